Source: an optimization exercise on an open RTL-to-GDS flow (aim: small area and a short achievable clock period). Production flows keep margins and buffers that such runs may drop.
At most, simulation tests tie the RTL to the original design; equivalence was not proved.
The runs stand in the order in which they began. Some may have run side by side, so a run need not build on the results above it, and the first need not be the original design.
The series may have gaps, and a smaller design here may also do less where the tests do not look.
Only the layout flow was run in runs 7 to 9, 17 and 18; the RTL was not checked for function there.
The clock port is modelled as an ideal driver; clocking choices that lean on that would not hold on a real chip.
Power figures rest on the tool's default switching activity, not on a simulated workload.

==> design/flow/design.v <==
package noc_pkg;
	localparam int num_nodes = 8;
	localparam int node_w = $clog2(num_nodes);
	localparam int num_ports = 3;
	localparam int num_vcs = 2;
	localparam int vc_w = $clog2(num_vcs);
	localparam int vc_depth = 2;
	localparam int flit_data_w = 15;
	localparam int flit_w = 2 + vc_w + flit_data_w;
	localparam int kind_lsb = vc_w + flit_data_w;
	localparam int vc_lsb = flit_data_w;
	localparam logic [1:0] port_anticlockwise = 2'd0;
	localparam logic [1:0] port_clockwise = 2'd1;
	localparam logic [1:0] port_across = 2'd2;
	localparam logic [1:0] port_local = 2'd3;
	localparam logic [1:0] kind_tail = 2'b00;
	localparam logic [1:0] kind_head = 2'b01;
	localparam logic [1:0] kind_body = 2'b10;
	localparam logic [1:0] kind_header = 2'b11;
	function automatic logic [1:0] route_dir(input logic [2:0] dest,
		input logic [2:0] cur);
		logic [2:0] d;
		d = dest - cur;
		case (d)
			3'd0: route_dir = port_local;
			3'd1, 3'd2: route_dir = port_clockwise;
			3'd6, 3'd7: route_dir = port_anticlockwise;
			default: route_dir = port_across;
		endcase
	endfunction
endpackage
`timescale 1ns/100ps
module vc_fifo #(
	parameter int depth = noc_pkg::vc_depth
) (
	input logic clk,
	input logic reset,
	input logic wr_en,
	input logic [noc_pkg::flit_w-1:0] wr_flit,
	input logic rd_en,
	output logic [noc_pkg::flit_w-1:0] front,
	output logic full,
	output logic empty
);
	localparam int flit_w = noc_pkg::flit_w;
	logic [flit_w-1:0] mem [0:depth-1];
	logic [$clog2(depth)-1:0] wr_ptr;
	logic [$clog2(depth)-1:0] rd_ptr;
	logic [$clog2(depth+1)-1:0] count;
	logic do_wr;
	logic do_rd;
	assign do_wr = wr_en && !full;
	assign do_rd = rd_en && !empty;
	assign full = (count == depth);
	assign empty = (count == 0);
	assign front = mem[rd_ptr];
	always_ff @(posedge clk)
	begin
		if (do_wr)
			mem[wr_ptr] <= wr_flit;
	end
	always_ff @(posedge clk)
	begin
		if (reset)
		begin
			wr_ptr <= '0;
			rd_ptr <= '0;
			count <= '0;
		end
		else
		begin
			if (do_wr)
				wr_ptr <= (wr_ptr == depth - 1) ? '0 : wr_ptr + 1'b1;
			if (do_rd)
				rd_ptr <= (rd_ptr == depth - 1) ? '0 : rd_ptr + 1'b1;
			case ({do_wr, do_rd})
				2'b10: count <= count + 1'b1;
				2'b01: count <= count - 1'b1;
				default: count <= count;
			endcase
		end
	end
endmodule
`timescale 1ns/100ps
module input_port (
	input logic clk,
	input logic reset,
	input logic [noc_pkg::flit_w-1:0] flit,
	input logic valid,
	output logic [noc_pkg::num_vcs-1:0] vc_free,
	output logic [noc_pkg::num_vcs-1:0] vc_full,
	output logic [noc_pkg::num_vcs*noc_pkg::flit_w-1:0] front,
	output logic [noc_pkg::num_vcs-1:0] not_empty,
	input logic [noc_pkg::num_vcs-1:0] dequeue
);
	localparam int num_vcs = noc_pkg::num_vcs;
	localparam int flit_w = noc_pkg::flit_w;
	localparam int kind_lsb = noc_pkg::kind_lsb;
	logic [num_vcs-1:0] wr_en;
	logic [num_vcs-1:0] full;
	logic [num_vcs-1:0] empty;
	logic [num_vcs-1:0] reserved;
	logic [num_vcs-1:0] set_res;
	logic [num_vcs-1:0] clr_res;
	logic opens_packet;
	logic [1:0] in_kind;
	assign in_kind = flit[kind_lsb +: 2];
	assign opens_packet = (in_kind == noc_pkg::kind_head) || (in_kind == noc_pkg::kind_header);
	for (genvar v = 0; v < num_vcs; v++)
	begin : g_vc
		logic [1:0] front_kind;
		assign wr_en[v] = valid && (flit[noc_pkg::vc_lsb +: noc_pkg::vc_w] == v) && !full[v];
		vc_fifo #(
			.depth(noc_pkg::vc_depth)
		) i_vc_fifo (
			.clk(clk),
			.reset(reset),
			.wr_en(wr_en[v]),
			.wr_flit(flit),
			.rd_en(dequeue[v]),
			.front(front[v*flit_w +: flit_w]),
			.full(full[v]),
			.empty(empty[v])
		);
		assign set_res[v] = wr_en[v] && opens_packet;
		assign front_kind = front[v*flit_w + kind_lsb +: 2];
		assign clr_res[v] = dequeue[v] && !empty[v] &&
			((front_kind == noc_pkg::kind_tail) || (front_kind == noc_pkg::kind_header));
	end
	assign not_empty = ~empty;
	assign vc_free = ~reserved;
	assign vc_full = full;
	always_ff @(posedge clk)
	begin
		if (reset)
		begin
			reserved <= '0;
		end
		else
		begin
			for (int v = 0; v < num_vcs; v++)
			begin
				if (set_res[v])
					reserved[v] <= 1'b1;
				else if (clr_res[v])
					reserved[v] <= 1'b0;
			end
		end
	end
endmodule
`timescale 1ns/100ps
module rr_arbiter #(
	parameter int width = 6
) (
	input logic clk,
	input logic reset,
	input logic [width-1:0] req,
	input logic advance,
	output logic [width-1:0] grant
);
	logic [$clog2(width)-1:0] ptr;
	logic [$clog2(width)-1:0] winner;
	logic found;
	logic [$clog2(width):0] cand;
	always_comb
	begin
		grant = '0;
		winner = '0;
		found = 1'b0;
		cand = '0;
		for (int i = 0; i < width; i++)
		begin
			cand = ptr + i;
			if (cand >= width)
				cand = cand - width;
			if (!found && req[cand])
			begin
				found = 1'b1;
				grant[cand] = 1'b1;
				winner = cand[$clog2(width)-1:0];
			end
		end
	end
	always_ff @(posedge clk)
	begin
		if (reset)
			ptr <= '0;
		else if (advance && found)
			ptr <= (winner == width - 1) ? '0 : winner + 1'b1;
	end
endmodule
`timescale 1ns/100ps
module output_switch #(
	parameter logic [noc_pkg::node_w-1:0] node_id = '0
) (
	input logic clk,
	input logic reset,
	input logic [noc_pkg::num_vcs*noc_pkg::flit_w-1:0] across_front,
	input logic [noc_pkg::num_vcs-1:0] across_not_empty,
	output logic [noc_pkg::num_vcs-1:0] across_dequeue,
	input logic [noc_pkg::num_vcs*noc_pkg::flit_w-1:0] clockwise_front,
	input logic [noc_pkg::num_vcs-1:0] clockwise_not_empty,
	output logic [noc_pkg::num_vcs-1:0] clockwise_dequeue,
	input logic [noc_pkg::num_vcs*noc_pkg::flit_w-1:0] anticlockwise_front,
	input logic [noc_pkg::num_vcs-1:0] anticlockwise_not_empty,
	output logic [noc_pkg::num_vcs-1:0] anticlockwise_dequeue,
	input logic [noc_pkg::num_ports*noc_pkg::num_vcs-1:0] adj_vc_free,
	input logic [noc_pkg::num_ports*noc_pkg::num_vcs-1:0] adj_vc_full,
	output logic [noc_pkg::flit_w-1:0] out_flit_across,
	output logic [noc_pkg::flit_w-1:0] out_flit_clockwise,
	output logic [noc_pkg::flit_w-1:0] out_flit_anticlockwise,
	output logic [noc_pkg::num_ports-1:0] out_valid,
	output logic [noc_pkg::flit_w-1:0] eject_flit,
	output logic eject_valid
);
	localparam int num_ports = noc_pkg::num_ports;
	localparam int num_vcs = noc_pkg::num_vcs;
	localparam int num_bufs = num_ports * num_vcs;
	localparam int flit_w = noc_pkg::flit_w;
	localparam int kind_lsb = noc_pkg::kind_lsb;
	localparam int vc_lsb = noc_pkg::vc_lsb;
	localparam int dest_lsb = noc_pkg::flit_data_w - noc_pkg::node_w;
	logic [num_bufs-1:0][flit_w-1:0] front_a;
	logic [num_bufs-1:0] nonempty;
	logic [num_bufs-1:0] deq;
	logic [num_bufs-1:0] head_front;
	logic [num_bufs-1:0][1:0] dir;
	logic [num_bufs-1:0][1:0] lock_dir;
	logic [num_ports:0][num_bufs-1:0] req;
	logic [num_ports:0][num_bufs-1:0] grant;
	logic [num_ports:0][flit_w-1:0] win_flit;
	logic [num_ports:0][2:0] win_idx;
	logic [num_ports:0][flit_w-1:0] flit_q;
	logic [num_ports:0] valid_q;
	logic [num_ports:0] out_locked;
	logic [num_ports:0][2:0] lock_owner;
	for (genvar v = 0; v < num_vcs; v++)
	begin : g_gather
		assign front_a[noc_pkg::port_anticlockwise*num_vcs+v] = anticlockwise_front[v*flit_w +: flit_w];
		assign front_a[noc_pkg::port_clockwise*num_vcs+v] = clockwise_front[v*flit_w +: flit_w];
		assign front_a[noc_pkg::port_across*num_vcs+v] = across_front[v*flit_w +: flit_w];
	end
	assign nonempty[noc_pkg::port_anticlockwise*num_vcs +: num_vcs] = anticlockwise_not_empty;
	assign nonempty[noc_pkg::port_clockwise*num_vcs +: num_vcs] = clockwise_not_empty;
	assign nonempty[noc_pkg::port_across*num_vcs +: num_vcs] = across_not_empty;
	assign anticlockwise_dequeue = deq[noc_pkg::port_anticlockwise*num_vcs +: num_vcs];
	assign clockwise_dequeue = deq[noc_pkg::port_clockwise*num_vcs +: num_vcs];
	assign across_dequeue = deq[noc_pkg::port_across*num_vcs +: num_vcs];
	always_comb
	begin
		for (int b = 0; b < num_bufs; b++)
		begin
			head_front[b] = (front_a[b][kind_lsb +: 2] == noc_pkg::kind_head) ||
				(front_a[b][kind_lsb +: 2] == noc_pkg::kind_header);
			dir[b] = head_front[b] ?
				noc_pkg::route_dir(front_a[b][dest_lsb +: 3], node_id) : lock_dir[b];
		end
	end
	always_comb
	begin
		logic ok_lock;
		logic ok_flow;
		ok_lock = 1'b0;
		ok_flow = 1'b0;
		for (int o = 0; o <= num_ports; o++)
		begin
			for (int b = 0; b < num_bufs; b++)
			begin
				ok_lock = !out_locked[o] || (lock_owner[o] == b);
				if (o == noc_pkg::port_local)
					ok_flow = 1'b1;
				else if (head_front[b])
					ok_flow = adj_vc_free[o*num_vcs+front_a[b][vc_lsb]] &&
						!adj_vc_full[o*num_vcs+front_a[b][vc_lsb]];
				else
					ok_flow = !adj_vc_full[o*num_vcs+front_a[b][vc_lsb]];
				req[o][b] = nonempty[b] && (dir[b] == o) && ok_lock && ok_flow;
			end
		end
	end
	for (genvar o = 0; o <= num_ports; o++)
	begin : g_arb
		rr_arbiter #(
			.width(num_bufs)
		) i_rr_arbiter (
			.clk(clk),
			.reset(reset),
			.req(req[o]),
			.advance(|grant[o]),
			.grant(grant[o])
		);
	end
	always_comb
	begin
		deq = '0;
		for (int o = 0; o <= num_ports; o++)
		begin
			win_flit[o] = '0;
			win_idx[o] = '0;
			for (int b = 0; b < num_bufs; b++)
			begin
				if (grant[o][b])
				begin
					win_flit[o] = front_a[b];
					win_idx[o] = b[2:0];
				end
			end
			deq = deq | grant[o];
		end
	end
	always_ff @(posedge clk)
	begin
		flit_q <= win_flit;
	end
	always_ff @(posedge clk)
	begin
		if (reset)
		begin
			valid_q <= '0;
			out_locked <= '0;
			lock_owner <= '0;
			for (int b = 0; b < num_bufs; b++)
				lock_dir[b] <= noc_pkg::port_local;
		end
		else
		begin
			for (int o = 0; o <= num_ports; o++)
			begin
				valid_q[o] <= |grant[o];
				if (|grant[o] && win_flit[o][kind_lsb +: 2] == noc_pkg::kind_head)
				begin
					out_locked[o] <= 1'b1;
					lock_owner[o] <= win_idx[o];
				end
				else if (|grant[o] && win_flit[o][kind_lsb +: 2] == noc_pkg::kind_tail)
					out_locked[o] <= 1'b0;
			end
			for (int b = 0; b < num_bufs; b++)
			begin
				if (deq[b] && front_a[b][kind_lsb +: 2] == noc_pkg::kind_head)
					lock_dir[b] <= dir[b];
			end
		end
	end
	assign out_flit_across = flit_q[noc_pkg::port_across];
	assign out_flit_clockwise = flit_q[noc_pkg::port_clockwise];
	assign out_flit_anticlockwise = flit_q[noc_pkg::port_anticlockwise];
	assign out_valid = valid_q[num_ports-1:0];
	assign eject_flit = flit_q[noc_pkg::port_local];
	assign eject_valid = valid_q[noc_pkg::port_local];
endmodule
`timescale 1ns/100ps
module spidergon_node #(
	parameter logic [noc_pkg::node_w-1:0] node_id = 0
) (
	input logic clk,
	input logic reset,
	input logic [noc_pkg::flit_w-1:0] in_flit_across,
	input logic [noc_pkg::flit_w-1:0] in_flit_clockwise,
	input logic [noc_pkg::flit_w-1:0] in_flit_anticlockwise,
	input logic [noc_pkg::num_ports-1:0] in_valid,
	output logic [noc_pkg::num_ports*noc_pkg::num_vcs-1:0] vc_free,
	output logic [noc_pkg::num_ports*noc_pkg::num_vcs-1:0] vc_full,
	output logic [noc_pkg::flit_w-1:0] out_flit_across,
	output logic [noc_pkg::flit_w-1:0] out_flit_clockwise,
	output logic [noc_pkg::flit_w-1:0] out_flit_anticlockwise,
	output logic [noc_pkg::num_ports-1:0] out_valid,
	input logic [noc_pkg::num_ports*noc_pkg::num_vcs-1:0] adj_vc_free,
	input logic [noc_pkg::num_ports*noc_pkg::num_vcs-1:0] adj_vc_full,
	output logic [noc_pkg::flit_w-1:0] eject_flit,
	output logic eject_valid
);
	localparam int num_vcs = noc_pkg::num_vcs;
	localparam int flit_w = noc_pkg::flit_w;
	logic [num_vcs*flit_w-1:0] across_front;
	logic [num_vcs*flit_w-1:0] clockwise_front;
	logic [num_vcs*flit_w-1:0] anticlockwise_front;
	logic [num_vcs-1:0] across_not_empty;
	logic [num_vcs-1:0] clockwise_not_empty;
	logic [num_vcs-1:0] anticlockwise_not_empty;
	logic [num_vcs-1:0] across_dequeue;
	logic [num_vcs-1:0] clockwise_dequeue;
	logic [num_vcs-1:0] anticlockwise_dequeue;
	input_port i_input_port_across (
		.clk(clk),
		.reset(reset),
		.flit(in_flit_across),
		.valid(in_valid[noc_pkg::port_across]),
		.vc_free(vc_free[noc_pkg::port_across*num_vcs +: num_vcs]),
		.vc_full(vc_full[noc_pkg::port_across*num_vcs +: num_vcs]),
		.front(across_front),
		.not_empty(across_not_empty),
		.dequeue(across_dequeue)
	);
	input_port i_input_port_clockwise (
		.clk(clk),
		.reset(reset),
		.flit(in_flit_clockwise),
		.valid(in_valid[noc_pkg::port_clockwise]),
		.vc_free(vc_free[noc_pkg::port_clockwise*num_vcs +: num_vcs]),
		.vc_full(vc_full[noc_pkg::port_clockwise*num_vcs +: num_vcs]),
		.front(clockwise_front),
		.not_empty(clockwise_not_empty),
		.dequeue(clockwise_dequeue)
	);
	input_port i_input_port_anticlockwise (
		.clk(clk),
		.reset(reset),
		.flit(in_flit_anticlockwise),
		.valid(in_valid[noc_pkg::port_anticlockwise]),
		.vc_free(vc_free[noc_pkg::port_anticlockwise*num_vcs +: num_vcs]),
		.vc_full(vc_full[noc_pkg::port_anticlockwise*num_vcs +: num_vcs]),
		.front(anticlockwise_front),
		.not_empty(anticlockwise_not_empty),
		.dequeue(anticlockwise_dequeue)
	);
	output_switch #(
		.node_id(node_id)
	) i_output_switch (
		.clk(clk),
		.reset(reset),
		.across_front(across_front),
		.across_not_empty(across_not_empty),
		.across_dequeue(across_dequeue),
		.clockwise_front(clockwise_front),
		.clockwise_not_empty(clockwise_not_empty),
		.clockwise_dequeue(clockwise_dequeue),
		.anticlockwise_front(anticlockwise_front),
		.anticlockwise_not_empty(anticlockwise_not_empty),
		.anticlockwise_dequeue(anticlockwise_dequeue),
		.adj_vc_free(adj_vc_free),
		.adj_vc_full(adj_vc_full),
		.out_flit_across(out_flit_across),
		.out_flit_clockwise(out_flit_clockwise),
		.out_flit_anticlockwise(out_flit_anticlockwise),
		.out_valid(out_valid),
		.eject_flit(eject_flit),
		.eject_valid(eject_valid)
	);
endmodule
==> design/flow/run.sh <==
#!/bin/bash
# synth_recipe.tcl (not shown) runs the flow's synth.tcl, then flattens the netlist and writes it again
# the make line also repeats each setting of config.mk as NAME=value (left out here)
make -C /OpenROAD-flow-scripts/flow DESIGN_CONFIG=/design/flow/config.mk WORK_HOME=/design/flow/orfs CLKGATE_MAP_FILE= SYNTH_SCRIPT=/design/flow/synth_recipe.tcl finish
==> design/flow/config.mk <==
export PLATFORM = sky130hd
export DESIGN_NAME = spidergon_node
export DESIGN_NICKNAME = spidergon_node
export VERILOG_FILES = /design/flow/design.v
export SDC_FILE = /design/flow/constraint.sdc
export NUM_CORES = 4
export LEC_CHECK = 0
export CAP_MARGIN = 20
export CORE_MARGIN = 2
export CORE_UTILIZATION = 40
export SLEW_MARGIN = 20
==> design/flow/constraint.sdc <==
create_clock -name core_clock -period 6.0 [get_ports {clk}]
set_input_delay 1.2000 -clock core_clock [delete_from_list [all_inputs] [get_ports {clk}]]
set_output_delay 1.2000 -clock core_clock [all_outputs]
set_load 0.01 [all_outputs]
==> flow_metrics.tcl, run 1 <==
set metrics [dict create \
    setup_viol_count_final 0 \
    asyncSetResetFlopFracSynth_pct 0 \
    mappedNetlistArea_um2 26000 \
    yosys-top-cells-count "sky130_fd_sc_hd__edfxtp_1 (216), sky130_fd_sc_hd__nor2_1 (213), sky130_fd_sc_hd__nand2_1 (205), sky130_fd_sc_hd__dfxtp_1 (152), sky130_fd_sc_hd__ha_1 (146)" \
    multiInputGateArea_um2 15400 \
    synth_edf_count 216 \
    synthFlopType "sky130_fd_sc_hd__edfxtp_1" \
    cp_data_required_time_ns 6.51 \
    clock_path_buffers 3 \
    grt_antenna_before_repair 1 \
    clkTransAtPathRegs_ns 0.06 \
    worst_skew_pair.late_latency_ns 0.58 \
    drtPass1Iterations 6 \
    utilization_pct 47.7 \
    worst_slew_margin_rel_pct 28.1 \
    synth_nets 3028 \
    pin_count_of_the_biggest_net_entering_global_routing 49 \
    final_max_slew_viol_count 0 \
    full_die_area_um2 67100 \
    tightestPinTransition_ns 1.07 \
    post_synth_main_area_contributors "sky130_fd_sc_hd__edfxtp_1 (25%), sky130_fd_sc_hd__dfxtp_1 (12%), sky130_fd_sc_hd__ha_1 (7.0%), sky130_fd_sc_hd__mux2i_1 (5.5%), sky130_fd_sc_hd__nor2_1 (3.1%)" \
    status "complete, no violations" \
    buffer_ports.inserted 158 \
    first_pass_grt_wire_length_um 146000 \
    hp-class "flip-flop to flip-flop" \
    diodes 0 \
    synthesized_flop_and_latch_total 368 \
    drt_iter0_drc 2761 \
    p_per_area_nw_per_um2 501 \
    rsz_0062_raised_after_global_routing "false" \
    hold_violations 0 \
    post-route-drc-count 0 \
    synth_top_area_share_pct 24.9 \
    vdd_drop_max_uv 291 \
    timing.critical_path.to_type "flip-flop" \
    seq_area_frac_synth_pct 36.6 \
    layout.nets 3227 \
    finalWorstPathRequiredPeriod_ns 5.74 \
    cts_max_level 2 \
    setup_tns_ns 0 \
    critical_path_peak_fanout 15 \
    ff2ff_setup_slack_ns 0.26 \
    total_routing_usage_gr_pct 28.7 \
    core-area_um2 64300 \
    final_cycle_utilization_of_the_critical_path_pct 95.7 \
    design.portCount 159 \
    vias 24000 \
    final-seq-area_um2 9530 \
    yosysUniqueCellTypes 114 \
    reg2regPathDepth 15 \
    route.detailed.vias_per_inst 6.14 \
    area_growth_pct 17.8 \
    drive_gt1_share_pct 12.5 \
    die-height_um 259 \
    syn_area_per_cell_um2 9.26 \
    wirelength_um 99400 \
    rows 93 \
    floorplan.initialDensity_pct 40.5 \
    ant_nets 0 \
    hpwlAfterDp_um 74900 \
    wl_per_cell_um 25.5 \
    filler_cell_count 6044 \
    critPathArrivalTime_ns 6.25 \
    syn-instance-count 2811 \
    reported_leakage_power_uw 0.0113 \
    ctsHoldBuffers 0 \
    cap_viol_max_count 0 \
    gp_congestion 0.973 \
    grt_pass1_vias 22800 \
    clock.fmax_ghz 0.174 \
    synth.yosys.warnings 4 \
    setup.worst_path.class "flip-flop to flip-flop" \
    clock_sink_count 368 \
    crit_path_start_kind "flip-flop" \
    library_cell_with_the_highest_instance_count_after_synthesis "sky130_fd_sc_hd__edfxtp_1" \
    grt_overflow_total 0 \
    die_width_um 259 \
    final.setup_skew_ns 0.0198 \
    tritoncts "done" \
    clock_tree.root_cell "sky130_fd_sc_hd__clkbuf_16" \
    cts_inserted_buffers 42 \
    synthDominantAreaCellType "sky130_fd_sc_hd__edfxtp_1" \
]
## repair_timing
item,in CTS,in global routing
setup buffers,0,0
setup endpoints to repair,0,11
gates resized for setup,0,5
## sequential cells by signal (all words and copies together) (netlist names), 4 cells and up, named ones only
register,cells
i_output_switch.out_locked,4
i_output_switch.flit_q,72
i_input_port_across.g_vc.i_vc_fifo.mem,72
i_output_switch.valid_q,4
i_output_switch.lock_dir,12
i_input_port_clockwise.g_vc.i_vc_fifo.count,4
i_input_port_anticlockwise.g_vc.i_vc_fifo.count,4
i_output_switch.lock_owner,12
i_output_switch.g_arb.i_rr_arbiter.ptr,12
i_input_port_anticlockwise.g_vc.i_vc_fifo.mem,72
i_input_port_across.g_vc.i_vc_fifo.count,4
i_input_port_clockwise.g_vc.i_vc_fifo.mem,72
## layer usage
layer,wire length [um],global-route usage [%]
met4,4290,11.5
met2,45500,47.0
met1,42000,38.0
met5,15,0
met3,7570,4.21
## cell families (layout without fill, tap and decap cells)
group	Yosys count	after routing	synth area share [%]
mux	224	224	9.43
flops	368	368	36.6
xor+xnor	71	71	2.39
simple gates	898	898	17.8
compound gates	817	817	22.1
buf+inv	287	520	4.68
fa+ha+maj	146	146	7.02
## power by group
group | internal (uW) | switching [uW] | total (uW)
sequential | 3120 | 321 | 3440
combinational | 3450 | 5750 | 9200
clock | 1600 | 1120 | 2730
total | 8170 | 7190 | 15400
## placed cells by master, fill, tap and decap left out, drive strengths merged, types with 23 or more instances in the layout
cell type / instances
xnor2: 45
o22ai: 114
nand2: 206
ha: 146
nand4: 54
nor2: 214
clkbuf: 51
nand2b: 27
xor2: 26
and3: 29
a31oi: 30
and2: 66
o211ai: 37
a221oi: 33
mux2: 65
inv: 132
nand3: 77
buf: 153
edfxtp: 216
mux2i: 159
a211oi: 71
nor3: 64
or3: 23
nor4: 28
nor2b: 33
clkdlybuf4s50: 157
a21oi: 137
o21ai: 155
dfxtp: 152
## through the flow
| stage | power, uW | instance area, um^2 | std cells | worst slack [ns] | hold WS [ns] |
|---|---|---|---|---|---|
| 2_1_floorplan | 9050 | 26000 | 2811 | 0.161 | 0.446 |
| 3_3_place_gp | 12400 | 29200 | 3821 | 0.0585 | 0.459 |
| 3_5_place_dp | 12400 | 29200 | 3821 | 0.0815 | 0.465 |
| 4_1_cts | 15200 | 30600 | 3899 | 0.282 | 0.475 |
| 5_1_grt | 16200 | 30700 | 3899 | 0.0470 | 0.501 |
| 6_report | 15400 | 30700 | 3899 | 0.258 | 0.470 |
## worst min path at each step
stage | slack, ns | start | cells after the start | endpoint
2_1_floorplan | 0.45 | i_output_switch.lock_dir[7] | 2 | i_output_switch.lock_dir[7]
3_3_place_gp | 0.46 | i_output_switch.g_arb[1].i_rr_arbiter.ptr[1] | 2 | i_output_switch.g_arb[1].i_rr_arbiter.ptr[1]
3_5_place_dp | 0.47 | i_output_switch.g_arb[1].i_rr_arbiter.ptr[1] | 2 | i_output_switch.g_arb[1].i_rr_arbiter.ptr[1]
4_1_cts | 0.48 | i_output_switch.g_arb[1].i_rr_arbiter.ptr[1] | 2 | i_output_switch.g_arb[1].i_rr_arbiter.ptr[1]
5_1_grt | 0.50 | i_output_switch.g_arb[1].i_rr_arbiter.ptr[1] | 2 | i_output_switch.g_arb[1].i_rr_arbiter.ptr[1]
6_report | 0.47 | i_output_switch.g_arb[1].i_rr_arbiter.ptr[1] | 2 | i_output_switch.g_arb[1].i_rr_arbiter.ptr[1]
## final cells by class
type	instances	share of cell area [%]
multi-input combinational	2156	50.1
timing repair buffer	310	8.98
clock inverter	27	1.09
tap	855	3.49
inverter	132	1.62
sequential	368	31.1
clock buffer	51	3.64
## worst max-delay path, stage by stage (launching register included)
cell                       delay [ns]
sky130_fd_sc_hd__dfxtp_1         0.77
sky130_fd_sc_hd__mux2i_4         0.66
sky130_fd_sc_hd__mux2_2          0.41
sky130_fd_sc_hd__a221oi_1        0.54
sky130_fd_sc_hd__and3_1          0.31
sky130_fd_sc_hd__o22a_1          0.14
sky130_fd_sc_hd__nand4_1         0.26
sky130_fd_sc_hd__or3b_2          0.57
sky130_fd_sc_hd__o31ai_1         0.41
sky130_fd_sc_hd__a211oi_2        0.12
sky130_fd_sc_hd__buf_4           0.25
sky130_fd_sc_hd__and4_1          0.25
sky130_fd_sc_hd__nor2_1          0.17
sky130_fd_sc_hd__ha_1            0.29
sky130_fd_sc_hd__or3_1           0.37
sky130_fd_sc_hd__a21oi_1         0.16
==> run 2: changes to the inputs <==
==> design/flow/design.v (replaced) <==
package noc_pkg;
	localparam int num_nodes = 8;
	localparam int node_w = $clog2(num_nodes);
	localparam int num_ports = 3;
	localparam int num_vcs = 2;
	localparam int vc_w = $clog2(num_vcs);
	localparam int vc_depth = 2;
	localparam int flit_data_w = 15;
	localparam int flit_w = 2 + vc_w + flit_data_w;
	localparam int kind_lsb = vc_w + flit_data_w;
	localparam int vc_lsb = flit_data_w;
	localparam logic [1:0] port_anticlockwise = 2'd0;
	localparam logic [1:0] port_clockwise = 2'd1;
	localparam logic [1:0] port_across = 2'd2;
	localparam logic [1:0] port_local = 2'd3;
	localparam logic [1:0] kind_tail = 2'b00;
	localparam logic [1:0] kind_head = 2'b01;
	localparam logic [1:0] kind_body = 2'b10;
	localparam logic [1:0] kind_header = 2'b11;
	function automatic logic [1:0] route_dir(input logic [2:0] dest,
		input logic [2:0] cur);
		logic [2:0] d;
		d = dest - cur;
		case (d)
			3'd0: route_dir = port_local;
			3'd1, 3'd2: route_dir = port_clockwise;
			3'd6, 3'd7: route_dir = port_anticlockwise;
			default: route_dir = port_across;
		endcase
	endfunction
endpackage
`timescale 1ns/100ps
module spidergon_node #(
	parameter logic [noc_pkg::node_w-1:0] node_id = 0
) (
	input logic clk,
	input logic reset,
	input logic [noc_pkg::flit_w-1:0] in_flit_across,
	input logic [noc_pkg::flit_w-1:0] in_flit_clockwise,
	input logic [noc_pkg::flit_w-1:0] in_flit_anticlockwise,
	input logic [noc_pkg::num_ports-1:0] in_valid,
	output logic [noc_pkg::num_ports*noc_pkg::num_vcs-1:0] vc_free,
	output logic [noc_pkg::num_ports*noc_pkg::num_vcs-1:0] vc_full,
	output logic [noc_pkg::flit_w-1:0] out_flit_across,
	output logic [noc_pkg::flit_w-1:0] out_flit_clockwise,
	output logic [noc_pkg::flit_w-1:0] out_flit_anticlockwise,
	output logic [noc_pkg::num_ports-1:0] out_valid,
	input logic [noc_pkg::num_ports*noc_pkg::num_vcs-1:0] adj_vc_free,
	input logic [noc_pkg::num_ports*noc_pkg::num_vcs-1:0] adj_vc_full,
	output logic [noc_pkg::flit_w-1:0] eject_flit,
	output logic eject_valid
);
	localparam int nb = 6;
	localparam int sw = 17;
	logic [2:0][noc_pkg::flit_w-1:0] in_f;
	assign in_f[0] = in_flit_anticlockwise;
	assign in_f[1] = in_flit_clockwise;
	assign in_f[2] = in_flit_across;
	logic [nb-1:0][sw-1:0] mem0, mem1;
	logic [nb-1:0] rd;        
	logic [nb-1:0] ne;        
	logic [nb-1:0] full;
	logic [nb-1:0] free;      
	logic [nb-1:0][1:0] ldir;
	logic [nb-1:0] wr_en;
	logic [nb-1:0] deq;
	logic [nb-1:0][1:0] fk;   
	logic [nb-1:0][2:0] fdest;
	logic [nb-1:0] head;      
	logic [nb-1:0][1:0] dir;
	logic [nb-1:0][sw-1:0] back;
	logic [3:0][nb-1:0] sel_q;
	logic [3:0][nb-1:0] lk;
	logic [3:0][nb-1:1] mask;
	logic [3:0][nb-1:0] req;
	logic [3:0][nb-1:0] grant;
	for (genvar b = 0; b < nb; b++)
	begin : g_buf
		localparam int p = b / 2;
		localparam int v = b % 2;
		logic [sw-1:0] fr;
		assign wr_en[b] = in_valid[p] && (in_f[p][15] == v) && !full[b];
		assign fr = rd[b] ? mem1[b] : mem0[b];
		assign back[b] = rd[b] ? mem0[b] : mem1[b];
		assign fk[b] = fr[16:15];
		assign fdest[b] = fr[14:12];
		assign head[b] = fk[b][0];
		assign dir[b] = head[b] ? noc_pkg::route_dir(fdest[b], node_id) : ldir[b];
		always_ff @(posedge clk)
		begin
			if (wr_en[b] && !(rd[b] ^ ne[b]))
				mem0[b] <= {in_f[p][17:16], in_f[p][14:0]};
			if (wr_en[b] && (rd[b] ^ ne[b]))
				mem1[b] <= {in_f[p][17:16], in_f[p][14:0]};
		end
		always_ff @(posedge clk)
		begin
			if (reset)
			begin
				rd[b] <= 1'b0;
				ne[b] <= 1'b0;
				full[b] <= 1'b0;
				free[b] <= 1'b1;
				ldir[b] <= noc_pkg::port_local;
			end
			else
			begin
				rd[b] <= rd[b] ^ deq[b];
				ne[b] <= wr_en[b] || (ne[b] && !(deq[b] && !full[b]));
				full[b] <= full[b] ? !deq[b] : (ne[b] && wr_en[b] && !deq[b]);
				if (wr_en[b] && in_f[p][16])
					free[b] <= 1'b0;
				else if (deq[b] && (fk[b][1] == fk[b][0]))
					free[b] <= 1'b1;
				if (deq[b] && fk[b] == noc_pkg::kind_head)
					ldir[b] <= dir[b];
			end
		end
		assign deq[b] = grant[0][b] | grant[1][b] | grant[2][b] | grant[3][b];
	end
	assign vc_free = free;
	assign vc_full = full;
	for (genvar o = 0; o < 4; o++)
	begin : g_out
		logic [nb-1:0] hi;
		logic [nb-1:0] sel;
		logic [nb-1:0] kill;
		logic [sw-1:0] of;
		for (genvar b = 0; b < nb; b++)
		begin : g_req
			logic ok_lock;
			logic ok_flow;
			assign ok_lock = !(|lk[o]) || lk[o][b];
			if (o == 3)
				assign ok_flow = 1'b1;
			else
				assign ok_flow = !adj_vc_full[o*2 + b%2] && (!head[b] || adj_vc_free[o*2 + b%2]);
			assign req[o][b] = ne[b] && (dir[b] == o) && ok_lock && ok_flow;
		end
		assign hi = req[o] & {mask[o], 1'b0};
		assign sel = (|hi) ? hi : req[o];
		assign kill[0] = 1'b0;
		for (genvar b = 1; b < nb; b++)
		begin : g_kill
			assign kill[b] = kill[b-1] | sel[b-1];
		end
		assign grant[o] = sel & ~kill;
		always_ff @(posedge clk)
		begin
			if (reset)
			begin
				sel_q[o] <= '0;
				lk[o] <= '0;
				mask[o] <= '0;
			end
			else
			begin
				sel_q[o] <= grant[o];
				for (int b = 0; b < nb; b++)
				begin
					if (grant[o][b])
						lk[o][b] <= (fk[b] == noc_pkg::kind_head) ||
							(fk[b] != noc_pkg::kind_tail && lk[o][b]);
				end
				if (|req[o])
					mask[o] <= kill[nb-1:1];
			end
		end
		always_comb
		begin
			of = '0;
			for (int b = 0; b < nb; b++)
				if (sel_q[o][b])
					of = of | back[b];
		end
		assign g_out_flit[o] = {of[16:15], sel_q[o][1] | sel_q[o][3] | sel_q[o][5], of[14:0]};
		assign g_out_valid[o] = |sel_q[o];
	end
	logic [3:0][noc_pkg::flit_w-1:0] g_out_flit;
	logic [3:0] g_out_valid;
	assign out_flit_anticlockwise = g_out_flit[0];
	assign out_flit_clockwise = g_out_flit[1];
	assign out_flit_across = g_out_flit[2];
	assign eject_flit = g_out_flit[3];
	assign out_valid = g_out_valid[2:0];
	assign eject_valid = g_out_valid[3];
endmodule
==> flow_metrics.tcl, run 2 <==
set metrics [dict create \
    status "complete, no violations" \
    finalWorstPathRequiredPeriod_ns 4.49 \
    cp_data_required_time_ns 6.47 \
    clock_sink_count 308 \
    yosys-top-cells-count "sky130_fd_sc_hd__a22oi_1 (208), sky130_fd_sc_hd__edfxtp_1 (204), sky130_fd_sc_hd__dfxtp_1 (104), sky130_fd_sc_hd__mux2_2 (104), sky130_fd_sc_hd__nand3_1 (79)" \
    cap_viol_max_count 0 \
    multiInputGateArea_um2 6870 \
    die_width_um 202 \
    synthesized_flop_and_latch_total 308 \
    layout_commonest_cell "sky130_fd_sc_hd__a22oi_1" \
    tightestPinTransition_ns 1.20 \
    syn_area_per_cell_um2 11.3 \
    core-area_um2 38600 \
    cts_resized 0 \
    final-seq-area_um2 8210 \
    clock_path_buffers 3 \
    seq_area_frac_synth_pct 52.6 \
    yosysUniqueCellTypes 95 \
    cts_inserted_buffers 36 \
    asyncSetResetFlopFracSynth_pct 0 \
    design.portCount 159 \
    synth.yosys.warnings 1 \
    crit_path_start_kind "flip-flop" \
    biggestRegsByFlops "mem0 x102, mem1 x102, sel_q x24" \
    tritoncts "done" \
    buffer_ports.inserted 158 \
    mappedNetlistArea_um2 15600 \
    first_pass_grt_wire_length_um 81300 \
    timing.critical_path.cells "nand2_1 -> a2111oi_0 -> o211ai_1 -> o21bai_1 -> o2111ai_1 -> o211a_1 -> o2111ai_1 -> a21oi_1 -> o31a_1 -> mux2i_1" \
    drive_gt1_share_pct 14.8 \
    critPathBufInv 0 \
    synth_edf_count 204 \
    critical_path.reg2reg.endpoint "ldir[11]" \
    syn-instance-count 1386 \
    setup_tns_ns 0 \
    hp-class "flip-flop to flip-flop" \
    ctsHoldBuffers 0 \
    cpLargestDelayFamily "compound AO/OA/AOI/OAI gates" \
    hold_violations 0 \
    synth_top_area_share_pct 39.2 \
    post-route-cell-area_um2 18800 \
    wl_per_cell_um 26.9 \
    final_max_slew_viol_count 0 \
    ant_nets 0 \
    route.detailed.vias_per_inst 6.29 \
    diodes 0 \
    ff2ff_setup_slack_ns 1.51 \
    critPathArrivalTime_ns 4.96 \
    placedInstanceArea_um2 17700 \
    critical_path_depth 10 \
    crit_path_top_delay_cell "sky130_fd_sc_hd__a2111oi_0" \
    drt_iter0_drc 1482 \
    hpwlAfterDp_um 39600 \
    final.setup_skew_ns 0.0228 \
    vias 13000 \
    grt_pass1_vias 12600 \
    synthFlopType "sky130_fd_sc_hd__edfxtp_1" \
    worst_skew_pair.late_latency_ns 0.55 \
    synth_nets 1463 \
    clock_tree.root_cell "sky130_fd_sc_hd__clkbuf_16" \
    p_per_area_nw_per_um2 300 \
    max_stage_delay_ns 0.96 \
    full_die_area_um2 40600 \
    post_synth_main_area_contributors "sky130_fd_sc_hd__edfxtp_1 (39%), sky130_fd_sc_hd__dfxtp_1 (13%), sky130_fd_sc_hd__a22oi_1 (10%), sky130_fd_sc_hd__mux2_2 (7.5%), sky130_fd_sc_hd__nand3_1 (2.5%)" \
    critical_path_peak_fanout 11 \
    r2r_start "rd[4]" \
    floorplan.initialDensity_pct 40.5 \
    setup_viol_count_final 0 \
    post-route-drc-count 0 \
    total_routing_usage_gr_pct 26.8 \
    layout.cells.most_common_list "sky130_fd_sc_hd__a22oi_1 (208), sky130_fd_sc_hd__edfxtp_1 (204), sky130_fd_sc_hd__clkdlybuf4s50_1 (157), sky130_fd_sc_hd__mux2_2 (104), sky130_fd_sc_hd__dfxtp_1 (104)" \
    gp_congestion 0.956 \
    grt_antenna_before_repair 0 \
    critical_path.startpoint "rd[4]" \
    synthDominantAreaCellType "sky130_fd_sc_hd__edfxtp_1" \
    reg2regPathDepth 10 \
    cts_max_level 2 \
    area_growth_pct 20.3 \
    wirelength_um 55600 \
    setup.worst_path.class "flip-flop to flip-flop" \
    clkTransAtPathRegs_ns 0.06 \
    vdd_drop_max_uv 255 \
    final_cycle_utilization_of_the_critical_path_pct 74.9 \
    timing.critical_path.to_type "flip-flop" \
    grt_overflow_total 0 \
    rsz_0062_raised_after_global_routing "false" \
    filler_cell_count 3559 \
    reported_leakage_power_uw 0.00630 \
    endpoint "ldir[11]" \
    rows 72 \
    drtPass1Iterations 7 \
    worst_slew_margin_rel_pct 19.9 \
    clock.fmax_ghz 0.222 \
    die-height_um 202 \
    pin_count_of_the_biggest_net_entering_global_routing 70 \
    crit_path_frequent_cell "sky130_fd_sc_hd__o2111ai_1" \
    postCtsSetupRepairBufs 0 \
    library_cell_with_the_highest_instance_count_after_synthesis "sky130_fd_sc_hd__a22oi_1" \
    layout.nets 1604 \
]
## run 2: cell count changes in the layout (fill, tap and decap cells not counted), sizes merged, moves of 47 or more
| cell | before | now |
|---|---|---|
| nand2 | 206 | 46 |
| inv | 132 | 45 |
| o21ai | 155 | 23 |
| dfxtp | 152 | 104 |
| a22oi | 20 | 208 |
| buf | 153 | 28 |
| a211oi | 71 | 13 |
| and2 | 66 | 9 |
| nand4 | 54 | 7 |
| o22ai | 114 | 3 |
| mux2i | 159 | 17 |
| ha | 146 | 6 |
| nor2 | 214 | 79 |
| a21oi | 137 | 66 |
## run 2: how the worst min path moves through the flow
stage	slack [ns]	cells past startpoint	startpoint	endpoint
3_3_place_gp	0.44	1	ldir[1]	ldir[1]
3_5_place_dp	0.45	1	ldir[1]	ldir[1]
5_1_grt	0.48	1	ldir[0]	ldir[0]
4_1_cts	0.46	2	mask[2]	mask[2]
2_1_floorplan	0.43	1	ldir[1]	ldir[1]
6_report	0.46	2	mask[2]	mask[2]
## run 2: final cells by class
class / count / share of cell area, %
Inverter: 43 / 0.859
Timing Repair Buffer: 185 / 9.49
Sequential cell: 308 / 43.7
Clock inverter: 12 / 0.799
Tap cell: 518 / 3.45
Multi-Input combinational cell: 953 / 36.6
Clock buffer: 50 / 5.13
## run 2: kinds of logic (layout without fill, tap and decap cells)
kind of cell / Yosys count / count (layout) / synth area share, %
XOR/XNOR: 17 / 17 / 0.954
adder cells (fa/ha/maj): 6 / 6 / 0.481
AND/OR/NAND/NOR: 387 / 387 / 13.7
AO/OA/AOI/OAI: 422 / 422 / 19.9
buffers and inverters: 125 / 290 / 3.47
multiplexers: 121 / 121 / 8.90
flip-flops: 308 / 308 / 52.6
## run 2: worst reg2reg max path, delay by kind of cell, from the launching register on
kind	cells	cell delay, ns
compound gates	8	3.31
flops	1	0.76
mux	1	0.19
simple gates	1	0.16
## run 2: per-stage QoR
stage	utilization [%]	std cells	total power [uW]	hold slack, ns	worst slack (ns)
after CTS	48.7	2069	5660	0.462	1.62
after detailed placement	45.8	2007	3560	0.453	1.30
after floorplan	-	1386	3110	0.426	2.30
after global placement	45.8	2007	3550	0.438	1.26
after global routing	48.7	2069	5830	0.478	1.24
final	48.7	2069	5640	0.456	1.51
## run 2: power breakdown
group,internal (uW),switching (uW),leakage (uW)
Clock,1220,883,0.000530
Combinational,399,626,0.00306
Sequential,2400,111,0.00272
## run 2: layer usage
metal / wire length, um / share of wire (%) / up-vias / track usage (%)
li1: - / - / 5768 / -
met3: 4910 / 8.8 / 152 / 5.22
met5: 0 / 0 / - / 0
met2: 25100 / 45 / 800 / 41.9
met4: 3050 / 5.5 / 0 / 14.1
met1: 22500 / 40 / 6286 / 35.2
==> run 3: changes to the inputs <==
--- a/design/flow/config.mk
+++ b/design/flow/config.mk
@@ -10,2 +10,3 @@
 export CORE_UTILIZATION = 40
+export SETUP_SLACK_MARGIN = 2.5
 export SLEW_MARGIN = 20
==> flow_metrics.tcl, run 3 <==
set metrics [dict create \
    final_max_slew_viol_count 0 \
    post-route-drc-count 0 \
    worst_slew_margin_rel_pct 31.0 \
    synthesized_flop_and_latch_total 308 \
    pin_count_of_the_biggest_net_entering_global_routing 79 \
    synthDominantAreaCellType "sky130_fd_sc_hd__edfxtp_1" \
    synth_nets 1463 \
    cts_inserted_buffers 35 \
    hp-class "flip-flop to flip-flop" \
    rows 72 \
    finalWorstPathRequiredPeriod_ns 3.56 \
    met3_wirelength_um 5260 \
    seq_area_frac_synth_pct 52.6 \
    first_pass_grt_wire_length_um 83600 \
    cts_max_level 2 \
    biggestRegsByFlops "mem0 x102, mem1 x102, sel_q x24" \
    p_per_area_nw_per_um2 291 \
    tightestPinTransition_ns 1.01 \
    synth_adder_area_share_pct 0.481 \
    yosys-top-cells-count "sky130_fd_sc_hd__a22oi_1 (208), sky130_fd_sc_hd__edfxtp_1 (204), sky130_fd_sc_hd__dfxtp_1 (104), sky130_fd_sc_hd__mux2_2 (104), sky130_fd_sc_hd__nand3_1 (79)" \
    yosysUniqueCellTypes 95 \
    setup_viol_count_final 0 \
    worst_skew_pair.late_latency_ns 0.54 \
    grt_pass1_vias 12800 \
    layout.cells.most_common_list "sky130_fd_sc_hd__edfxtp_1 (204), sky130_fd_sc_hd__a22oi_1 (201), sky130_fd_sc_hd__buf_4 (86), sky130_fd_sc_hd__mux2_2 (85), sky130_fd_sc_hd__dfxtp_1 (84)" \
    synth.yosys.warnings 1 \
    hold_violations 0 \
    vias 13600 \
    synth_simple_gate_area_share_pct 13.7 \
    design.portCount 159 \
    synth_comb_area_leader "compound AO/OA/AOI/OAI gates" \
    cp_data_required_time_ns 6.41 \
    layout.nets 1681 \
    clkTransAtPathRegs_ns 0.06 \
    syn-instance-count 1386 \
    critPathArrivalTime_ns 3.97 \
    post-route-cell-area_um2 20300 \
    final_cycle_utilization_of_the_critical_path_pct 59.3 \
    hpwlAfterDp_um 39100 \
    core-area_um2 38600 \
    drt_iter0_drc 1561 \
    total_routing_usage_gr_pct 27.5 \
    vdd_drop_max_uv 249 \
    route.detailed.vias_per_inst 6.31 \
    status "complete, no violations" \
    library_cell_with_the_highest_instance_count_after_synthesis "sky130_fd_sc_hd__a22oi_1" \
    clock.fmax_ghz 0.281 \
    synth_top_area_share_pct 39.2 \
    full_die_area_um2 40600 \
    grt_overflow_total 0 \
    tritoncts "done" \
    gp_congestion 0.912 \
    synthFlopType "sky130_fd_sc_hd__edfxtp_1" \
    compound_gate_fraction_of_synth_area_pct 19.9 \
    post_synth_main_area_contributors "sky130_fd_sc_hd__edfxtp_1 (39%), sky130_fd_sc_hd__dfxtp_1 (13%), sky130_fd_sc_hd__a22oi_1 (10%), sky130_fd_sc_hd__mux2_2 (7.5%), sky130_fd_sc_hd__nand3_1 (2.5%)" \
    die-height_um 202 \
    area_growth_pct 30.1 \
    setup.worst_path.class "input pin to flip-flop" \
    clock_sink_count 308 \
    dr_wl_met2_um 26800 \
    buffer_ports.inserted 158 \
    floorplan.initialDensity_pct 40.5 \
    asyncSetResetFlopFracSynth_pct 0 \
    drtPass1Iterations 7 \
    portion_of_netlist_area_occupied_by_mux_cells_pct 8.90 \
    wl_per_cell_um 27.1 \
    rsz_0062_raised_after_global_routing "true" \
    ctsHoldBuffers 0 \
    drive_gt1_share_pct 25.4 \
    ant_nets 0 \
    syn_area_per_cell_um2 11.3 \
    filler_cell_count 3422 \
    post_synth_xor_area_fraction_pct 0.954 \
    clock_tree.root_cell "sky130_fd_sc_hd__clkbuf_16" \
    wirelength_um 58200 \
    crit_path_start_kind "input pin" \
    synth_edf_count 204 \
    critical_path_peak_fanout 4 \
    die_width_um 202 \
    grt_antenna_before_repair 4 \
    multiInputGateArea_um2 7520 \
    cap_viol_max_count 0 \
    clock_path_buffers 3 \
    reported_leakage_power_uw 0.00738 \
    highest_layer_used_for_signal_routing "met5" \
    final-seq-area_um2 8260 \
    final.setup_skew_ns 0.0249 \
    layout_commonest_cell "sky130_fd_sc_hd__edfxtp_1" \
    mappedNetlistArea_um2 15600 \
    setup_tns_ns 0 \
    detail_route.wirelength.met1_um 22900 \
    timing.critical_path.to_type "flip-flop" \
    placedInstanceArea_um2 17700 \
]
-- run 3: where the power goes --
group	internal, uW	switching (uW)
sequential	2400	110
clock	1280	869
combinational	531	713
total	4210	1690
-- run 3: metrics by stage --
step                      worst slack (ns)  hold WS, ns  std cells  power (uW)  utilization (%)
after floorplan                       2.47        0.426       1386        3120                -
after global placement                1.28        0.438       2005        3550             45.9
after detailed placement              1.30        0.454       2005        3560             45.9
after CTS                             2.34        0.459       2095        5810             50.5
after global routing                  2.37        0.499       2147        6090             52.7
final                                 2.44        0.457       2148        5900             52.7
-- run 3: area by class of cell --
type | instances | area share, %
antenna | 1 | 0.0123
timing repair buffer | 263 | 12.7
multi-input combinational | 953 | 37.1
tap | 518 | 3.19
clock buffer | 44 | 4.58
sequential | 308 | 40.7
clock inverter | 18 | 1.03
inverter | 43 | 0.795
-- run 3: final timing paths --
kind	startpoint	end	slack, ns	cells after the start
min	mask[2]	mask[2]	0.46	2
max reg2reg	rd[1]	ldir[3]	2.45	12
min reg2reg	mask[2]	mask[2]	0.46	2
max	adj_vc_free[1]	ldir[3]	2.44	10
-- run 3: kinds of logic (layout without fill, tap and decap cells) --
group                      count (synthesis)  count (layout)
DFF                                      308             308
other                                      0               1
muxes                                    121             121
and+or+nand+nor                          387             387
AOI/OAI and AO/OA                        422             422
buffers and inverters                    125             368
adders and majority gates                  6               6
xor gates and xnor gates                  17              17
-- run 3: repair_timing --
action,4_1_cts,5_1_grt
endpoints found under the setup margin,126,89
setup buffers,22,50
resized for setup,166,110
gates cloned,6,1
pin swaps,13,49
-- run 3: per-layer routing --
metal  GRT usage [%]  vias up
met1            36.3     6577
met4            14.0        2
li1                -     5927
met5               0        -
met3            4.78      181
met2            43.5      875
-- run 3: worst max-delay path: stages --
cell	delay (ns)
sky130_fd_sc_hd__dlygate4sd2_1	0.33
sky130_fd_sc_hd__o21bai_2	0.23
sky130_fd_sc_hd__nor4_4	0.05
sky130_fd_sc_hd__buf_4	0.16
sky130_fd_sc_hd__a221o_2	0.38
sky130_fd_sc_hd__or3_4	0.43
sky130_fd_sc_hd__and2_4	0.17
sky130_fd_sc_hd__or4_4	0.57
sky130_fd_sc_hd__and3_4	0.20
sky130_fd_sc_hd__a211o_1	0.26
==> run 4: changes to the inputs <==
--- a/design/flow/config.mk
+++ b/design/flow/config.mk
@@ -10,3 +10,3 @@
 export CORE_UTILIZATION = 40
-export SETUP_SLACK_MARGIN = 2.5
+export SETUP_SLACK_MARGIN = 3.5
 export SLEW_MARGIN = 20
==> flow_metrics.tcl, run 4 <==
set metrics [dict create \
    status "complete, no violations" \
    final_cycle_utilization_of_the_critical_path_pct 57.6 \
    final.setup_skew_ns 0.0295 \
    timing.critical_path.to_type "flip-flop" \
    hpwlAfterDp_um 39100 \
    final_max_slew_viol_count 0 \
    drtPass1Iterations 5 \
    p_per_area_nw_per_um2 265 \
    layout.cells.most_common_list "sky130_fd_sc_hd__edfxtp_1 (204), sky130_fd_sc_hd__buf_4 (161), sky130_fd_sc_hd__a22oi_2 (149), sky130_fd_sc_hd__buf_6 (99), sky130_fd_sc_hd__mux2_4 (84)" \
    p_total_uw 6340 \
    pin_count_of_the_biggest_net_entering_global_routing 64 \
    clock_path_buffers 3 \
    wl_per_cell_um 28.2 \
    hp-class "flip-flop to flip-flop" \
    post-route-drc-count 0 \
    hold_violations 0 \
    syn_area_per_cell_um2 11.3 \
    hold_path_sink "mask[2]" \
    setup_viol_count_final 0 \
    cpLargestDelayFamily "compound AO/OA/AOI/OAI gates" \
    tritoncts "done" \
    tightestPinTransition_ns 0.971 \
    cp_data_required_time_ns 6.45 \
    asyncSetResetFlopFracSynth_pct 0 \
    cap_viol_max_count 0 \
    critPathBufInv 2 \
    setup_tns_ns 0 \
    r2r_start "rd[2]" \
    hold_path.startpoint "mask[2]" \
    grt_pass1_vias 13500 \
    drive_gt1_share_pct 54.9 \
    filler_cell_count 3026 \
    worst_hold_path.num_cells 2 \
    syn-instance-count 1386 \
    ctsHoldBuffers 0 \
    worst_skew_pair.late_latency_ns 0.57 \
    die-height_um 202 \
    mappedNetlistArea_um2 15600 \
    area_growth_pct 53.4 \
    ff2ff_setup_slack_ns 2.54 \
    drt_iter0_drc 1518 \
    synthesized_flop_and_latch_total 308 \
    crit_path_top_delay_cell "sky130_fd_sc_hd__a211oi_2" \
    synth_top_area_share_pct 39.2 \
    route.detailed.vias_per_inst 6.31 \
    full_die_area_um2 40600 \
    critical_path_peak_fanout 5 \
    buffer_ports.inserted 158 \
    critPathArrivalTime_ns 3.90 \
    finalWorstPathRequiredPeriod_ns 3.46 \
    clock.fmax_ghz 0.289 \
    synth_edf_count 204 \
    first_pass_grt_wire_length_um 90100 \
    die_width_um 202 \
    synth.yosys.warnings 1 \
    placed_cells 2000 \
    yosysUniqueCellTypes 95 \
    timing.critical_path.cells "buf_16 -> mux2i_4 -> and2_4 -> nor2_2 -> a211oi_2 -> a22o_1 -> a21oi_4 -> nor3b_2 -> buf_4 -> or4_4 -> and3_1 -> a211o_1" \
    timing.final.ws_setup_ns 2.54 \
    grt_antenna_before_repair 2 \
    core-area_um2 38600 \
    clkTransAtPathRegs_ns 0.06 \
    critical_path.reg2reg.endpoint "ldir[6]" \
    utilization_pct 62.1 \
    worst_slew_margin_rel_pct 33.4 \
    rsz_0062_raised_after_global_routing "true" \
    max_stage_delay_ns 0.53 \
    floorplan.initialDensity_pct 40.5 \
    layout.cells.non_filler 2300 \
    post_synth_main_area_contributors "sky130_fd_sc_hd__edfxtp_1 (39%), sky130_fd_sc_hd__dfxtp_1 (13%), sky130_fd_sc_hd__a22oi_1 (10%), sky130_fd_sc_hd__mux2_2 (7.5%), sky130_fd_sc_hd__nand3_1 (2.5%)" \
    reported_leakage_power_uw 0.00887 \
    setup.worst_path.class "flip-flop to flip-flop" \
    total_routing_usage_gr_pct 29.8 \
    wirelength_um 64900 \
    grt_overflow_total 0 \
    vdd_drop_max_uv 211 \
    rows 72 \
    cts_max_level 2 \
    biggestRegsByFlops "mem0 x102, mem1 x102, sel_q x24" \
    layout_commonest_cell "sky130_fd_sc_hd__edfxtp_1" \
    cts_inserted_buffers 36 \
    reg2regPathDepth 12 \
    vias 14500 \
    synthDominantAreaCellType "sky130_fd_sc_hd__edfxtp_1" \
    ant_nets 0 \
    clock_tree.root_cell "sky130_fd_sc_hd__clkbuf_16" \
    design.portCount 159 \
    place_worst_setup_slack_ns 1.57 \
    gp_congestion 0.906 \
    layout.nets 1836 \
    seq_area_frac_synth_pct 52.6 \
    clock_sink_count 308 \
    synthFlopType "sky130_fd_sc_hd__edfxtp_1" \
    crit_path_start_kind "flip-flop" \
    yosys-top-cells-count "sky130_fd_sc_hd__a22oi_1 (208), sky130_fd_sc_hd__edfxtp_1 (204), sky130_fd_sc_hd__dfxtp_1 (104), sky130_fd_sc_hd__mux2_2 (104), sky130_fd_sc_hd__nand3_1 (79)" \
    library_cell_with_the_highest_instance_count_after_synthesis "sky130_fd_sc_hd__a22oi_1" \
    synth_nets 1463 \
]
==> run 4: logic make-up after synthesis <==
kind of cell,synth area share (%)
AOI/OAI and AO/OA,19.9
buffers and inverters,3.47
xor gates and xnor gates,0.954
DFF,52.6
and+or+nand+nor,13.7
adders and majority gates,0.481
muxes,8.90
==> run 4: worst max path at each step <==
stage,slack [ns],depth (start not counted),to,startpoint
3_3_place_gp,1.60,10,ldir[6],adj_vc_free[5]
2_1_floorplan,2.47,11,ldir[3],adj_vc_free[0]
6_report,2.54,12,ldir[6],rd[2]
3_5_place_dp,1.57,10,ldir[6],adj_vc_free[5]
4_1_cts,2.64,7,out_flit_clockwise[0],rd[4]
5_1_grt,2.46,12,ldir[6],rd[2]
==> run 4: layer usage <==
| layer | vias up | GRT usage [%] | part of all wire, % | routed length [um] |
|---|---|---|---|---|
| met5 | - | 0 | 0.020 | 13 |
| met3 | 220 | 6.24 | 9.4 | 6110 |
| li1 | 6242 | - | - | - |
| met4 | 2 | 14.5 | 6.2 | 4030 |
| met1 | 7203 | 39.5 | 39 | 25200 |
| met2 | 841 | 46.6 | 45 | 29500 |
==> run 4: worst reg2reg max path, stage by stage, from the launching register on <==
cell and delay (ns):
sky130_fd_sc_hd__dfxtp_4 0.41, sky130_fd_sc_hd__buf_16 0.14, sky130_fd_sc_hd__mux2i_4 0.31, sky130_fd_sc_hd__and2_4 0.21, sky130_fd_sc_hd__nor2_2 0.05, sky130_fd_sc_hd__a211oi_2 0.53
sky130_fd_sc_hd__a22o_1 0.37, sky130_fd_sc_hd__a21oi_4 0.07, sky130_fd_sc_hd__nor3b_2 0.17, sky130_fd_sc_hd__buf_4 0.17, sky130_fd_sc_hd__or4_4 0.50, sky130_fd_sc_hd__and3_1 0.16
sky130_fd_sc_hd__a211o_1 0.26
==> run 4: power by group <==
part	switching [uW]	internal, uW	total [uW]
clock network	914	1120	2040
registers	121	2400	2520
logic	943	837	1780
total	1980	4360	6340
==> run 4: metrics by stage <==
stage	cell area (um^2)	hold WS (ns)
6_report	23900	0.465
5_1_grt	23900	0.489
4_1_cts	21500	0.463
3_5_place_dp	18100	0.450
3_3_place_gp	18100	0.444
2_1_floorplan	16200	0.430
==> run 4: cell type report <==
class / instances / area [um^2] / area share [%]
clock inverter: 19 / 110 / 0.460
sequential: 308 / 8290 / 34.6
tap: 518 / 648 / 2.71
multi-input combinational: 953 / 9660 / 40.4
timing repair buffer: 417 / 4110 / 17.2
antenna: 1 / 2.50 / 0.0104
clock buffer: 41 / 940 / 3.92
inverter: 43 / 189 / 0.789
==> run 4: what timing repair did <==
item                       4_1_cts  5_1_grt
setup endpoints to repair      294      238
cloned                           9        2
setup buffers                  119      109
pin swaps                       94      176
resized for setup              628      395
==> run 5: changes to the inputs <==
--- a/design/flow/design.v
+++ b/design/flow/design.v
@@ -114,3 +114,3 @@
 					free[b] <= 1'b1;
-				if (deq[b] && fk[b] == noc_pkg::kind_head)
+				if (ne[b] && fk[b] == noc_pkg::kind_head)
 					ldir[b] <= dir[b];
@@ -125,4 +125,3 @@
 		logic [nb-1:0] hi;
-		logic [nb-1:0] sel;
-		logic [nb-1:0] kill;
+				logic [nb-1:1] kill;
 		logic [sw-1:0] of;
@@ -140,9 +139,12 @@
 		assign hi = req[o] & {mask[o], 1'b0};
-		assign sel = (|hi) ? hi : req[o];
-		assign kill[0] = 1'b0;
-		for (genvar b = 1; b < nb; b++)
-		begin : g_kill
-			assign kill[b] = kill[b-1] | sel[b-1];
+		for (genvar b = 0; b < nb; b++)
+		begin : g_grant
+			if (b == 0)
+				assign grant[o][b] = req[o][b] && !(|hi);
+			else
+				assign grant[o][b] = req[o][b] && (mask[o][b] ? !(|hi[b-1:0]) :
+					!(|hi) && !(|req[o][b-1:0]));
+			if (b > 0)
+				assign kill[b] = |grant[o][b-1:0];
 		end
-		assign grant[o] = sel & ~kill;
 		always_ff @(posedge clk)
==> flow_metrics.tcl, run 5 <==
set metrics [dict create \
    status "complete, no violations" \
    power.share.clock_pct 32.7 \
    clock_tree.root_cell "sky130_fd_sc_hd__clkbuf_16" \
    cts_inserted_buffers 35 \
    layout_commonest_cell "sky130_fd_sc_hd__edfxtp_1" \
    tritoncts "done" \
    worst_slew_margin_rel_pct 25.3 \
    seq_area_frac_synth_pct 53.2 \
    power.internal_uw 4500 \
    post_synth_main_area_contributors "sky130_fd_sc_hd__edfxtp_1 (40%), sky130_fd_sc_hd__dfxtp_1 (13%), sky130_fd_sc_hd__a22oi_1 (10%), sky130_fd_sc_hd__mux2_2 (7.5%), sky130_fd_sc_hd__nand3_1 (2.7%)" \
    crit_path_top_delay_cell "sky130_fd_sc_hd__or4_4" \
    layout.nets 1821 \
    synth_nets 1475 \
    clkTransAtPathRegs_ns 0.06 \
    cap_viol_max_count 0 \
    grt_overflow_total 0 \
    setup_viol_count_final 0 \
    p_per_area_nw_per_um2 270 \
    ant_nets 0 \
    asyncSetResetFlopFracSynth_pct 0 \
    rsz_0062_raised_after_global_routing "true" \
    vias 14700 \
    max_stage_delay_ns 0.53 \
    timing.critical_path.cells "buf_6 -> mux2i_4 -> buf_12 -> nor2_2 -> or4_4 -> or3_4 -> and2_4 -> a31oi_4 -> nor3_4 -> nor4_4 -> mux2_4" \
    layout.cells.most_common_list "sky130_fd_sc_hd__edfxtp_1 (204), sky130_fd_sc_hd__a22oi_2 (174), sky130_fd_sc_hd__buf_4 (128), sky130_fd_sc_hd__buf_6 (116), sky130_fd_sc_hd__mux2_4 (85)" \
    floorplan.initialDensity_pct 40.8 \
    final-seq-area_um2 8290 \
    tightestPinTransition_ns 1.12 \
    clock.fmax_ghz 0.304 \
    share_seq_of_total_power_pct 39.1 \
    critical_path_peak_fanout 7 \
    syn_area_per_cell_um2 11.0 \
    power_switching_uw 2000 \
    drtPass1Iterations 5 \
    drt_iter0_drc 1669 \
    hpwlAfterDp_um 39500 \
    critPathBufInv 2 \
    synthesized_flop_and_latch_total 308 \
    hold_violations 0 \
    core-area_um2 37800 \
    hp-class "flip-flop to flip-flop" \
    filler_cell_count 2862 \
    setup.worst_path.class "flip-flop to flip-flop" \
    finalWorstPathRequiredPeriod_ns 3.29 \
    die_width_um 200 \
    synth.yosys.warnings 1 \
    design.portCount 159 \
    library_cell_with_the_highest_instance_count_after_synthesis "sky130_fd_sc_hd__a22oi_1" \
    rows 71 \
    multiInputGateArea_um2 9800 \
    comb_power_share_pct 28.2 \
    mappedNetlistArea_um2 15400 \
    yosys-top-cells-count "sky130_fd_sc_hd__a22oi_1 (208), sky130_fd_sc_hd__edfxtp_1 (204), sky130_fd_sc_hd__dfxtp_1 (104), sky130_fd_sc_hd__mux2_2 (103), sky130_fd_sc_hd__nand3_1 (83)" \
    final_max_slew_viol_count 0 \
    ctsHoldBuffers 0 \
    clock_sink_count 308 \
    synthFlopType "sky130_fd_sc_hd__edfxtp_1" \
    timing.critical_path.to_type "flip-flop" \
    sw_frac_of_total_pct 30.8 \
    p_total_uw 6500 \
    die-height_um 200 \
    buffer_ports.inserted 158 \
    synth_edf_count 204 \
    syn-instance-count 1398 \
    worst_skew_pair.late_latency_ns 0.55 \
    full_die_area_um2 40200 \
    crit_path_start_kind "flip-flop" \
    clock_path_buffers 3 \
    reported_leakage_power_uw 0.00877 \
    biggestRegsByFlops "mem0 x102, mem1 x102, sel_q x24" \
    yosysUniqueCellTypes 83 \
    area_growth_pct 55.8 \
    pin_count_of_the_biggest_net_entering_global_routing 60 \
    cpLargestDelayFamily "simple AND/OR/NAND/NOR gates" \
    cp_data_required_time_ns 6.43 \
    route.detailed.vias_per_inst 6.46 \
    critPathArrivalTime_ns 3.71 \
    synthDominantAreaCellType "sky130_fd_sc_hd__edfxtp_1" \
    wl_per_cell_um 28.9 \
    first_pass_grt_wire_length_um 92700 \
    final.setup_skew_ns 0.0205 \
    total_routing_usage_gr_pct 30.8 \
    drive_gt1_share_pct 55.0 \
    gp_congestion 0.962 \
    cts_max_level 2 \
    grt_pass1_vias 14200 \
    vdd_drop_max_uv 279 \
    setup_tns_ns 0 \
    synth_top_area_share_pct 39.7 \
    grt_antenna_before_repair 1 \
    final_cycle_utilization_of_the_critical_path_pct 54.8 \
    post-route-drc-count 0 \
    wirelength_um 65900 \
]
## run 5: cell count changes in the layout (fill, tap and decap cells not counted), sizes merged, moves of 6 or more
cell / delta
o211ai: +7
nor2b: -22
xnor2: -9
nand2: +28
or4: -6
a31oi: +7
o21ai: +13
buf: -22
nand2b: +6
## run 5: power by group through the flow
stage | clock (uW) | sequential (uW) | combinational (uW)
6_report | 2130 | 2540 | 1840
4_1_cts | 2140 | 2530 | 1610
3_3_place_gp | 0 | 2590 | 1090
5_1_grt | 2220 | 2550 | 1900
2_1_floorplan | 0 | 2500 | 742
3_5_place_dp | 0 | 2600 | 1100
## run 5: cell families (layout without fill, tap and decap cells)
| kind of cell | count (synthesis) | count (layout) | synth area share, % |
|---|---|---|---|
| multiplexers | 122 | 122 | 8.92 |
| other | 0 | 1 | 0 |
| buffers and inverters | 129 | 501 | 3.28 |
| XOR/XNOR | 9 | 9 | 0.511 |
| AND/OR/NAND/NOR | 400 | 400 | 14.1 |
| adder cells (fa/ha/maj) | 6 | 6 | 0.487 |
| AO/OA/AOI/OAI | 424 | 424 | 19.5 |
| flip-flops | 308 | 308 | 53.2 |
## run 5: per-layer routing
metal | part of all wire, % | routed length (um) | global-route usage (%)
met1 | 40 | 26000 | 40.7
met2 | 45 | 29500 | 48.4
met3 | 9.7 | 6420 | 6.28
met4 | 6.0 | 3950 | 14.8
met5 | 0 | 0 | 0
## run 5: path summary, 6_finish.rpt
| path | start | endpoint | slack [ns] | depth (start not counted) |
|---|---|---|---|---|
| setup / recovery | rd[1] | rd[4] | 2.71 | 11 |
| hold / removal | free[5] | free[5] | 0.48 | 2 |
| setup reg to reg | rd[1] | rd[4] | 2.71 | 11 |
| hold reg to reg | free[5] | free[5] | 0.48 | 2 |
## run 5: worst register-to-register path, delay by kind of cell, from the launching register on
| family | cells | cell delay, ns |
|---|---|---|
| compound gates | 1 | 0.22 |
| buf+inv | 2 | 0.30 |
| flops | 1 | 0.46 |
| mux | 2 | 0.63 |
| simple gates | 6 | 1.58 |
## run 5: per-stage QoR
step                hold slack (ns)  setup WS (ns)  instances  util [%]  area [um^2]
finish                        0.478           2.71       2282      63.5        24000
CTS                           0.477           2.77       2222      59.7        22600
global route                  0.509           2.66       2281      63.5        24000
global placement              0.459           1.93       2002      47.3        17900
floorplan                     0.441           2.76       1398         -        16000
detailed placement            0.471           1.84       2002      47.3        17900
## run 5: layout make-up
| class | instances | share of cell area (%) |
|---|---|---|
| multi-input cells | 961 | 40.8 |
| flip-flops and latches | 308 | 34.5 |
| repair buffers | 393 | 16.7 |
| clock buffers | 47 | 3.96 |
| well taps | 511 | 2.66 |
| inverters | 45 | 0.723 |
| clock inverters | 16 | 0.682 |
| diodes | 1 | 0.0104 |
## run 5: repair_timing
action | in CTS | in global routing
gates resized for setup | 894 | 210
pin swaps | 209 | 165
endpoints found under the setup margin | 335 | 287
cloned | 9 | 0
setup buffers | 148 | 59
==> run 6: changes to the inputs <==
--- a/design/flow/config.mk
+++ b/design/flow/config.mk
@@ -10,3 +10,3 @@
 export CORE_UTILIZATION = 40
-export SETUP_SLACK_MARGIN = 3.5
+export SETUP_SLACK_MARGIN = 3.0
 export SLEW_MARGIN = 20
==> flow_metrics.tcl, run 6 <==
set metrics [dict create \
    status "complete, no violations" \
    grt_overflow_total 0 \
    synthDominantAreaCellType "sky130_fd_sc_hd__edfxtp_1" \
    hold_path.startpoint "ldir[3]" \
    yosysUniqueCellTypes 83 \
    synth_top_area_share_pct 39.7 \
    area_growth_pct 53.5 \
    yosys-top-cells-count "sky130_fd_sc_hd__a22oi_1 (208), sky130_fd_sc_hd__edfxtp_1 (204), sky130_fd_sc_hd__dfxtp_1 (104), sky130_fd_sc_hd__mux2_2 (103), sky130_fd_sc_hd__nand3_1 (83)" \
    power.share.clock_pct 32.2 \
    die_width_um 200 \
    endpoint "ne[5]" \
    cap_viol_max_count 0 \
    hp-class "flip-flop to flip-flop" \
    synthesized_flop_and_latch_total 308 \
    finalWorstPathRequiredPeriod_ns 3.68 \
    die-height_um 200 \
    drive_gt1_share_pct 51.6 \
    power_switching_uw 1990 \
    wl_per_cell_um 28.9 \
    worst_slew_margin_rel_pct 29.5 \
    final_max_slew_viol_count 0 \
    synthFlopType "sky130_fd_sc_hd__edfxtp_1" \
    ant_nets 0 \
    cp_data_required_time_ns 6.42 \
    floorplan.initialDensity_pct 40.8 \
    layout.nets 1838 \
    critical_path.startpoint "rd[1]" \
    cts_max_level 2 \
    p_total_uw 6480 \
    timing.final.ws_setup_ns 2.32 \
    clock_sink_count 308 \
    vdd_drop_max_uv 216 \
    reg2regPathDepth 13 \
    first_pass_grt_wire_length_um 91900 \
    layout.cells.most_common_list "sky130_fd_sc_hd__edfxtp_1 (204), sky130_fd_sc_hd__buf_4 (152), sky130_fd_sc_hd__a22oi_2 (150), sky130_fd_sc_hd__buf_6 (103), sky130_fd_sc_hd__mux2_4 (92)" \
    vias 14800 \
    critPathArrivalTime_ns 4.10 \
    hpwlAfterDp_um 40000 \
    biggestRegsByFlops "mem0 x102, mem1 x102, sel_q x24" \
    rows 71 \
    ff2ff_setup_slack_ns 2.32 \
    post_synth_main_area_contributors "sky130_fd_sc_hd__edfxtp_1 (40%), sky130_fd_sc_hd__dfxtp_1 (13%), sky130_fd_sc_hd__a22oi_1 (10%), sky130_fd_sc_hd__mux2_2 (7.5%), sky130_fd_sc_hd__nand3_1 (2.7%)" \
    full_die_area_um2 40200 \
    reported_leakage_power_uw 0.00878 \
    final_cycle_utilization_of_the_critical_path_pct 61.3 \
    total_routing_usage_gr_pct 30.4 \
    timing.critical_path.to_type "flip-flop" \
    library_cell_with_the_highest_instance_count_after_synthesis "sky130_fd_sc_hd__a22oi_1" \
    hold_violations 0 \
    synth_nets 1475 \
    asyncSetResetFlopFracSynth_pct 0 \
    buffer_ports.inserted 158 \
    mappedNetlistArea_um2 15400 \
    placed_cells 2003 \
    layout.cells.non_filler 2298 \
    setup_viol_count_final 0 \
    rsz_0062_raised_after_global_routing "true" \
    layout_commonest_cell "sky130_fd_sc_hd__edfxtp_1" \
    post-route-drc-count 0 \
    critical_path_peak_fanout 6 \
    setup_tns_ns 0 \
    clock.fmax_ghz 0.272 \
    design.portCount 159 \
    seq_area_frac_synth_pct 53.2 \
    p_per_area_nw_per_um2 274 \
    comb_power_share_pct 28.6 \
    drtPass1Iterations 9 \
    route.detailed.vias_per_inst 6.42 \
    synth_edf_count 204 \
    cts_inserted_buffers 35 \
    pin_count_of_the_biggest_net_entering_global_routing 71 \
    core-area_um2 37800 \
    gp_congestion 0.962 \
    r2r_start "rd[1]" \
    clkTransAtPathRegs_ns 0.06 \
    worst_skew_pair.late_latency_ns 0.53 \
    wirelength_um 66500 \
    clock_path_buffers 3 \
    synth.yosys.warnings 1 \
    share_seq_of_total_power_pct 39.2 \
    crit_path_start_kind "flip-flop" \
    clock_tree.root_cell "sky130_fd_sc_hd__clkbuf_16" \
    place_worst_setup_slack_ns 1.69 \
    grt_antenna_before_repair 2 \
    final.setup_skew_ns 0.0290 \
    grt_pass1_vias 13900 \
    drt_iter0_drc 1635 \
    setup.worst_path.class "flip-flop to flip-flop" \
    tightestPinTransition_ns 1.06 \
    syn-instance-count 1398 \
    power.internal_uw 4490 \
    sw_frac_of_total_pct 30.7 \
    tritoncts "done" \
    critical_path.reg2reg.endpoint "ne[5]" \
    fin_hold_ws_ns 0.481 \
    syn_area_per_cell_um2 11.0 \
]
run 6: worst min-delay path by stage:
stage                     to  cells past startpoint
finish               ldir[3]                      2
floorplan            ldir[3]                      2
global route         ldir[3]                      2
CTS                  mask[5]                      2
global placement     ldir[3]                      2
detailed placement  mask[15]                      2
run 6: worst max-delay path, stage by stage, from the launching register on:
cell	delay, ns
sky130_fd_sc_hd__dfxtp_4	0.38
sky130_fd_sc_hd__buf_8	0.14
sky130_fd_sc_hd__buf_16	0.13
sky130_fd_sc_hd__or3b_4	0.37
sky130_fd_sc_hd__a211o_4	0.39
sky130_fd_sc_hd__and2_4	0.20
sky130_fd_sc_hd__and4_4	0.24
sky130_fd_sc_hd__a222oi_1	0.60
sky130_fd_sc_hd__buf_4	0.29
sky130_fd_sc_hd__nand3_4	0.08
sky130_fd_sc_hd__a21oi_4	0.22
sky130_fd_sc_hd__nor4b_4	0.09
sky130_fd_sc_hd__buf_4	0.17
sky130_fd_sc_hd__o31a_1	0.23
run 6: layout make-up:
class / count / area [um^2]
diodes: 1 / 2.50
clock buffers: 47 / 1000
clock inverters: 15 / 106
fillers: 2925 / 14200
inverters: 45 / 183
multi-input cells: 961 / 9390
flip-flops and latches: 308 / 8290
well taps: 511 / 639
repair buffers: 410 / 4070
run 6: cells by family (layout without fill, tap and decap cells):
| group | after synthesis | after routing | share of synthesized area, % |
|---|---|---|---|
| other | 0 | 1 | 0 |
| adder cells (fa/ha/maj) | 6 | 6 | 0.487 |
| AO/OA/AOI/OAI | 424 | 424 | 19.5 |
| flip-flops | 308 | 308 | 53.2 |
| buffers and inverters | 129 | 517 | 3.28 |
| AND/OR/NAND/NOR | 400 | 400 | 14.1 |
| XOR/XNOR | 9 | 9 | 0.511 |
| multiplexers | 122 | 122 | 8.92 |
run 6: what timing repair did:
item                                   CTS  global route
setup endpoints to repair              168           184
endpoints found under the hold margin    0             0
setup buffers                          133            85
pin swaps                              113           190
resized for setup                      590           451
hold buffers                             0             0
gates cloned                             8             5
run 6: power groups by stage:
stage | Sequential [uW] | Clock (uW) | Combinational, uW
final | 2540 | 2090 | 1850
after floorplan | 2500 | 0 | 663
after CTS | 2520 | 2100 | 1480
after global placement | 2560 | 0 | 1080
after detailed placement | 2560 | 0 | 1080
after global routing | 2550 | 2180 | 1920
run 6: metrics by stage:
| stage | area, um^2 | util [%] |
|---|---|---|
| finish | 23700 | 62.6 |
| global route | 23700 | 62.6 |
| CTS | 21300 | 56.3 |
| detailed placement | 17600 | 46.4 |
| global placement | 17600 | 46.4 |
| floorplan | 15500 | - |
run 6: routing by layer:
layer / wire length [um] / global-route usage (%)
met1: 25600 / 40.2
met2: 29100 / 47.3
met3: 7100 / 6.83
met4: 4640 / 14.8
met5: 0 / 0
==> run 7: changes to the inputs <==
--- a/design/flow/design.v
+++ b/design/flow/design.v
@@ -66,12 +66,13 @@
 	logic [nb-1:0] deq;
-	logic [nb-1:0][1:0] fk;   
-	logic [nb-1:0][2:0] fdest;
-	logic [nb-1:0] head;      
+	logic [nb-1:0][sw-1:0] fr;  
+	logic [nb-1:0][1:0] fk;     
+	logic [nb-1:0] head;        
 	logic [nb-1:0][1:0] dir;
-	logic [nb-1:0][sw-1:0] back;
-	logic [3:0][nb-1:0] sel_q;
+	logic [nb-1:0][3:0] dir_oh;
 	logic [3:0][nb-1:0] lk;
 	logic [3:0][nb-1:1] mask;
-	logic [3:0][nb-1:0] req;
 	logic [3:0][nb-1:0] grant;
+	logic [3:0] any_req;
+	logic [3:0][noc_pkg::flit_w-1:0] flit_q;
+	logic [3:0] valid_q;
 	for (genvar b = 0; b < nb; b++)
@@ -80,10 +81,11 @@
 		localparam int v = b % 2;
-		logic [sw-1:0] fr;
 		assign wr_en[b] = in_valid[p] && (in_f[p][15] == v) && !full[b];
-		assign fr = rd[b] ? mem1[b] : mem0[b];
-		assign back[b] = rd[b] ? mem0[b] : mem1[b];
-		assign fk[b] = fr[16:15];
-		assign fdest[b] = fr[14:12];
+		assign fr[b] = rd[b] ? mem1[b] : mem0[b];
+		assign fk[b] = fr[b][16:15];
 		assign head[b] = fk[b][0];
-		assign dir[b] = head[b] ? noc_pkg::route_dir(fdest[b], node_id) : ldir[b];
+		assign dir[b] = head[b] ? noc_pkg::route_dir(fr[b][14:12], node_id) : ldir[b];
+		for (genvar o = 0; o < 4; o++)
+		begin : g_dir
+			assign dir_oh[b][o] = (dir[b] == o);
+		end
 		always_ff @(posedge clk)
@@ -124,26 +126,70 @@
 	begin : g_out
-		logic [nb-1:0] hi;
-				logic [nb-1:1] kill;
-		logic [sw-1:0] of;
+		logic [nb-1:0] pr;         
+		logic [nb-1:0] ok_flow;
+		logic [nb-1:0] blocked;
+		logic [nb-1:0] me;         
+		logic [1:0] take_head;
+		logic [1:0] take_any;
+		logic [3:0] cls_req;   
+		logic [noc_pkg::flit_w-1:0] win_flit;
+		assign me = {mask[o], 1'b0};
+		for (genvar v = 0; v < 2; v++)
+		begin : g_flags
+			if (o == 3)
+			begin : g_eject
+				assign take_any[v] = 1'b1;
+				assign take_head[v] = 1'b1;
+			end
+			else
+			begin : g_link
+				assign take_any[v] = !adj_vc_full[o*2 + v];
+				assign take_head[v] = !adj_vc_full[o*2 + v] && adj_vc_free[o*2 + v];
+			end
+		end
 		for (genvar b = 0; b < nb; b++)
 		begin : g_req
-			logic ok_lock;
-			logic ok_flow;
-			assign ok_lock = !(|lk[o]) || lk[o][b];
-			if (o == 3)
-				assign ok_flow = 1'b1;
-			else
-				assign ok_flow = !adj_vc_full[o*2 + b%2] && (!head[b] || adj_vc_free[o*2 + b%2]);
-			assign req[o][b] = ne[b] && (dir[b] == o) && ok_lock && ok_flow;
-		end
-		assign hi = req[o] & {mask[o], 1'b0};
+			assign pr[b] = ne[b] && dir_oh[b][o] && (!(|lk[o]) || lk[o][b]);
+			assign ok_flow[b] = head[b] ? take_head[b%2] : take_any[b%2];
+		end
+		for (genvar v = 0; v < 2; v++)
+		begin : g_cls
+			assign cls_req[v*2] = (pr[v] && !head[v]) || (pr[v+2] && !head[v+2]) || (pr[v+4] && !head[v+4]);
+			assign cls_req[v*2+1] = (pr[v] && head[v]) || (pr[v+2] && head[v+2]) || (pr[v+4] && head[v+4]);
+		end
+		assign any_req[o] = (take_any[0] && cls_req[0]) || (take_head[0] && cls_req[1]) ||
+			(take_any[1] && cls_req[2]) || (take_head[1] && cls_req[3]);
 		for (genvar b = 0; b < nb; b++)
-		begin : g_grant
-			if (b == 0)
-				assign grant[o][b] = req[o][b] && !(|hi);
-			else
-				assign grant[o][b] = req[o][b] && (mask[o][b] ? !(|hi[b-1:0]) :
-					!(|hi) && !(|req[o][b-1:0]));
-			if (b > 0)
-				assign kill[b] = |grant[o][b-1:0];
+		begin : g_blk
+			logic [3:0] ahead;   
+			for (genvar v = 0; v < 2; v++)
+			begin : g_v
+				for (genvar h = 0; h < 2; h++)
+				begin : g_h
+					logic [2:0] t;
+					for (genvar i = 0; i < 3; i++)
+					begin : g_i
+						localparam int j = v + 2*i;
+						if (j == b)
+							assign t[i] = 1'b0;
+						else
+							assign t[i] = pr[j] && (head[j] == h) &&
+								((me[j] && !me[b]) || ((me[j] == me[b]) && (j < b)));
+					end
+					assign ahead[v*2+h] = |t;
+				end
+			end
+			assign blocked[b] = (take_any[0] && ahead[0]) || (take_head[0] && ahead[1]) ||
+				(take_any[1] && ahead[2]) || (take_head[1] && ahead[3]);
+			assign grant[o][b] = pr[b] && ok_flow[b] && !blocked[b];
+		end
+		always_comb
+		begin
+			win_flit = '0;
+			for (int b = 0; b < nb; b++)
+				if (grant[o][b])
+					win_flit = win_flit | {fr[b][16:15], 1'(b % 2), fr[b][14:0]};
+		end
+		always_ff @(posedge clk)
+		begin
+			flit_q[o] <= win_flit;
 		end
@@ -153,3 +199,3 @@
 			begin
-				sel_q[o] <= '0;
+				valid_q[o] <= 1'b0;
 				lk[o] <= '0;
@@ -159,3 +205,3 @@
 			begin
-				sel_q[o] <= grant[o];
+				valid_q[o] <= any_req[o];
 				for (int b = 0; b < nb; b++)
@@ -166,24 +212,14 @@
 				end
-				if (|req[o])
-					mask[o] <= kill[nb-1:1];
-			end
-		end
-		always_comb
-		begin
-			of = '0;
-			for (int b = 0; b < nb; b++)
-				if (sel_q[o][b])
-					of = of | back[b];
-		end
-		assign g_out_flit[o] = {of[16:15], sel_q[o][1] | sel_q[o][3] | sel_q[o][5], of[14:0]};
-		assign g_out_valid[o] = |sel_q[o];
+				if (any_req[o])
+					for (int b = 1; b < nb; b++)
+						mask[o][b] <= |(grant[o] & ((6'd1 << b) - 6'd1));
+			end
+		end
 	end
-	logic [3:0][noc_pkg::flit_w-1:0] g_out_flit;
-	logic [3:0] g_out_valid;
-	assign out_flit_anticlockwise = g_out_flit[0];
-	assign out_flit_clockwise = g_out_flit[1];
-	assign out_flit_across = g_out_flit[2];
-	assign eject_flit = g_out_flit[3];
-	assign out_valid = g_out_valid[2:0];
-	assign eject_valid = g_out_valid[3];
+	assign out_flit_anticlockwise = flit_q[0];
+	assign out_flit_clockwise = flit_q[1];
+	assign out_flit_across = flit_q[2];
+	assign eject_flit = flit_q[3];
+	assign out_valid = valid_q[2:0];
+	assign eject_valid = valid_q[3];
 endmodule
--- a/design/flow/config.mk
+++ b/design/flow/config.mk
@@ -10,3 +10,3 @@
 export CORE_UTILIZATION = 40
-export SETUP_SLACK_MARGIN = 3.0
+export SETUP_SLACK_MARGIN = 3.5
 export SLEW_MARGIN = 20
==> flow_metrics.tcl, run 7 <==
set metrics [dict create \
    die-height_um 215 \
    global_route.peak_usage_layer "met2" \
    p_per_area_nw_per_um2 273 \
    post_synth_xor_area_fraction_pct 0.443 \
    first_pass_grt_wire_length_um 117000 \
    synthDominantAreaCellType "sky130_fd_sc_hd__edfxtp_1" \
    clkTransAtPathRegs_ns 0.06 \
    crit_path_start_kind "flip-flop" \
    setup.worst_path.class "flip-flop to flip-flop" \
    wl_per_cell_um 31.2 \
    synthesized_flop_and_latch_total 360 \
    synth_edf_count 204 \
    pin_count_of_the_biggest_net_entering_global_routing 51 \
    design.portCount 159 \
    yosysUniqueCellTypes 109 \
    gr-usage-met2_pct 52.7 \
    drt_iter0_drc 2681 \
    yosys-top-cells-count "sky130_fd_sc_hd__edfxtp_1 (204), sky130_fd_sc_hd__nand2_1 (160), sky130_fd_sc_hd__dfxtp_1 (156), sky130_fd_sc_hd__nor2_1 (104), sky130_fd_sc_hd__a21oi_1 (97)" \
    hold_violations 0 \
    timing.critical_path.to_type "flip-flop" \
    grt_pass1_vias 17300 \
    reg2regPathDepth 15 \
    critical_path.reg2reg.endpoint "flit_q[53]" \
    crit_path_top_delay_cell "sky130_fd_sc_hd__a311o_2" \
    total_routing_usage_gr_pct 34.6 \
    cts_inserted_buffers 40 \
    tritoncts "done" \
    tightestPinTransition_ns 0.812 \
    mappedNetlistArea_um2 17800 \
    biggestRegsByFlops "mem0 x102, mem1 x102, flit_q x72" \
    syn_area_per_cell_um2 11.0 \
    final_cycle_utilization_of_the_critical_path_pct 55.6 \
    synth.yosys.warnings 1 \
    cp_data_required_time_ns 6.48 \
    p_total_uw 7640 \
    reported_leakage_power_uw 0.0104 \
    grt_antenna_before_repair 8 \
    post-route-drc-count 0 \
    r2r_start "rd[3]" \
    status "complete, no violations" \
    synth_simple_gate_area_share_pct 16.5 \
    synth_nets 1700 \
    power_switching_uw 2370 \
    synth_comb_area_leader "compound AO/OA/AOI/OAI gates" \
    share_seq_of_total_power_pct 38.3 \
    seq_area_frac_synth_pct 52.0 \
    wirelength_um 85200 \
    gp_congestion 1.03 \
    synth_adder_area_share_pct 0.422 \
    die_width_um 215 \
    critical_path_peak_fanout 7 \
    vias 18000 \
    cts_max_level 2 \
    clock_sink_count 360 \
    asyncSetResetFlopFracSynth_pct 0 \
    worst_slew_margin_rel_pct 45.9 \
    vdd_drop_max_uv 234 \
    clock_path_buffers 3 \
    final.setup_skew_ns 0.0448 \
    ctsHoldBuffers 0 \
    ff2ff_setup_slack_ns 2.67 \
    synthFlopType "sky130_fd_sc_hd__edfxtp_1" \
    cap_viol_max_count 0 \
    sw_frac_of_total_pct 31.0 \
    drive_gt1_share_pct 45.3 \
    rows 77 \
    library_cell_with_the_highest_instance_count_after_synthesis "sky130_fd_sc_hd__edfxtp_1" \
    clock.fmax_ghz 0.300 \
    timing.final.ws_setup_ns 2.67 \
    setup_viol_count_final 0 \
    place_worst_setup_slack_ns 1.41 \
    drtPass1Iterations 9 \
    power.internal_uw 5280 \
    area_growth_pct 57.5 \
    hp-class "flip-flop to flip-flop" \
    setup_tns_ns 0 \
    rsz_0062_raised_after_global_routing "true" \
    power.share.clock_pct 35.7 \
    post_synth_main_area_contributors "sky130_fd_sc_hd__edfxtp_1 (34%), sky130_fd_sc_hd__dfxtp_1 (18%), sky130_fd_sc_hd__mux2_2 (5.1%), sky130_fd_sc_hd__nand2_1 (3.4%), sky130_fd_sc_hd__a222oi_1 (3.0%)" \
    syn-instance-count 1623 \
    buffer_ports.inserted 158 \
    timing.critical_path.cells "buf_12 -> buf_6 -> buf_8 -> buf_6 -> a311o_2 -> nor4_4 -> a311oi_4 -> buf_4 -> or4b_4 -> a211oi_4 -> buf_12 -> buf_8 -> buf_16 -> a222oi_1 -> nand2_1" \
    layout.nets 2177 \
    core-area_um2 44000 \
    max_stage_delay_ns 0.44 \
    globalRouteMet1Util_pct 42.1 \
    ant_nets 0 \
    synth_top_area_share_pct 34.4 \
    finalWorstPathRequiredPeriod_ns 3.33 \
    worst_hold_path.num_cells 2 \
    floorplan.initialDensity_pct 40.4 \
    comb_power_share_pct 26.0 \
    layout_commonest_cell "sky130_fd_sc_hd__edfxtp_1" \
    clock_tree.root_cell "sky130_fd_sc_hd__clkbuf_16" \
    portion_of_netlist_area_occupied_by_mux_cells_pct 7.21 \
    final_max_slew_viol_count 0 \
    hold_path.startpoint "free[3]" \
    hpwlAfterDp_um 49600 \
    global_route.usage.met3_pct 10.8 \
    hold_path_sink "free[3]" \
    critPathArrivalTime_ns 3.81 \
    layout.cells.most_common_list "sky130_fd_sc_hd__edfxtp_1 (204), sky130_fd_sc_hd__buf_4 (177), sky130_fd_sc_hd__nand2_1 (149), sky130_fd_sc_hd__dfxtp_1 (127), sky130_fd_sc_hd__buf_6 (102)" \
    worst_skew_pair.late_latency_ns 0.61 \
    route.detailed.vias_per_inst 6.60 \
    full_die_area_um2 46200 \
    grt_overflow_total 0 \
    compound_gate_fraction_of_synth_area_pct 19.9 \
]
[run 7: worst max-delay path: cells and delay by family, from the launching register on]
family,cells,cell delay (ns)
AO/OA/AOI/OAI,4,1.09
buffers and inverters,8,1.07
flip-flops,1,0.35
AND/OR/NAND/NOR,3,0.70
[run 7: final cells by class]
cell class	instances	area [um^2]
clock buffer	50	1150
timing repair buffer	517	5670
clock inverter	24	309
sequential	360	9310
inverter	45	243
tap	592	741
multi-input combinational	1136	10600
antenna	2	5.00
fill	3296	16000
[run 7: repair_timing]
| item | 4_1_cts | 5_1_grt |
|---|---|---|
| setup buffers | 230 | 70 |
| setup endpoints to repair | 368 | 223 |
| gates cloned | 29 | 2 |
| gates resized for setup | 586 | 212 |
| pin swaps | 175 | 157 |
[run 7: how the worst max path moves through the flow]
| stage | from | endpoint | slack, ns |
|---|---|---|---|
| 4_1_cts | rd[3] | rd[5] | 2.86 |
| 5_1_grt | mem0[46] | flit_q[17] | 2.61 |
| 3_3_place_gp | rd[5] | rd[1] | 1.45 |
| 2_1_floorplan | adj_vc_free[5] | rd[5] | 3.08 |
| 6_report | rd[3] | flit_q[53] | 2.67 |
| 3_5_place_dp | rd[5] | rd[1] | 1.41 |
[run 7: stage by stage]
| step | util (%) | cells | hold slack, ns | instance area, um^2 |
|---|---|---|---|---|
| 3_3_place_gp | 46.4 | 2318 | 0.461 | 20400 |
| 6_report | 63.6 | 2726 | 0.472 | 28000 |
| 2_1_floorplan | - | 1623 | 0.456 | 18500 |
| 3_5_place_dp | 46.4 | 2319 | 0.471 | 20400 |
| 5_1_grt | 63.6 | 2725 | 0.497 | 28000 |
| 4_1_cts | 60.1 | 2652 | 0.484 | 26500 |
[run 7: logic make-up after synthesis]
family                   count (synthesis)
flip-flops                             360
adder cells (fa/ha/maj)                  6
AND/OR/NAND/NOR                        538
buffers and inverters                  136
AO/OA/AOI/OAI                          463
multiplexers                           111
XOR/XNOR                                 9
[run 7: power by group through the flow]
stage               registers (uW)  logic (uW)  clock network, uW
floorplan                     2940         745                  0
global placement              2950        1320                  0
detailed placement            2950        1320                  0
CTS                           2910        1740               2740
global route                  2940        2040               2840
finish                        2920        1990               2730
[run 7: layer usage]
| layer | part of all wire [%] | vias to the layer above | wire length, um |
|---|---|---|---|
| met4 | 9.4 | 10 | 8010 |
| met3 | 12 | 546 | 10600 |
| met5 | 0.11 | - | 92 |
| met1 | 35 | 8648 | 29900 |
| li1 | - | 7397 | - |
| met2 | 43 | 1397 | 36500 |
==> run 8: changes to the inputs <==
--- a/design/flow/config.mk
+++ b/design/flow/config.mk
@@ -10,3 +10,3 @@
 export CORE_UTILIZATION = 40
-export SETUP_SLACK_MARGIN = 3.5
+export SETUP_SLACK_MARGIN = 4.0
 export SLEW_MARGIN = 20
==> flow_metrics.tcl, run 8 <==
set metrics [dict create \
    final.setup_skew_ns 0.0378 \
    setup_viol_count_final 0 \
    library_cell_with_the_highest_instance_count_after_synthesis "sky130_fd_sc_hd__edfxtp_1" \
    crit_path_frequent_cell "sky130_fd_sc_hd__buf_6" \
    rsz_0062_raised_after_global_routing "true" \
    setup.worst_path.class "flip-flop to flip-flop" \
    syn-instance-count 1623 \
    hpwlAfterDp_um 51400 \
    grt_overflow_total 0 \
    reg2regPathDepth 16 \
    hold_violations 0 \
    wirelength_um 83900 \
    power_switching_uw 2360 \
    gp_congestion 1.03 \
    status "complete, no violations" \
    synth_edf_count 204 \
    synthDominantAreaCellType "sky130_fd_sc_hd__edfxtp_1" \
    drive_gt1_share_pct 52.5 \
    full_die_area_um2 46200 \
    vias 17600 \
    layout_commonest_cell "sky130_fd_sc_hd__edfxtp_1" \
    drt_iter0_drc 2336 \
    asyncSetResetFlopFracSynth_pct 0 \
    pin_count_of_the_biggest_net_entering_global_routing 52 \
    hp-class "flip-flop to flip-flop" \
    first_pass_grt_wire_length_um 115000 \
    biggestRegsByFlops "mem0 x102, mem1 x102, flit_q x72" \
    final_cycle_utilization_of_the_critical_path_pct 54.8 \
    finalWorstPathRequiredPeriod_ns 3.29 \
    layout.nets 2186 \
    cpLargestDelayFamily "compound AO/OA/AOI/OAI gates" \
    synth_nets 1700 \
    synthesized_flop_and_latch_total 360 \
    timing.critical_path.cells "buf_6 -> buf_6 -> nor2b_4 -> o21ai_4 -> o21a_4 -> buf_6 -> nor4_4 -> buf_6 -> buf_6 -> buf_6 -> a21oi_4 -> and3b_2 -> buf_6 -> o21a_4 -> a22oi_2 -> nand2_1" \
    setup_tns_ns 0 \
    die-height_um 215 \
    drtPass1Iterations 11 \
    core-area_um2 44000 \
    clkTransAtPathRegs_ns 0.06 \
    grt_antenna_before_repair 3 \
    buffer_ports.inserted 158 \
    timing.critical_path.to_type "flip-flop" \
    post_synth_main_area_contributors "sky130_fd_sc_hd__edfxtp_1 (34%), sky130_fd_sc_hd__dfxtp_1 (18%), sky130_fd_sc_hd__mux2_2 (5.1%), sky130_fd_sc_hd__nand2_1 (3.4%), sky130_fd_sc_hd__a222oi_1 (3.0%)" \
    wl_per_cell_um 30.7 \
    design.portCount 159 \
    cts_max_level 2 \
    layout.cells.most_common_list "sky130_fd_sc_hd__edfxtp_1 (204), sky130_fd_sc_hd__buf_4 (200), sky130_fd_sc_hd__buf_6 (160), sky130_fd_sc_hd__nand2_1 (145), sky130_fd_sc_hd__nor2_1 (77)" \
    ff2ff_setup_slack_ns 2.71 \
    crit_path_top_delay_cell "sky130_fd_sc_hd__edfxtp_1" \
    max_stage_delay_ns 0.42 \
    synth_top_area_share_pct 34.4 \
    rows 77 \
    critPathBufInv 7 \
    mappedNetlistArea_um2 17800 \
    cts_inserted_buffers 41 \
    vdd_drop_max_uv 199 \
    area_growth_pct 56.8 \
    crit_path_start_kind "flip-flop" \
    syn_area_per_cell_um2 11.0 \
    critPathArrivalTime_ns 3.73 \
    route.detailed.vias_per_inst 6.45 \
    grt_pass1_vias 17000 \
    post-route-drc-count 0 \
    yosysUniqueCellTypes 109 \
    share_seq_of_total_power_pct 39.1 \
    ant_nets 0 \
    power.share.clock_pct 34.6 \
    place_worst_setup_slack_ns 1.40 \
    clock.fmax_ghz 0.304 \
    clock_tree.root_cell "sky130_fd_sc_hd__clkbuf_16" \
    synthFlopType "sky130_fd_sc_hd__edfxtp_1" \
    reported_leakage_power_uw 0.0102 \
    cp_data_required_time_ns 6.44 \
    die_width_um 215 \
    seq_area_frac_synth_pct 52.0 \
    worst_skew_pair.late_latency_ns 0.61 \
    critical_path_peak_fanout 6 \
    fin_hold_ws_ns 0.490 \
    power.internal_uw 5220 \
    timing.final.ws_setup_ns 2.71 \
    worst_hold_path.num_cells 2 \
    utilization_pct 63.3 \
    tritoncts "done" \
    p_per_area_nw_per_um2 271 \
    cap_viol_max_count 0 \
    floorplan.initialDensity_pct 40.4 \
    yosys-top-cells-count "sky130_fd_sc_hd__edfxtp_1 (204), sky130_fd_sc_hd__nand2_1 (160), sky130_fd_sc_hd__dfxtp_1 (156), sky130_fd_sc_hd__nor2_1 (104), sky130_fd_sc_hd__a21oi_1 (97)" \
    clock_sink_count 360 \
    diodes 0 \
    worst_slew_margin_rel_pct 48.9 \
    critical_path_depth 16 \
    total_routing_usage_gr_pct 33.9 \
    sw_frac_of_total_pct 31.1 \
    clock_path_buffers 3 \
    tightestPinTransition_ns 0.745 \
    comb_power_share_pct 26.4 \
    final_max_slew_viol_count 0 \
    synth.yosys.warnings 1 \
]
==> run 8: cell counts after synthesis <==
Identical to the previous run, type by type.
==> run 8: power groups by stage <==
stage                     Clock, uW  Sequential, uW  Combinational, uW
final                          2620            2960               2000
after global routing           2730            2960               2050
after CTS                      2630            2940               1760
after detailed placement          0            2990               1320
after global placement            0            2990               1310
after floorplan                   0            2940                789
==> run 8: path summary, 6_finish.rpt <==
kind	start	end
worst max-delay path	mem0[65]	flit_q[70]
worst max register to register	mem0[65]	flit_q[70]
worst min-delay path	free[3]	free[3]
worst min register to register	free[3]	free[3]
==> run 8: final cells by class <==
class	count	area [um^2]
Clock inverter	21	284
Fill cell	3382	16100
Tap cell	592	741
Clock buffer	54	1110
Inverter	45	267
Sequential cell	360	9410
Timing Repair Buffer	522	5520
Multi-Input combinational cell	1139	10600
==> run 8: logic make-up (layout without fill, tap and decap cells) <==
family          Yosys count  after routing  share of synthesized area [%]
simple gates            538            543                           16.5
compound gates          463            470                           19.9
flops                   360            360                           52.0
buf+inv                 136            642                           3.52
mux                     111            111                           7.21
xor+xnor                  9              9                          0.443
fa+ha+maj                 6              6                          0.422
==> run 8: layer usage <==
metal | GRT usage (%) | share of wire, % | up-vias
li1 | - | - | 7395
met1 | 41.8 | 37 | 8588
met2 | 54.6 | 45 | 1217
met3 | 7.53 | 9.9 | 427
met4 | 19.9 | 7.9 | 0
met5 | 0 | 0 | -
==> run 8: through the flow <==
| stage | total power (uW) | std cells | cell area (um^2) |
|---|---|---|---|
| detailed placement | 4300 | 2315 | 20700 |
| global route | 7750 | 2733 | 27900 |
| finish | 7570 | 2733 | 27900 |
| floorplan | 3730 | 1623 | 18900 |
| global placement | 4300 | 2315 | 20700 |
| CTS | 7330 | 2641 | 26300 |
==> run 8: worst reg2reg max path, cell delays in order (launching register included) <==
cell and delay [ns]:
sky130_fd_sc_hd__edfxtp_1 0.42, sky130_fd_sc_hd__buf_6 0.15, sky130_fd_sc_hd__buf_6 0.11, sky130_fd_sc_hd__nor2b_4 0.12, sky130_fd_sc_hd__o21ai_4 0.10, sky130_fd_sc_hd__o21a_4 0.22
sky130_fd_sc_hd__buf_6 0.12, sky130_fd_sc_hd__nor4_4 0.27, sky130_fd_sc_hd__buf_6 0.17, sky130_fd_sc_hd__buf_6 0.11, sky130_fd_sc_hd__buf_6 0.09, sky130_fd_sc_hd__a21oi_4 0.06
sky130_fd_sc_hd__and3b_2 0.25, sky130_fd_sc_hd__buf_6 0.14, sky130_fd_sc_hd__o21a_4 0.26, sky130_fd_sc_hd__a22oi_2 0.40, sky130_fd_sc_hd__nand2_1 0.16
==> run 8: repair_timing <==
action / in CTS / in global routing
setup endpoints to repair: 448 / 393
hold buffers: 0 / 0
pin swaps: 176 / 127
gates resized for setup: 944 / 190
setup buffers: 229 / 84
gates cloned: 22 / 8
==> run 9: changes to the inputs <==
--- a/design/flow/config.mk
+++ b/design/flow/config.mk
@@ -10,3 +10,4 @@
 export CORE_UTILIZATION = 40
-export SETUP_SLACK_MARGIN = 4.0
+export SETUP_SLACK_MARGIN = 2.5
 export SLEW_MARGIN = 20
+export TNS_END_PERCENT = 5
==> flow_metrics.tcl, run 9 <==
set metrics [dict create \
    status "complete, no violations" \
    yosysUniqueCellTypes 109 \
    synth_nets 1700 \
    synth.yosys.warnings 1 \
    clock.fmax_ghz 0.280 \
    final_max_slew_viol_count 0 \
    yosys-top-cells-count "sky130_fd_sc_hd__edfxtp_1 (204), sky130_fd_sc_hd__nand2_1 (160), sky130_fd_sc_hd__dfxtp_1 (156), sky130_fd_sc_hd__nor2_1 (104), sky130_fd_sc_hd__a21oi_1 (97)" \
    critical_path_peak_fanout 25 \
    rsz_0062_raised_after_global_routing "true" \
    worst_slew_margin_rel_pct 34.8 \
    full_die_area_um2 46200 \
    wl_per_cell_um 29.3 \
    die_width_um 215 \
    final_cycle_utilization_of_the_critical_path_pct 59.5 \
    seq_area_frac_synth_pct 52.0 \
    post-route-drc-count 0 \
    setup_tns_ns 0 \
    drt_iter0_drc 2027 \
    hpwlAfterDp_um 51500 \
    layout.cells.most_common_list "sky130_fd_sc_hd__edfxtp_1 (204), sky130_fd_sc_hd__nand2_1 (159), sky130_fd_sc_hd__clkdlybuf4s50_1 (157), sky130_fd_sc_hd__dfxtp_1 (153), sky130_fd_sc_hd__nor2_1 (103)" \
    design.portCount 159 \
    library_cell_with_the_highest_instance_count_after_synthesis "sky130_fd_sc_hd__edfxtp_1" \
    floorplan.initialDensity_pct 40.4 \
    timing.final.ws_setup_ns 2.43 \
    area_growth_pct 22.7 \
    reported_leakage_power_uw 0.00744 \
    worst_skew_pair.late_latency_ns 0.59 \
    setup.worst_path.class "flip-flop to flip-flop" \
    p_per_area_nw_per_um2 306 \
    layout.nets 1874 \
    cts_max_level 2 \
    vdd_drop_max_uv 236 \
    gp_congestion 0.963 \
    utilization_pct 49.6 \
    clock_tree.root_cell "sky130_fd_sc_hd__clkbuf_16" \
    biggestRegsByFlops "mem0 x102, mem1 x102, flit_q x72" \
    timing.critical_path.cells "buf_6 -> mux2i_4 -> buf_4 -> a21boi_0 -> and2_1 -> nor3b_2 -> o21ai_1 -> or4b_1 -> a211oi_4 -> buf_6 -> nor4_4 -> mux2_1" \
    die-height_um 215 \
    clock_path_buffers 3 \
    tritoncts "done" \
    total_routing_usage_gr_pct 29.9 \
    hp-class "flip-flop to flip-flop" \
    syn_area_per_cell_um2 11.0 \
    mappedNetlistArea_um2 17800 \
    clkTransAtPathRegs_ns 0.06 \
    layout.cells.non_filler 2423 \
    synthFlopType "sky130_fd_sc_hd__edfxtp_1" \
    cts_inserted_buffers 40 \
    grt_overflow_total 0 \
    ctsHoldBuffers 0 \
    crit_path_start_kind "flip-flop" \
    tightestPinTransition_ns 0.977 \
    clock_sink_count 360 \
    hold_violations 0 \
    drive_gt1_share_pct 17.2 \
    grt_antenna_before_repair 5 \
    asyncSetResetFlopFracSynth_pct 0 \
    final.setup_skew_ns 0.0331 \
    finalWorstPathRequiredPeriod_ns 3.57 \
    buffer_ports.inserted 158 \
    critPathBufInv 3 \
    cpLargestDelayFamily "simple AND/OR/NAND/NOR gates" \
    placed_cells 2323 \
    cp_data_required_time_ns 6.47 \
    route.detailed.vias_per_inst 6.36 \
    synthDominantAreaCellType "sky130_fd_sc_hd__edfxtp_1" \
    synthesized_flop_and_latch_total 360 \
    timing.critical_path.to_type "flip-flop" \
    ant_nets 0 \
    layout_commonest_cell "sky130_fd_sc_hd__edfxtp_1" \
    max_stage_delay_ns 0.60 \
    crit_path_frequent_cell "sky130_fd_sc_hd__buf_6" \
    syn-instance-count 1623 \
    rows 77 \
    wirelength_um 71000 \
    synth_edf_count 204 \
    crit_path_top_delay_cell "sky130_fd_sc_hd__or4b_1" \
    critPathArrivalTime_ns 4.04 \
    post_synth_main_area_contributors "sky130_fd_sc_hd__edfxtp_1 (34%), sky130_fd_sc_hd__dfxtp_1 (18%), sky130_fd_sc_hd__mux2_2 (5.1%), sky130_fd_sc_hd__nand2_1 (3.4%), sky130_fd_sc_hd__a222oi_1 (3.0%)" \
    synth_top_area_share_pct 34.4 \
    place_worst_setup_slack_ns 1.57 \
    first_pass_grt_wire_length_um 102000 \
    grt_pass1_vias 15200 \
    core-area_um2 44000 \
    setup_viol_count_final 0 \
    cap_viol_max_count 0 \
    filler_cell_count 4011 \
    p_total_uw 6680 \
    pin_count_of_the_biggest_net_entering_global_routing 38 \
    drtPass1Iterations 10 \
    vias 15400 \
]
-- run 9: changes by cell type in the layout (fill, tap and decap cells not counted), sizes merged, moves of 3 or more --
cell,previous run,this run
clkdlybuf4s15,6,0
o211a,7,3
and2,22,18
buf,447,64
clkdlybuf4s50,51,157
inv,38,42
o21a,8,5
clkbuf,64,54
bufinv,6,2
dlygate4sd2,6,0
-- run 9: cells by family after synthesis --
logic type | count (synthesis) | synth area share (%)
buffers and inverters | 136 | 3.52
xor gates and xnor gates | 9 | 0.443
adders and majority gates | 6 | 0.422
muxes | 111 | 7.21
and+or+nand+nor | 538 | 16.5
DFF | 360 | 52.0
AOI/OAI and AO/OA | 463 | 19.9
-- run 9: timing repair --
action	in CTS	in global routing
setup buffers	15	8
setup endpoints to repair	115	106
pin swaps	4	15
cloned	0	1
resized for setup	34	38
-- run 9: through the flow --
step	cell area, um^2	hold slack, ns
global route	21800	0.513
CTS	21600	0.495
finish	21800	0.494
detailed placement	20000	0.486
global placement	20000	0.478
floorplan	17800	0.456
-- run 9: final cells by class --
type	instances	area, um^2	share of cell area [%]
clock buffers	53	1080	4.95
multi-input cells	1128	8250	37.8
clock inverters	21	184	0.843
inverters	45	176	0.808
flip-flops and latches	360	9250	42.4
well taps	592	741	3.39
repair buffers	222	2130	9.76
diodes	2	5.00	0.0229
-- run 9: metal layers --
layer	vias up	wire, um	GRT usage, %	share of wire (%)
li1	6742	-	-	-
met1	7487	26800	36.3	38
met2	929	33100	48.6	47
met3	257	5990	5.76	8.4
met4	4	5110	19.6	7.2
met5	-	22	0	0.031
-- run 9: worst register-to-register path: cells and delay by family, from the launching register on --
family          cells  cell delay, ns
mux                 2            0.54
simple gates        4            1.22
compound gates      3            0.72
buf+inv             3            0.67
flops               1            0.30
-- run 9: worst paths after layout --
kind,from,to,slack [ns],cells after the start
setup reg to reg,rd[5],rd[5],2.43,12
hold / removal,free[3],free[3],0.49,2
hold reg to reg,free[3],free[3],0.49,2
setup / recovery,rd[5],rd[5],2.43,12
-- run 9: power breakdown --
group	switching (uW)	leakage [uW]	total (uW)	internal, uW
Clock	1030	0.000607	2390	1360
Combinational	880	0.00369	1390	510
Sequential	108	0.00314	2900	2800
==> run 10: changes to the inputs <==
==> design/flow/design.v: back to that of run 5 <==
--- a/design/flow/config.mk
+++ b/design/flow/config.mk
@@ -9,5 +9,4 @@
 export CORE_MARGIN = 2
-export CORE_UTILIZATION = 40
+export CORE_UTILIZATION = 60
 export SETUP_SLACK_MARGIN = 2.5
 export SLEW_MARGIN = 20
-export TNS_END_PERCENT = 5
==> flow_metrics.tcl, run 10 <==
set metrics [dict create \
    filler_cell_count 1633 \
    layout_commonest_cell "sky130_fd_sc_hd__edfxtp_1" \
    p_per_area_nw_per_um2 297 \
    critPathArrivalTime_ns 2.36 \
    worst_slew_margin_rel_pct 21.1 \
    worst_skew_pair.late_latency_ns 0.59 \
    full_die_area_um2 27000 \
    rsz_0062_raised_after_global_routing "true" \
    ctsHoldBuffers 0 \
    grt_antenna_before_repair 3 \
    synth_nets 1475 \
    design.portCount 159 \
    area_growth_pct 23.8 \
    cts_inserted_buffers 30 \
    setup_viol_count_final 0 \
    tritoncts "done" \
    hp-class "flip-flop to flip-flop" \
    seq_area_frac_synth_pct 53.2 \
    die-height_um 164 \
    critical_path_peak_fanout 14 \
    crit_path_start_kind "flip-flop" \
    final_cycle_utilization_of_the_critical_path_pct 59.4 \
    synthFlopType "sky130_fd_sc_hd__edfxtp_1" \
    biggestRegsByFlops "mem0 x102, mem1 x102, sel_q x24" \
    setup.worst_path.class "flip-flop to primary output" \
    clock_path_buffers 3 \
    grt_pass1_vias 12900 \
    clkTransAtPathRegs_ns 0.07 \
    synth_top_area_share_pct 39.7 \
    clock_tree.root_cell "sky130_fd_sc_hd__clkbuf_16" \
    post-route-cell-area_um2 19100 \
    cap_viol_max_count 0 \
    total_routing_usage_gr_pct 39.6 \
    syn_area_per_cell_um2 11.0 \
    library_cell_with_the_highest_instance_count_after_synthesis "sky130_fd_sc_hd__a22oi_1" \
    detail_route.wirelength.met1_um 19900 \
    status "complete, no violations" \
    clock.fmax_ghz 0.281 \
    reported_leakage_power_uw 0.00693 \
    met3_wirelength_um 6040 \
    mappedNetlistArea_um2 15400 \
    rows 58 \
    gp_congestion 1.00 \
    hpwlAfterDp_um 36300 \
    cp_data_required_time_ns 4.80 \
    synthesized_flop_and_latch_total 308 \
    post_synth_main_area_contributors "sky130_fd_sc_hd__edfxtp_1 (40%), sky130_fd_sc_hd__dfxtp_1 (13%), sky130_fd_sc_hd__a22oi_1 (10%), sky130_fd_sc_hd__mux2_2 (7.5%), sky130_fd_sc_hd__nand3_1 (2.7%)" \
    synth.yosys.warnings 1 \
    clock_sink_count 308 \
    grt_overflow_total 0 \
    dr_wl_met2_um 24200 \
    layout.nets 1619 \
    drt_iter0_drc 2092 \
    core-area_um2 25200 \
    timing.critical_path.to_type "primary output" \
    yosys-top-cells-count "sky130_fd_sc_hd__a22oi_1 (208), sky130_fd_sc_hd__edfxtp_1 (204), sky130_fd_sc_hd__dfxtp_1 (104), sky130_fd_sc_hd__mux2_2 (103), sky130_fd_sc_hd__nand3_1 (83)" \
    asyncSetResetFlopFracSynth_pct 0 \
    buffer_ports.inserted 158 \
    pin_count_of_the_biggest_net_entering_global_routing 86 \
    tightestPinTransition_ns 1.15 \
    first_pass_grt_wire_length_um 79200 \
    placedInstanceArea_um2 17300 \
    diodes 0 \
    vias 13700 \
    vdd_drop_max_uv 306 \
    cts_max_level 1 \
    ant_nets 0 \
    hold_violations 0 \
    post-route-drc-count 0 \
    finalWorstPathRequiredPeriod_ns 3.56 \
    final_max_slew_viol_count 0 \
    wl_per_cell_um 28.7 \
    yosysUniqueCellTypes 83 \
    drtPass1Iterations 6 \
    setup_tns_ns 0 \
    synthDominantAreaCellType "sky130_fd_sc_hd__edfxtp_1" \
    highest_layer_used_for_signal_routing "met5" \
    layout.cells.most_common_list "sky130_fd_sc_hd__edfxtp_1 (204), sky130_fd_sc_hd__a22oi_1 (195), sky130_fd_sc_hd__mux2_2 (88), sky130_fd_sc_hd__clkdlybuf4s50_1 (85)" \
    wirelength_um 54300 \
    die_width_um 164 \
    syn-instance-count 1398 \
    synth_edf_count 204 \
    drive_gt1_share_pct 20.0 \
    floorplan.initialDensity_pct 61.3 \
    final.setup_skew_ns 0.0225 \
    route.detailed.vias_per_inst 7.22 \
]
run 10: cell types whose count changed in the layout (fill, tap and decap cells not counted), moves of 31 or more:
| cell | before | now |
|---|---|---|
| sky130_fd_sc_hd__clkdlybuf4s50_1 | 157 | 85 |
| sky130_fd_sc_hd__nand2_1 | 159 | 74 |
| sky130_fd_sc_hd__a22oi_1 | 32 | 195 |
| sky130_fd_sc_hd__nor2_1 | 103 | 72 |
| sky130_fd_sc_hd__a21oi_1 | 91 | 59 |
| sky130_fd_sc_hd__a222oi_1 | 53 | 1 |
| sky130_fd_sc_hd__nand3_1 | 18 | 76 |
| sky130_fd_sc_hd__dlygate4sd2_1 | 0 | 53 |
| sky130_fd_sc_hd__a221oi_1 | 34 | 3 |
| sky130_fd_sc_hd__dfxtp_1 | 153 | 76 |
run 10: where the power goes:
group | internal [uW] | switching (uW)
logic | 492 | 729
registers | 2410 | 115
clock network | 1090 | 831
run 10: area by class of cell:
class,count,area (um^2),area share (%)
Multi-Input combinational cell,961,7250,38.0
Sequential cell,308,8280,43.3
Tap cell,330,413,2.16
Timing Repair Buffer,196,2000,10.4
Inverter,45,169,0.884
Clock inverter,13,149,0.779
Clock buffer,37,851,4.45
run 10: path summary, 6_finish.rpt:
path	to	start	slack (ns)	cells after the start
worst max-delay path	out_flit_anticlockwise[12]	rd[5]	2.44	5
worst min-delay path	mask[16]	mask[16]	0.48	2
worst max register to register	rd[3]	rd[5]	2.45	11
worst min register to register	mask[16]	mask[16]	0.48	2
run 10: worst max-delay path: stages (launching register included):
cell and delay, ns:
sky130_fd_sc_hd__dfxtp_4 0.39, sky130_fd_sc_hd__bufbuf_16 0.30, sky130_fd_sc_hd__mux2_2 0.40, sky130_fd_sc_hd__a22oi_1 0.20, sky130_fd_sc_hd__nand3_1 0.17, sky130_fd_sc_hd__dlygate4sd2_1 0.33
run 10: timing repair:
item	in CTS	in global routing
setup endpoints to repair	145	95
pin swaps	3	21
gates resized for setup	156	94
gates cloned	5	0
setup buffers	8	4
run 10: per-layer routing:
metal  track usage (%)  vias up
li1                  -     5798
met1              51.3     6492
met2              61.8     1078
met3              7.53      281
met4              23.8        2
met5                 0        -
run 10: cell families (layout without fill, tap and decap cells):
kind of cell / Yosys count / after routing / share of synthesized area (%)
compound gates: 424 / 424 / 19.5
simple gates: 400 / 400 / 14.1
flops: 308 / 308 / 53.2
buf+inv: 129 / 291 / 3.28
mux: 122 / 122 / 8.92
xor+xnor: 9 / 9 / 0.511
fa+ha+maj: 6 / 6 / 0.487
run 10: through the flow:
| step | worst slack, ns | power (uW) | std cells | hold WS, ns | utilization [%] |
|---|---|---|---|---|---|
| after floorplan | 2.63 | 3150 | 1398 | 0.441 | - |
| after detailed placement | 1.68 | 3610 | 1823 | 0.466 | 68.6 |
| after global routing | 2.36 | 5810 | 1890 | 0.512 | 75.9 |
| after global placement | 1.66 | 3600 | 1823 | 0.455 | 68.6 |
| after CTS | 2.32 | 5570 | 1886 | 0.480 | 74.4 |
| final | 2.44 | 5670 | 1890 | 0.482 | 75.9 |
==> run 11: changes to the inputs <==
==> design/flow/flow/run.sh (new file) <==
#!/bin/bash
# The standard layout, with plain buf_2 cells as the port buffers instead of the
# delay-cell buffers buffer_ports would pick; every port still gets its own buffer
set -euo pipefail
export BUFFER_PORTS_ARGS="-buffer_cell sky130_fd_sc_hd__buf_2"
bash standard.sh > standard_flow.log 2>&1
==> design/flow/standard.sh (new file) <==
#!/bin/bash
# synth_recipe.tcl (not shown) runs the flow's synth.tcl, then flattens the netlist and writes it again
# the make line also repeats each setting of config.mk as NAME=value (left out here)
make -C /OpenROAD-flow-scripts/flow DESIGN_CONFIG=/design/flow/config.mk WORK_HOME=/design/flow/orfs CLKGATE_MAP_FILE= SYNTH_SCRIPT=/design/flow/synth_recipe.tcl "${@:-finish}"
removed: design/flow/run.sh
==> flow_metrics.tcl, run 11 <==
set metrics [dict create \
    post_synth_xor_area_fraction_pct 0.511 \
    tightestPinTransition_ns 1.15 \
    crit_path_top_delay_cell "sky130_fd_sc_hd__o2111a_1" \
    synth_simple_gate_area_share_pct 14.1 \
    mappedNetlistArea_um2 15400 \
    area_growth_pct 17.7 \
    cp_data_required_time_ns 6.39 \
    vdd_drop_max_uv 268 \
    route.detailed.vias_per_inst 7.11 \
    grt_pass1_vias 12800 \
    core-area_um2 25200 \
    drtPass1Iterations 7 \
    status "complete, no violations" \
    cts_max_level 2 \
    wirelength_um 54200 \
    placedInstanceArea_um2 16500 \
    synth_edf_count 204 \
    grt_overflow_total 0 \
    setup.worst_path.class "flip-flop to flip-flop" \
    synth.yosys.warnings 1 \
    synth_nets 1475 \
    synth_top_area_share_pct 39.7 \
    final_max_slew_viol_count 0 \
    layout_commonest_cell "sky130_fd_sc_hd__a22oi_1" \
    synthDominantAreaCellType "sky130_fd_sc_hd__edfxtp_1" \
    reported_leakage_power_uw 0.00663 \
    critPathArrivalTime_ns 3.89 \
    yosys-top-cells-count "sky130_fd_sc_hd__a22oi_1 (208), sky130_fd_sc_hd__edfxtp_1 (204), sky130_fd_sc_hd__dfxtp_1 (104), sky130_fd_sc_hd__mux2_2 (103), sky130_fd_sc_hd__nand3_1 (83)" \
    clock_sink_count 308 \
    hpwlAfterDp_um 36900 \
    place_worst_setup_slack_ns 1.87 \
    drt_iter0_drc 2068 \
    total_routing_usage_gr_pct 39.6 \
    syn_area_per_cell_um2 11.0 \
    hold_violations 0 \
    seq_area_frac_synth_pct 53.2 \
    final_cycle_utilization_of_the_critical_path_pct 58.3 \
    critical_path_peak_fanout 28 \
    ctsHoldBuffers 0 \
    cap_viol_max_count 0 \
    full_die_area_um2 27000 \
    clkTransAtPathRegs_ns 0.06 \
    buffer_ports.inserted 158 \
    post-route-drc-count 0 \
    cts_inserted_buffers 34 \
    crit_path_frequent_cell "sky130_fd_sc_hd__nor2_1" \
    vias 13500 \
    layout.nets 1617 \
    timing.critical_path.cells "buf_6 -> mux2i_4 -> buf_12 -> buf_4 -> nor2_1 -> nor3_1 -> o2111a_1 -> a22oi_1 -> a21oi_1 -> nor2_1 -> nor3b_4 -> mux2_2" \
    setup_viol_count_final 0 \
    gp_congestion 1.04 \
    grt_antenna_before_repair 2 \
    clock_path_buffers 3 \
    synth_adder_area_share_pct 0.487 \
    drive_gt1_share_pct 27.1 \
    floorplan.initialDensity_pct 61.3 \
    crit_path_start_kind "flip-flop" \
    finalWorstPathRequiredPeriod_ns 3.50 \
    rows 58 \
    setup_tns_ns 0 \
    biggestRegsByFlops "mem0 x102, mem1 x102, sel_q x24" \
    library_cell_with_the_highest_instance_count_after_synthesis "sky130_fd_sc_hd__a22oi_1" \
    first_pass_grt_wire_length_um 78700 \
    rsz_0062_raised_after_global_routing "false" \
    timing.final.ws_setup_ns 2.50 \
    ant_nets 0 \
    die_width_um 164 \
    layout.cells.most_common_list "sky130_fd_sc_hd__a22oi_1 (207), sky130_fd_sc_hd__edfxtp_1 (204), sky130_fd_sc_hd__buf_2 (158), sky130_fd_sc_hd__mux2_2 (103), sky130_fd_sc_hd__dfxtp_1 (95)" \
    layout.cells.non_filler 1892 \
    post-route-cell-area_um2 18200 \
    synthFlopType "sky130_fd_sc_hd__edfxtp_1" \
    worst_skew_pair.late_latency_ns 0.52 \
    synth_comb_area_leader "compound AO/OA/AOI/OAI gates" \
    tritoncts "done" \
    die-height_um 164 \
    final.setup_skew_ns 0.0228 \
    synthesized_flop_and_latch_total 308 \
    syn-instance-count 1398 \
    worst_slew_margin_rel_pct 23.6 \
    placed_cells 1820 \
    timing.critical_path.to_type "flip-flop" \
    hp-class "flip-flop to flip-flop" \
    compound_gate_fraction_of_synth_area_pct 19.5 \
    wl_per_cell_um 28.7 \
    clock.fmax_ghz 0.286 \
    pin_count_of_the_biggest_net_entering_global_routing 61 \
    post_synth_main_area_contributors "sky130_fd_sc_hd__edfxtp_1 (40%), sky130_fd_sc_hd__dfxtp_1 (13%), sky130_fd_sc_hd__a22oi_1 (10%), sky130_fd_sc_hd__mux2_2 (7.5%), sky130_fd_sc_hd__nand3_1 (2.7%)" \
    max_stage_delay_ns 0.44 \
    portion_of_netlist_area_occupied_by_mux_cells_pct 8.92 \
    p_per_area_nw_per_um2 322 \
    asyncSetResetFlopFracSynth_pct 0 \
    design.portCount 159 \
    clock_tree.root_cell "sky130_fd_sc_hd__clkbuf_16" \
    yosysUniqueCellTypes 83 \
]
==> run 11: cell types whose count changed in the layout (fill, tap and decap cells not counted), sizes merged, moves of 6 or more <==
cell           delta
buf             +156
clkdlybuf4s50    -85
dlygate4sd2      -53
clkdlybuf4s15     -6
dlymetal6s2s      -6
==> run 11: final cells by class <==
class | count | area (um^2)
clock buffers | 41 | 908
multi-input cells | 961 | 7080
repair buffers | 190 | 1100
diodes | 1 | 2.50
fillers | 1824 | 7030
flip-flops and latches | 308 | 8220
clock inverters | 16 | 265
inverters | 45 | 169
well taps | 330 | 413
==> run 11: final timing paths <==
| path | start | endpoint | slack [ns] | cells past startpoint |
|---|---|---|---|---|
| hold / removal | free[4] | free[4] | 0.47 | 2 |
| setup / recovery | rd[5] | rd[3] | 2.50 | 12 |
| hold reg to reg | free[4] | free[4] | 0.47 | 2 |
| setup reg to reg | rd[5] | rd[3] | 2.50 | 12 |
==> run 11: timing repair <==
| action | in CTS | in global routing |
|---|---|---|
| setup buffers | 8 | 6 |
| endpoints found under the setup margin | 73 | 32 |
| gates resized for setup | 38 | 37 |
| pin swaps | 4 | 7 |
==> run 11: cell families after synthesis <==
| logic type | count (synthesis) |
|---|---|
| buf+inv | 129 |
| xor+xnor | 9 |
| simple gates | 400 |
| fa+ha+maj | 6 |
| flops | 308 |
| compound gates | 424 |
| mux | 122 |
==> run 11: per-layer routing <==
| metal | up-vias | routed length (um) | track usage, % |
|---|---|---|---|
| li1 | 5807 | - | - |
| met3 | 238 | 6350 | 8.76 |
| met2 | 1037 | 24000 | 61.5 |
| met1 | 6375 | 19800 | 50.3 |
| met4 | 0 | 4070 | 25.2 |
| met5 | - | 0 | 0 |
==> run 11: critical path: cells and delay by family (launching register included) <==
family	cells	cell delay [ns]
AOI/OAI and AO/OA	3	0.93
buffers and inverters	3	0.56
DFF	1	0.32
muxes	2	0.76
and+or+nand+nor	4	0.79
==> run 11: through the flow <==
step	total power, uW	hold WS [ns]	utilization, %
global route	5980	0.503	72.1
finish	5840	0.472	72.1
CTS	5760	0.475	71.1
detailed placement	3540	0.463	65.4
floorplan	3150	0.441	-
global placement	3530	0.451	65.3
==> run 11: where the power goes <==
| part | switching, uW | internal (uW) | total (uW) |
|---|---|---|---|
| registers | 106 | 2410 | 2520 |
| logic | 713 | 394 | 1110 |
| clock network | 834 | 1380 | 2210 |
==> run 12: changes to the inputs <==
--- a/design/flow/config.mk
+++ b/design/flow/config.mk
@@ -10,3 +10,6 @@
 export CORE_UTILIZATION = 60
-export SETUP_SLACK_MARGIN = 2.5
+export CTS_CLUSTER_DIAMETER = 100
+export CTS_CLUSTER_SIZE = 20
+export SETUP_SLACK_MARGIN = 2.8
 export SLEW_MARGIN = 20
+export TNS_END_PERCENT = 0
==> flow_metrics.tcl, run 12 <==
set metrics [dict create \
    status "complete, no violations" \
    syn-instance-count 1398 \
    finalWorstPathRequiredPeriod_ns 3.36 \
    layout.cells.non_filler 1921 \
    setup.worst_path.class "flip-flop to primary output" \
    timing.critical_path.to_type "primary output" \
    tritoncts "done" \
    placed_cells 1816 \
    floorplan.initialDensity_pct 61.3 \
    drive_gt1_share_pct 34.5 \
    ff2ff_setup_slack_ns 2.74 \
    ant_nets 0 \
    cts_inserted_buffers 19 \
    reported_leakage_power_uw 0.00701 \
    synthesized_flop_and_latch_total 308 \
    diodes 0 \
    biggestRegsByFlops "mem0 x102, mem1 x102, sel_q x24" \
    grt_pass1_vias 12800 \
    cap_viol_max_count 0 \
    gp_congestion 0.965 \
    die_width_um 164 \
    placedInstanceArea_um2 16400 \
    layout.nets 1655 \
    pin_count_of_the_biggest_net_entering_global_routing 64 \
    max_stage_delay_ns 1.02 \
    setup_tns_ns 0 \
    grt_antenna_before_repair 1 \
    route.detailed.vias_per_inst 7.24 \
    global_route.usage.met3_pct 7.02 \
    p_total_uw 5220 \
    yosys-top-cells-count "sky130_fd_sc_hd__a22oi_1 (208), sky130_fd_sc_hd__edfxtp_1 (204), sky130_fd_sc_hd__dfxtp_1 (104), sky130_fd_sc_hd__mux2_2 (103), sky130_fd_sc_hd__nand3_1 (83)" \
    gr-usage-met2_pct 60.8 \
    setup_viol_count_final 0 \
    library_cell_with_the_highest_instance_count_after_synthesis "sky130_fd_sc_hd__a22oi_1" \
    cp_data_required_time_ns 4.80 \
    clock_sink_count 308 \
    post_synth_main_area_contributors "sky130_fd_sc_hd__edfxtp_1 (40%), sky130_fd_sc_hd__dfxtp_1 (13%), sky130_fd_sc_hd__a22oi_1 (10%), sky130_fd_sc_hd__mux2_2 (7.5%), sky130_fd_sc_hd__nand3_1 (2.7%)" \
    clock_path_buffers 3 \
    rows 58 \
    final_max_slew_viol_count 0 \
    clkTransAtPathRegs_ns 0.10 \
    vdd_drop_max_uv 340 \
    r2r_start "rd[1]" \
    p_per_area_nw_per_um2 274 \
    worst_slew_margin_rel_pct 27.9 \
    synth_top_area_share_pct 39.7 \
    synth_nets 1475 \
    mappedNetlistArea_um2 15400 \
    vias 13900 \
    hold_violations 0 \
    asyncSetResetFlopFracSynth_pct 0 \
    final-seq-area_um2 8280 \
    core-area_um2 25200 \
    die-height_um 164 \
    worst_skew_pair.late_latency_ns 0.53 \
    yosysUniqueCellTypes 83 \
    synthFlopType "sky130_fd_sc_hd__edfxtp_1" \
    crit_path_start_kind "flip-flop" \
    drt_iter0_drc 2067 \
    syn_area_per_cell_um2 11.0 \
    clock_tree.root_cell "sky130_fd_sc_hd__clkbuf_16" \
    grt_overflow_total 0 \
    clock.fmax_ghz 0.298 \
    reg2regPathDepth 10 \
    hpwlAfterDp_um 35900 \
    final_cycle_utilization_of_the_critical_path_pct 56.0 \
    multiInputGateArea_um2 7910 \
    wl_per_cell_um 29.1 \
    timing.critical_path.cells "a22oi_1 -> nand3_2 -> buf_2" \
    buffer_ports.inserted 158 \
    area_growth_pct 23.4 \
    synthDominantAreaCellType "sky130_fd_sc_hd__edfxtp_1" \
    design.portCount 159 \
    filler_cell_count 1649 \
    critical_path_peak_fanout 18 \
    total_routing_usage_gr_pct 39.4 \
    endpoint "eject_flit[17]" \
    tightestPinTransition_ns 1.05 \
    first_pass_grt_wire_length_um 78600 \
    post-route-drc-count 0 \
    layout_commonest_cell "sky130_fd_sc_hd__edfxtp_1" \
    seq_area_frac_synth_pct 53.2 \
    synth.yosys.warnings 1 \
    synth_edf_count 204 \
    global_route.peak_usage_layer "met2" \
    crit_path_top_delay_cell "sky130_fd_sc_hd__dfxtp_1" \
    wirelength_um 55900 \
    rsz_0062_raised_after_global_routing "true" \
    cts_max_level 1 \
    critical_path.startpoint "sel_q[20]" \
    critPathArrivalTime_ns 2.16 \
    final.setup_skew_ns 0.0222 \
    post-route-cell-area_um2 19000 \
    hp-class "flip-flop to flip-flop" \
    globalRouteMet1Util_pct 51.6 \
    layout.cells.most_common_list "sky130_fd_sc_hd__edfxtp_1 (204), sky130_fd_sc_hd__a22oi_1 (178), sky130_fd_sc_hd__buf_2 (159), sky130_fd_sc_hd__dfxtp_1 (78), sky130_fd_sc_hd__nand3_1 (76)" \
    full_die_area_um2 27000 \
    critical_path.reg2reg.endpoint "ne[0]" \
    drtPass1Iterations 9 \
]
==> run 12: cell families (layout without fill, tap and decap cells) <==
logic type	Yosys count	after routing	synth area share, %
buf+inv	129	321	3.28
simple gates	400	400	14.1
fa+ha+maj	6	6	0.487
mux	122	122	8.92
flops	308	308	53.2
xor+xnor	9	9	0.511
compound gates	424	425	19.5
==> run 12: worst min path at each step <==
| stage | end | slack (ns) | cells past startpoint | start |
|---|---|---|---|---|
| 3_3_place_gp | free[5] | 0.45 | 2 | free[5] |
| 6_report | free[5] | 0.47 | 2 | free[5] |
| 3_5_place_dp | free[5] | 0.46 | 2 | free[5] |
| 5_1_grt | free[1] | 0.51 | 2 | free[1] |
| 2_1_floorplan | ldir[3] | 0.44 | 2 | ldir[3] |
| 4_1_cts | free[5] | 0.48 | 2 | free[5] |
==> run 12: area by class of cell <==
cell class	count	share of cell area [%]
Clock buffer	31	2.73
Inverter	45	0.907
Clock inverter	3	0.138
Sequential cell	308	43.5
Multi-Input combinational cell	962	41.5
Tap cell	330	2.17
Timing Repair Buffer	242	9.04
==> run 12: stage by stage <==
| step | hold WS [ns] | worst slack (ns) | utilization (%) |
|---|---|---|---|
| 2_1_floorplan | 0.441 | 2.48 | - |
| 3_3_place_gp | 0.454 | 1.78 | 65.2 |
| 3_5_place_dp | 0.460 | 1.66 | 65.2 |
| 4_1_cts | 0.481 | 2.76 | 71.4 |
| 5_1_grt | 0.512 | 2.60 | 75.6 |
| 6_report | 0.471 | 2.64 | 75.6 |
==> run 12: worst max-delay path, delay by kind of cell (launching register included) <==
family,cells,cell delay [ns]
DFF,1,1.02
AOI/OAI and AO/OA,1,0.27
and+or+nand+nor,1,0.18
buffers and inverters,1,0.16
==> run 12: layer usage <==
layer  vias up  routed length [um]
li1       5869                   -
met1      6568               20500
met2      1155               24100
met3       316                6340
met4         0                4970
met5         -                   0
==> run 12: what timing repair did <==
item | in CTS | in global routing
hold buffers | 0 | 0
cloned | 8 | 4
setup endpoints to repair | 164 | 113
setup buffers | 26 | 33
gates resized for setup | 147 | 162
pin swaps | 19 | 49
==> run 12: report_power, final <==
part           internal, uW  switching, uW  leakage, uW  total (uW)
Clock                   606            719     0.000261        1330
Sequential             2410            130      0.00273        2540
Combinational           563            798      0.00401        1360
==> run 13: changes to the inputs <==
--- a/design/flow/design.v
+++ b/design/flow/design.v
@@ -97,5 +97,8 @@
 		begin
+			rd[b] <= rd[b] ^ deq[b];
+		end
+		always_ff @(posedge clk)
+		begin
 			if (reset)
 			begin
-				rd[b] <= 1'b0;
 				ne[b] <= 1'b0;
@@ -107,3 +110,2 @@
 			begin
-				rd[b] <= rd[b] ^ deq[b];
 				ne[b] <= wr_en[b] || (ne[b] && !(deq[b] && !full[b]));
==> flow_metrics.tcl, run 13 <==
set metrics [dict create \
    cap_viol_max_count 0 \
    utilization_pct 71.3 \
    floorplan.initialDensity_pct 61.2 \
    cts_max_level 1 \
    wl_per_cell_um 28.2 \
    gp_congestion 0.976 \
    crit_path_start_kind "flip-flop" \
    layout.cells.non_filler 1872 \
    rows 58 \
    timing.final.ws_setup_ns 2.68 \
    drive_gt1_share_pct 29.5 \
    final.setup_skew_ns 0.0151 \
    synthesized_flop_and_latch_total 308 \
    cts_inserted_buffers 19 \
    timing.critical_path.to_type "primary output" \
    synth_nets 1460 \
    post-route-drc-count 0 \
    critical_path_peak_fanout 18 \
    syn-instance-count 1383 \
    grt_pass1_vias 12100 \
    yosysUniqueCellTypes 86 \
    placed_cells 1802 \
    full_die_area_um2 27100 \
    first_pass_grt_wire_length_um 74700 \
    layout_commonest_cell "sky130_fd_sc_hd__edfxtp_1" \
    worst_skew_pair.late_latency_ns 0.52 \
    grt_overflow_total 0 \
    mappedNetlistArea_um2 15500 \
    finalWorstPathRequiredPeriod_ns 3.32 \
    library_cell_with_the_highest_instance_count_after_synthesis "sky130_fd_sc_hd__a22oi_1" \
    drt_iter0_drc 2219 \
    worst_slew_margin_rel_pct 28.6 \
    hpwlAfterDp_um 35700 \
    drtPass1Iterations 8 \
    hold_violations 0 \
    clkTransAtPathRegs_ns 0.09 \
    clock_path_buffers 3 \
    final_max_slew_viol_count 0 \
    die_width_um 165 \
    p_per_area_nw_per_um2 382 \
    ctsHoldBuffers 0 \
    synth.yosys.warnings 1 \
    buffer_ports.inserted 158 \
    tritoncts "done" \
    seq_area_frac_synth_pct 53.1 \
    biggestRegsByFlops "mem0 x102, mem1 x102, sel_q x24" \
    core-area_um2 25300 \
    yosys-top-cells-count "sky130_fd_sc_hd__a22oi_1 (207), sky130_fd_sc_hd__edfxtp_1 (204), sky130_fd_sc_hd__mux2_2 (106), sky130_fd_sc_hd__dfxtp_1 (104), sky130_fd_sc_hd__nor2_1 (84)" \
    synthDominantAreaCellType "sky130_fd_sc_hd__edfxtp_1" \
    design.portCount 159 \
    reported_leakage_power_uw 0.00677 \
    place_worst_setup_slack_ns 1.76 \
    die-height_um 165 \
    clock_sink_count 308 \
    tightestPinTransition_ns 1.07 \
    total_routing_usage_gr_pct 37.2 \
    route.detailed.vias_per_inst 7.12 \
    layout.nets 1607 \
    ant_nets 0 \
    setup_tns_ns 0 \
    synth_edf_count 204 \
    vias 13300 \
    wirelength_um 52800 \
    layout.cells.most_common_list "sky130_fd_sc_hd__edfxtp_1 (204), sky130_fd_sc_hd__a22oi_1 (193), sky130_fd_sc_hd__buf_2 (158), sky130_fd_sc_hd__nor2_1 (83), sky130_fd_sc_hd__dfxtp_1 (82)" \
    rsz_0062_raised_after_global_routing "true" \
    final_cycle_utilization_of_the_critical_path_pct 55.4 \
    setup_viol_count_final 0 \
    post_synth_main_area_contributors "sky130_fd_sc_hd__edfxtp_1 (40%), sky130_fd_sc_hd__dfxtp_1 (13%), sky130_fd_sc_hd__a22oi_1 (10%), sky130_fd_sc_hd__mux2_2 (7.7%), sky130_fd_sc_hd__nand3_1 (2.6%)" \
    fin_hold_ws_ns 0.484 \
    clock.fmax_ghz 0.301 \
    cp_data_required_time_ns 4.80 \
    hp-class "flip-flop to flip-flop" \
    pin_count_of_the_biggest_net_entering_global_routing 41 \
    setup.worst_path.class "flip-flop to primary output" \
    critPathArrivalTime_ns 2.12 \
    clock_tree.root_cell "sky130_fd_sc_hd__clkbuf_16" \
    synthFlopType "sky130_fd_sc_hd__edfxtp_1" \
    vdd_drop_max_uv 419 \
    synth_top_area_share_pct 39.6 \
    area_growth_pct 16.5 \
    asyncSetResetFlopFracSynth_pct 0 \
    grt_antenna_before_repair 4 \
    status "complete, no violations" \
    syn_area_per_cell_um2 11.2 \
]
[run 13: cell types whose count changed after synthesis, moves of 7 or more]
cell,change
sky130_fd_sc_hd__a21oi_1,-14
sky130_fd_sc_hd__inv_1,-12
sky130_fd_sc_hd__nand2_1,+7
sky130_fd_sc_hd__nand2b_1,-7
sky130_fd_sc_hd__nor2_1,+10
sky130_fd_sc_hd__o21ai_0,-12
[run 13: worst max-delay path, stage by stage (launching register included)]
cell and delay [ns]:
sky130_fd_sc_hd__dfxtp_1 0.99, sky130_fd_sc_hd__a22oi_1 0.23, sky130_fd_sc_hd__nand3_1 0.22, sky130_fd_sc_hd__buf_2 0.16
[run 13: path summary, 6_finish.rpt]
kind	depth (start not counted)	to	slack, ns	start
worst min-delay path	2	mask[10]	0.48	mask[10]
worst max-delay path	3	out_flit_anticlockwise[17]	2.68	sel_q[4]
worst max register to register	11	free[2]	2.71	rd[2]
worst min register to register	2	mask[10]	0.48	mask[10]
[run 13: power by group]
part           switching (uW)  leakage (uW)  internal, uW
logic                    1670       0.00378          1120
registers                 234       0.00273          2570
clock network             694      0.000260           612
[run 13: cells by family after synthesis]
logic type,count (synthesis),synth area share (%)
simple gates,419,14.9
compound gates,395,18.5
flops,308,53.1
mux,124,9.15
buf+inv,117,2.99
xor+xnor,14,0.793
fa+ha+maj,6,0.486
[run 13: metal layers]
metal	part of all wire, %	track usage (%)
met5	0.042	0
met4	6.1	16.9
met3	12	8.06
met2	44	57.2
met1	38	50.7
[run 13: stage by stage]
step                      area (um^2)  total power (uW)
final                           18000              6890
after global routing            18000              7090
after CTS                       17300              6470
after detailed placement        16500              5010
after global placement          16500              4990
after floorplan                 15500              4210
[run 13: cell type report]
type                    instances  area, um^2
well taps                     330         413
clock buffers                  31         531
fillers                      1841        7240
multi-input cells             958        7330
clock inverters                 1        11.3
diodes                          1        2.50
flip-flops and latches        308        8260
repair buffers                207        1330
inverters                      36         138
[run 13: what timing repair did]
item | CTS | global route
gates resized for setup | 46 | 112
endpoints found under the setup margin | 164 | 139
setup buffers | 13 | 20
pin swaps | 2 | 22
cloned | 1 | 3
==> run 14: changes to the inputs <==
--- a/design/flow/design.v
+++ b/design/flow/design.v
@@ -97,8 +97,5 @@
 		begin
-			rd[b] <= rd[b] ^ deq[b];
-		end
-		always_ff @(posedge clk)
-		begin
 			if (reset)
 			begin
+				rd[b] <= 1'b0;
 				ne[b] <= 1'b0;
@@ -110,2 +107,3 @@
 			begin
+				rd[b] <= rd[b] ^ deq[b];
 				ne[b] <= wr_en[b] || (ne[b] && !(deq[b] && !full[b]));
==> design/flow/flow/run.sh (replaced) <==
#!/bin/bash
# The standard layout with two changes: plain buf_2 cells as the port buffers (every
# port still gets its own buffer), and before clock tree synthesis the flip-flops that
# drive many loads are given a stronger drive (same cell type, dfxtp_1 -> dfxtp_4)
set -euo pipefail
here=$(pwd)
export BUFFER_PORTS_ARGS="-buffer_cell sky130_fd_sc_hd__buf_2"
export PRE_CTS_TCL="$here/flow/upsize.tcl"
export UPSIZE_FANOUT=8
bash standard.sh > standard_flow.log 2>&1
==> design/flow/flow/upsize.tcl (new file) <==
# size up weak flip-flops that drive many loads (drive strength only, same cell type)
set n 0
foreach inst [all_registers] {
  set master [get_property $inst ref_name]
  if {$master eq "sky130_fd_sc_hd__dfxtp_1"} {
    set q [get_pins -of_objects $inst -filter "direction==output"]
    set fo [llength [get_pins -of_objects [get_nets -of_objects $q] -filter "direction==input"]]
    if {$fo >= $::env(UPSIZE_FANOUT)} { replace_cell $inst sky130_fd_sc_hd__dfxtp_4; incr n }
  }
}
puts "upsized $n flip-flops"
==> flow_metrics.tcl, run 14 <==
set metrics [dict create \
    status "complete, no violations" \
    grt_antenna_before_repair 0 \
    reported_leakage_power_uw 0.00702 \
    synthesized_flop_and_latch_total 308 \
    placed_cells 1816 \
    synth_nets 1475 \
    pin_count_of_the_biggest_net_entering_global_routing 64 \
    buffer_ports.inserted 158 \
    synthDominantAreaCellType "sky130_fd_sc_hd__edfxtp_1" \
    filler_cell_count 1634 \
    biggestRegsByFlops "mem0 x102, mem1 x102, sel_q x24" \
    syn-instance-count 1398 \
    finalWorstPathRequiredPeriod_ns 3.29 \
    layout_commonest_cell "sky130_fd_sc_hd__edfxtp_1" \
    crit_path_start_kind "flip-flop" \
    yosysUniqueCellTypes 83 \
    tightestPinTransition_ns 1.12 \
    worst_slew_margin_rel_pct 25.4 \
    seq_area_frac_synth_pct 53.2 \
    layout.cells.most_common_list "sky130_fd_sc_hd__edfxtp_1 (204), sky130_fd_sc_hd__a22oi_1 (172), sky130_fd_sc_hd__buf_2 (158), sky130_fd_sc_hd__nand3_1 (76), sky130_fd_sc_hd__mux2_4 (75)" \
    hp-class "flip-flop to flip-flop" \
    post-route-drc-count 0 \
    syn_area_per_cell_um2 11.0 \
    post_synth_main_area_contributors "sky130_fd_sc_hd__edfxtp_1 (40%), sky130_fd_sc_hd__dfxtp_1 (13%), sky130_fd_sc_hd__a22oi_1 (10%), sky130_fd_sc_hd__mux2_2 (7.5%), sky130_fd_sc_hd__nand3_1 (2.7%)" \
    drive_gt1_share_pct 35.1 \
    library_cell_with_the_highest_instance_count_after_synthesis "sky130_fd_sc_hd__a22oi_1" \
    clock.fmax_ghz 0.304 \
    cts_inserted_buffers 19 \
    synth.yosys.warnings 1 \
    asyncSetResetFlopFracSynth_pct 0 \
    core-area_um2 25200 \
    rsz_0062_raised_after_global_routing "true" \
    setup_viol_count_final 0 \
    final.setup_skew_ns 0.0321 \
    setup.worst_path.class "flip-flop to primary output" \
    worst_hold_path.num_cells 2 \
    diodes 0 \
    floorplan.initialDensity_pct 61.3 \
    drtPass1Iterations 9 \
    layout.cells.non_filler 1919 \
    synth_top_area_share_pct 39.7 \
    tritoncts "done" \
    mappedNetlistArea_um2 15400 \
    die-height_um 164 \
    critPathArrivalTime_ns 2.09 \
    final_max_slew_viol_count 0 \
    reg2regPathDepth 11 \
    design.portCount 159 \
    grt_pass1_vias 12600 \
    worst_skew_pair.late_latency_ns 0.54 \
    hold_violations 0 \
    die_width_um 164 \
    timing.critical_path.to_type "primary output" \
    vias 14000 \
    layout.nets 1653 \
    gp_congestion 0.965 \
    grt_overflow_total 0 \
    total_routing_usage_gr_pct 38.8 \
    drt_iter0_drc 1994 \
    hpwlAfterDp_um 35900 \
    first_pass_grt_wire_length_um 77400 \
    cp_data_required_time_ns 4.80 \
    clkTransAtPathRegs_ns 0.09 \
    rows 58 \
    full_die_area_um2 27000 \
    yosys-top-cells-count "sky130_fd_sc_hd__a22oi_1 (208), sky130_fd_sc_hd__edfxtp_1 (204), sky130_fd_sc_hd__dfxtp_1 (104), sky130_fd_sc_hd__mux2_2 (103), sky130_fd_sc_hd__nand3_1 (83)" \
    wirelength_um 56600 \
    clock_sink_count 308 \
    p_per_area_nw_per_um2 274 \
    place_worst_setup_slack_ns 1.66 \
    vdd_drop_max_uv 341 \
    ant_nets 0 \
    final_cycle_utilization_of_the_critical_path_pct 54.8 \
    synthFlopType "sky130_fd_sc_hd__edfxtp_1" \
    critical_path_peak_fanout 8 \
    cap_viol_max_count 0 \
    timing.final.ws_setup_ns 2.71 \
    area_growth_pct 24.1 \
    setup_tns_ns 0 \
    wl_per_cell_um 29.5 \
    synth_edf_count 204 \
    route.detailed.vias_per_inst 7.31 \
]
run 14: cell types whose count changed after synthesis, sizes merged, moves of 5 or more:
cell,before,now
a211oi,22,16
a21oi,47,62
and3,13,8
inv,36,45
nand2,81,74
nand2b,6,13
nor2,84,74
nor2b,18,12
o21ai,25,36
run 14: path summary, 6_finish.rpt:
kind	slack (ns)	from	to
hold / removal	0.47	free[5]	free[5]
hold reg to reg	0.47	free[5]	free[5]
setup / recovery	2.71	rd[1]	eject_flit[14]
setup reg to reg	2.73	rd[1]	rd[1]
run 14: power breakdown:
group	internal (uW)	total, uW	switching [uW]	leakage [uW]
clock	606	1330	724	0.000261
sequential	2400	2540	133	0.00274
combinational	569	1370	806	0.00401
total	3580	5240	1660	0.00702
run 14: cells by family (layout without fill, tap and decap cells):
group / after synthesis / in the layout / share of synthesized area (%)
adder cells (fa/ha/maj): 6 / 6 / 0.487
multiplexers: 122 / 122 / 8.92
buffers and inverters: 129 / 319 / 3.28
AND/OR/NAND/NOR: 400 / 400 / 14.1
AO/OA/AOI/OAI: 424 / 425 / 19.5
flip-flops: 308 / 308 / 53.2
XOR/XNOR: 9 / 9 / 0.511
run 14: per-stage QoR:
| step | power (uW) | util [%] | hold WS (ns) | area [um^2] |
|---|---|---|---|---|
| final | 5240 | 76.0 | 0.472 | 19100 |
| after global routing | 5370 | 76.0 | 0.512 | 19100 |
| after CTS | 4940 | 70.6 | 0.481 | 17800 |
| after detailed placement | 3530 | 65.2 | 0.460 | 16400 |
| after global placement | 3520 | 65.2 | 0.454 | 16400 |
| after floorplan | 3150 | - | 0.441 | 15400 |
run 14: worst max-delay path: stages (launching register included):
cell	delay [ns]
sky130_fd_sc_hd__dfxtp_4	0.43
sky130_fd_sc_hd__buf_12	0.17
sky130_fd_sc_hd__mux2_4	0.36
sky130_fd_sc_hd__a22oi_1	0.24
sky130_fd_sc_hd__nand3_1	0.18
sky130_fd_sc_hd__buf_2	0.19
run 14: final cells by class:
class,count,area (um^2),area share [%]
clock inverters,3,26.3,0.137
clock buffers,31,520,2.72
well taps,330,413,2.16
repair buffers,240,1720,9.01
inverters,45,176,0.922
multi-input cells,962,7950,41.5
flip-flops and latches,308,8340,43.5
run 14: what timing repair did:
| item | 4_1_cts | 5_1_grt |
|---|---|---|
| setup buffers | 14 | 43 |
| hold buffers | 0 | 0 |
| endpoints found under the setup margin | 163 | 120 |
| pin swaps | 11 | 57 |
| cloned | 4 | 8 |
| gates resized for setup | 87 | 201 |
run 14: metal layers:
metal	track usage [%]	up-vias	part of all wire, %
li1	-	5857	-
met1	50.8	6681	36
met2	60.7	1179	43
met3	6.11	317	12
met4	24.3	0	8.2
met5	0	-	0
==> run 15: changes to the inputs <==
--- a/design/flow/config.mk
+++ b/design/flow/config.mk
@@ -12,2 +12,3 @@
 export CTS_CLUSTER_SIZE = 20
+export PLACE_DENSITY = 0.75
 export SETUP_SLACK_MARGIN = 2.8
==> flow_metrics.tcl, run 15 <==
set metrics [dict create \
    critPathBufInv 4 \
    max_stage_delay_ns 0.47 \
    cts_inserted_buffers 19 \
    layout.nets 1650 \
    worst_slew_margin_rel_pct 24.1 \
    hp-class "flip-flop to flip-flop" \
    rows 58 \
    vdd_drop_max_uv 267 \
    wirelength_um 56100 \
    grt_pass1_vias 12900 \
    finalWorstPathRequiredPeriod_ns 3.37 \
    mappedNetlistArea_um2 15400 \
    cpLargestDelayFamily "simple AND/OR/NAND/NOR gates" \
    timing.critical_path.to_type "flip-flop" \
    diodes 0 \
    syn_area_per_cell_um2 11.0 \
    clkTransAtPathRegs_ns 0.10 \
    rsz_0062_raised_after_global_routing "true" \
    status "complete, no violations" \
    library_cell_with_the_highest_instance_count_after_synthesis "sky130_fd_sc_hd__a22oi_1" \
    cp_data_required_time_ns 6.41 \
    filler_cell_count 1767 \
    wl_per_cell_um 29.3 \
    setup.worst_path.class "flip-flop to flip-flop" \
    design.portCount 159 \
    route.detailed.vias_per_inst 7.21 \
    syn-instance-count 1398 \
    grt_overflow_total 0 \
    buffer_ports.inserted 158 \
    crit_path_start_kind "flip-flop" \
    die-height_um 164 \
    final.setup_skew_ns 0.0199 \
    yosys-top-cells-count "sky130_fd_sc_hd__a22oi_1 (208), sky130_fd_sc_hd__edfxtp_1 (204), sky130_fd_sc_hd__dfxtp_1 (104), sky130_fd_sc_hd__mux2_2 (103), sky130_fd_sc_hd__nand3_1 (83)" \
    post-route-cell-area_um2 18500 \
    place_worst_setup_slack_ns 1.97 \
    cap_viol_max_count 0 \
    critical_path_peak_fanout 7 \
    floorplan.initialDensity_pct 61.3 \
    post_synth_main_area_contributors "sky130_fd_sc_hd__edfxtp_1 (40%), sky130_fd_sc_hd__dfxtp_1 (13%), sky130_fd_sc_hd__a22oi_1 (10%), sky130_fd_sc_hd__mux2_2 (7.5%), sky130_fd_sc_hd__nand3_1 (2.7%)" \
    crit_path_top_delay_cell "sky130_fd_sc_hd__or3_1" \
    layout_commonest_cell "sky130_fd_sc_hd__edfxtp_1" \
    die_width_um 164 \
    final_cycle_utilization_of_the_critical_path_pct 56.2 \
    ctsHoldBuffers 0 \
    clock.fmax_ghz 0.297 \
    hpwlAfterDp_um 36800 \
    tritoncts "done" \
    core-area_um2 25200 \
    vias 13800 \
    area_growth_pct 19.7 \
    synth_top_area_share_pct 39.7 \
    clock_sink_count 308 \
    grt_antenna_before_repair 2 \
    biggestRegsByFlops "mem0 x102, mem1 x102, sel_q x24" \
    pin_count_of_the_biggest_net_entering_global_routing 57 \
    full_die_area_um2 27000 \
    setup_viol_count_final 0 \
    yosysUniqueCellTypes 83 \
    placedInstanceArea_um2 16500 \
    worst_skew_pair.late_latency_ns 0.53 \
    synthesized_flop_and_latch_total 308 \
    final_max_slew_viol_count 0 \
    asyncSetResetFlopFracSynth_pct 0 \
    post-route-drc-count 0 \
    drt_iter0_drc 1965 \
    hold_violations 0 \
    ant_nets 0 \
    total_routing_usage_gr_pct 40.0 \
    crit_path_frequent_cell "sky130_fd_sc_hd__a31oi_2" \
    drtPass1Iterations 7 \
    synth_nets 1475 \
    synthFlopType "sky130_fd_sc_hd__edfxtp_1" \
    synthDominantAreaCellType "sky130_fd_sc_hd__edfxtp_1" \
    seq_area_frac_synth_pct 53.2 \
    timing.final.ws_setup_ns 2.63 \
    layout.cells.most_common_list "sky130_fd_sc_hd__edfxtp_1 (204), sky130_fd_sc_hd__a22oi_1 (202), sky130_fd_sc_hd__buf_2 (158), sky130_fd_sc_hd__mux2_2 (94)" \
    timing.critical_path.cells "buf_12 -> mux2i_2 -> buf_6 -> clkinvlp_4 -> nor2_4 -> a31oi_2 -> or3_1 -> and2_2 -> a31oi_2 -> nor3_2 -> buf_4 -> nor4_4 -> mux2_4" \
    setup_tns_ns 0 \
    gp_congestion 1.03 \
    synth.yosys.warnings 1 \
    drive_gt1_share_pct 31.1 \
    p_per_area_nw_per_um2 275 \
    synth_edf_count 204 \
    first_pass_grt_wire_length_um 79600 \
    reported_leakage_power_uw 0.00672 \
    critPathArrivalTime_ns 3.78 \
    tightestPinTransition_ns 1.14 \
]
## run 15: kinds of logic after synthesis
| kind of cell | after synthesis | synth area share [%] |
|---|---|---|
| compound gates | 424 | 19.5 |
| simple gates | 400 | 14.1 |
| flops | 308 | 53.2 |
| buf+inv | 129 | 3.28 |
| mux | 122 | 8.92 |
| xor+xnor | 9 | 0.511 |
| fa+ha+maj | 6 | 0.487 |
## run 15: final timing paths
check,from,endpoint,slack [ns],depth (start not counted)
setup reg to reg,rd[1],rd[4],2.63,13
setup / recovery,rd[1],rd[4],2.63,13
hold / removal,free[5],free[5],0.49,2
hold reg to reg,free[5],free[5],0.49,2
## run 15: layout make-up
cell class	count	area, um^2	area share, %
tap	330	413	2.24
inverter	45	173	0.935
multi-input combinational	962	7380	40.0
timing repair buffer	237	1650	8.91
sequential	308	8310	45.0
clock inverter	3	25.0	0.135
clock buffer	31	520	2.82
## run 15: worst reg2reg max path, cell delays in order (launching register included)
cell and delay (ns):
sky130_fd_sc_hd__dfxtp_4 0.40, sky130_fd_sc_hd__buf_12 0.14, sky130_fd_sc_hd__mux2i_2 0.24, sky130_fd_sc_hd__buf_6 0.19, sky130_fd_sc_hd__clkinvlp_4 0.17, sky130_fd_sc_hd__nor2_4 0.22
sky130_fd_sc_hd__a31oi_2 0.13, sky130_fd_sc_hd__or3_1 0.47, sky130_fd_sc_hd__and2_2 0.24, sky130_fd_sc_hd__a31oi_2 0.20, sky130_fd_sc_hd__nor3_2 0.07, sky130_fd_sc_hd__buf_4 0.15
sky130_fd_sc_hd__nor4_4 0.30, sky130_fd_sc_hd__mux2_4 0.35
## run 15: per-stage QoR
step	cells	total power, uW	util (%)	hold WS [ns]
after floorplan	1398	3150	-	0.441
after global placement	1828	3510	65.6	0.454
after detailed placement	1828	3530	65.6	0.464
after CTS	1883	4920	70.8	0.499
after global routing	1916	5210	73.3	0.519
final	1916	5090	73.3	0.494
## run 15: power by group
group	switching, uW	internal, uW	total (uW)
logic	757	494	1250
registers	113	2400	2520
clock network	714	607	1320
total	1580	3500	5090
## run 15: repair_timing
| item | CTS | global route |
|---|---|---|
| pin swaps | 10 | 30 |
| setup endpoints to repair | 163 | 123 |
| gates cloned | 3 | 6 |
| gates resized for setup | 87 | 61 |
| setup buffers | 18 | 27 |
## run 15: routing by layer
| layer | vias to the layer above | wire length [um] | global-route usage [%] |
|---|---|---|---|
| met5 | - | 23 | 0 |
| met4 | 4 | 4670 | 25.2 |
| met3 | 270 | 6680 | 8.71 |
| met2 | 1128 | 24700 | 61.8 |
| met1 | 6552 | 20000 | 51.2 |
| li1 | 5859 | - | - |
==> run 16: changes to the inputs <==
--- a/design/flow/flow/run.sh
+++ b/design/flow/flow/run.sh
@@ -9,2 +9,3 @@
 export UPSIZE_FANOUT=8
+export SETUP_MOVE_SEQUENCE="unbuffer,sizeup,swap"
 bash standard.sh > standard_flow.log 2>&1
--- a/design/flow/config.mk
+++ b/design/flow/config.mk
@@ -12,3 +12,2 @@
 export CTS_CLUSTER_SIZE = 20
-export PLACE_DENSITY = 0.75
 export SETUP_SLACK_MARGIN = 2.8
==> flow_metrics.tcl, run 16 <==
set metrics [dict create \
    yosys-top-cells-count "sky130_fd_sc_hd__a22oi_1 (208), sky130_fd_sc_hd__edfxtp_1 (204), sky130_fd_sc_hd__dfxtp_1 (104), sky130_fd_sc_hd__mux2_2 (103), sky130_fd_sc_hd__nand3_1 (83)" \
    rsz_0062_raised_after_global_routing "true" \
    synthFlopType "sky130_fd_sc_hd__edfxtp_1" \
    synth_top_area_share_pct 39.7 \
    setup_viol_count_final 0 \
    synthesized_flop_and_latch_total 308 \
    crit_path_top_delay_cell "sky130_fd_sc_hd__a222oi_1" \
    design.portCount 159 \
    rows 58 \
    ff2ff_setup_slack_ns 2.37 \
    critical_path_peak_fanout 30 \
    p_total_uw 4880 \
    drive_gt1_share_pct 25.6 \
    grt_pass1_vias 12300 \
    worst_skew_pair.late_latency_ns 0.53 \
    clkTransAtPathRegs_ns 0.09 \
    grt_overflow_total 0 \
    full_die_area_um2 27000 \
    total_routing_usage_gr_pct 37.7 \
    layout.cells.non_filler 1852 \
    crit_path_start_kind "flip-flop" \
    hold_violations 0 \
    drt_iter0_drc 1946 \
    clock.fmax_ghz 0.276 \
    critical_path.reg2reg.endpoint "rd[5]" \
    biggestRegsByFlops "mem0 x102, mem1 x102, sel_q x24" \
    cp_data_required_time_ns 6.42 \
    seq_area_frac_synth_pct 53.2 \
    gp_congestion 0.965 \
    ant_nets 0 \
    reg2regPathDepth 11 \
    final_max_slew_viol_count 0 \
    route.detailed.vias_per_inst 7.09 \
    synth.yosys.warnings 1 \
    floorplan.initialDensity_pct 61.3 \
    cap_viol_max_count 0 \
    die-height_um 164 \
    timing.critical_path.to_type "flip-flop" \
    first_pass_grt_wire_length_um 75600 \
    placed_cells 1816 \
    clock_sink_count 308 \
    post_synth_main_area_contributors "sky130_fd_sc_hd__edfxtp_1 (40%), sky130_fd_sc_hd__dfxtp_1 (13%), sky130_fd_sc_hd__a22oi_1 (10%), sky130_fd_sc_hd__mux2_2 (7.5%), sky130_fd_sc_hd__nand3_1 (2.7%)" \
    wirelength_um 51600 \
    critPathArrivalTime_ns 4.04 \
    synth_edf_count 204 \
    tritoncts "done" \
    layout.nets 1584 \
    layout.cells.most_common_list "sky130_fd_sc_hd__a22oi_1 (207), sky130_fd_sc_hd__edfxtp_1 (204), sky130_fd_sc_hd__buf_2 (158), sky130_fd_sc_hd__mux2_2 (103), sky130_fd_sc_hd__nand3_1 (80)" \
    layout_commonest_cell "sky130_fd_sc_hd__a22oi_1" \
    status "complete, no violations" \
    syn_area_per_cell_um2 11.0 \
    setup.worst_path.class "flip-flop to flip-flop" \
    mappedNetlistArea_um2 15400 \
    library_cell_with_the_highest_instance_count_after_synthesis "sky130_fd_sc_hd__a22oi_1" \
    final.setup_skew_ns 0.0191 \
    buffer_ports.inserted 158 \
    vias 13100 \
    area_growth_pct 12.5 \
    synth_nets 1475 \
    postCtsSetupRepairBufs 0 \
    drtPass1Iterations 9 \
    core-area_um2 25200 \
    pin_count_of_the_biggest_net_entering_global_routing 64 \
    vdd_drop_max_uv 336 \
    critical_path.startpoint "rd[1]" \
    timing.critical_path.cells "buf_12 -> mux2i_4 -> inv_2 -> nor2_4 -> a31oi_4 -> and4_4 -> a222oi_1 -> nand3_1 -> a21oi_4 -> nor4b_4 -> mux2_1" \
    cts_inserted_buffers 19 \
    worst_slew_margin_rel_pct 24.0 \
    hpwlAfterDp_um 35900 \
    p_per_area_nw_per_um2 281 \
    finalWorstPathRequiredPeriod_ns 3.63 \
    tightestPinTransition_ns 1.14 \
    reported_leakage_power_uw 0.00622 \
    max_stage_delay_ns 0.88 \
    utilization_pct 69.0 \
    die_width_um 164 \
    asyncSetResetFlopFracSynth_pct 0 \
    syn-instance-count 1398 \
    final_cycle_utilization_of_the_critical_path_pct 60.4 \
    setup_tns_ns 0 \
    r2r_start "rd[1]" \
    synthDominantAreaCellType "sky130_fd_sc_hd__edfxtp_1" \
    hp-class "flip-flop to flip-flop" \
    endpoint "rd[5]" \
    post-route-drc-count 0 \
    yosysUniqueCellTypes 83 \
    grt_antenna_before_repair 1 \
    wl_per_cell_um 27.9 \
]
run 16: cell counts after synthesis:
Identical to the previous run, type by type.
run 16: worst min-delay path by stage:
stage,start,endpoint,slack (ns),depth (start not counted)
2_1_floorplan,ldir[3],ldir[3],0.44,2
3_3_place_gp,free[5],free[5],0.45,2
5_1_grt,mask[2],mask[2],0.50,2
3_5_place_dp,free[5],free[5],0.46,2
6_report,free[5],free[5],0.47,2
4_1_cts,mask[2],mask[2],0.48,2
run 16: report_power, final:
group	total [uW]	internal [uW]	leakage, uW	switching [uW]
clock network	1320	606	0.000261	715
registers	2510	2400	0.00274	112
logic	1040	368	0.00322	674
run 16: layout make-up:
class | count | area [um^2]
clock inverters | 3 | 26.3
clock buffers | 31 | 520
well taps | 330 | 413
repair buffers | 172 | 928
diodes | 2 | 5.00
multi-input cells | 961 | 6980
flip-flops and latches | 308 | 8320
inverters | 45 | 169
fillers | 1904 | 7820
run 16: worst max-delay path: cells and delay by family (launching register included):
kind,cells,cell delay [ns]
AO/OA/AOI/OAI,3,1.23
buffers and inverters,2,0.34
flip-flops,1,0.35
multiplexers,2,0.86
AND/OR/NAND/NOR,4,0.73
run 16: cells by family (layout without fill, tap and decap cells):
group / count (synthesis) / in the layout / share of synthesized area [%]
other cells: 0 / 2 / 0
simple gates: 400 / 400 / 14.1
fa+ha+maj: 6 / 6 / 0.487
compound gates: 424 / 424 / 19.5
mux: 122 / 122 / 8.92
buf+inv: 129 / 251 / 3.28
xor+xnor: 9 / 9 / 0.511
flops: 308 / 308 / 53.2
run 16: timing repair:
item	CTS	global route
hold buffers	0	0
pin swaps	11	1
gates resized for setup	54	1
endpoints found under the setup margin	163	153
run 16: layer usage:
metal  share of wire [%]  GRT usage [%]  vias up
met3                  11           6.21      249
met4                 7.6           23.4        0
met1                  37           49.0     6169
met2                  44           59.1     1009
li1                    -              -     5709
met5                   0              0        -
run 16: metrics by stage:
| step | instance area (um^2) | hold slack [ns] | worst slack, ns |
|---|---|---|---|
| final | 17400 | 0.472 | 2.37 |
| after global routing | 17400 | 0.498 | 2.24 |
| after CTS | 17400 | 0.480 | 2.48 |
| after detailed placement | 16400 | 0.460 | 1.66 |
| after global placement | 16400 | 0.454 | 1.78 |
| after floorplan | 15400 | 0.441 | 2.48 |
==> run 17: changes to the inputs <==
--- a/design/flow/design.v
+++ b/design/flow/design.v
@@ -97,5 +97,8 @@
 		begin
+			rd[b] <= (rd[b] && !reset) ^ deq[b];
+		end
+		always_ff @(posedge clk)
+		begin
 			if (reset)
 			begin
-				rd[b] <= 1'b0;
 				ne[b] <= 1'b0;
@@ -107,3 +110,2 @@
 			begin
-				rd[b] <= rd[b] ^ deq[b];
 				ne[b] <= wr_en[b] || (ne[b] && !(deq[b] && !full[b]));
--- a/design/flow/flow/run.sh
+++ b/design/flow/flow/run.sh
@@ -9,3 +9,2 @@
 export UPSIZE_FANOUT=8
-export SETUP_MOVE_SEQUENCE="unbuffer,sizeup,swap"
 bash standard.sh > standard_flow.log 2>&1
--- a/design/flow/config.mk
+++ b/design/flow/config.mk
@@ -12,2 +12,3 @@
 export CTS_CLUSTER_SIZE = 20
+export PLACE_DENSITY = 0.75
 export SETUP_SLACK_MARGIN = 2.8
==> flow_metrics.tcl, run 17 <==
set metrics [dict create \
    status "complete, no violations" \
    synthDominantAreaCellType "sky130_fd_sc_hd__edfxtp_1" \
    power.share.clock_pct 21.5 \
    setup_viol_count_final 0 \
    sw_frac_of_total_pct 36.0 \
    drive_gt1_share_pct 26.4 \
    gp_congestion 1.05 \
    clock.fmax_ghz 0.294 \
    yosys-top-cells-count "sky130_fd_sc_hd__a22oi_1 (209), sky130_fd_sc_hd__edfxtp_1 (204), sky130_fd_sc_hd__mux2_2 (106), sky130_fd_sc_hd__dfxtp_1 (104), sky130_fd_sc_hd__nand3_1 (84)" \
    layout_commonest_cell "sky130_fd_sc_hd__a22oi_1" \
    layout.cells.most_common_list "sky130_fd_sc_hd__a22oi_1 (209), sky130_fd_sc_hd__edfxtp_1 (204), sky130_fd_sc_hd__buf_2 (158), sky130_fd_sc_hd__mux2_2 (106), sky130_fd_sc_hd__nand3_1 (84)" \
    reg2regPathDepth 12 \
    p_per_area_nw_per_um2 346 \
    ant_nets 0 \
    vdd_drop_max_uv 318 \
    yosysUniqueCellTypes 87 \
    worst_slew_margin_rel_pct 27.8 \
    buffer_ports.inserted 158 \
    critical_path.reg2reg.endpoint "rd[5]" \
    filler_cell_count 1843 \
    setup.worst_path.class "flip-flop to flip-flop" \
    r2r_start "rd[2]" \
    synth_top_area_share_pct 39.4 \
    tritoncts "done" \
    final_cycle_utilization_of_the_critical_path_pct 56.7 \
    share_seq_of_total_power_pct 43.3 \
    worst_skew_pair.late_latency_ns 0.52 \
    synth_nets 1479 \
    area_growth_pct 14.4 \
    full_die_area_um2 27200 \
    critPathArrivalTime_ns 3.83 \
    setup_tns_ns 0 \
    crit_path_start_kind "flip-flop" \
    core-area_um2 25300 \
    grt_overflow_total 0 \
    fin_hold_ws_ns 0.463 \
    asyncSetResetFlopFracSynth_pct 0 \
    layout.cells.non_filler 1883 \
    mappedNetlistArea_um2 15600 \
    utilization_pct 70.3 \
    reported_leakage_power_uw 0.00648 \
    power_switching_uw 2220 \
    floorplan.initialDensity_pct 61.4 \
    wl_per_cell_um 27.9 \
    synthFlopType "sky130_fd_sc_hd__edfxtp_1" \
    total_routing_usage_gr_pct 37.8 \
    critical_path_peak_fanout 13 \
    first_pass_grt_wire_length_um 75900 \
    timing.critical_path.to_type "flip-flop" \
    drt_iter0_drc 2537 \
    synth.yosys.warnings 1 \
    endpoint "rd[5]" \
    seq_area_frac_synth_pct 52.8 \
    post-route-drc-count 0 \
    placed_cells 1824 \
    final.setup_skew_ns 0.0214 \
    clkTransAtPathRegs_ns 0.08 \
    route.detailed.vias_per_inst 7.24 \
    hp-class "flip-flop to flip-flop" \
    comb_power_share_pct 35.2 \
    rsz_0062_raised_after_global_routing "true" \
    design.portCount 159 \
    critical_path.startpoint "rd[2]" \
    cap_viol_max_count 0 \
    post-route-cell-area_um2 17800 \
    final_max_slew_viol_count 0 \
    ff2ff_setup_slack_ns 2.60 \
    biggestRegsByFlops "mem0 x102, mem1 x102, sel_q x24" \
    post_synth_main_area_contributors "sky130_fd_sc_hd__edfxtp_1 (39%), sky130_fd_sc_hd__dfxtp_1 (13%), sky130_fd_sc_hd__a22oi_1 (10%), sky130_fd_sc_hd__mux2_2 (7.7%), sky130_fd_sc_hd__nand3_1 (2.7%)" \
    die_width_um 165 \
    cts_inserted_buffers 19 \
    placedInstanceArea_um2 16600 \
    grt_pass1_vias 12400 \
    cp_data_required_time_ns 6.43 \
    power.internal_uw 3940 \
    pin_count_of_the_biggest_net_entering_global_routing 50 \
    die-height_um 165 \
    hpwlAfterDp_um 35800 \
    wirelength_um 52600 \
    drtPass1Iterations 7 \
    synth_edf_count 204 \
    finalWorstPathRequiredPeriod_ns 3.40 \
    rows 58 \
    tightestPinTransition_ns 1.08 \
    syn-instance-count 1402 \
    synthesized_flop_and_latch_total 308 \
    vias 13600 \
    syn_area_per_cell_um2 11.1 \
    library_cell_with_the_highest_instance_count_after_synthesis "sky130_fd_sc_hd__a22oi_1" \
    clock_sink_count 308 \
    hold_violations 0 \
    grt_antenna_before_repair 1 \
    layout.nets 1618 \
]
run 17: timing repair:
item                                    4_1_cts  5_1_grt
cloned                                        2        0
setup buffers                                17        7
gates resized for setup                      43        8
endpoints found under the setup margin      153      127
pin swaps                                     4        4
hold buffers                                  0        0
run 17: cell type report:
type,count,area [um^2],area share (%)
Tap cell,330,413,2.32
Clock inverter,1,8.76,0.0492
Multi-Input combinational cell,973,7120,40.0
Inverter,36,135,0.759
Clock buffer,31,542,3.04
Antenna cell,1,2.50,0.0141
Sequential cell,308,8310,46.7
Timing Repair Buffer,203,1270,7.15
run 17: worst min-delay path by stage:
stage,startpoint,end,slack (ns),cells past startpoint
after floorplan,mask[8],mask[8],0.43,2
after global placement,mask[8],mask[8],0.45,2
after detailed placement,mask[8],mask[8],0.45,2
after CTS,mask[8],mask[8],0.46,2
after global routing,mask[2],mask[2],0.51,2
final,mask[8],mask[8],0.46,2
run 17: kinds of logic after synthesis:
family                   share of synthesized area, %
AO/OA/AOI/OAI                                    20.8
AND/OR/NAND/NOR                                  13.5
flip-flops                                       52.8
buffers and inverters                            3.05
multiplexers                                     8.50
XOR/XNOR                                        0.901
adder cells (fa/ha/maj)                         0.483
run 17: power by group through the flow:
stage	combinational, uW	sequential (uW)	clock [uW]
final	2170	2660	1320
after floorplan	1250	2610	0
after CTS	2080	2650	1320
after global routing	2260	2680	1400
after global placement	1780	2720	0
after detailed placement	1800	2730	0
run 17: per-stage QoR:
step / setup slack [ns] / power [uW]
floorplan: 2.48 / 3860
global placement: 1.79 / 4500
detailed placement: 1.64 / 4530
CTS: 2.75 / 6050
global route: 2.55 / 6330
finish: 2.60 / 6150
run 17: worst max-delay path, cell delays in order, from the launching register on:
cell	delay, ns
sky130_fd_sc_hd__dfxtp_2	0.40
sky130_fd_sc_hd__bufbuf_16	0.33
sky130_fd_sc_hd__mux2i_1	0.20
sky130_fd_sc_hd__buf_4	0.22
sky130_fd_sc_hd__inv_2	0.12
sky130_fd_sc_hd__nand2_1	0.09
sky130_fd_sc_hd__a21oi_1	0.07
sky130_fd_sc_hd__o211a_1	0.30
sky130_fd_sc_hd__or4_1	0.56
sky130_fd_sc_hd__a2111oi_4	0.50
sky130_fd_sc_hd__a2111o_1	0.28
sky130_fd_sc_hd__buf_4	0.16
sky130_fd_sc_hd__xnor2_1	0.10
run 17: layer usage:
metal  vias up  routed length (um)  track usage, %
met4         0                2400            13.0
li1       5851                   -               -
met2      1124               22200            54.8
met1      6438               19900            54.4
met3       215                8070            10.8
met5         -                   0               0
==> run 18: changes to the inputs <==
--- a/design/flow/design.v
+++ b/design/flow/design.v
@@ -60,2 +60,3 @@
 	logic [nb-1:0] rd;        
+	logic [nb-1:0] rdb;       
 	logic [nb-1:0] ne;        
@@ -72,2 +73,3 @@
 	logic [3:0][nb-1:0] sel_q;
+	logic [3:0] valid_q;       
 	logic [3:0][nb-1:0] lk;
@@ -83,3 +85,3 @@
 		assign fr = rd[b] ? mem1[b] : mem0[b];
-		assign back[b] = rd[b] ? mem0[b] : mem1[b];
+		assign back[b] = rdb[b] ? mem0[b] : mem1[b];
 		assign fk[b] = fr[16:15];
@@ -98,2 +100,3 @@
 			rd[b] <= (rd[b] && !reset) ^ deq[b];
+			rdb[b] <= (rdb[b] && !reset) ^ deq[b];
 		end
@@ -156,2 +159,3 @@
 				sel_q[o] <= '0;
+				valid_q[o] <= 1'b0;
 				lk[o] <= '0;
@@ -162,2 +166,3 @@
 				sel_q[o] <= grant[o];
+				valid_q[o] <= |req[o];
 				for (int b = 0; b < nb; b++)
@@ -180,3 +185,3 @@
 		assign g_out_flit[o] = {of[16:15], sel_q[o][1] | sel_q[o][3] | sel_q[o][5], of[14:0]};
-		assign g_out_valid[o] = |sel_q[o];
+		assign g_out_valid[o] = valid_q[o];
 	end
==> flow_metrics.tcl, run 18 <==
set metrics [dict create \
    status "complete, no violations" \
    wirelength_um 54100 \
    die_width_um 167 \
    layout.cells.most_common_list "sky130_fd_sc_hd__edfxtp_1 (204), sky130_fd_sc_hd__a22oi_1 (167), sky130_fd_sc_hd__buf_2 (157), sky130_fd_sc_hd__nor2_1 (94), sky130_fd_sc_hd__nand2_1 (77)" \
    post_synth_main_area_contributors "sky130_fd_sc_hd__edfxtp_1 (39%), sky130_fd_sc_hd__dfxtp_1 (14%), sky130_fd_sc_hd__a22oi_1 (9.7%), sky130_fd_sc_hd__mux2_2 (7.5%), sky130_fd_sc_hd__nand3_1 (2.5%)" \
    critical_path_peak_fanout 7 \
    ff2ff_setup_slack_ns 2.79 \
    met3_wirelength_um 6780 \
    yosysUniqueCellTypes 101 \
    critical_path.reg2reg.endpoint "full[4]" \
    area_growth_pct 16.7 \
    reg2regPathDepth 9 \
    reported_leakage_power_uw 0.00681 \
    first_pass_grt_wire_length_um 77700 \
    synth.yosys.warnings 1 \
    syn-instance-count 1431 \
    seq_area_frac_synth_pct 53.0 \
    ant_nets 0 \
    clock_sink_count 318 \
    synthesized_flop_and_latch_total 318 \
    hpwlAfterDp_um 36700 \
    final.setup_skew_ns 0.0282 \
    synth_nets 1508 \
    rsz_0062_raised_after_global_routing "true" \
    drtPass1Iterations 8 \
    worst_hold_path.num_cells 2 \
    clock.fmax_ghz 0.304 \
    cts_inserted_buffers 19 \
    setup.worst_path.class "flip-flop to primary output" \
    buffer_ports.inserted 158 \
    synth_top_area_share_pct 38.6 \
    layout_commonest_cell "sky130_fd_sc_hd__edfxtp_1" \
    yosys-top-cells-count "sky130_fd_sc_hd__a22oi_1 (204), sky130_fd_sc_hd__edfxtp_1 (204), sky130_fd_sc_hd__dfxtp_1 (114), sky130_fd_sc_hd__mux2_2 (106), sky130_fd_sc_hd__nor2_1 (94)" \
    mappedNetlistArea_um2 15900 \
    syn_area_per_cell_um2 11.1 \
    cp_data_required_time_ns 4.80 \
    final_max_slew_viol_count 0 \
    sw_frac_of_total_pct 35.7 \
    grt_antenna_before_repair 1 \
    biggestRegsByFlops "mem0 x102, mem1 x102, sel_q x24" \
    grt_overflow_total 0 \
    dr_wl_met2_um 23900 \
    worst_slew_margin_rel_pct 25.6 \
    worst_skew_pair.late_latency_ns 0.54 \
    crit_path_start_kind "flip-flop" \
    highest_layer_used_for_signal_routing "met4" \
    setup_tns_ns 0 \
    cap_viol_max_count 0 \
    hp-class "flip-flop to flip-flop" \
    critPathArrivalTime_ns 2.09 \
    pin_count_of_the_biggest_net_entering_global_routing 68 \
    comb_power_share_pct 34.4 \
    setup_viol_count_final 0 \
    design.portCount 159 \
    layout.nets 1649 \
    power_switching_uw 2290 \
    vdd_drop_max_uv 298 \
    route.detailed.vias_per_inst 7.20 \
    synthFlopType "sky130_fd_sc_hd__edfxtp_1" \
    final_cycle_utilization_of_the_critical_path_pct 54.9 \
    power.internal_uw 4140 \
    asyncSetResetFlopFracSynth_pct 0 \
    gp_congestion 0.994 \
    finalWorstPathRequiredPeriod_ns 3.29 \
    critical_path.startpoint "rdb[0]" \
    share_seq_of_total_power_pct 44.8 \
    detail_route.wirelength.met1_um 20900 \
    grt_pass1_vias 12700 \
    drive_gt1_share_pct 30.8 \
    p_per_area_nw_per_um2 347 \
    hold_violations 0 \
    total_routing_usage_gr_pct 36.6 \
    vias 13800 \
    floorplan.initialDensity_pct 61.0 \
    fin_hold_ws_ns 0.469 \
    rows 59 \
    full_die_area_um2 27800 \
    synthDominantAreaCellType "sky130_fd_sc_hd__edfxtp_1" \
    synth_edf_count 204 \
    place_worst_setup_slack_ns 2.13 \
    tightestPinTransition_ns 1.12 \
    timing.final.ws_setup_ns 2.71 \
    power.share.clock_pct 20.8 \
    core-area_um2 26000 \
    hold_path.startpoint "free[2]" \
    timing.critical_path.to_type "primary output" \
    clkTransAtPathRegs_ns 0.08 \
    wl_per_cell_um 28.1 \
    die-height_um 167 \
    tritoncts "done" \
    hold_path_sink "free[2]" \
    post-route-drc-count 0 \
    drt_iter0_drc 2511 \
]
run 18: stage by stage:
stage               instance area, um^2  utilization (%)  power, uW  std cells
finish                            18500             71.2       6430       1921
global route                      18500             71.2       6600       1920
CTS                               17800             68.4       6060       1897
detailed placement                16800             64.6       4610       1845
global placement                  16800             64.6       4580       1845
floorplan                         15900                -       3970       1431
run 18: power groups by stage:
stage | logic, uW | registers (uW) | clock network (uW)
CTS | 1850 | 2880 | 1330
global placement | 1620 | 2950 | 0
detailed placement | 1650 | 2960 | 0
finish | 2210 | 2880 | 1330
floorplan | 1250 | 2720 | 0
global route | 2300 | 2900 | 1400
run 18: how the worst max path moves through the flow:
| stage | endpoint | slack [ns] | depth (start not counted) |
|---|---|---|---|
| 2_1_floorplan | mem0[68] | 2.48 | 1 |
| 3_3_place_gp | full[4] | 2.12 | 8 |
| 3_5_place_dp | full[4] | 2.13 | 8 |
| 4_1_cts | out_flit_across[13] | 2.73 | 5 |
| 5_1_grt | full[4] | 2.70 | 9 |
| 6_report | out_flit_anticlockwise[14] | 2.71 | 7 |
run 18: final cells by class:
cell class                 instances  area, um^2
clock buffer                      32         524
antenna                            1        2.50
timing repair buffer             207        1310
inverter                          47         176
multi-input combinational        979        7500
fill                            1875        7480
tap                              335         419
clock inverter                     2        26.3
sequential                       318        8550
run 18: cell families (layout without fill, tap and decap cells):
kind of cell | after synthesis | in the layout | synth area share (%)
fa+ha+maj | 6 | 6 | 0.473
mux | 118 | 118 | 8.41
compound gates | 399 | 399 | 18.5
buf+inv | 134 | 288 | 3.43
simple gates | 432 | 432 | 14.8
other cells | 0 | 1 | 0
xor+xnor | 24 | 24 | 1.33
flops | 318 | 318 | 53.0
run 18: metal layers:
metal  vias to the layer above  global-route usage [%]
met1                      6686                    53.8
li1                       5841                       -
met2                      1063                    54.6
met3                       241                    7.34
met4                         0                    12.6
met5                         -                       0
run 18: timing repair:
| item | in CTS | in global routing |
|---|---|---|
| gates resized for setup | 11 | 118 |
| hold buffers | 0 | 0 |
| setup endpoints to repair | 105 | 129 |
| setup buffers | 18 | 23 |
| pin swaps | 1 | 25 |
run 18: critical path, stage by stage (launching register included):
cell and delay [ns]:
sky130_fd_sc_hd__dfxtp_4 0.37, sky130_fd_sc_hd__buf_4 0.19, sky130_fd_sc_hd__buf_4 0.14, sky130_fd_sc_hd__nand2_1 0.05, sky130_fd_sc_hd__o21ai_1 0.30, sky130_fd_sc_hd__a22oi_1 0.13
sky130_fd_sc_hd__nand3_1 0.22, sky130_fd_sc_hd__buf_2 0.17
==> run 19: changes to the inputs <==
--- a/design/flow/design.v
+++ b/design/flow/design.v
@@ -73,3 +73,2 @@
 	logic [3:0][nb-1:0] sel_q;
-	logic [3:0] valid_q;       
 	logic [3:0][nb-1:0] lk;
@@ -159,3 +158,2 @@
 				sel_q[o] <= '0;
-				valid_q[o] <= 1'b0;
 				lk[o] <= '0;
@@ -166,3 +164,2 @@
 				sel_q[o] <= grant[o];
-				valid_q[o] <= |req[o];
 				for (int b = 0; b < nb; b++)
@@ -185,3 +182,3 @@
 		assign g_out_flit[o] = {of[16:15], sel_q[o][1] | sel_q[o][3] | sel_q[o][5], of[14:0]};
-		assign g_out_valid[o] = valid_q[o];
+		assign g_out_valid[o] = |sel_q[o];
 	end
==> flow_metrics.tcl, run 19 <==
set metrics [dict create \
    total_routing_usage_gr_pct 37.3 \
    fin_hold_ws_ns 0.479 \
    power.internal_uw 4040 \
    grt_antenna_before_repair 0 \
    ctsHoldBuffers 0 \
    setup_tns_ns 0 \
    wirelength_um 54600 \
    synth.yosys.warnings 1 \
    max_stage_delay_ns 0.43 \
    die_width_um 166 \
    gp_congestion 1.04 \
    post-route-drc-count 0 \
    ff2ff_setup_slack_ns 2.79 \
    placed_cells 1845 \
    utilization_pct 71.2 \
    r2r_start "mem0[31]" \
    critPathBufInv 2 \
    comb_power_share_pct 34.4 \
    p_per_area_nw_per_um2 341 \
    crit_path_start_kind "flip-flop" \
    rows 59 \
    post_synth_main_area_contributors "sky130_fd_sc_hd__edfxtp_1 (39%), sky130_fd_sc_hd__dfxtp_1 (14%), sky130_fd_sc_hd__a22oi_1 (9.8%), sky130_fd_sc_hd__mux2_2 (7.4%), sky130_fd_sc_hd__nand3_1 (2.7%)" \
    area_growth_pct 16.9 \
    hpwlAfterDp_um 37100 \
    reg2regPathDepth 11 \
    grt_overflow_total 0 \
    route.detailed.vias_per_inst 7.21 \
    pin_count_of_the_biggest_net_entering_global_routing 42 \
    final_max_slew_viol_count 0 \
    critPathArrivalTime_ns 2.05 \
    hold_violations 0 \
    library_cell_with_the_highest_instance_count_after_synthesis "sky130_fd_sc_hd__a22oi_1" \
    first_pass_grt_wire_length_um 78800 \
    critical_path_peak_fanout 8 \
    tritoncts "done" \
    synthDominantAreaCellType "sky130_fd_sc_hd__edfxtp_1" \
    vias 13900 \
    cts_inserted_buffers 19 \
    power_switching_uw 2250 \
    synthFlopType "sky130_fd_sc_hd__edfxtp_1" \
    power.share.clock_pct 21.0 \
    core-area_um2 25900 \
    diodes 0 \
    worst_slew_margin_rel_pct 26.1 \
    status "complete, no violations" \
    drtPass1Iterations 7 \
    ant_nets 0 \
    p_total_uw 6290 \
    cpLargestDelayFamily "flip-flops" \
    hp-class "flip-flop to flip-flop" \
    layout.cells.non_filler 1932 \
    grt_pass1_vias 12900 \
    timing.critical_path.cells "clkbuf_16 -> mux2_4 -> a22oi_1 -> nand3_1 -> buf_2" \
    timing.critical_path.to_type "primary output" \
    sw_frac_of_total_pct 35.8 \
    worst_hold_path.num_cells 2 \
    filler_cell_count 1863 \
    synth_top_area_share_pct 38.8 \
    tightestPinTransition_ns 1.11 \
    buffer_ports.inserted 158 \
    synth_nets 1501 \
    clock_sink_count 314 \
    full_die_area_um2 27600 \
    synthesized_flop_and_latch_total 314 \
    biggestRegsByFlops "mem0 x102, mem1 x102, sel_q x24" \
    finalWorstPathRequiredPeriod_ns 3.25 \
    reported_leakage_power_uw 0.00676 \
    synth_edf_count 204 \
    setup_viol_count_final 0 \
    yosysUniqueCellTypes 98 \
    seq_area_frac_synth_pct 52.8 \
    floorplan.initialDensity_pct 60.9 \
    design.portCount 159 \
    drive_gt1_share_pct 29.8 \
    worst_skew_pair.late_latency_ns 0.54 \
    critical_path.reg2reg.endpoint "free[1]" \
    cap_viol_max_count 0 \
    asyncSetResetFlopFracSynth_pct 0 \
    hold_path.startpoint "free[0]" \
    hold_path_sink "free[0]" \
    layout.nets 1661 \
    clkTransAtPathRegs_ns 0.09 \
    layout_commonest_cell "sky130_fd_sc_hd__edfxtp_1" \
    setup.worst_path.class "flip-flop to primary output" \
    crit_path_top_delay_cell "sky130_fd_sc_hd__dfxtp_4" \
    drt_iter0_drc 2302 \
    final_cycle_utilization_of_the_critical_path_pct 54.2 \
    mappedNetlistArea_um2 15800 \
    die-height_um 166 \
    share_seq_of_total_power_pct 44.6 \
    clock.fmax_ghz 0.308 \
    cp_data_required_time_ns 4.80 \
    rsz_0062_raised_after_global_routing "true" \
    yosys-top-cells-count "sky130_fd_sc_hd__a22oi_1 (205), sky130_fd_sc_hd__edfxtp_1 (204), sky130_fd_sc_hd__dfxtp_1 (110), sky130_fd_sc_hd__mux2_2 (103), sky130_fd_sc_hd__nor2_1 (93)" \
    syn-instance-count 1424 \
    syn_area_per_cell_um2 11.1 \
    wl_per_cell_um 28.2 \
    final.setup_skew_ns 0.0147 \
    vdd_drop_max_uv 329 \
    layout.cells.most_common_list "sky130_fd_sc_hd__edfxtp_1 (204), sky130_fd_sc_hd__a22oi_1 (191), sky130_fd_sc_hd__buf_2 (157), sky130_fd_sc_hd__nor2_1 (90), sky130_fd_sc_hd__nand3_1 (82)" \
]
==> run 19: what timing repair did <==
item	in CTS	in global routing
setup endpoints to repair	108	122
gates cloned	0	1
setup buffers	7	45
pin swaps	5	21
resized for setup	23	82
==> run 19: layer usage <==
metal	GRT usage (%)	routed length (um)	part of all wire [%]	up-vias
met2	54.1	23100	42	1124
met1	53.3	21000	39	6668
met4	13.8	2660	4.9	0
met5	0	0	0	-
met3	10.9	7730	14	240
li1	-	-	-	5903
==> run 19: power groups by stage <==
stage,Clock [uW],Sequential (uW),Combinational (uW)
detailed placement,0,2910,1610
finish,1320,2800,2170
global placement,0,2900,1590
floorplan,0,2660,1230
global route,1400,2820,2250
CTS,1330,2860,1690
==> run 19: worst max-delay path by stage <==
stage                                   from                          to  slack (ns)  depth (start not counted)
after floorplan           in_flit_across[15]                    mem0[68]        2.48                          1
after global placement        adj_vc_full[0]                     free[1]        2.12                         10
after detailed placement               rd[5]                     free[1]        1.97                          9
after CTS                             rdb[4]  out_flit_anticlockwise[16]        2.72                          4
after global routing                  rdb[1]               eject_flit[2]        2.67                          5
final                                 rdb[2]               eject_flit[1]        2.75                          5
==> run 19: cells by family (layout without fill, tap and decap cells) <==
family | Yosys count | count (layout) | share of synthesized area, %
compound gates | 410 | 410 | 19.3
xor+xnor | 26 | 26 | 1.44
fa+ha+maj | 6 | 6 | 0.476
buf+inv | 130 | 303 | 3.32
flops | 314 | 314 | 52.8
mux | 120 | 120 | 8.77
simple gates | 418 | 418 | 13.9
==> run 19: stage by stage <==
step                      instance area [um^2]  setup WS, ns
after floorplan                          15800          2.48
after global placement                   16800          2.12
after detailed placement                 16800          1.97
after CTS                                17600          2.72
after global routing                     18400          2.67
final                                    18400          2.75
==> run 19: cell type report <==
cell class	count	area, um^2	share of cell area (%)
clock buffer	32	524	2.84
clock inverter	2	17.5	0.0950
inverter	45	169	0.916
multi-input combinational	980	7420	40.2
sequential	314	8470	45.9
tap	335	419	2.27
timing repair buffer	224	1420	7.72
==> run 19: worst reg2reg max path, cell delays in order (launching register included) <==
cell and delay, ns:
sky130_fd_sc_hd__edfxtp_1 0.44, sky130_fd_sc_hd__or3b_1 0.45, sky130_fd_sc_hd__o32ai_2 0.29, sky130_fd_sc_hd__o221ai_2 0.19
sky130_fd_sc_hd__nor3_4 0.37, sky130_fd_sc_hd__a222oi_1 0.20, sky130_fd_sc_hd__buf_4 0.18, sky130_fd_sc_hd__buf_4 0.13
sky130_fd_sc_hd__a32oi_2 0.33, sky130_fd_sc_hd__nand4_1 0.14, sky130_fd_sc_hd__buf_4 0.18, sky130_fd_sc_hd__a31o_2 0.23
==> run 20: changes to the inputs <==
--- a/design/flow/config.mk
+++ b/design/flow/config.mk
@@ -13,3 +13,3 @@
 export PLACE_DENSITY = 0.75
-export SETUP_SLACK_MARGIN = 2.8
+export SETUP_SLACK_MARGIN = 3.0
 export SLEW_MARGIN = 20
==> flow_metrics.tcl, run 20 <==
set metrics [dict create \
    status "complete, no violations" \
    timing.critical_path.cells "buf_12 -> mux2_4 -> a22oi_1 -> nand3_1 -> buf_2" \
    asyncSetResetFlopFracSynth_pct 0 \
    floorplan.initialDensity_pct 60.9 \
    ctsHoldBuffers 0 \
    clock.fmax_ghz 0.293 \
    layout.cells.non_filler 1936 \
    wirelength_um 56300 \
    area_growth_pct 21.3 \
    crit_path_top_delay_cell "sky130_fd_sc_hd__dfxtp_4" \
    vias 14200 \
    max_stage_delay_ns 0.40 \
    placed_cells 1845 \
    design.portCount 159 \
    vdd_drop_max_uv 353 \
    pin_count_of_the_biggest_net_entering_global_routing 42 \
    synthesized_flop_and_latch_total 314 \
    setup_tns_ns 0 \
    hold_violations 0 \
    gp_congestion 1.04 \
    die-height_um 166 \
    post_synth_main_area_contributors "sky130_fd_sc_hd__edfxtp_1 (39%), sky130_fd_sc_hd__dfxtp_1 (14%), sky130_fd_sc_hd__a22oi_1 (9.8%), sky130_fd_sc_hd__mux2_2 (7.4%), sky130_fd_sc_hd__nand3_1 (2.7%)" \
    reported_leakage_power_uw 0.00705 \
    drtPass1Iterations 7 \
    post-route-drc-count 0 \
    rows 59 \
    drt_iter0_drc 2226 \
    p_total_uw 6480 \
    p_per_area_nw_per_um2 339 \
    worst_slew_margin_rel_pct 28.1 \
    critPathArrivalTime_ns 2.21 \
    core-area_um2 25900 \
    finalWorstPathRequiredPeriod_ns 3.41 \
    clock_sink_count 314 \
    synth_edf_count 204 \
    hpwlAfterDp_um 37100 \
    cp_data_required_time_ns 4.80 \
    filler_cell_count 1772 \
    wl_per_cell_um 29.1 \
    seq_area_frac_synth_pct 52.8 \
    synth_top_area_share_pct 38.8 \
    hp-class "flip-flop to flip-flop" \
    layout.cells.most_common_list "sky130_fd_sc_hd__edfxtp_1 (204), sky130_fd_sc_hd__buf_2 (155), sky130_fd_sc_hd__a22oi_1 (122), sky130_fd_sc_hd__nor2_1 (89), sky130_fd_sc_hd__a22oi_2 (83)" \
    layout_commonest_cell "sky130_fd_sc_hd__edfxtp_1" \
    multiInputGateArea_um2 8020 \
    cap_viol_max_count 0 \
    buffer_ports.inserted 158 \
    biggestRegsByFlops "mem0 x102, mem1 x102, sel_q x24" \
    drive_gt1_share_pct 35.6 \
    first_pass_grt_wire_length_um 81300 \
    tritoncts "done" \
    yosysUniqueCellTypes 98 \
    synth_nets 1501 \
    library_cell_with_the_highest_instance_count_after_synthesis "sky130_fd_sc_hd__a22oi_1" \
    crit_path_start_kind "flip-flop" \
    route.detailed.vias_per_inst 7.31 \
    synthDominantAreaCellType "sky130_fd_sc_hd__edfxtp_1" \
    synth.yosys.warnings 1 \
    final_cycle_utilization_of_the_critical_path_pct 56.9 \
    setup.worst_path.class "flip-flop to primary output" \
    setup_viol_count_final 0 \
    total_routing_usage_gr_pct 38.5 \
    final-seq-area_um2 8470 \
    timing.critical_path.to_type "primary output" \
    layout.nets 1664 \
    yosys-top-cells-count "sky130_fd_sc_hd__a22oi_1 (205), sky130_fd_sc_hd__edfxtp_1 (204), sky130_fd_sc_hd__dfxtp_1 (110), sky130_fd_sc_hd__mux2_2 (103), sky130_fd_sc_hd__nor2_1 (93)" \
    grt_antenna_before_repair 3 \
    clkTransAtPathRegs_ns 0.09 \
    final_max_slew_viol_count 0 \
    grt_overflow_total 0 \
    grt_pass1_vias 13100 \
    tightestPinTransition_ns 1.08 \
    ant_nets 0 \
    critical_path_peak_fanout 6 \
    mappedNetlistArea_um2 15800 \
    syn_area_per_cell_um2 11.1 \
    final.setup_skew_ns 0.0147 \
    rsz_0062_raised_after_global_routing "true" \
    full_die_area_um2 27600 \
    cts_inserted_buffers 19 \
    syn-instance-count 1424 \
    worst_skew_pair.late_latency_ns 0.54 \
    die_width_um 166 \
    synthFlopType "sky130_fd_sc_hd__edfxtp_1" \
]
==> run 20: cell counts after synthesis <==
Identical to the previous run, type by type.
==> run 20: routing by layer <==
layer,share of wire [%],vias to the layer above,track usage [%]
met5,0.023,-,0
met4,4.7,2,13.6
met3,14,268,11.0
met2,43,1167,56.5
met1,38,6815,55.0
li1,-,5898,-
==> run 20: logic make-up (layout without fill, tap and decap cells) <==
| kind of cell | Yosys count | count (layout) | synth area share, % |
|---|---|---|---|
| buffers and inverters | 130 | 306 | 3.32 |
| xor gates and xnor gates | 26 | 26 | 1.44 |
| muxes | 120 | 120 | 8.77 |
| adders and majority gates | 6 | 6 | 0.476 |
| and+or+nand+nor | 418 | 418 | 13.9 |
| DFF | 314 | 314 | 52.8 |
| AOI/OAI and AO/OA | 410 | 410 | 19.3 |
| other | 0 | 1 | 0 |
==> run 20: stage by stage <==
stage                     worst slack (ns)  hold slack (ns)  area, um^2  utilization [%]
after detailed placement              1.97            0.465       16800             64.7
after floorplan                       2.48            0.441       15800                -
final                                 2.59            0.478       19100             73.8
after global placement                2.12            0.462       16800             64.7
after global routing                  2.56            0.505       19100             73.8
after CTS                             2.82            0.483       18100             69.9
==> run 20: path summary, 6_finish.rpt <==
| check | slack (ns) | from | endpoint | depth (start not counted) |
|---|---|---|---|---|
| max reg2reg | 2.86 | mem0[65] | full[2] | 10 |
| min reg2reg | 0.48 | free[0] | free[0] | 2 |
| min | 0.48 | free[0] | free[0] | 2 |
| max | 2.59 | rdb[0] | out_flit_clockwise[1] | 5 |
==> run 20: layout make-up <==
type	count	area share (%)
Sequential cell	314	44.3
Multi-Input combinational cell	980	41.9
Timing Repair Buffer	227	7.89
Clock buffer	32	2.74
Tap cell	335	2.19
Inverter	45	0.896
Clock inverter	2	0.0916
Antenna cell	1	0.0131
==> run 20: report_power, final <==
part | switching, uW | total [uW] | internal [uW]
Sequential | 267 | 2830 | 2560
Combinational | 1360 | 2320 | 959
Clock | 728 | 1330 | 605
==> run 20: repair_timing <==
| item | CTS | global route |
|---|---|---|
| setup endpoints to repair | 168 | 143 |
| cloned | 0 | 1 |
| pin swaps | 8 | 47 |
| resized for setup | 79 | 163 |
| setup buffers | 32 | 23 |
==> run 20: worst max-delay path: cells and delay by family, from the launching register on <==
family / cells / cell delay, ns
buf+inv: 2 / 0.36
compound gates: 1 / 0.28
mux: 1 / 0.36
simple gates: 1 / 0.27
flops: 1 / 0.40
==> run 21: changes to the inputs <==
--- a/design/flow/config.mk
+++ b/design/flow/config.mk
@@ -12,4 +12,4 @@
 export CTS_CLUSTER_SIZE = 20
-export PLACE_DENSITY = 0.75
-export SETUP_SLACK_MARGIN = 3.0
+export PLACE_DENSITY = 0.85
+export SETUP_SLACK_MARGIN = 2.8
 export SLEW_MARGIN = 20
==> flow_metrics.tcl, run 21 <==
set metrics [dict create \
    status "complete, no violations" \
    synth.yosys.warnings 1 \
    power_switching_uw 2260 \
    critPathArrivalTime_ns 2.10 \
    library_cell_with_the_highest_instance_count_after_synthesis "sky130_fd_sc_hd__a22oi_1" \
    synth_top_area_share_pct 38.8 \
    vdd_drop_max_uv 327 \
    comb_power_share_pct 34.2 \
    placedInstanceArea_um2 16800 \
    mappedNetlistArea_um2 15800 \
    drtPass1Iterations 10 \
    clock.fmax_ghz 0.303 \
    cts_inserted_buffers 19 \
    die-height_um 166 \
    global_route.usage.met3_pct 9.96 \
    asyncSetResetFlopFracSynth_pct 0 \
    route.detailed.vias_per_inst 7.29 \
    design.portCount 159 \
    share_seq_of_total_power_pct 44.6 \
    synthFlopType "sky130_fd_sc_hd__edfxtp_1" \
    seq_area_frac_synth_pct 52.8 \
    layout_commonest_cell "sky130_fd_sc_hd__edfxtp_1" \
    crit_path_top_delay_cell "sky130_fd_sc_hd__dfxtp_4" \
    synth_nets 1501 \
    buffer_ports.inserted 158 \
    post-route-cell-area_um2 18500 \
    yosysUniqueCellTypes 98 \
    grt_antenna_before_repair 2 \
    drive_gt1_share_pct 30.6 \
    setup_tns_ns 0 \
    place_worst_setup_slack_ns 2.12 \
    power.internal_uw 4030 \
    clkTransAtPathRegs_ns 0.09 \
    sw_frac_of_total_pct 35.9 \
    cap_viol_max_count 0 \
    timing.final.ws_setup_ns 2.70 \
    hpwlAfterDp_um 37000 \
    syn-instance-count 1424 \
    tritoncts "done" \
    syn_area_per_cell_um2 11.1 \
    rows 59 \
    synthDominantAreaCellType "sky130_fd_sc_hd__edfxtp_1" \
    final_max_slew_viol_count 0 \
    full_die_area_um2 27600 \
    die_width_um 166 \
    synthesized_flop_and_latch_total 314 \
    hp-class "flip-flop to flip-flop" \
    rsz_0062_raised_after_global_routing "true" \
    synth_edf_count 204 \
    reported_leakage_power_uw 0.00675 \
    worst_skew_pair.late_latency_ns 0.55 \
    vias 14100 \
    post_synth_main_area_contributors "sky130_fd_sc_hd__edfxtp_1 (39%), sky130_fd_sc_hd__dfxtp_1 (14%), sky130_fd_sc_hd__a22oi_1 (9.8%), sky130_fd_sc_hd__mux2_2 (7.4%), sky130_fd_sc_hd__nand3_1 (2.7%)" \
    wirelength_um 55400 \
    final.setup_skew_ns 0.0253 \
    worst_slew_margin_rel_pct 22.4 \
    p_total_uw 6300 \
    power.share.clock_pct 21.2 \
    gr-usage-met2_pct 54.6 \
    timing.critical_path.to_type "primary output" \
    setup.worst_path.class "flip-flop to primary output" \
    crit_path_start_kind "flip-flop" \
    grt_overflow_total 0 \
    utilization_pct 71.2 \
    total_routing_usage_gr_pct 37.3 \
    layout.nets 1657 \
    cp_data_required_time_ns 4.80 \
    layout.cells.most_common_list "sky130_fd_sc_hd__edfxtp_1 (204), sky130_fd_sc_hd__a22oi_1 (174), sky130_fd_sc_hd__buf_2 (158), sky130_fd_sc_hd__nor2_1 (90), sky130_fd_sc_hd__mux2_2 (84)" \
    floorplan.initialDensity_pct 60.9 \
    timing.critical_path.cells "buf_12 -> mux2_2 -> a22oi_1 -> nand3_1 -> buf_2" \
    ant_nets 0 \
    wl_per_cell_um 28.7 \
    hold_violations 0 \
    tightestPinTransition_ns 1.16 \
    biggestRegsByFlops "mem0 x102, mem1 x102, sel_q x24" \
    area_growth_pct 17.0 \
    critical_path_peak_fanout 8 \
    max_stage_delay_ns 0.44 \
    ctsHoldBuffers 0 \
    yosys-top-cells-count "sky130_fd_sc_hd__a22oi_1 (205), sky130_fd_sc_hd__edfxtp_1 (204), sky130_fd_sc_hd__dfxtp_1 (110), sky130_fd_sc_hd__mux2_2 (103), sky130_fd_sc_hd__nor2_1 (93)" \
    clock_sink_count 314 \
    setup_viol_count_final 0 \
    gp_congestion 1.01 \
    grt_pass1_vias 12900 \
    globalRouteMet1Util_pct 53.1 \
    drt_iter0_drc 2818 \
    core-area_um2 25900 \
    first_pass_grt_wire_length_um 78800 \
    final_cycle_utilization_of_the_critical_path_pct 55.1 \
    global_route.peak_usage_layer "met2" \
    pin_count_of_the_biggest_net_entering_global_routing 50 \
    post-route-drc-count 0 \
    p_per_area_nw_per_um2 341 \
    finalWorstPathRequiredPeriod_ns 3.30 \
]
[run 21: worst paths after layout]
check                           depth (start not counted)  slack (ns)       from               endpoint
worst max-delay path                                    5        2.70     rdb[1]  out_flit_clockwise[9]
worst min-delay path                                    2        0.49    mask[2]                mask[2]
worst max register to register                         10        2.75  flip-flop                free[5]
worst min register to register                          2        0.49    mask[2]                mask[2]
[run 21: cell type report]
type / instances / area (um^2)
Sequential cell: 314 / 8460
Inverter: 45 / 169
Clock inverter: 2 / 13.8
Fill cell: 1815 / 7450
Clock buffer: 32 / 534
Antenna cell: 2 / 5.00
Tap cell: 335 / 419
Multi-Input combinational cell: 981 / 7470
Timing Repair Buffer: 219 / 1390
[run 21: logic make-up (layout without fill, tap and decap cells)]
logic type,after synthesis,count (layout),synth area share (%)
AO/OA/AOI/OAI,410,410,19.3
XOR/XNOR,26,26,1.44
adder cells (fa/ha/maj),6,6,0.476
buffers and inverters,130,298,3.32
flip-flops,314,314,52.8
multiplexers,120,121,8.77
other,0,2,0
AND/OR/NAND/NOR,418,418,13.9
[run 21: timing repair]
item | CTS | global route
resized for setup | 10 | 100
pin swaps | 4 | 24
gates cloned | 0 | 1
setup buffers | 8 | 37
endpoints found under the setup margin | 98 | 131
[run 21: power by group through the flow]
| stage | combinational, uW | clock, uW | sequential (uW) |
|---|---|---|---|
| CTS | 1690 | 1340 | 2860 |
| global route | 2230 | 1420 | 2820 |
| global placement | 1590 | 0 | 2890 |
| finish | 2150 | 1340 | 2810 |
| detailed placement | 1620 | 0 | 2910 |
| floorplan | 1230 | 0 | 2660 |
[run 21: per-stage QoR]
step,hold WS (ns),instances
2_1_floorplan,0.441,1424
3_3_place_gp,0.456,1848
3_5_place_dp,0.476,1848
4_1_cts,0.490,1890
5_1_grt,0.511,1930
6_report,0.490,1930
[run 21: worst max-delay path, delay by kind of cell (launching register included)]
kind,cells,cell delay (ns)
flops,1,0.44
mux,1,0.42
compound gates,1,0.23
simple gates,1,0.16
buf+inv,2,0.31
[run 21: routing by layer]
layer,wire length (um),vias to the layer above
li1,-,5905
met1,20500,6623
met2,23300,1261
met3,8520,280
met4,3120,0
met5,0,-
==> run 22: changes to the inputs <==
--- a/design/flow/config.mk
+++ b/design/flow/config.mk
@@ -12,4 +12,4 @@
 export CTS_CLUSTER_SIZE = 20
-export PLACE_DENSITY = 0.85
-export SETUP_SLACK_MARGIN = 2.8
+export PLACE_DENSITY = 0.75
+export SETUP_SLACK_MARGIN = 2.6
 export SLEW_MARGIN = 20
==> flow_metrics.tcl, run 22 <==
set metrics [dict create \
    clock_sink_count 314 \
    core-area_um2 25900 \
    wirelength_um 53000 \
    cp_data_required_time_ns 6.42 \
    worst_hold_path.num_cells 2 \
    seq_area_frac_synth_pct 52.8 \
    timing.critical_path.to_type "flip-flop" \
    p_per_area_nw_per_um2 338 \
    library_cell_with_the_highest_instance_count_after_synthesis "sky130_fd_sc_hd__a22oi_1" \
    multiInputGateArea_um2 7070 \
    max_stage_delay_ns 0.52 \
    cap_viol_max_count 0 \
    yosysUniqueCellTypes 98 \
    ant_nets 0 \
    crit_path_start_kind "flip-flop" \
    rsz_0062_raised_after_global_routing "true" \
    drtPass1Iterations 11 \
    status "complete, no violations" \
    tightestPinTransition_ns 1.05 \
    reported_leakage_power_uw 0.00636 \
    syn-instance-count 1424 \
    mappedNetlistArea_um2 15800 \
    finalWorstPathRequiredPeriod_ns 3.44 \
    worst_skew_pair.late_latency_ns 0.54 \
    synthFlopType "sky130_fd_sc_hd__edfxtp_1" \
    grt_pass1_vias 12900 \
    synth_comb_area_leader "compound AO/OA/AOI/OAI gates" \
    total_routing_usage_gr_pct 37.2 \
    critical_path_peak_fanout 5 \
    p_total_uw 5940 \
    route.detailed.vias_per_inst 7.26 \
    crit_path_top_delay_cell "sky130_fd_sc_hd__a2111oi_0" \
    tritoncts "done" \
    yosys-top-cells-count "sky130_fd_sc_hd__a22oi_1 (205), sky130_fd_sc_hd__edfxtp_1 (204), sky130_fd_sc_hd__dfxtp_1 (110), sky130_fd_sc_hd__mux2_2 (103), sky130_fd_sc_hd__nor2_1 (93)" \
    die_width_um 166 \
    synth.yosys.warnings 1 \
    buffer_ports.inserted 158 \
    biggestRegsByFlops "mem0 x102, mem1 x102, sel_q x24" \
    die-height_um 166 \
    synth_adder_area_share_pct 0.476 \
    layout.cells.most_common_list "sky130_fd_sc_hd__a22oi_1 (205), sky130_fd_sc_hd__edfxtp_1 (204), sky130_fd_sc_hd__buf_2 (158), sky130_fd_sc_hd__mux2_2 (103), sky130_fd_sc_hd__nor2_1 (92)" \
    drt_iter0_drc 2195 \
    rows 59 \
    layout_commonest_cell "sky130_fd_sc_hd__a22oi_1" \
    ctsHoldBuffers 0 \
    filler_cell_count 1955 \
    hp-class "flip-flop to flip-flop" \
    grt_overflow_total 0 \
    area_growth_pct 11.5 \
    vias 13700 \
    floorplan.initialDensity_pct 60.9 \
    setup_tns_ns 0 \
    compound_gate_fraction_of_synth_area_pct 19.3 \
    synthesized_flop_and_latch_total 314 \
    hold_violations 0 \
    hpwlAfterDp_um 37100 \
    crit_path_frequent_cell "sky130_fd_sc_hd__or3_1" \
    setup.worst_path.class "flip-flop to flip-flop" \
    syn_area_per_cell_um2 11.1 \
    post_synth_main_area_contributors "sky130_fd_sc_hd__edfxtp_1 (39%), sky130_fd_sc_hd__dfxtp_1 (14%), sky130_fd_sc_hd__a22oi_1 (9.8%), sky130_fd_sc_hd__mux2_2 (7.4%), sky130_fd_sc_hd__nand3_1 (2.7%)" \
    drive_gt1_share_pct 25.2 \
    design.portCount 159 \
    wl_per_cell_um 28.1 \
    final_cycle_utilization_of_the_critical_path_pct 57.3 \
    final-seq-area_um2 8460 \
    worst_slew_margin_rel_pct 29.9 \
    asyncSetResetFlopFracSynth_pct 0 \
    critPathArrivalTime_ns 3.86 \
    final.setup_skew_ns 0.0210 \
    reg2regPathDepth 9 \
    clock.fmax_ghz 0.291 \
    full_die_area_um2 27600 \
    utilization_pct 67.9 \
    setup_viol_count_final 0 \
    cts_inserted_buffers 19 \
    final_max_slew_viol_count 0 \
    pin_count_of_the_biggest_net_entering_global_routing 42 \
    portion_of_netlist_area_occupied_by_mux_cells_pct 8.77 \
    synth_edf_count 204 \
    post_synth_xor_area_fraction_pct 1.44 \
    synth_simple_gate_area_share_pct 13.9 \
    post-route-drc-count 0 \
    synth_top_area_share_pct 38.8 \
    gp_congestion 1.04 \
    vdd_drop_max_uv 345 \
    diodes 0 \
    fin_hold_ws_ns 0.478 \
    layout.nets 1614 \
    timing.critical_path.cells "nor4_1 -> a21oi_1 -> a2111oi_0 -> nand3_1 -> a41oi_1 -> or3_1 -> o21ai_0 -> or3_1 -> a31o_1" \
    synth_nets 1501 \
    grt_antenna_before_repair 0 \
    synthDominantAreaCellType "sky130_fd_sc_hd__edfxtp_1" \
    first_pass_grt_wire_length_um 78700 \
    clkTransAtPathRegs_ns 0.09 \
]
[run 22: cell count changes in the layout (fill, tap and decap cells not counted), moves of 5 or more]
cell	before	now
sky130_fd_sc_hd__nand3_1	79	84
sky130_fd_sc_hd__buf_4	48	19
sky130_fd_sc_hd__mux2_4	19	0
sky130_fd_sc_hd__a22oi_1	174	205
sky130_fd_sc_hd__buf_12	10	0
sky130_fd_sc_hd__a22oi_2	31	0
sky130_fd_sc_hd__mux2_2	84	103
sky130_fd_sc_hd__nand3_2	5	0
[run 22: layer usage]
metal / GRT usage [%] / wire length (um) / vias up
li1: - / - / 5804
met2: 53.9 / 22200 / 1118
met5: 0 / 0 / -
met1: 53.1 / 20400 / 6539
met4: 14.1 / 2510 / 0
met3: 11.2 / 7830 / 223
[run 22: final cells by class]
cell class,count,area share (%)
multi-input cells,980,40.2
clock buffers,32,2.98
well taps,335,2.38
inverters,45,0.960
clock inverters,2,0.0996
repair buffers,177,5.31
flip-flops and latches,314,48.1
[run 22: power breakdown]
part / switching, uW / total (uW) / leakage [uW] / internal (uW)
clock network: 717 / 1320 / 0.000258 / 605
registers: 334 / 2890 / 0.00279 / 2560
logic: 1090 / 1730 / 0.00330 / 639
[run 22: repair_timing]
action | in CTS | in global routing
setup buffers | 4 | 2
pin swaps | 3 | 2
gates resized for setup | 12 | 8
endpoints found under the setup margin | 38 | 43
cloned | 0 | 0
[run 22: per-stage QoR]
| step | instance area, um^2 | instances | setup slack [ns] |
|---|---|---|---|
| floorplan | 15800 | 1424 | 2.48 |
| global placement | 16800 | 1845 | 2.12 |
| detailed placement | 16800 | 1845 | 1.97 |
| CTS | 17500 | 1883 | 2.58 |
| global route | 17600 | 1885 | 2.44 |
| finish | 17600 | 1885 | 2.56 |
[run 22: cells by family (layout without fill, tap and decap cells)]
group,after synthesis,count (layout)
flops,314,314
mux,120,120
buf+inv,130,256
compound gates,410,410
simple gates,418,418
xor+xnor,26,26
fa+ha+maj,6,6
[run 22: critical path, delay by kind of cell (launching register included)]
family / cells / cell delay (ns)
compound gates: 5 / 1.47
flops: 1 / 0.39
simple gates: 4 / 1.47
[run 22: final timing paths]
kind / start / end / slack (ns)
hold / removal: free[0] / free[0] / 0.48
setup reg to reg: flip-flop / free[4] / 2.56
hold reg to reg: free[0] / free[0] / 0.48
setup / recovery: flip-flop / free[4] / 2.56
==> run 23: changes to the inputs <==
--- a/design/flow/flow/run.sh
+++ b/design/flow/flow/run.sh
@@ -8,3 +8,3 @@
 export PRE_CTS_TCL="$here/flow/upsize.tcl"
-export UPSIZE_FANOUT=8
+export UPSIZE_FANOUT=5
 bash standard.sh > standard_flow.log 2>&1
--- a/design/flow/config.mk
+++ b/design/flow/config.mk
@@ -13,3 +13,3 @@
 export PLACE_DENSITY = 0.75
-export SETUP_SLACK_MARGIN = 2.6
+export SETUP_SLACK_MARGIN = 2.8
 export SLEW_MARGIN = 20
==> flow_metrics.tcl, run 23 <==
set metrics [dict create \
    pin_count_of_the_biggest_net_entering_global_routing 42 \
    wirelength_um 54400 \
    timing.critical_path.cells "buf_4 -> mux2_2 -> a22oi_1 -> nand3_1 -> buf_2" \
    library_cell_with_the_highest_instance_count_after_synthesis "sky130_fd_sc_hd__a22oi_1" \
    setup.worst_path.class "flip-flop to primary output" \
    grt_pass1_vias 13000 \
    cp_data_required_time_ns 4.80 \
    ant_nets 0 \
    tritoncts "done" \
    sw_frac_of_total_pct 35.9 \
    final.setup_skew_ns 0.0113 \
    grt_overflow_total 0 \
    synthDominantAreaCellType "sky130_fd_sc_hd__edfxtp_1" \
    ctsHoldBuffers 0 \
    p_total_uw 6190 \
    r2r_start "mem0[98]" \
    hold_path.startpoint "free[0]" \
    cap_viol_max_count 0 \
    die_width_um 166 \
    critPathArrivalTime_ns 2.07 \
    critical_path_peak_fanout 6 \
    post-route-drc-count 0 \
    worst_slew_margin_rel_pct 27.1 \
    yosys-top-cells-count "sky130_fd_sc_hd__a22oi_1 (205), sky130_fd_sc_hd__edfxtp_1 (204), sky130_fd_sc_hd__dfxtp_1 (110), sky130_fd_sc_hd__mux2_2 (103), sky130_fd_sc_hd__nor2_1 (93)" \
    filler_cell_count 1897 \
    setup_tns_ns 0 \
    syn_area_per_cell_um2 11.1 \
    die-height_um 166 \
    worst_hold_path.num_cells 2 \
    asyncSetResetFlopFracSynth_pct 0 \
    setup_viol_count_final 0 \
    core-area_um2 25900 \
    drive_gt1_share_pct 29.9 \
    power_switching_uw 2220 \
    power.share.clock_pct 21.4 \
    buffer_ports.inserted 158 \
    post_synth_main_area_contributors "sky130_fd_sc_hd__edfxtp_1 (39%), sky130_fd_sc_hd__dfxtp_1 (14%), sky130_fd_sc_hd__a22oi_1 (9.8%), sky130_fd_sc_hd__mux2_2 (7.4%), sky130_fd_sc_hd__nand3_1 (2.7%)" \
    diodes 0 \
    clock_sink_count 314 \
    clkTransAtPathRegs_ns 0.09 \
    share_seq_of_total_power_pct 45.2 \
    comb_power_share_pct 33.5 \
    status "complete, no violations" \
    cpLargestDelayFamily "flip-flops" \
    finalWorstPathRequiredPeriod_ns 3.27 \
    seq_area_frac_synth_pct 52.8 \
    hold_violations 0 \
    rsz_0062_raised_after_global_routing "true" \
    synth.yosys.warnings 1 \
    floorplan.initialDensity_pct 60.9 \
    critical_path.startpoint "rdb[2]" \
    wl_per_cell_um 28.3 \
    max_stage_delay_ns 0.43 \
    drtPass1Iterations 11 \
    biggestRegsByFlops "mem0 x102, mem1 x102, sel_q x24" \
    critical_path.reg2reg.endpoint "free[1]" \
    hold_path_sink "free[0]" \
    crit_path_top_delay_cell "sky130_fd_sc_hd__dfxtp_4" \
    route.detailed.vias_per_inst 7.28 \
    place_worst_setup_slack_ns 1.97 \
    clock.fmax_ghz 0.306 \
    layout.cells.non_filler 1919 \
    worst_skew_pair.late_latency_ns 0.54 \
    synth_edf_count 204 \
    crit_path_start_kind "flip-flop" \
    dr_wl_met2_um 22900 \
    grt_antenna_before_repair 0 \
    layout.nets 1649 \
    synthFlopType "sky130_fd_sc_hd__edfxtp_1" \
    reported_leakage_power_uw 0.00661 \
    hp-class "flip-flop to flip-flop" \
    area_growth_pct 15.4 \
    placed_cells 1845 \
    syn-instance-count 1424 \
    tightestPinTransition_ns 1.09 \
    full_die_area_um2 27600 \
    design.portCount 159 \
    reg2regPathDepth 10 \
    layout.cells.most_common_list "sky130_fd_sc_hd__a22oi_1 (204), sky130_fd_sc_hd__edfxtp_1 (204), sky130_fd_sc_hd__buf_2 (158), sky130_fd_sc_hd__mux2_2 (100), sky130_fd_sc_hd__nor2_1 (91)" \
    yosysUniqueCellTypes 98 \
    fin_hold_ws_ns 0.473 \
    first_pass_grt_wire_length_um 79000 \
    synthesized_flop_and_latch_total 314 \
    critPathBufInv 2 \
    drt_iter0_drc 2371 \
    gp_congestion 1.04 \
    final_cycle_utilization_of_the_critical_path_pct 54.4 \
    hpwlAfterDp_um 37100 \
    timing.critical_path.to_type "primary output" \
    power.internal_uw 3970 \
    vdd_drop_max_uv 333 \
    ff2ff_setup_slack_ns 2.75 \
    highest_layer_used_for_signal_routing "met4" \
    met3_wirelength_um 8030 \
    timing.final.ws_setup_ns 2.73 \
    synth_nets 1501 \
    cts_inserted_buffers 19 \
    total_routing_usage_gr_pct 37.3 \
    rows 59 \
    mappedNetlistArea_um2 15800 \
    final_max_slew_viol_count 0 \
    synth_top_area_share_pct 38.8 \
    vias 14000 \
    detail_route.wirelength.met1_um 20800 \
    p_per_area_nw_per_um2 340 \
]
run 23: worst register-to-register path: cells and delay by family, from the launching register on:
family | cells | cell delay [ns]
AOI/OAI and AO/OA | 5 | 1.36
and+or+nand+nor | 4 | 1.12
DFF | 1 | 0.48
buffers and inverters | 1 | 0.20
run 23: cell families after synthesis:
family	count (synthesis)	share of synthesized area [%]
simple gates	418	13.9
compound gates	410	19.3
flops	314	52.8
buf+inv	130	3.32
mux	120	8.77
xor+xnor	26	1.44
fa+ha+maj	6	0.476
run 23: worst max path at each step:
stage                                 to  slack [ns]  cells after the start
after floorplan                 mem0[68]        2.48                      1
final                     eject_flit[12]        2.73                      5
after CTS                        free[2]        2.62                     10
after global routing               ne[0]        2.67                      8
after detailed placement         free[1]        1.97                      9
after global placement           free[1]        2.12                     10
run 23: timing repair:
| item | 4_1_cts | 5_1_grt |
|---|---|---|
| setup buffers | 4 | 37 |
| cloned | 0 | 0 |
| endpoints found under the setup margin | 100 | 130 |
| resized for setup | 14 | 37 |
| pin swaps | 1 | 9 |
run 23: cell type report:
type / instances / area (um^2) / share of cell area, %
repair buffers: 212 / 1310 / 7.19
multi-input cells: 980 / 7190 / 39.5
clock inverters: 2 / 17.5 / 0.0962
inverters: 45 / 169 / 0.928
clock buffers: 31 / 520 / 2.86
well taps: 335 / 419 / 2.30
flip-flops and latches: 314 / 8580 / 47.1
run 23: power by group through the flow:
stage               Sequential [uW]  Clock (uW)  Combinational [uW]
CTS                            2880        1320                1650
finish                         2800        1320                2070
detailed placement             2910           0                1610
floorplan                      2660           0                1230
global placement               2900           0                1590
global route                   2810        1400                2160
run 23: through the flow:
step | area [um^2] | utilization, %
CTS | 17700 | 68.2
global route | 18200 | 70.3
detailed placement | 16800 | 64.7
finish | 18200 | 70.3
floorplan | 15800 | -
global placement | 16800 | 64.7
run 23: layer usage:
metal	track usage, %	vias up
met5	0	-
met2	54.3	1183
met4	13.6	0
met1	53.3	6654
met3	11.1	251
li1	-	5878
==> run 24: changes to the inputs <==
--- a/design/flow/flow/run.sh
+++ b/design/flow/flow/run.sh
@@ -8,3 +8,3 @@
 export PRE_CTS_TCL="$here/flow/upsize.tcl"
-export UPSIZE_FANOUT=5
+export UPSIZE_FANOUT=8
 bash standard.sh > standard_flow.log 2>&1
--- a/design/flow/config.mk
+++ b/design/flow/config.mk
@@ -13,3 +13,3 @@
 export PLACE_DENSITY = 0.75
-export SETUP_SLACK_MARGIN = 2.8
+export SETUP_SLACK_MARGIN = 2.9
 export SLEW_MARGIN = 20
==> flow_metrics.tcl, run 24 <==
set metrics [dict create \
    status "complete, no violations" \
    timing.critical_path.to_type "primary output" \
    placedInstanceArea_um2 16800 \
    drtPass1Iterations 7 \
    ant_nets 0 \
    tightestPinTransition_ns 1.10 \
    portion_of_netlist_area_occupied_by_mux_cells_pct 8.77 \
    setup_viol_count_final 0 \
    yosysUniqueCellTypes 98 \
    yosys-top-cells-count "sky130_fd_sc_hd__a22oi_1 (205), sky130_fd_sc_hd__edfxtp_1 (204), sky130_fd_sc_hd__dfxtp_1 (110), sky130_fd_sc_hd__mux2_2 (103), sky130_fd_sc_hd__nor2_1 (93)" \
    layout_commonest_cell "sky130_fd_sc_hd__edfxtp_1" \
    drive_gt1_share_pct 33.0 \
    gp_congestion 1.04 \
    rows 59 \
    final_cycle_utilization_of_the_critical_path_pct 54.2 \
    vdd_drop_max_uv 339 \
    r2r_start "mem1[31]" \
    crit_path_top_delay_cell "sky130_fd_sc_hd__dfxtp_4" \
    compound_gate_fraction_of_synth_area_pct 19.3 \
    critical_path_depth 5 \
    cp_data_required_time_ns 4.80 \
    post-route-cell-area_um2 18800 \
    library_cell_with_the_highest_instance_count_after_synthesis "sky130_fd_sc_hd__a22oi_1" \
    vias 14000 \
    reg2regPathDepth 9 \
    syn_area_per_cell_um2 11.1 \
    post-route-drc-count 0 \
    hold_path.startpoint "free[0]" \
    seq_area_frac_synth_pct 52.8 \
    critical_path_peak_fanout 6 \
    area_growth_pct 19.4 \
    rsz_0062_raised_after_global_routing "true" \
    post_synth_xor_area_fraction_pct 1.44 \
    post_synth_main_area_contributors "sky130_fd_sc_hd__edfxtp_1 (39%), sky130_fd_sc_hd__dfxtp_1 (14%), sky130_fd_sc_hd__a22oi_1 (9.8%), sky130_fd_sc_hd__mux2_2 (7.4%), sky130_fd_sc_hd__nand3_1 (2.7%)" \
    fin_hold_ws_ns 0.478 \
    setup.worst_path.class "flip-flop to primary output" \
    ctsHoldBuffers 0 \
    die_width_um 166 \
    synth_edf_count 204 \
    grt_pass1_vias 13000 \
    tritoncts "done" \
    clock.fmax_ghz 0.307 \
    hp-class "flip-flop to flip-flop" \
    floorplan.initialDensity_pct 60.9 \
    cpLargestDelayFamily "flip-flops" \
    design.portCount 159 \
    synth_adder_area_share_pct 0.476 \
    worst_slew_margin_rel_pct 26.8 \
    total_routing_usage_gr_pct 37.7 \
    timing.final.ws_setup_ns 2.75 \
    cts_inserted_buffers 19 \
    synth_comb_area_leader "compound AO/OA/AOI/OAI gates" \
    synth_nets 1501 \
    buffer_ports.inserted 158 \
    max_stage_delay_ns 0.40 \
    synthFlopType "sky130_fd_sc_hd__edfxtp_1" \
    core-area_um2 25900 \
    biggestRegsByFlops "mem0 x102, mem1 x102, sel_q x24" \
    asyncSetResetFlopFracSynth_pct 0 \
    cap_viol_max_count 0 \
    synthDominantAreaCellType "sky130_fd_sc_hd__edfxtp_1" \
    hold_violations 0 \
    p_per_area_nw_per_um2 339 \
    worst_hold_path.num_cells 2 \
    timing.critical_path.cells "buf_12 -> mux2_4 -> a22oi_1 -> nand3_1 -> buf_2" \
    grt_antenna_before_repair 1 \
    worst_skew_pair.late_latency_ns 0.54 \
    filler_cell_count 1806 \
    syn-instance-count 1424 \
    final_max_slew_viol_count 0 \
    mappedNetlistArea_um2 15800 \
    synth_simple_gate_area_share_pct 13.9 \
    critical_path.startpoint "rdb[0]" \
    place_worst_setup_slack_ns 1.97 \
    setup_tns_ns 0 \
    grt_overflow_total 0 \
    wirelength_um 55300 \
    clock_sink_count 314 \
    hpwlAfterDp_um 37100 \
    layout.nets 1658 \
    finalWorstPathRequiredPeriod_ns 3.25 \
    drt_iter0_drc 2426 \
    critPathBufInv 2 \
    wl_per_cell_um 28.6 \
    crit_path_start_kind "flip-flop" \
    layout.cells.most_common_list "sky130_fd_sc_hd__edfxtp_1 (204), sky130_fd_sc_hd__buf_2 (157), sky130_fd_sc_hd__a22oi_1 (153), sky130_fd_sc_hd__nor2_1 (89), sky130_fd_sc_hd__nand2_1 (80)" \
    full_die_area_um2 27600 \
    p_total_uw 6390 \
    final.setup_skew_ns 0.0139 \
    die-height_um 166 \
    synth_top_area_share_pct 38.8 \
    first_pass_grt_wire_length_um 79700 \
    reported_leakage_power_uw 0.00693 \
    route.detailed.vias_per_inst 7.25 \
    critPathArrivalTime_ns 2.05 \
    synth.yosys.warnings 1 \
    clkTransAtPathRegs_ns 0.09 \
    pin_count_of_the_biggest_net_entering_global_routing 42 \
    synthesized_flop_and_latch_total 314 \
]
==> run 24: cell counts after synthesis <==
Identical to the previous run, type by type.
==> run 24: logic make-up after synthesis <==
logic type	count (synthesis)
buffers and inverters	130
AO/OA/AOI/OAI	410
multiplexers	120
AND/OR/NAND/NOR	418
flip-flops	314
XOR/XNOR	26
adder cells (fa/ha/maj)	6
==> run 24: final timing paths <==
| kind | endpoint | slack (ns) |
|---|---|---|
| setup reg to reg | ne[0] | 2.84 |
| hold / removal | free[0] | 0.48 |
| hold reg to reg | free[0] | 0.48 |
| setup / recovery | out_flit_clockwise[1] | 2.75 |
==> run 24: area by class of cell <==
type,instances,area [um^2],area share (%)
Antenna cell,1,2.50,0.0133
Tap cell,335,419,2.23
Multi-Input combinational cell,980,7810,41.5
Sequential cell,314,8470,45.0
Clock inverter,2,17.5,0.0930
Inverter,45,169,0.897
Timing Repair Buffer,221,1420,7.56
Clock buffer,32,524,2.78
==> run 24: layer usage <==
layer  vias to the layer above  routed length (um)  global-route usage, %  share of wire [%]
met5                         -                   0                      0                  0
met2                      1155               23400                   55.1                 42
met4                         0                2730                   13.7                4.9
li1                       5894                   -                      -                  -
met1                      6698               21400                   53.8                 39
met3                       243                7760                   10.9                 14
==> run 24: where the power goes <==
part / internal, uW / switching, uW
Sequential: 2560 / 261
Clock: 605 / 715
Combinational: 921 / 1330
Total: 4080 / 2310
==> run 24: worst register-to-register path, stage by stage, from the launching register on <==
cell                       delay (ns)
sky130_fd_sc_hd__edfxtp_1        0.51
sky130_fd_sc_hd__nor2b_1         0.19
sky130_fd_sc_hd__xnor2_1         0.19
sky130_fd_sc_hd__o32ai_4         0.20
sky130_fd_sc_hd__o21ai_0         0.60
sky130_fd_sc_hd__o211ai_2        0.26
sky130_fd_sc_hd__nor2_1          0.30
sky130_fd_sc_hd__nand2_1         0.25
sky130_fd_sc_hd__and4_4          0.33
sky130_fd_sc_hd__o31a_1          0.23
==> run 24: per-stage QoR <==
stage	util (%)	std cells
3_5_place_dp	64.7	1845
5_1_grt	72.7	1930
2_1_floorplan	-	1424
4_1_cts	68.8	1900
6_report	72.7	1930
3_3_place_gp	64.7	1845
==> run 24: what timing repair did <==
item,4_1_cts,5_1_grt
gates resized for setup,33,158
pin swaps,6,36
endpoints found under the setup margin,159,130
gates cloned,0,1
setup buffers,21,28
==> run 25: changes to the inputs <==
--- a/design/flow/config.mk
+++ b/design/flow/config.mk
@@ -11,5 +11,5 @@
 export CTS_CLUSTER_DIAMETER = 100
-export CTS_CLUSTER_SIZE = 20
+export CTS_CLUSTER_SIZE = 25
 export PLACE_DENSITY = 0.75
-export SETUP_SLACK_MARGIN = 2.9
+export SETUP_SLACK_MARGIN = 2.8
 export SLEW_MARGIN = 20
==> flow_metrics.tcl, run 25 <==
set metrics [dict create \
    final.setup_skew_ns 0.0362 \
    power.share.clock_pct 19.8 \
    crit_path_start_kind "flip-flop" \
    final_max_slew_viol_count 0 \
    multiInputGateArea_um2 7320 \
    utilization_pct 70.6 \
    first_pass_grt_wire_length_um 78400 \
    gp_congestion 1.04 \
    placed_cells 1845 \
    finalWorstPathRequiredPeriod_ns 3.28 \
    wl_per_cell_um 28.1 \
    clock.fmax_ghz 0.304 \
    clock_sink_count 314 \
    full_die_area_um2 27600 \
    setup_viol_count_final 0 \
    comb_power_share_pct 35.0 \
    final-seq-area_um2 8460 \
    fin_hold_ws_ns 0.483 \
    buffer_ports.inserted 158 \
    share_seq_of_total_power_pct 45.2 \
    total_routing_usage_gr_pct 37.0 \
    yosysUniqueCellTypes 98 \
    synth_nets 1501 \
    p_per_area_nw_per_um2 338 \
    layout.cells.most_common_list "sky130_fd_sc_hd__edfxtp_1 (204), sky130_fd_sc_hd__a22oi_1 (202), sky130_fd_sc_hd__buf_2 (158), sky130_fd_sc_hd__mux2_2 (91), sky130_fd_sc_hd__nor2_1 (90)" \
    mappedNetlistArea_um2 15800 \
    drt_iter0_drc 2265 \
    synth_edf_count 204 \
    tritoncts "done" \
    power_switching_uw 2200 \
    final_cycle_utilization_of_the_critical_path_pct 54.7 \
    seq_area_frac_synth_pct 52.8 \
    hold_violations 0 \
    layout.nets 1662 \
    status "complete, no violations" \
    route.detailed.vias_per_inst 7.27 \
    clkTransAtPathRegs_ns 0.10 \
    grt_antenna_before_repair 0 \
    hp-class "flip-flop to flip-flop" \
    cts_inserted_buffers 16 \
    core-area_um2 25900 \
    synthFlopType "sky130_fd_sc_hd__edfxtp_1" \
    synthDominantAreaCellType "sky130_fd_sc_hd__edfxtp_1" \
    critical_path_peak_fanout 9 \
    ant_nets 0 \
    placedInstanceArea_um2 16800 \
    layout_commonest_cell "sky130_fd_sc_hd__edfxtp_1" \
    syn-instance-count 1424 \
    power.internal_uw 3980 \
    ff2ff_setup_slack_ns 2.82 \
    rows 59 \
    grt_overflow_total 0 \
    cap_viol_max_count 0 \
    library_cell_with_the_highest_instance_count_after_synthesis "sky130_fd_sc_hd__a22oi_1" \
    wirelength_um 54300 \
    die_width_um 166 \
    drive_gt1_share_pct 29.3 \
    layout.cells.non_filler 1932 \
    filler_cell_count 1900 \
    rsz_0062_raised_after_global_routing "true" \
    vdd_drop_max_uv 279 \
    area_growth_pct 16.0 \
    asyncSetResetFlopFracSynth_pct 0 \
    syn_area_per_cell_um2 11.1 \
    biggestRegsByFlops "mem0 x102, mem1 x102, sel_q x24" \
    sw_frac_of_total_pct 35.5 \
    setup.worst_path.class "flip-flop to primary output" \
    worst_slew_margin_rel_pct 27.2 \
    drtPass1Iterations 7 \
    post_synth_main_area_contributors "sky130_fd_sc_hd__edfxtp_1 (39%), sky130_fd_sc_hd__dfxtp_1 (14%), sky130_fd_sc_hd__a22oi_1 (9.8%), sky130_fd_sc_hd__mux2_2 (7.4%), sky130_fd_sc_hd__nand3_1 (2.7%)" \
    timing.critical_path.to_type "primary output" \
    post-route-cell-area_um2 18300 \
    design.portCount 159 \
    vias 14000 \
    critPathArrivalTime_ns 2.08 \
    grt_pass1_vias 12800 \
    tightestPinTransition_ns 1.09 \
    setup_tns_ns 0 \
    yosys-top-cells-count "sky130_fd_sc_hd__a22oi_1 (205), sky130_fd_sc_hd__edfxtp_1 (204), sky130_fd_sc_hd__dfxtp_1 (110), sky130_fd_sc_hd__mux2_2 (103), sky130_fd_sc_hd__nor2_1 (93)" \
    worst_skew_pair.late_latency_ns 0.53 \
    hpwlAfterDp_um 37100 \
    synth_top_area_share_pct 38.8 \
    synth.yosys.warnings 1 \
    ctsHoldBuffers 0 \
    pin_count_of_the_biggest_net_entering_global_routing 42 \
    synthesized_flop_and_latch_total 314 \
    reported_leakage_power_uw 0.00671 \
    die-height_um 166 \
    post-route-drc-count 0 \
    floorplan.initialDensity_pct 60.9 \
    cp_data_required_time_ns 4.80 \
]
-- run 25: final cells by class --
class                   instances  share of cell area [%]
repair buffers                228                    7.82
diodes                          2                  0.0274
multi-input cells             980                    40.0
flip-flops and latches        314                    46.3
well taps                     335                    2.29
clock inverters                 3                   0.171
inverters                      45                   0.923
clock buffers                  25                    2.49
-- run 25: routing by layer --
layer | wire length [um] | global-route usage [%]
met5 | 0 | 0
met4 | 2760 | 13.1
met3 | 7590 | 11.0
met2 | 23000 | 53.9
met1 | 20900 | 53.0
-- run 25: power by group through the flow --
stage / registers (uW) / clock network [uW] / logic, uW
finish: 2790 / 1220 / 2170
global route: 2810 / 1300 / 2260
CTS: 2880 / 1230 / 1660
detailed placement: 2910 / 0 / 1610
global placement: 2900 / 0 / 1590
floorplan: 2660 / 0 / 1230
-- run 25: final timing paths --
| kind | end | depth (start not counted) | start |
|---|---|---|---|
| setup reg to reg | flip-flop | 10 | rd[0] |
| hold reg to reg | free[0] | 2 | free[0] |
| setup / recovery | out_flit_across[13] | 5 | rdb[3] |
| hold / removal | free[0] | 2 | free[0] |
-- run 25: through the flow --
stage               total power [uW]  setup WS, ns
floorplan                       3890          2.48
global placement                4480          2.12
detailed placement              4520          1.97
CTS                             5770          2.72
global route                    6370          2.71
finish                          6180          2.72
-- run 25: what timing repair did --
item,in CTS,in global routing
setup buffers,6,51
resized for setup,22,54
pin swaps,5,14
setup endpoints to repair,96,119
-- run 25: worst max-delay path, stage by stage (launching register included) --
cell	delay, ns
sky130_fd_sc_hd__dfxtp_4	0.38
sky130_fd_sc_hd__buf_12	0.13
sky130_fd_sc_hd__mux2_2	0.42
sky130_fd_sc_hd__a22oi_1	0.26
sky130_fd_sc_hd__nand3_1	0.20
sky130_fd_sc_hd__buf_2	0.19
-- run 25: cell families (layout without fill, tap and decap cells) --
kind of cell               count (synthesis)  after routing  share of synthesized area, %
and+or+nand+nor                          418            418                          13.9
AOI/OAI and AO/OA                        410            410                          19.3
DFF                                      314            314                          52.8
buffers and inverters                    130            301                          3.32
muxes                                    120            120                          8.77
xor gates and xnor gates                  26             26                          1.44
adders and majority gates                  6              6                         0.476
other                                      0              2                             0

## afterwards: timing with drivers on the ports
Ports are ideal in the flow. The routed layouts listed here were re-timed in OpenROAD. Step 1 assumes that a clkbuf_16 drives the clock port and a buf_2 every other input. Step 2 moves the port delays by t, midway between the first and last clock arrival at a register: inputs arrive t later, outputs are due t later. That takes back most of the time a late clock gives input paths. Three values: ideal, step 1, step 2; two values: the first two.
run | t, ns | setup slack, ns | pins driven straight from the clock port
run 1 | 0.633 | 0.258 / 0.258 / -0.012 | 1
run 2 | 0.591 | 1.505 / 1.505 / 1.186 | 1
run 3 | 0.589 | 2.443 / 2.438 / 1.885 | 1
run 4 | 0.609 | 2.542 / 2.542 / 2.021 | 1
run 5 | 0.591 | 2.712 / 2.700 / 2.222 | 1
run 6 | 0.576 | 2.323 / 2.323 / 2.091 | 1
run 7 | 0.653 | 2.667 / 2.667 / 2.203 | 1
run 8 | 0.647 | 2.714 / 2.714 / 2.293 | 1
run 9 | 0.624 | 2.433 / 2.433 / 1.876 | 1
run 10 | 0.632 | 2.437 / 2.385 / 1.928 | 1
run 11 | 0.559 | 2.499 / 2.468 / 2.224 | 1
run 12 | 0.571 | 2.639 / 2.590 / 2.490 | 1
run 13 | 0.566 | 2.675 / 2.624 / 2.472 | 1
run 14 | 0.574 | 2.712 / 2.662 / 2.374 | 1
run 15 | 0.569 | 2.630 / 2.603 / 2.336 | 1
run 16 | 0.566 | 2.374 / 2.374 / 2.114 | 1
run 17 | 0.554 | 2.600 / 2.600 / 2.304 | 1
run 18 | 0.571 | 2.705 / 2.653 / 2.400 | 1
run 19 | 0.581 | 2.749 / 2.697 / 2.300 | 1
run 20 | 0.585 | 2.585 / 2.534 / 2.347 | 1
run 21 | 0.581 | 2.696 / 2.650 / 2.352 | 1
run 22 | 0.583 | 2.563 / 2.563 / 2.082 | 1
run 23 | 0.583 | 2.733 / 2.682 / 2.264 | 1
run 24 | 0.582 | 2.746 / 2.694 / 2.359 | 1
run 25 | 0.560 | 2.715 / 2.665 / 2.348 | 1
Met with ideal ports but missed after step 2: setup timing in run 1. For run 3, which loses most, drivers alone change the setup slack by -0.005 ns; drivers and shift together by -0.558 ns.
